From an optimization exercise on the open Yosys and OpenROAD flow, aimed at small area, a short achievable clock period and few clock cycles per item; shortcuts taken in it are not production practice. At most, simulation tests tie the RTL to the original design; equivalence was not proved. The runs stand in the order in which they began. Some may have run side by side, so a run need not build on the results above it, and the first need not be the original design. Not every run is shown, and edits may drop behaviour that the tests do not exercise. For runs 1 to 3, only the layout was checked, not whether the RTL still works.

<file path="run.sh">
#!/bin/bash
# synth_recipe.tcl (not shown) runs the flow's synth.tcl, then flattens the netlist and writes it again
# the make line also repeats each setting of config.mk as NAME=value (left out here)
make -C /OpenROAD-flow-scripts/flow DESIGN_CONFIG=/design/flow/config.mk WORK_HOME=/design/flow/orfs CLKGATE_MAP_FILE= SYNTH_SCRIPT=/design/flow/synth_recipe.tcl finish
</file>
<file path="config.mk">
export PLATFORM = sky130hd
export DESIGN_NAME = fpa_alu
export DESIGN_NICKNAME = fpa_alu
export VERILOG_FILES = /design/flow/design.v
export SDC_FILE = /design/flow/constraint.sdc
export NUM_CORES = 4
export LEC_CHECK = 0
export ABC_CLOCK_PERIOD_IN_PS = 3000
export CAP_MARGIN = 20
export CORE_MARGIN = 2
export CORE_UTILIZATION = 40
export SLEW_MARGIN = 20
</file>
<file path="constraint.sdc">
create_clock -name core_clock -period 10.0 [get_ports {clk}]
set_input_delay 2.0000 -clock core_clock [delete_from_list [all_inputs] [get_ports {clk}]]
set_output_delay 2.0000 -clock core_clock [all_outputs]
set_load 0.01 [all_outputs]
</file>
<file path="design.v">
package fpa_pkg;
	typedef enum logic [3:0] {
		CMD_INT2FIX = 4'd0,
		CMD_TRUNC   = 4'd1,
		CMD_ROUND   = 4'd2,
		CMD_ADD     = 4'd3,
		CMD_SUB     = 4'd4,
		CMD_ADDINT  = 4'd5,
		CMD_SUBINT  = 4'd6,
		CMD_MUL     = 4'd7,
		CMD_MULINT  = 4'd8,
		CMD_DIV     = 4'd9,
		CMD_DIVINT  = 4'd10
	} cmd_t;
	typedef struct packed {
		logic [3:0]         cmd;
		logic signed [31:0] operand_a;
		logic signed [31:0] operand_b;
	} req_t;
	typedef struct packed {
		logic signed [31:0] value_out;
		logic               divide_by_zero;
	} rsp_t;
	typedef struct packed {
		logic valid;
		logic mul_op;
		logic mulint_op;
		logic div_op;
		logic dz;
		logic neg;
	} ctl_t;
endpackage
module fpa_alu (
	input  logic        clk,
	input  logic        arst_n,
	input  logic        req_valid,
	output logic        req_stall,
	input  logic [3:0]  req_cmd,
	input  logic [31:0] req_a,
	input  logic [31:0] req_b,
	output logic        rsp_valid,
	input  logic        rsp_stall,
	output logic [31:0] rsp_value,
	output logic        rsp_dz
);
	function automatic logic [5:0] bitlen(input logic [31:0] x);
		bitlen = 6'd0;
		for (int i = 0; i < 32; i++)
			if (x[i]) bitlen = 6'(i + 1);
	endfunction
	logic        i_v;
	logic [3:0]  i_cmd;
	logic [31:0] i_a;
	logic [31:0] i_b;
	logic        x_v;
	logic        x_done;
	logic        x_rot;       
	logic        x_mul;       
	logic        x_frac;      
	logic        x_div;       
	logic        x_neg;
	logic        x_dz;
	logic [5:0]  x_cnt;
	logic [5:0]  x_rs;
	logic [45:0] x_acc;
	logic [45:0] x_n;
	logic [31:0] x_d;
	logic        o_v;
	logic [31:0] o_val;
	logic        o_dz;
	logic        s_v;
	logic [31:0] s_val;
	logic        s_dz;
	logic x_adv, x_accept, i_ready, deliver;
	assign x_adv    = x_v && x_done && !s_v;
	assign x_accept = i_v && (!x_v || x_adv);
	assign i_ready  = !i_v || x_accept;
	assign req_stall = !i_ready;
	assign deliver  = o_v && !rsp_stall;
	assign rsp_valid = o_v;
	assign rsp_value = o_val;
	assign rsp_dz    = o_dz;
	always_ff @(posedge clk or negedge arst_n) begin
		if (!arst_n) i_v <= 1'b0;
		else if (i_ready) i_v <= req_valid;
	end
	always_ff @(posedge clk) begin
		if (i_ready) begin
			i_cmd <= req_cmd;
			i_a   <= req_a;
			i_b   <= req_b;
		end
	end
	logic        c_mul, c_mulint, c_div, c_divint, b_zero, c_engine;
	logic [31:0] simple;
	logic [31:0] a_sh, addend, sum;
	logic        inc, sub;
	assign c_mul    = (i_cmd == 4'd7);
	assign c_mulint = (i_cmd == 4'd8);
	assign c_div    = (i_cmd == 4'd9);
	assign c_divint = (i_cmd == 4'd10);
	assign b_zero   = (i_b == 32'd0);
	assign c_engine = c_mul || c_mulint || ((c_div || c_divint) && !b_zero);
	assign a_sh   = {{14{i_a[31]}}, i_a[31:14]};
	assign inc    = (i_cmd == 4'd1) ? (i_a[31] && (i_a[13:0] != 14'd0))
	                                : (i_a[13] && (!i_a[31] || (i_a[12:0] != 13'd0)));
	assign sub    = (i_cmd == 4'd4) || (i_cmd == 4'd6);
	assign addend = ((i_cmd == 4'd5) || (i_cmd == 4'd6)) ? {i_b[17:0], 14'd0} : i_b;
	assign sum    = i_a + (sub ? ~addend : addend) + {31'd0, sub};
	always_comb begin
		case (i_cmd)
			4'd0:                   simple = {i_b[17:0], 14'd0};
			4'd1, 4'd2:             simple = a_sh + {31'd0, inc};
			4'd3, 4'd4, 4'd5, 4'd6: simple = sum;
			default:                simple = 32'd0;
		endcase
	end
	logic [31:0] a_mag, b_mag;
	logic [5:0]  la, lb_lo, lb_hi, ls, lr;
	logic signed [7:0] m;
	logic [5:0]  m_ev;
	logic        a_small;
	assign a_mag = i_a[31] ? (~i_a + 32'd1) : i_a;
	assign b_mag = i_b[31] ? (~i_b + 32'd1) : i_b;
	assign la    = bitlen(i_a ^ {32{i_a[31]}}) + {5'd0, i_a[31]};
	assign lb_lo = bitlen(i_b ^ {32{i_b[31]}});
	assign lb_hi = lb_lo + {5'd0, i_b[31]};
	assign a_small = (la <= lb_hi);
	assign ls    = a_small ? la : lb_hi;
	assign lr    = (ls + 6'd3) & 6'b111100;
	assign m     = $signed({2'b00, la}) + (c_div ? 8'sd15 : 8'sd1) - $signed({2'b00, lb_lo});
	always_comb begin
		if (m <= 8'sd0)       m_ev = 6'd0;
		else if (m >= 8'sd46) m_ev = 6'd46;
		else                  m_ev = 6'(m);
	end
	logic [45:0] rot_in, rot, himask;
	assign rot_in = (x_frac || x_mul) ? {x_acc[31:0], 14'd0} : {14'd0, x_acc[31:0]};
	always_comb begin
		rot = rot_in;
		for (int k = 0; k < 6; k++)
			if (x_rs[k]) rot = (rot >> (1 << k)) | (rot << (46 - (1 << k)));
	end
	always_comb begin
		for (int k = 0; k < 46; k++)
			himask[k] = (k >= 46 - x_rs);
	end
	logic [32:0] s1, t1;
	logic        ge1;
	logic [31:0] r1;
	logic [45:0] macc;
	assign s1  = {x_acc[31:0], x_n[45]};
	assign t1  = s1 - {1'b0, x_d};
	assign ge1 = !t1[32];
	assign r1  = ge1 ? t1[31:0] : s1[31:0];
	assign macc = {x_acc[41:0], 4'd0} + 46'(x_d * x_n[45:42]);
	always_ff @(posedge clk or negedge arst_n) begin
		if (!arst_n) begin
			x_v    <= 1'b0;
			x_done <= 1'b0;
			x_rot  <= 1'b0;
		end else if (x_accept) begin
			x_v    <= 1'b1;
			x_done <= !c_engine;
			x_rot  <= c_engine;
		end else if (x_adv) begin
			x_v    <= 1'b0;
		end else if (x_v && !x_done) begin
			x_rot  <= 1'b0;
			x_done <= x_rot ? (x_cnt == 6'd0) : (x_cnt == 6'd1);
		end
	end
	always_ff @(posedge clk) begin
		if (x_accept) begin
			x_mul  <= c_mul || c_mulint;
			x_frac <= c_mul || c_div;
			x_div  <= (c_div || c_divint) && !b_zero;
			x_neg  <= c_engine && (i_a[31] ^ i_b[31]);
			x_dz   <= (c_div || c_divint) && b_zero;
			if (c_mul || c_mulint) begin
				x_acc <= {14'd0, a_small ? a_mag : b_mag};
				x_d   <= a_small ? b_mag : a_mag;
				x_rs  <= 6'd14 + lr;
				x_cnt <= {2'd0, lr[5:2]};
			end else begin
				x_acc <= {14'd0, c_engine ? a_mag : simple};
				x_d   <= b_mag;
				x_rs  <= m_ev;
				x_cnt <= m_ev;
			end
		end else if (x_v && !x_done) begin
			if (x_rot) begin
				if (x_mul) begin
					x_n   <= rot;
					x_acc <= 46'd0;
				end else begin
					x_n   <= rot & himask;
					x_acc <= {14'd0, rot[31:0] & ~himask[31:0]};
				end
			end else begin
				x_cnt <= x_cnt - 6'd1;
				if (x_mul) begin
					x_acc <= macc;
					x_n   <= {x_n[41:0], 4'd0};
				end else begin
					x_acc <= {14'd0, r1};
					x_n   <= {x_n[44:0], ge1};
				end
			end
		end
	end
	logic [31:0] xval, xres;
	always_comb begin
		if (x_mul)      xval = x_frac ? x_acc[45:14] : x_acc[31:0];
		else if (x_div) xval = x_n[31:0];
		else            xval = x_acc[31:0];
	end
	assign xres = x_neg ? (~xval + 32'd1) : xval;
	always_ff @(posedge clk or negedge arst_n) begin
		if (!arst_n) begin
			o_v <= 1'b0;
			s_v <= 1'b0;
		end else begin
			if (!o_v || deliver) o_v <= s_v || x_adv;
			if (s_v) begin
				if (!o_v || deliver) s_v <= 1'b0;
			end else if (x_adv && o_v && !deliver) begin
				s_v <= 1'b1;
			end
		end
	end
	always_ff @(posedge clk) begin
		if (!o_v || deliver) begin
			o_val <= s_v ? s_val : xres;
			o_dz  <= s_v ? s_dz  : x_dz;
		end
		if (!s_v) begin
			s_val <= xres;
			s_dz  <= x_dz;
		end
	end
endmodule
</file>
==> results of run 1 <==
==> final cells by class <==
type                       count  area (µm²)  area share [%]
clock buffer                  43         937            2.77
clock inverter                18         213           0.629
inverter                     187         702            2.07
multi-input combinational   2936       21200            62.5
sequential                   281        8080            23.9
tap                         1030        1290            3.81
timing repair buffer         158        1460            4.33
==> cells in the final DEF (no fill, tap or decap), types with 46 or more instances in the layout <==
master	count
mux2_2	47
nor2_1	205
edfxtp_1	242
and2_1	58
nor3_1	66
xor2_1	101
a211oi_1	69
o21ai_0	270
buf_4	51
a21oi_1	289
fa_1	96
inv_1	177
ha_1	139
nor2b_1	56
clkdlybuf4s50_1	106
xnor2_1	122
mux2i_1	231
nand2b_1	46
a21o_1	53
nand3_1	80
a31oi_1	49
nand2_1	421
==> through the flow <==
stage / area [µm²] / hold WS [ns] / std cells
4_1_cts: 33800 / 0.470 / 4653
2_1_floorplan: 30900 / 0.431 / 3654
3_5_place_dp: 32700 / 0.454 / 4592
6_report: 33800 / 0.463 / 4653
5_1_grt: 33800 / 0.498 / 4653
3_3_place_gp: 32700 / 0.450 / 4592
==> worst max-delay path: cells and delay by family (launching register included) <==
family | cells | cell delay (ns)
compound gates | 9 | 2.06
fa+ha+maj | 3 | 0.77
buf+inv | 3 | 0.84
xor+xnor | 2 | 0.65
simple gates | 5 | 1.47
flops | 1 | 0.36
==> path summary, 6_finish.rpt <==
| check | endpoint | slack (ns) | cells after the start |
|---|---|---|---|
| worst max-delay path | x_rs[4]$_DFFE_PP_ | 3.68 | 22 |
| worst min-delay path | s_val[26]$_DFF_P_ | 0.46 | 2 |
| worst max register to register | x_rs[4]$_DFFE_PP_ | 3.68 | 22 |
| worst min register to register | s_val[26]$_DFF_P_ | 0.46 | 2 |
| max in group asynchronous | s_v$_DFF_PN0_ | 8.06 | 1 |
| min in group asynchronous | i_v$_DFFE_PN0N_ | 1.69 | 1 |
==> kinds of logic (layout without fill, tap and decap cells) <==
logic type | after synthesis | after routing | share of synthesized area (%)
simple gates | 1114 | 1114 | 17.2
compound gates | 1052 | 1052 | 21.4
buf+inv | 437 | 406 | 5.64
mux | 309 | 309 | 11.4
flops | 281 | 281 | 26.1
fa+ha+maj | 235 | 235 | 11.8
xor+xnor | 226 | 226 | 6.47
==> state kept, by name, indices dropped and copies added (netlist names), 6 cells and up <==
signal and flops:
s_val 32, i_a 32, x_d 32, i_b 32, x_acc 46, x_n 46, x_cnt 6, o_val 32
x_rs 6
==> layer usage <==
layer | routed length [µm] | track usage [%] | part of all wire (%) | up-vias
li1 | - | - | - | 13200
met1 | 47400 | 37.4 | 42 | 13600
met2 | 49500 | 43.7 | 44 | 1301
met3 | 8080 | 3.83 | 7.2 | 323
met4 | 6770 | 14.7 | 6.1 | 0
met5 | 0 | 0 | 0 | -
==> summary.txt, run 1 <==
Placed design
  – Pre-CTS setup slack: 3.77 ns
  – Port bufs: 106
  – GP Congestion: 1.01
  – Hpwl dp: 85200 µm

Timing
  – Period minus WS final: 6.32 ns
  – Clock Skew: 0.0336 ns
  – Fin. Hold Viols: 0
  – Fin crit share: 63.2%
  – Final worst setup slack: 3.68 ns
  – Final slew viol count: 0
  – Unrepaired setup endpoints after global routing: no
  – Max_slew headroom: 29.6%
  – Setup TNS: 0 ns
  – Worst slew pin tran: 1.04 ns
  – Final setup violation count: 0
  – Fmax: 158 MHz

Synth
  – Yosys cell types: 96
  – Register area share after synthesis: 26.1%
  – Top-area cell type share of the netlist area: 23.5%
  – Commonest cells post-synth: nand2_1, a21oi_1, o21ai_0, edfxtp_1, mux2i_1
  – Count leader, synth: nand2_1
  – Number of synthesized flops with an enable pin: 242
  – Synth Instances: 3654
  – Post-synth ARST share: 2.14%
  – Area contributors post-synth: edfxtp_1, mux2i_1, fa_1, ha_1, nand2_1
  – Synth Cell Area: 0.0309 mm²
  – Post-synth top flop: edfxtp_1
  – Ys Warns: 1
  – Mapped Avg Cell Area: 8.47 µm²
  – Dominant cell type by area after synthesis: edfxtp_1
  – Syn_nets: 3961
  – Yosys reg bits: 281

Clock tree
  – Hold_buf cts: 0
  – Buffers inserted by post-CTS timing repair: 0
  – CTS Buf Count: 35
  – CTS Buffer Depth: 3
  – CTS tree: built
  – Clock latency on the worst-skew pair: 0.57 ns
  – CTS sink cnt: 281
  – # resized after CTS: 0
  – CTS clk-pin slew, worst paths: 0.06 ns
  – Root buffer cell: clkbuf_16
  – H-Tree Depth: 2

Finish
  – ANT cells: 0
  – Layout area overhead: 9.39%
  – Final Core Density: 44.4%
  – Filler cells: 7622
  – Share of layout cells above drive strength 1: 6.82%
  – Nets@finish: 3906

Drt
  – Routed Antenna Nets: 0
  – Drt pass-1 iters: 6
  – Drt wl/cell: 24.0 µm
  – WL final: 112000 µm
  – Post-route DRC: 0
  – Iter 0 DRT Violations: 2755
  – Vias: 28400
  – Via/cell ratio: 6.10

Worst setup path
  – Critical Path AT: 6.73 ns
  – Slowest cell on crit path: or4_1
  – RR Startpoint: i_a[31]$_DFFE_PN_
  – Critical Path Start: i_a[31]$_DFFE_PN_
  – Worst stage delay on the critical path: 0.62 ns
  – Worst Path Required: 10.40 ns
  – Worst Path Class, Setup: flop to flop
  – CP endpoint kind: flop
  – CP most frequent cell: ha_1
  – Cell chain of the critical path: buf_4 > or4_1 > o211ai_1 > o211ai_1 > a31oi_1 > o21ai_0 > a21boi_0 > ha_1 > a31oi_1 > a21oi_1 > ha_1 > and3_1 > nand4_1 > a21boi_1 > buf_4 > inv_1 > or3_1 > nand3_1 > xor2_1 > ha_1 > xor3_1 > o21ai_1
  – CP Launch Type: flop
  – CP max FO: 76

Floorplan
  – DIE WIDTH: 282 µm
  – Initial Utilization: 40.6%
  – Rows: 101
  – Core area: 0.0762 mm²
  – Die Y: 282 µm
  – I/O pin cnt: 107
  – Die Area: 0.0796 mm²

GRT
  – Vias in the first global route: 27000
  – First-pass GRT wire length: 168000 µm
  – Largest net degree at the start of global routing: 115
  – Global-route usage over all layers: 27.9%
  – Antenna violations before repair: 2
  – Remaining Overflow, GRT: 0

Hold path
  – Worst Hold Class: flop to flop
  – Hold_sp: s_val[26]$_DFF_P_

Run
  – Max Cap Violations: 0

Status
  – Outcome: no timing/DRC/antenna violations
Power of run 1 is left out: the tool's default activity adds up to more than one toggle a clock period on the data nets, which glitch-free logic cannot reach.
==> run 2, diff against run 1 <==
--- a/config.mk
+++ b/config.mk
@@ -9,4 +9,5 @@
 export CAP_MARGIN = 20
 export CORE_MARGIN = 2
 export CORE_UTILIZATION = 40
+export SETUP_SLACK_MARGIN = 5
 export SLEW_MARGIN = 20
==> summary.txt, run 2 <==
Floorplan
  – DIE WIDTH: 282 µm (unchanged)
  – Initial Utilization: 40.6% (unchanged)
  – Core area: 0.0762 mm² (unchanged)
  – Die Y: 282 µm (unchanged)
  – Rows: 101 (unchanged)
  – I/O pin cnt: 107 (unchanged)
  – Die Area: 0.0796 mm² (unchanged)

GRT
  – Met3 Use GR: 5.42% (+1.6 points)
  – Global-route usage over all layers: 29.5% (+1.6 points)
  – Met1 Use GR: 36.9% (-0.47 points)
  – Most Crowded Layer GR: met2
  – First-pass GRT wire length: 177000 µm (+4.9%)
  – Vias in the first global route: 28000 (+3.7%)
  – Antenna violations before repair: 6 (+4)
  – Met2 Use GR: 47.0% (+3.3 points)
  – Remaining Overflow, GRT: 0 (unchanged)
  – Largest net degree at the start of global routing: 79 (-31%)

Worst setup path
  – Worst Path Class, Setup: flop to flop
  – CP endpoint kind: flop
  – CP max FO: 5 (-93%)
  – CP Launch Type: flop
  – Worst Path Required: 10.30 ns (-0.10 ns)
  – Critical Path AT: 5.43 ns (-1.30 ns)

Synth
  – Mux share of post-synthesis cell area: 11.4% (unchanged)
  – Post-synthesis compound-gate area fraction: 21.4% (unchanged)
  – Synth Cell Area: 0.0309 mm² (unchanged)
  – Yosys cell types: 96 (unchanged)
  – Area contributors post-synth: edfxtp_1, mux2i_1, fa_1, ha_1, nand2_1
  – Syn_nets: 3961 (unchanged)
  – Post-synth top flop: edfxtp_1
  – Main combinational cell family by area after synthesis: compound AO/OA/AOI/OAI gates
  – Post-synthesis xor/xnor area fraction: 6.47% (unchanged)
  – Simple-Gate Fraction of Synth Area: 17.2% (unchanged)
  – Post-synth ARST share: 2.14% (unchanged)
  – Yosys reg bits: 281 (unchanged)
  – Count leader, synth: nand2_1
  – Synthesized-area fraction occupied by adder cells: 11.8% (unchanged)
  – Register area share after synthesis: 26.1% (unchanged)
  – Top-area cell type share of the netlist area: 23.5% (unchanged)
  – Commonest cells post-synth: nand2_1, a21oi_1, o21ai_0, edfxtp_1, mux2i_1
  – Number of synthesized flops with an enable pin: 242 (unchanged)
  – Ys Warns: 1 (unchanged)
  – Dominant cell type by area after synthesis: edfxtp_1
  – Synth Instances: 3654 (unchanged)
  – Mapped Avg Cell Area: 8.47 µm² (unchanged)

Timing
  – Final setup violation count: 0 (unchanged)
  – Fin. Hold Viols: 0 (unchanged)
  – Fin crit share: 51.3% (-12 points)
  – Worst slew pin tran: 0.990 ns (-0.0542 ns)
  – Clock Skew: 0.0404 ns (+0.00686 ns)
  – Fmax: 195 MHz (+23%)
  – Period minus WS final: 5.13 ns (-1.20 ns)
  – Max_slew headroom: 34.0% (+4.3 points)
  – Unrepaired setup endpoints after global routing: yes
  – Setup TNS: 0 ns (unchanged)
  – Final slew viol count: 0 (unchanged)

Finish
  – Nets@finish: 4074 (+4.3%)
  – Biggest regs: x_acc: 46 flops, x_n: 46 flops
  – Layout area overhead: 18.2%
  – Multi-input logic area: 0.0222 mm² (+4.8%)
  – Filler cells: 7325 (-3.9%)
  – FF/Latch Area: 0.00808 mm² (unchanged)
  – Commonest non-fill, non-tap cell in the layout: nand2_1
  – Most frequent cells in the layout: nand2_1, a21oi_1, o21ai_0
  – Share of layout cells above drive strength 1: 14.7% (+7.8 points)

Drt
  – Iter 0 DRT Violations: 2852 (+3.5%)
  – WL final: 121000 µm (+8.0%)
  – Via/cell ratio: 6.10 (about the same)
  – Drt pass-1 iters: 6 (unchanged)
  – Drt wl/cell: 25.0 µm (+4.1%)
  – Vias: 29400 (+3.8%)
  – Post-route DRC: 0 (unchanged)
  – Routed Antenna Nets: 0 (unchanged)

Status
  – Outcome: no timing/DRC/antenna violations

Placed design
  – Port bufs: 106 (unchanged)
  – Hpwl dp: 86900 µm (+2.0%)
  – GP Congestion: 1.01 (+0.79%)

Clock tree
  – Clock latency on the worst-skew pair: 0.59 ns (+0.02 ns)
  – CTS Buf Count: 36 (+2.9%)
  – CTS tree: built
  – Root buffer cell: clkbuf_16
  – H-Tree Depth: 2 (unchanged)
  – CTS sink cnt: 281 (unchanged)
  – CTS Buffer Depth: 3 (unchanged)
  – CTS clk-pin slew, worst paths: 0.07 ns (about the same)

Hold path
  – Worst Hold Class: flop to flop

Run
  – Max Cap Violations: 0 (unchanged)
-- run 2: cell counts after synthesis --
No cell type changed its count.
-- run 2: worst max-delay path, stage by stage (launching register included) --
cell and delay, ns:
edfxtp_1 0.41, buf_6 0.14, buf_12 0.14, ha_4 0.15
inv_2 0.04, fa_1 0.43, fa_2 0.55, inv_2 0.04
ha_4 0.21, ha_4 0.16, fa_2 0.39, a211oi_4 0.25
o21ai_2 0.11, a2111oi_4 0.31, buf_4 0.20, o32ai_4 0.10
a32o_2 0.34, nand4_1 0.16, nand3_2 0.12, a41o_4 0.25
buf_4 0.14, xnor2_2 0.12, nor2_1 0.05
-- run 2: final cells by class --
type                       instances  share of cell area, %
tap                             1030                   3.52
clock inverter                    17                  0.520
inverter                         187                   1.95
sequential                       281                   22.1
timing repair buffer             325                   8.42
clock buffer                      47                   2.89
antenna                            1                0.00684
multi-input combinational       2936                   60.6
-- run 2: per-stage QoR --
step / hold slack, ns / setup slack, ns / instances / area (µm²) / util (%)
floorplan: 0.431 / 5.00 / 3654 / 31000 / -
global placement: 0.448 / 3.95 / 4595 / 32700 / 43.0
detailed placement: 0.455 / 3.82 / 4595 / 32700 / 43.0
finish: 0.464 / 4.87 / 4824 / 36600 / 48.0
CTS: 0.468 / 4.89 / 4756 / 35500 / 46.6
global route: 0.486 / 4.69 / 4823 / 36600 / 48.0
-- run 2: path summary, 6_finish.rpt --
path	start	end	slack [ns]	cells past startpoint
worst min-delay path	s_val[27]$_DFF_P_	s_val[27]$_DFF_P_	0.46	2
worst min register to register	s_val[27]$_DFF_P_	s_val[27]$_DFF_P_	0.46	2
max in group asynchronous	arst_n	s_v$_DFF_PN0_	8.09	1
min in group asynchronous	arst_n	o_v$_DFFE_PN0N_	1.68	1
worst max register to register	x_n[45]$_DFFE_PP_	x_acc[37]$_SDFFCE_PP0P_	4.87	22
worst max-delay path	x_n[45]$_DFFE_PP_	x_acc[37]$_SDFFCE_PP0P_	4.87	22
-- run 2: repair_timing --
item / 4_1_cts / 5_1_grt
hold buffers: 0 / 0
resized for setup: 128 / 86
setup endpoints to repair: 90 / 54
pin swaps: 86 / 52
cloned: 6 / 5
setup buffers: 91 / 62
-- run 2: kinds of logic after synthesis --
kind of cell    count (synthesis)
simple gates                 1114
compound gates               1052
buf+inv                       437
mux                           309
flops                         281
fa+ha+maj                     235
xor+xnor                      226
-- run 2: metal layers --
metal	part of all wire, %	up-vias
met5	0.074	-
met4	7.6	12
met3	8.1	391
met2	45	1384
met1	40	14100
li1	-	13500
Power of run 2 is left out for the same reason.
==> run 3, diff against run 2 <==
==> design.v (replaced) <==
package fpa_pkg;
	typedef enum logic [3:0] {
		CMD_INT2FIX = 4'd0,
		CMD_TRUNC   = 4'd1,
		CMD_ROUND   = 4'd2,
		CMD_ADD     = 4'd3,
		CMD_SUB     = 4'd4,
		CMD_ADDINT  = 4'd5,
		CMD_SUBINT  = 4'd6,
		CMD_MUL     = 4'd7,
		CMD_MULINT  = 4'd8,
		CMD_DIV     = 4'd9,
		CMD_DIVINT  = 4'd10
	} cmd_t;
	typedef struct packed {
		logic [3:0]         cmd;
		logic signed [31:0] operand_a;
		logic signed [31:0] operand_b;
	} req_t;
	typedef struct packed {
		logic signed [31:0] value_out;
		logic               divide_by_zero;
	} rsp_t;
	typedef struct packed {
		logic valid;
		logic mul_op;
		logic mulint_op;
		logic div_op;
		logic dz;
		logic neg;
	} ctl_t;
endpackage
module fpa_alu (
	input  logic        clk,
	input  logic        arst_n,
	input  logic        req_valid,
	output logic        req_stall,
	input  logic [3:0]  req_cmd,
	input  logic [31:0] req_a,
	input  logic [31:0] req_b,
	output logic        rsp_valid,
	input  logic        rsp_stall,
	output logic [31:0] rsp_value,
	output logic        rsp_dz
);
	function automatic logic [4:0] bitlen(input logic [30:0] x);
		bitlen = 5'd0;
		for (int i = 0; i < 31; i++)
			if (x[i]) bitlen = 5'(i + 1);
	endfunction
	logic        i_v;
	logic [3:0]  i_cmd;
	logic [31:0] i_a;
	logic [31:0] i_b;
	logic [4:0]  i_la;        
	logic [4:0]  i_lb;        
	logic        x_v;
	logic        x_done;
	logic        x_mul;       
	logic        x_frac;      
	logic        x_div;       
	logic        x_simple;
	logic        x_neg;
	logic        x_cin;
	logic        x_dz;
	logic [5:0]  x_cnt;
	logic [45:0] x_acc;
	logic [45:0] x_n;
	logic [31:0] x_d;
	logic        o_v;
	logic [31:0] o_val;
	logic        o_dz;
	logic        s_v;
	logic [31:0] s_val;
	logic        s_dz;
	logic x_adv, x_accept, i_ready, deliver;
	assign x_adv     = x_v && x_done && !s_v;
	assign x_accept  = i_v && (!x_v || x_adv);
	assign i_ready   = !i_v || x_accept;
	assign req_stall = !i_ready;
	assign deliver   = o_v && !rsp_stall;
	assign rsp_valid = o_v;
	assign rsp_value = o_val;
	assign rsp_dz    = o_dz;
	always_ff @(posedge clk or negedge arst_n) begin
		if (!arst_n) i_v <= 1'b0;
		else if (i_ready) i_v <= req_valid;
	end
	always_ff @(posedge clk) begin
		if (i_ready) begin
			i_cmd <= req_cmd;
			i_a   <= req_a;
			i_b   <= req_b;
			i_la  <= bitlen(req_a[30:0] ^ {31{req_a[31]}});
			i_lb  <= bitlen(req_b[30:0] ^ {31{req_b[31]}});
		end
	end
	logic        c_mul, c_mulint, c_div, c_divint, b_zero, c_engine;
	logic        inc, sub, sh;
	logic [31:0] addend, op_a, op_b;
	assign c_mul    = (i_cmd == 4'd7);
	assign c_mulint = (i_cmd == 4'd8);
	assign c_div    = (i_cmd == 4'd9);
	assign c_divint = (i_cmd == 4'd10);
	assign b_zero   = (i_b == 32'd0);
	assign c_engine = c_mul || c_mulint || ((c_div || c_divint) && !b_zero);
	assign inc    = (i_cmd == 4'd1) ? (i_a[31] && (i_a[13:0] != 14'd0))
	                                : (i_a[13] && (!i_a[31] || (i_a[12:0] != 13'd0)));
	assign sub    = (i_cmd == 4'd4) || (i_cmd == 4'd6);
	assign sh     = (i_cmd == 4'd5) || (i_cmd == 4'd6);
	assign addend = sh ? {i_b[17:0], 14'd0} : i_b;
	always_comb begin
		op_a = 32'd0;
		op_b = 32'd0;
		case (i_cmd)
			4'd0:       op_a = {i_b[17:0], 14'd0};
			4'd1, 4'd2: op_a = {{14{i_a[31]}}, i_a[31:14]};
			4'd3, 4'd4, 4'd5, 4'd6: begin
				op_a = i_a;
				op_b = sub ? ~addend : addend;
			end
			default: ;
		endcase
	end
	logic [31:0] a_mag, b_mag, sml;
	logic [5:0]  la, lb_lo, lb_hi, ls, lr, rs;
	logic signed [7:0] m;
	logic [5:0]  m_c;
	logic        a_small;
	logic [45:0] rot_in, rot, himask;
	assign a_mag = i_a[31] ? (~i_a + 32'd1) : i_a;
	assign b_mag = i_b[31] ? (~i_b + 32'd1) : i_b;
	assign la    = {1'b0, i_la} + {5'd0, i_a[31]};
	assign lb_lo = {1'b0, i_lb};
	assign lb_hi = lb_lo + {5'd0, i_b[31]};
	assign a_small = (la <= lb_hi);
	assign ls    = a_small ? la : lb_hi;
	assign lr    = (ls + 6'd3) & 6'b111100;
	assign m     = $signed({2'b00, la}) + (c_div ? 8'sd15 : 8'sd1) - $signed({2'b00, lb_lo});
	always_comb begin
		if (m <= 8'sd0)       m_c = 6'd0;
		else if (m >= 8'sd46) m_c = 6'd46;
		else                  m_c = 6'(m);
	end
	assign sml  = a_small ? a_mag : b_mag;
	assign rs     = (c_mul || c_mulint) ? (6'd14 + lr) : m_c;
	assign rot_in = (c_mul || c_mulint) ? {sml, 14'd0} : (c_div ? {a_mag, 14'd0} : {14'd0, a_mag});
	always_comb begin
		rot = rot_in;
		for (int k = 0; k < 6; k++)
			if (rs[k]) rot = (rot >> (1 << k)) | (rot << (46 - (1 << k)));
	end
	always_comb begin
		for (int k = 0; k < 46; k++)
			himask[k] = (k >= 46 - m_c);
	end
	logic [32:0] s1, t1;
	logic        ge1;
	logic [31:0] r1;
	logic [45:0] macc;
	assign s1  = {x_acc[31:0], x_n[45]};
	assign t1  = s1 - {1'b0, x_d};
	assign ge1 = !t1[32];
	assign r1  = ge1 ? t1[31:0] : s1[31:0];
	assign macc = {x_acc[41:0], 4'd0} + 46'(x_d * x_n[45:42]);
	always_ff @(posedge clk or negedge arst_n) begin
		if (!arst_n) begin
			x_v    <= 1'b0;
			x_done <= 1'b0;
		end else if (x_accept) begin
			x_v    <= 1'b1;
			x_done <= !c_engine || (((c_mul || c_mulint) ? lr : m_c) == 6'd0);
		end else if (x_adv) begin
			x_v    <= 1'b0;
		end else if (x_v && !x_done) begin
			x_done <= (x_cnt == 6'd1);
		end
	end
	always_ff @(posedge clk) begin
		if (x_accept) begin
			x_mul    <= c_mul || c_mulint;
			x_frac   <= c_mul;
			x_div    <= (c_div || c_divint) && !b_zero;
			x_simple <= !c_engine;
			x_neg    <= c_engine && (i_a[31] ^ i_b[31]);
			x_cin    <= c_engine ? (i_a[31] ^ i_b[31]) : (((i_cmd == 4'd1) || (i_cmd == 4'd2)) ? inc : sub);
			x_dz     <= (c_div || c_divint) && b_zero;
			if (c_mul || c_mulint) begin
				x_acc <= 46'd0;
				x_n   <= rot;
				x_d   <= a_small ? b_mag : a_mag;
				x_cnt <= {2'd0, lr[5:2]};
			end else if (c_engine) begin
				x_acc <= {14'd0, rot[31:0] & ~himask[31:0]};
				x_n   <= rot & himask;
				x_d   <= b_mag;
				x_cnt <= m_c;
			end else begin
				x_acc <= {14'd0, op_a};
				x_d   <= op_b;
			end
		end else if (x_v && !x_done) begin
			x_cnt <= x_cnt - 6'd1;
			if (x_mul) begin
				x_acc <= macc;
				x_n   <= {x_n[41:0], 4'd0};
			end else begin
				x_acc <= {14'd0, r1};
				x_n   <= {x_n[44:0], ge1};
			end
		end
	end
	logic [31:0] xval, xres;
	always_comb begin
		if (x_mul)      xval = x_frac ? x_acc[45:14] : x_acc[31:0];
		else if (x_div) xval = x_n[31:0];
		else            xval = x_acc[31:0];
	end
	assign xres = (xval ^ {32{x_neg}}) + (x_d & {32{x_simple}}) + {31'd0, x_cin};
	always_ff @(posedge clk or negedge arst_n) begin
		if (!arst_n) begin
			o_v <= 1'b0;
			s_v <= 1'b0;
		end else begin
			if (!o_v || deliver) o_v <= s_v || x_adv;
			if (s_v) begin
				if (!o_v || deliver) s_v <= 1'b0;
			end else if (x_adv && o_v && !deliver) begin
				s_v <= 1'b1;
			end
		end
	end
	always_ff @(posedge clk) begin
		if (!o_v || deliver) begin
			o_val <= s_v ? s_val : xres;
			o_dz  <= s_v ? s_dz  : x_dz;
		end
		if (!s_v) begin
			s_val <= xres;
			s_dz  <= x_dz;
		end
	end
endmodule
==> summary.txt, run 3 <==
Floorplan
  – Die Area: 0.0820 mm² (+3.0%)
  – Core area: 0.0790 mm² (+3.7%)
  – I/O pin cnt: 107 (unchanged)
  – DIE WIDTH: 286 µm (+1.5%)
  – Rows: 103 (+2.0%)
  – Die Y: 286 µm (+1.5%)
  – Initial Utilization: 40.4% (-0.24 points)

Synth
  – Commonest cells post-synth: nand2_1, a21oi_1, o21ai_0, edfxtp_1, nor2_1
  – Ys Warns: 1 (unchanged)
  – Yosys reg bits: 286 (+1.8%)
  – Dominant cell type by area after synthesis: edfxtp_1
  – Area contributors post-synth: edfxtp_1, fa_1, ha_1, mux2i_1, nand2_1
  – Post-synth ARST share: 1.75% (-0.39 points)
  – Register area share after synthesis: 25.8% (-0.29 points)
  – Count leader, synth: nand2_1
  – Top-area cell type share of the netlist area: 23.4% (-0.13 points)
  – Syn_nets: 4094 (+3.4%)
  – Synth Instances: 3789 (+3.7%)
  – Post-synth top flop: edfxtp_1
  – Mapped Avg Cell Area: 8.42 µm² (-0.60%)
  – Number of synthesized flops with an enable pin: 248 (+2.5%)
  – Synth Cell Area: 0.0319 mm² (+3.1%)
  – Yosys cell types: 107 (+11%)

Clock tree
  – CTS sink cnt: 286 (+1.8%)
  – CTS Buf Count: 35 (-2.8%)
  – Root buffer cell: clkbuf_16
  – CTS Buffer Depth: 3 (unchanged)
  – Clock latency on the worst-skew pair: 0.59 ns (about the same)
  – CTS clk-pin slew, worst paths: 0.06 ns (about the same)
  – CTS tree: built
  – H-Tree Depth: 2 (unchanged)

Finish
  – Nets@finish: 4448 (+9.2%)
  – Most frequent cells in the layout: nand2_1, buf_4, edfxtp_1
  – Share of layout cells above drive strength 1: 28.6% (+14 points)
  – Fin cells: 5223 (+8.3%)
  – Commonest non-fill, non-tap cell in the layout: nand2_1
  – Layout area overhead: 38.5%
  – Biggest regs: x_acc: 46 flops, x_n: 46 flops

Run
  – Max Cap Violations: 0 (unchanged)

GRT
  – First-pass GRT wire length: 215000 µm (+22%)
  – Antenna violations before repair: 3 (-3)
  – Largest net degree at the start of global routing: 74 (-6.3%)
  – Global-route usage over all layers: 35.0% (+5.5 points)
  – Vias in the first global route: 32500 (+16%)
  – Remaining Overflow, GRT: 0 (unchanged)

Worst setup path
  – CP Launch Type: flop
  – Worst R2R Path Depth: 26 (+18%)
  – RR Startpoint: i_a[31]$_DFFE_PN_
  – CP endpoint kind: flop
  – Reg2reg setup slack: 4.34 ns (-0.53 ns)
  – CP max FO: 6 (+1)
  – RR Endpoint: x_acc[20]$_DFFE_PP_
  – Critical Path AT: 6.11 ns (+0.68 ns)
  – Worst Path Required: 10.46 ns (+0.16 ns)
  – Worst Path Class, Setup: flop to flop

Timing
  – Unrepaired setup endpoints after global routing: yes
  – Hold Slack: 0.454 ns (-0.00918 ns)
  – Fin. Hold Viols: 0 (unchanged)
  – Max_slew headroom: 12.3% (-22 points)
  – Fin crit share: 56.6% (+5.3 points)
  – Final slew viol count: 0 (unchanged)
  – Fmax: 177 MHz (-9.4%)
  – Final setup violation count: 0 (unchanged)
  – Final worst setup slack: 4.34 ns (-0.530 ns)
  – Worst slew pin tran: 1.31 ns (+0.321 ns)
  – Clock Skew: 0.0230 ns (-0.0174 ns)
  – Period minus WS final: 5.66 ns (+0.530 ns)
  – Setup TNS: 0 ns (unchanged)

Drt
  – Drt wl/cell: 29.3 µm (+17%)
  – Iter 0 DRT Violations: 4678 (+64%)
  – Routed Antenna Nets: 0 (unchanged)
  – Post-route DRC: 0 (unchanged)
  – Drt pass-1 iters: 14 (+8)
  – Via/cell ratio: 6.63 (+8.6%)
  – WL final: 153000 µm (+27%)
  – Vias: 34600 (+18%)

Placed design
  – Placed cells: 4761 (+3.6%)
  – Hpwl dp: 101000 µm (+16%)
  – Pre-CTS setup slack: 2.73 ns (-1.09 ns)
  – GP Congestion: 1.05 (+3.4%)
  – Port bufs: 106 (unchanged)

Hold path
  – Hold Path End: s_val[27]$_DFF_P_
  – Worst Hold Class: flop to flop
  – Hold_sp: s_val[27]$_DFF_P_
  – Min-Delay Path Depth: 2 (unchanged)

Status
  – Outcome: no timing/DRC/antenna violations
run 3: cell types whose count changed in the layout (fill, tap and decap cells not counted), moves of 48 or more:
cell	change
mux2i_1	-135
a21oi_1	-59
xnor2_1	-48
buf_4	+83
mux2i_4	+59
nand2_1	-65
o21ai_0	-53
a22oi_1	+49
buf_6	+91
run 3: area by class of cell:
class / instances / area, µm²
inverters: 185 / 718
flip-flops and latches: 286 / 8230
fillers: 6787 / 34800
multi-input cells: 3077 / 26700
well taps: 1050 / 1310
clock inverters: 22 / 224
clock buffers: 42 / 966
repair buffers: 558 / 6000
diodes: 3 / 7.51
run 3: cell families after synthesis:
family                     count (synthesis)  share of synthesized area (%)
DFF                                      286                           25.8
AOI/OAI and AO/OA                       1285                           27.4
xor gates and xnor gates                 199                           5.56
buffers and inverters                    433                           5.25
adders and majority gates                233                           11.4
and+or+nand+nor                         1132                           17.2
muxes                                    221                           7.37
run 3: metrics by stage:
step	area, µm²	utilization [%]
floorplan	32400	-
global placement	34200	43.3
detailed placement	34200	43.3
CTS	41700	52.7
global route	44200	55.9
finish	44200	55.9
run 3: repair_timing:
item,CTS,global route
endpoints found under the setup margin,105,153
pin swaps,221,196
setup buffers,238,121
hold endpoints to repair,0,0
hold buffers,0,0
resized for setup,725,285
gates cloned,32,4
run 3: how the worst max path moves through the flow:
stage	endpoint	start	cells past startpoint
3_5_place_dp	x_acc[9]$_DFFE_PP_	i_cmd[3]$_DFFE_PN_	22
2_1_floorplan	x_acc[37]$_SDFFCE_PP0P_	x_n[43]$_DFFE_PP_	20
4_1_cts	x_acc[37]$_SDFFCE_PP0P_	x_n[45]$_DFFE_PP_	22
3_3_place_gp	x_acc[9]$_DFFE_PP_	i_cmd[3]$_DFFE_PN_	22
5_1_grt	x_n[26]$_DFFE_PP_	i_a[31]$_DFFE_PN_	25
6_report	x_acc[20]$_DFFE_PP_	i_a[31]$_DFFE_PN_	26
run 3: per-layer routing:
layer	vias up	wire (µm)	track usage, %	part of all wire [%]
met1	16600	56500	43.3	37
li1	14900	-	-	-
met5	-	88	0	0.058
met2	2386	65300	54.2	43
met4	4	14200	23.2	9.3
met3	737	16800	8.39	11
run 3: worst max-delay path, cell delays in order (launching register included):
cell and delay (ns):
edfxtp_1 0.43, buf_12 0.16, ha_4 0.17, ha_4 0.18
buf_12 0.12, xor2_4 0.22, ha_4 0.25, ha_4 0.17
a211o_4 0.35, buf_6 0.14, a2111oi_4 0.36, buf_4 0.18
nor2_4 0.06, nand2_4 0.11, nor2_4 0.07, or2_4 0.30
buf_6 0.13, buf_12 0.12, buf_16 0.12, buf_4 0.13
buf_6 0.13, o31ai_2 0.39, o22ai_4 0.18, a222oi_1 0.37
buf_4 0.24, a41o_1 0.25, a22o_1 0.15
Power of run 3 is left out for the same reason.
==> run 4, diff against run 3 <==
==> design.v (replaced) <==
package fpa_pkg;
	typedef enum logic [3:0] {
		CMD_INT2FIX = 4'd0,
		CMD_TRUNC   = 4'd1,
		CMD_ROUND   = 4'd2,
		CMD_ADD     = 4'd3,
		CMD_SUB     = 4'd4,
		CMD_ADDINT  = 4'd5,
		CMD_SUBINT  = 4'd6,
		CMD_MUL     = 4'd7,
		CMD_MULINT  = 4'd8,
		CMD_DIV     = 4'd9,
		CMD_DIVINT  = 4'd10
	} cmd_t;
	typedef struct packed {
		logic [3:0]         cmd;
		logic signed [31:0] operand_a;
		logic signed [31:0] operand_b;
	} req_t;
	typedef struct packed {
		logic signed [31:0] value_out;
		logic               divide_by_zero;
	} rsp_t;
	typedef struct packed {
		logic valid;
		logic mul_op;
		logic mulint_op;
		logic div_op;
		logic dz;
		logic neg;
	} ctl_t;
endpackage
module fpa_alu (
	input  logic        clk,
	input  logic        arst_n,
	input  logic        req_valid,
	output logic        req_stall,
	input  logic [3:0]  req_cmd,
	input  logic [31:0] req_a,
	input  logic [31:0] req_b,
	output logic        rsp_valid,
	input  logic        rsp_stall,
	output logic [31:0] rsp_value,
	output logic        rsp_dz
);
	function automatic logic [5:0] bitlen(input logic [30:0] x);
		bitlen = 6'd0;
		for (int i = 0; i < 31; i++)
			if (x[i]) bitlen = 6'(i + 1);
	endfunction
	function automatic logic [91:0] csa(input logic [45:0] x, input logic [45:0] y, input logic [45:0] z);
		csa = {x ^ y ^ z, ((x & y) | (x & z) | (y & z)) << 1};
	endfunction
	logic        i_v;
	logic [3:0]  i_cmd;
	logic [31:0] i_a;
	logic [31:0] i_b;
	logic        p_v;
	logic        p_mul;       
	logic        p_frac;      
	logic        p_div;       
	logic        p_simple;
	logic        p_neg;
	logic        p_cin;
	logic        p_dz;
	logic        p_zq;        
	logic [5:0]  p_rs;        
	logic [5:0]  p_cnt;       
	logic [31:0] p_val;
	logic [31:0] p_d;
	logic        x_v;
	logic        x_done;
	logic        x_mul;
	logic        x_frac;
	logic        x_div;
	logic        x_simple;
	logic        x_neg;
	logic        x_cin;
	logic        x_dz;
	logic [5:0]  x_cnt;
	logic [45:0] x_s;         
	logic [45:0] x_c;         
	logic [45:0] x_n;
	logic [31:0] x_d;
	logic        o_v;
	logic [31:0] o_val;
	logic        o_dz;
	logic        s_v;
	logic [31:0] s_val;
	logic        s_dz;
	logic x_adv, x_accept, p_ready, p_accept, i_ready, deliver;
	assign x_adv     = x_v && x_done && !s_v;
	assign x_accept  = p_v && (!x_v || x_adv);
	assign p_ready   = !p_v || x_accept;
	assign p_accept  = i_v && p_ready;
	assign i_ready   = !i_v || p_accept;
	assign req_stall = !i_ready;
	assign deliver   = o_v && !rsp_stall;
	assign rsp_valid = o_v;
	assign rsp_value = o_val;
	assign rsp_dz    = o_dz;
	always_ff @(posedge clk or negedge arst_n) begin
		if (!arst_n) i_v <= 1'b0;
		else if (i_ready) i_v <= req_valid;
	end
	always_ff @(posedge clk) begin
		if (i_ready) begin
			i_cmd <= req_cmd;
			i_a   <= req_a;
			i_b   <= req_b;
		end
	end
	logic        c_mul, c_mulint, c_div, c_divint, b_zero, c_engine;
	logic        inc, sub, sh;
	logic [31:0] addend, op_a, op_b;
	logic [31:0] a_mag, b_mag;
	logic [5:0]  la, lb_lo;
	logic        a_small;
	assign c_mul    = (i_cmd == 4'd7);
	assign c_mulint = (i_cmd == 4'd8);
	assign c_div    = (i_cmd == 4'd9);
	assign c_divint = (i_cmd == 4'd10);
	assign b_zero   = (i_b == 32'd0);
	assign c_engine = c_mul || c_mulint || ((c_div || c_divint) && !b_zero);
	assign inc    = (i_cmd == 4'd1) ? (i_a[31] && (i_a[13:0] != 14'd0))
	                                : (i_a[13] && (!i_a[31] || (i_a[12:0] != 13'd0)));
	assign sub    = (i_cmd == 4'd4) || (i_cmd == 4'd6);
	assign sh     = (i_cmd == 4'd5) || (i_cmd == 4'd6);
	assign addend = sh ? {i_b[17:0], 14'd0} : i_b;
	always_comb begin
		op_a = 32'd0;
		op_b = 32'd0;
		case (i_cmd)
			4'd0:       op_a = {i_b[17:0], 14'd0};
			4'd1, 4'd2: op_a = {{14{i_a[31]}}, i_a[31:14]};
			4'd3, 4'd4, 4'd5, 4'd6: begin
				op_a = i_a;
				op_b = sub ? ~addend : addend;
			end
			default: ;
		endcase
	end
	logic [5:0]  bl_a, bl_b, ls;
	logic [3:0]  lr4;
	logic [7:0]  m;
	assign a_mag = i_a[31] ? (~i_a + 32'd1) : i_a;
	assign b_mag = i_b[31] ? (~i_b + 32'd1) : i_b;
	assign la      = bl_a + {5'd0, i_a[31]};
	assign bl_b    = bitlen(i_b[30:0] ^ {31{i_b[31]}});
	assign lb_lo   = {bl_b[5:1], bl_b[0] || (bl_b == 6'd0)};
	assign bl_a    = bitlen(i_a[30:0] ^ {31{i_a[31]}});
	assign a_small = (bl_a <= bl_b);
	assign ls      = a_small ? bl_a : bl_b;
	assign lr4     = {1'b0, ls[4:2]} + 4'd1;
	assign m       = {2'b00, la} + (c_div ? 8'd15 : 8'd1) - {2'b00, lb_lo};
	always_ff @(posedge clk or negedge arst_n) begin
		if (!arst_n) p_v <= 1'b0;
		else if (p_ready) p_v <= i_v;
	end
	always_ff @(posedge clk) begin
		if (p_ready) begin
			p_mul    <= c_mul || c_mulint;
			p_frac   <= c_mul || c_div;
			p_div    <= (c_div || c_divint) && !b_zero;
			p_simple <= !c_engine;
			p_neg    <= c_engine && (i_a[31] ^ i_b[31]);
			p_cin    <= c_engine ? (i_a[31] ^ i_b[31]) : (((i_cmd == 4'd1) || (i_cmd == 4'd2)) ? inc : sub);
			p_dz     <= (c_div || c_divint) && b_zero;
			p_zq     <= m[7] || (m == 8'd0);
			if (c_mul || c_mulint) begin
				p_rs  <= {lr4, 2'd0};
				p_cnt <= {2'd0, lr4} + 6'd1;
				p_val <= a_small ? a_mag : b_mag;
				p_d   <= a_small ? b_mag : a_mag;
			end else if (c_engine) begin
				p_rs  <= m[5:0];
				p_cnt <= m[5:0];
				p_val <= a_mag;
				p_d   <= b_mag;
			end else begin
				p_rs  <= m[5:0];
				p_cnt <= m[5:0];
				p_val <= op_a;
				p_d   <= op_b;
			end
		end
	end
	logic [45:0] rot_in, rot, himask;
	assign rot_in = (p_frac && !p_mul) ? {p_val, 14'd0} : {14'd0, p_val};
	always_comb begin
		rot = rot_in;
		for (int k = 0; k < 6; k++)
			if (p_rs[k]) rot = (rot >> (1 << k)) | (rot << (46 - (1 << k)));
	end
	always_comb begin
		for (int k = 0; k < 46; k++)
			himask[k] = (k >= 46 - p_rs);
	end
	logic [32:0] s1, t1;
	logic        ge1;
	logic [31:0] r1;
	logic [45:0] pp0, pp1, pp2, pp3, ms1, mc1, ms2, mc2, ms3, mc3, ms4, mc4;
	logic [45:0] psum;
	assign s1  = {x_s[31:0], x_n[45]};
	assign t1  = s1 - {1'b0, x_d};
	assign ge1 = !t1[32];
	assign r1  = ge1 ? t1[31:0] : s1[31:0];
	assign pp0 = {14'd0, x_d & {32{x_n[42]}}};
	assign pp1 = {13'd0, x_d & {32{x_n[43]}}, 1'd0};
	assign pp2 = {12'd0, x_d & {32{x_n[44]}}, 2'd0};
	assign pp3 = {11'd0, x_d & {32{x_n[45]}}, 3'd0};
	assign {ms1, mc1} = csa(pp0, pp1, pp2);
	assign {ms2, mc2} = csa(pp3, {x_s[41:0], 4'd0}, {x_c[41:0], 4'd0});
	assign {ms3, mc3} = csa(ms1, mc1, ms2);
	assign {ms4, mc4} = csa(ms3, mc3, mc2);
	assign psum = x_s + x_c;
	always_ff @(posedge clk or negedge arst_n) begin
		if (!arst_n) begin
			x_v    <= 1'b0;
			x_done <= 1'b0;
		end else if (x_accept) begin
			x_v    <= 1'b1;
			x_done <= p_simple || (!p_mul && p_zq);
		end else if (x_adv) begin
			x_v    <= 1'b0;
		end else if (x_v && !x_done) begin
			x_done <= (x_cnt == 6'd1);
		end
	end
	always_ff @(posedge clk) begin
		if (x_accept) begin
			x_mul    <= p_mul;
			x_frac   <= p_frac;
			x_div    <= p_div;
			x_simple <= p_simple;
			x_neg    <= p_neg;
			x_cin    <= p_cin;
			x_dz     <= p_dz;
			x_cnt    <= p_cnt;
			x_d      <= p_d;
			x_c      <= 46'd0;
			if (p_mul) begin
				x_s <= 46'd0;
				x_n <= rot;
			end else if (p_div) begin
				x_s <= {14'd0, rot[31:0] & ~himask[31:0]};
				x_n <= rot & himask & {46{!p_zq}};
			end else begin
				x_s <= {14'd0, p_val};
			end
		end else if (x_v && !x_done) begin
			x_cnt <= x_cnt - 6'd1;
			if (x_mul) begin
				if (x_cnt == 6'd1) begin
					x_s <= psum;
				end else begin
					x_s <= ms4;
					x_c <= mc4;
					x_n <= {x_n[41:0], 4'd0};
				end
			end else begin
				x_s <= {14'd0, r1};
				x_n <= {x_n[44:0], ge1};
			end
		end
	end
	logic [31:0] xval, xres;
	always_comb begin
		if (x_mul)      xval = x_frac ? x_s[45:14] : x_s[31:0];
		else if (x_div) xval = x_n[31:0];
		else            xval = x_s[31:0];
	end
	assign xres = (xval ^ {32{x_neg}}) + (x_d & {32{x_simple}}) + {31'd0, x_cin};
	always_ff @(posedge clk or negedge arst_n) begin
		if (!arst_n) begin
			o_v <= 1'b0;
			s_v <= 1'b0;
		end else begin
			if (!o_v || deliver) o_v <= s_v || x_adv;
			if (s_v) begin
				if (!o_v || deliver) s_v <= 1'b0;
			end else if (x_adv && o_v && !deliver) begin
				s_v <= 1'b1;
			end
		end
	end
	always_ff @(posedge clk) begin
		if (!o_v || deliver) begin
			o_val <= s_v ? s_val : xres;
			o_dz  <= s_v ? s_dz  : x_dz;
		end
		if (!s_v) begin
			s_val <= xres;
			s_dz  <= x_dz;
		end
	end
endmodule
==> summary.txt, run 4 <==
Clock tree
  – CTS Buf Count: 46 (+31%)
  – CTS clk-pin slew, worst paths: 0.06 ns (about the same)
  – CTS Buffer Depth: 3 (unchanged)
  – Root buffer cell: clkbuf_16
  – CTS tree: built
  – CTS sink cnt: 403 (+41%)
  – H-Tree Depth: 2 (unchanged)
  – Clock latency on the worst-skew pair: 0.61 ns (+0.02 ns)

Synth
  – Number of synthesized flops with an enable pin: 322 (+30%)
  – Count leader, synth: nand2_1
  – Post-synth ARST share: 1.49% (-0.26 points)
  – Commonest cells post-synth: nand2_1, edfxtp_1, a21oi_1, nor2_1, o21ai_0
  – Mapped Avg Cell Area: 8.88 µm² (+5.5%)
  – Post-synth top flop: edfxtp_1
  – Area contributors post-synth: edfxtp_1, fa_1, mux2i_1, ha_1, nand2_1
  – Top-area cell type share of the netlist area: 26.5% (+3.2 points)
  – Register area share after synthesis: 31.1% (+5.2 points)
  – Dominant cell type by area after synthesis: edfxtp_1
  – Yosys cell types: 95 (-11%)
  – Yosys reg bits: 403 (+41%)
  – Synth Cell Area: 0.0365 mm² (+14%)
  – Ys Warns: 1 (unchanged)
  – Synth Instances: 4105 (+8.3%)
  – Syn_nets: 4463 (+9.0%)

Finish
  – Share of layout cells above drive strength 1: 6.86% (-22 points)
  – Nets@finish: 4405 (-0.97%)
  – Commonest non-fill, non-tap cell in the layout: nand2_1
  – Layout area overhead: 10.0%
  – Biggest regs: x_n: 46 flops, x_s: 46 flops, x_c: 42 flops
  – Most frequent cells in the layout: nand2_1, edfxtp_1, a21oi_1

Floorplan
  – Initial Utilization: 40.4% (+0.079 points)
  – Die Y: 306 µm (+6.8%)
  – Die Area: 0.0936 mm² (+14%)
  – DIE WIDTH: 306 µm (+6.8%)
  – I/O pin cnt: 107 (unchanged)
  – Rows: 110 (+6.8%)
  – Core area: 0.0901 mm² (+14%)

Drt
  – WL final: 132000 µm (-14%)
  – Via/cell ratio: 6.11 (-7.8%)
  – Drt pass-1 iters: 6 (-8)
  – Iter 0 DRT Violations: 3811 (-19%)
  – Post-route DRC: 0 (unchanged)
  – Drt wl/cell: 25.1 µm (-14%)
  – Vias: 32200 (-7.1%)
  – Routed Antenna Nets: 0 (unchanged)

Worst setup path
  – CP endpoint kind: output port
  – CP Launch Type: flop
  – Worst Path Required: 8.00 ns (-2.46 ns)
  – CP max FO: 68 (+62)
  – Critical Path AT: 2.81 ns (-3.30 ns)
  – Worst Path Class, Setup: flop to output port

GRT
  – First-pass GRT wire length: 197000 µm (-8.5%)
  – Antenna violations before repair: 6 (+3)
  – Global-route usage over all layers: 27.6% (-7.4 points)
  – Largest net degree at the start of global routing: 86 (+16%)
  – Remaining Overflow, GRT: 0 (unchanged)
  – Vias in the first global route: 30600 (-6.0%)

Timing
  – Final slew viol count: 0 (unchanged)
  – Fmax: 208 MHz (+18%)
  – Clock Skew: 0.0285 ns (+0.00544 ns)
  – Max_slew headroom: 20.4% (+8.1 points)
  – Period minus WS final: 4.81 ns (-0.853 ns)
  – Worst slew pin tran: 1.19 ns (-0.119 ns)
  – Fin crit share: 48.1% (-8.5 points)
  – Final setup violation count: 0 (unchanged)
  – Unrepaired setup endpoints after global routing: yes
  – Setup TNS: 0 ns (unchanged)
  – Fin. Hold Viols: 0 (unchanged)

Hold path
  – Worst Hold Class: flop to flop

Run
  – Max Cap Violations: 0 (unchanged)

Status
  – Outcome: no timing/DRC/antenna violations

Placed design
  – Port bufs: 106 (unchanged)
  – GP Congestion: 1.01 (-3.4%)
  – Hpwl dp: 101000 µm (+0.24%)
[run 4: cell count changes in the layout (fill, tap and decap cells not counted), sizes merged, moves of 25 or more]
cell,before,now
nand2,377,417
a211oi,84,53
o41ai,30,3
nor2,230,272
inv,185,248
buf,432,60
a22oi,67,30
edfxtp,248,322
dfxtp,33,75
a21oi,274,305
mux2i,171,233
fa,95,135
and2,88,141
mux4,1,26
[run 4: final cells by class]
class	instances	area, µm²
diodes	2	5.00
clock buffers	55	1210
clock inverters	30	278
fillers	8910	50000
inverters	250	946
multi-input cells	3177	23300
flip-flops and latches	403	11300
well taps	1176	1470
repair buffers	169	1610
[run 4: worst max-delay path, cell delays in order (launching register included)]
cell	delay (ns)
dfrtp_2	0.39
buf_6	0.34
inv_1	0.22
a21boi_2	0.39
nand3_4	0.23
inv_1	0.09
clkdlybuf4s50_1	0.53
[run 4: metal layers]
metal	vias to the layer above	track usage (%)	wire [µm]
li1	14700	-	-
met1	15600	37.0	54800
met2	1517	43.7	59600
met3	311	3.73	10100
met4	2	13.7	7480
met5	-	0	11
[run 4: path summary, 6_finish.rpt]
check	endpoint	start	slack, ns	cells after the start
max	req_stall	s_v$_DFF_PN0_	5.19	6
min	x_dz$_DFFE_PP_	p_dz$_DFFE_PP_	0.41	0
max reg2reg	p_rs[4]$_DFFE_PP_	i_b[31]$_DFFE_PN_	5.22	20
min reg2reg	x_dz$_DFFE_PP_	p_dz$_DFFE_PP_	0.41	0
max in group asynchronous	s_v$_DFF_PN0_	arst_n	8.11	1
min in group asynchronous	x_v$_DFFE_PN0P_	arst_n	1.65	1
[run 4: through the flow]
step / hold WS [ns] / setup slack (ns) / util (%) / cell area, µm² / std cells
after floorplan: 0.400 / 5.07 / - / 36500 / 4105
after global placement: 0.402 / 4.08 / 42.6 / 38400 / 5166
after detailed placement: 0.405 / 4.02 / 42.6 / 38400 / 5166
after CTS: 0.416 / 5.03 / 44.3 / 40000 / 5254
after global routing: 0.412 / 4.99 / 44.5 / 40100 / 5260
final: 0.413 / 5.19 / 44.5 / 40100 / 5262
[run 4: cells by family after synthesis]
| logic type | synth area share, % |
|---|---|
| compound gates | 20.1 |
| buf+inv | 5.49 |
| flops | 31.1 |
| simple gates | 16.3 |
| mux | 9.49 |
| xor+xnor | 4.97 |
| fa+ha+maj | 12.6 |
[run 4: timing repair]
| item | 4_1_cts | 5_1_grt |
|---|---|---|
| hold buffers | 0 | 0 |
| pin swaps | 0 | 2 |
| cloned | 0 | 2 |
| endpoints found under the setup margin | 56 | 49 |
| gates resized for setup | 14 | 14 |
| setup buffers | 3 | 4 |
Testbench counts for the RTL of run 4, summed over its fixed seeds: cycles 27,827, items 7,200.
Power of run 4 is left out for the same reason.
==> run 5, diff against run 4 <==
--- a/design.v
+++ b/design.v
@@ -55,6 +55,8 @@
 	logic [3:0]  i_cmd;
 	logic [31:0] i_a;
 	logic [31:0] i_b;
+	logic [5:0]  i_bla;       
+	logic [5:0]  i_blb;       
 	logic        p_v;
 	logic        p_mul;       
 	logic        p_frac;      
@@ -108,6 +110,8 @@
 			i_cmd <= req_cmd;
 			i_a   <= req_a;
 			i_b   <= req_b;
+			i_bla <= bitlen(req_a[30:0] ^ {31{req_a[31]}});
+			i_blb <= bitlen(req_b[30:0] ^ {31{req_b[31]}});
 		end
 	end
 	logic        c_mul, c_mulint, c_div, c_divint, b_zero, c_engine;
@@ -143,16 +147,18 @@
 	logic [5:0]  bl_a, bl_b, ls;
 	logic [3:0]  lr4;
 	logic [7:0]  m;
+	logic [5:0]  m_e;
 	assign a_mag = i_a[31] ? (~i_a + 32'd1) : i_a;
 	assign b_mag = i_b[31] ? (~i_b + 32'd1) : i_b;
 	assign la      = bl_a + {5'd0, i_a[31]};
-	assign bl_b    = bitlen(i_b[30:0] ^ {31{i_b[31]}});
+	assign bl_b    = i_blb;
 	assign lb_lo   = {bl_b[5:1], bl_b[0] || (bl_b == 6'd0)};
-	assign bl_a    = bitlen(i_a[30:0] ^ {31{i_a[31]}});
+	assign bl_a    = i_bla;
 	assign a_small = (bl_a <= bl_b);
 	assign ls      = a_small ? bl_a : bl_b;
 	assign lr4     = {1'b0, ls[4:2]} + 4'd1;
 	assign m       = {2'b00, la} + (c_div ? 8'd15 : 8'd1) - {2'b00, lb_lo};
+	assign m_e     = m[5:0] + {5'd0, m[0]};
 	always_ff @(posedge clk or negedge arst_n) begin
 		if (!arst_n) p_v <= 1'b0;
 		else if (p_ready) p_v <= i_v;
@@ -173,8 +179,8 @@
 				p_val <= a_small ? a_mag : b_mag;
 				p_d   <= a_small ? b_mag : a_mag;
 			end else if (c_engine) begin
-				p_rs  <= m[5:0];
-				p_cnt <= m[5:0];
+				p_rs  <= m_e;
+				p_cnt <= {1'b0, m_e[5:1]};
 				p_val <= a_mag;
 				p_d   <= b_mag;
 			end else begin
@@ -196,15 +202,22 @@
 		for (int k = 0; k < 46; k++)
 			himask[k] = (k >= 46 - p_rs);
 	end
-	logic [32:0] s1, t1;
-	logic        ge1;
-	logic [31:0] r1;
+	logic [33:0] s2;
+	logic [34:0] t1, t2, t3;
+	logic [1:0]  qd;
+	logic [31:0] r2;
 	logic [45:0] pp0, pp1, pp2, pp3, ms1, mc1, ms2, mc2, ms3, mc3, ms4, mc4;
 	logic [45:0] psum;
-	assign s1  = {x_s[31:0], x_n[45]};
-	assign t1  = s1 - {1'b0, x_d};
-	assign ge1 = !t1[32];
-	assign r1  = ge1 ? t1[31:0] : s1[31:0];
+	assign s2 = {x_s[31:0], x_n[45:44]};
+	assign t1 = {1'b0, s2} - {3'b000, x_d};
+	assign t2 = {1'b0, s2} - {2'b00, x_d, 1'b0};
+	assign t3 = {1'b0, s2} - {1'b0, x_c[33:0]};
+	always_comb begin
+		if (!t3[34])      begin r2 = t3[31:0]; qd = 2'd3; end
+		else if (!t2[34]) begin r2 = t2[31:0]; qd = 2'd2; end
+		else if (!t1[34]) begin r2 = t1[31:0]; qd = 2'd1; end
+		else              begin r2 = s2[31:0]; qd = 2'd0; end
+	end
 	assign pp0 = {14'd0, x_d & {32{x_n[42]}}};
 	assign pp1 = {13'd0, x_d & {32{x_n[43]}}, 1'd0};
 	assign pp2 = {12'd0, x_d & {32{x_n[44]}}, 2'd0};
@@ -238,7 +251,7 @@
 			x_dz     <= p_dz;
 			x_cnt    <= p_cnt;
 			x_d      <= p_d;
-			x_c      <= 46'd0;
+			x_c      <= p_div ? {12'd0, {2'b00, p_d} + {1'b0, p_d, 1'b0}} : 46'd0;
 			if (p_mul) begin
 				x_s <= 46'd0;
 				x_n <= rot;
@@ -259,8 +272,8 @@
 					x_n <= {x_n[41:0], 4'd0};
 				end
 			end else begin
-				x_s <= {14'd0, r1};
-				x_n <= {x_n[44:0], ge1};
+				x_s <= {14'd0, r2};
+				x_n <= {x_n[43:0], qd};
 			end
 		end
 	end
==> summary.txt, run 5 <==
Timing
  – Unrepaired setup endpoints after global routing: yes
  – Max_slew headroom: 27.0% (+6.6 points)
  – Fin. Hold Viols: 0 (unchanged)
  – Period minus WS final: 4.83 ns (+0.0278 ns)
  – Worst slew pin tran: 1.09 ns (-0.102 ns)
  – Final slew viol count: 0 (unchanged)
  – Fin crit share: 48.3% (+0.28 points)
  – Final setup violation count: 0 (unchanged)
  – Fmax: 207 MHz (-0.58%)
  – Setup TNS: 0 ns (unchanged)
  – Clock Skew: 0.0739 ns (+0.0454 ns)

Placed design
  – Dpl cell area: 0.0445 mm² (+16%)
  – GP Congestion: 1.07 (+5.7%)
  – Port bufs: 106 (unchanged)
  – Hpwl dp: 131000 µm (+29%)

Worst setup path
  – Worst Path Class, Setup: flop to flop
  – Critical Path AT: 5.22 ns (+2.41 ns)
  – CP most frequent cell: buf_4
  – Cell chain of the critical path: inv_1 > buf_4 > fa_1 > nor2b_1 > o31a_1 > o211ai_1 > a2111oi_1 > o21ai_1 > o31ai_2 > buf_4 > nor2_1 > buf_4 > nand2_1 > nor3_1 > or4_1
  – CP top delay family: compound AO/OA/AOI/OAI gates
  – CP Launch Type: flop
  – Slowest cell on crit path: a2111oi_1
  – Worst stage delay on the critical path: 0.70 ns (+0.17 ns)
  – Worst Path Required: 10.39 ns (+2.39 ns)
  – CP endpoint kind: flop
  – Worst path buffer plus inverter count: 4 (unchanged)
  – CP max FO: 33 (-51%)

Finish
  – Filler cells: 10100 (+14%)
  – Biggest regs: x_c: 46 flops, x_n: 46 flops, x_s: 46 flops
  – Share of layout cells above drive strength 1: 6.32% (-0.53 points)
  – Most frequent cells in the layout: nand2_1, edfxtp_1, a21oi_1
  – Layout area overhead: 10.5%
  – FF/Latch Area: 0.0122 mm² (+7.4%)
  – Nets@finish: 5180 (+18%)
  – Post-route cell area: 0.0464 mm² (+16%)
  – Commonest non-fill, non-tap cell in the layout: nand2_1
  – Multi-input logic area: 0.0279 mm² (+20%)

Drt
  – Iter 0 DRT Violations: 4308 (+13%)
  – Drt wl/cell: 27.1 µm (+8.0%)
  – Post-route DRC: 0 (unchanged)
  – Via/cell ratio: 6.18 (+1.2%)
  – Routed Antenna Nets: 0 (unchanged)
  – WL final: 166000 µm (+26%)
  – Drt pass-1 iters: 6 (unchanged)
  – Vias: 38000 (+18%)

Clock tree
  – CTS clk-pin slew, worst paths: 0.07 ns (about the same)
  – Clock latency on the worst-skew pair: 0.67 ns (+0.06 ns)
  – CTS tree: built
  – H-Tree Depth: 2 (unchanged)
  – CTS sink cnt: 417 (+3.5%)
  – CTS Buffer Depth: 3 (unchanged)
  – Hold_buf cts: 0 (unchanged)
  – CTS Buf Count: 52 (+13%)
  – Root buffer cell: clkbuf_16

Synth
  – Dominant cell type by area after synthesis: edfxtp_1
  – Yosys cell types: 94 (-1.1%)
  – Post-synthesis compound-gate area fraction: 21.2% (+1.1 points)
  – Register area share after synthesis: 29.0% (-2.1 points)
  – Count leader, synth: nand2_1
  – Simple-Gate Fraction of Synth Area: 15.3% (-1.1 points)
  – Commonest cells post-synth: nand2_1, edfxtp_1, a21oi_1, o21ai_0, nor2_1
  – Mux share of post-synthesis cell area: 8.95% (-0.53 points)
  – Post-synthesis xor/xnor area fraction: 6.28% (+1.3 points)
  – Synthesized-area fraction occupied by adder cells: 14.3% (+1.7 points)
  – Top-area cell type share of the netlist area: 27.0% (+0.52 points)
  – Synth Instances: 4719 (+15%)
  – Area contributors post-synth: edfxtp_1, ha_1, fa_1, mux2i_1, a21oi_1
  – Synth Cell Area: 0.0420 mm² (+15%)
  – Mapped Avg Cell Area: 8.90 µm² (+0.16%)
  – Syn_nets: 5182 (+16%)
  – Post-synth ARST share: 1.44% (-0.050 points)
  – Yosys reg bits: 417 (+3.5%)
  – Post-synth top flop: edfxtp_1
  – Main combinational cell family by area after synthesis: compound AO/OA/AOI/OAI gates
  – Number of synthesized flops with an enable pin: 378 (+17%)
  – Ys Warns: 1 (unchanged)

Floorplan
  – I/O pin cnt: 107 (unchanged)
  – Initial Utilization: 40.4% (about the same)
  – Rows: 118 (+7.3%)
  – DIE WIDTH: 328 µm (+7.2%)
  – Die Area: 0.108 mm² (+15%)
  – Core area: 0.104 mm² (+15%)
  – Die Y: 328 µm (+7.2%)

Status
  – Outcome: no timing/DRC/antenna violations

GRT
  – Largest net degree at the start of global routing: 98 (+14%)
  – Antenna violations before repair: 7 (+1)
  – Remaining Overflow, GRT: 0 (unchanged)
  – Vias in the first global route: 36100 (+18%)
  – First-pass GRT wire length: 243000 µm (+23%)
  – Global-route usage over all layers: 30.3% (+2.7 points)

Hold path
  – Worst Hold Class: flop to flop

Run
  – Max Cap Violations: 0 (unchanged)
[run 5: logic make-up (layout without fill, tap and decap cells)]
group                    Yosys count  after routing
XOR/XNOR                         301            301
multiplexers                     320            320
AO/OA/AOI/OAI                   1385           1385
other                              0              5
AND/OR/NAND/NOR                 1354           1355
adder cells (fa/ha/maj)          392            392
flip-flops                       417            417
buffers and inverters            550            591
[run 5: final timing paths]
kind / slack [ns] / end / from / cells past startpoint
max: 5.17 / x_s[25]$_DFFE_PP_ / x_n[45]$_DFFE_PP_ / 15
min in group asynchronous: 1.58 / o_v$_DFFE_PN0N_ / arst_n / 1
min: 0.42 / x_neg$_DFFE_PP_ / p_neg$_DFFE_PP_ / 0
min reg2reg: 0.42 / x_neg$_DFFE_PP_ / p_neg$_DFFE_PP_ / 0
max in group asynchronous: 8.18 / s_v$_DFF_PN0_ / arst_n / 1
max reg2reg: 5.17 / x_s[25]$_DFFE_PP_ / x_n[45]$_DFFE_PP_ / 15
[run 5: area by class of cell]
type / instances / share of cell area (%)
repair buffers: 182 / 3.63
inverters: 311 / 2.52
multi-input cells: 3753 / 60.0
clock inverters: 37 / 0.920
diodes: 5 / 0.0270
flip-flops and latches: 417 / 26.2
clock buffers: 61 / 2.92
well taps: 1380 / 3.72
[run 5: timing repair]
item	CTS	global route
pin swaps	1	2
endpoints found under the setup margin	5	35
gates resized for setup	0	11
setup buffers	0	6
cloned	1	0
[run 5: per-stage QoR]
stage	worst slack (ns)	hold WS, ns	cells	util (%)
floorplan	5.54	0.400	4719	-
global placement	4.96	0.405	6036	42.8
detailed placement	5.00	0.409	6036	42.8
CTS	5.03	0.421	6135	44.6
global route	4.98	0.423	6141	44.7
finish	5.17	0.416	6146	44.7
[run 5: routing by layer]
metal / track usage (%) / wire length [µm]
met1: 39.6 / 66800
met2: 48.5 / 74600
met3: 4.78 / 14600
met4: 15.4 / 10300
met5: 0 / 38
Testbench counts for the RTL of run 5, summed over its fixed seeds: cycles 21,425, items 7,200.
Power of run 5 is left out for the same reason.
==> run 6, diff against run 5 <==
==> flow/run.sh (new file) <==
#!/bin/bash
set -euo pipefail
MARGIN=6.3
sed "s/SETUP_SLACK_MARGIN=[0-9.]*/SETUP_SLACK_MARGIN=$MARGIN/" standard.sh > standard_margin.sh
bash standard_margin.sh > standard.log 2>&1
==> standard.sh (new file) <==
#!/bin/bash
# synth_recipe.tcl (not shown) runs the flow's synth.tcl, then flattens the netlist and writes it again
# the make line also repeats each setting of config.mk as NAME=value (left out here)
make -C /OpenROAD-flow-scripts/flow DESIGN_CONFIG=/design/flow/config.mk WORK_HOME=/design/flow/orfs CLKGATE_MAP_FILE= SYNTH_SCRIPT=/design/flow/synth_recipe.tcl "${@:-finish}"
removed: run.sh
==> summary.txt, run 6 <==
Run
  – Max Cap Violations: 0 (unchanged)

Placed design
  – Port bufs: 106 (unchanged)
  – GP Congestion: 1.05 (-2.1%)
  – Hpwl dp: 131000 µm (+0.40%)
  – Placed cells: 6033 (-0.050%)

Drt
  – WL final: 178000 µm (+6.9%)
  – WL met2: 78200 µm (+4.9%)
  – Post-route DRC: 0 (unchanged)
  – Drt wl/cell: 27.9 µm (+3.1%)
  – Drt pass-1 iters: 8 (+2)
  – Routed length on met1: 67800 µm (+1.5%)
  – Via/cell ratio: 6.28 (+1.5%)
  – Vias: 40000 (+5.3%)
  – Routed Antenna Nets: 0 (unchanged)
  – Top sig layer: met5
  – Iter 0 DRT Violations: 4896 (+14%)
  – Metal3 WL: 18400 µm (+26%)

Synth
  – Yosys cell types: 94 (unchanged)
  – Mapped Avg Cell Area: 8.90 µm² (unchanged)
  – Number of synthesized flops with an enable pin: 378 (unchanged)
  – Commonest cells post-synth: nand2_1, edfxtp_1, a21oi_1, o21ai_0, nor2_1
  – Dominant cell type by area after synthesis: edfxtp_1
  – Syn_nets: 5182 (unchanged)
  – Area contributors post-synth: edfxtp_1, ha_1, fa_1, mux2i_1, a21oi_1
  – Synth Cell Area: 0.0420 mm² (unchanged)
  – Post-synth ARST share: 1.44% (unchanged)
  – Post-synth top flop: edfxtp_1
  – Top-area cell type share of the netlist area: 27.0% (unchanged)
  – Register area share after synthesis: 29.0% (unchanged)
  – Synth Instances: 4719 (unchanged)
  – Ys Warns: 1 (unchanged)
  – Count leader, synth: nand2_1
  – Yosys reg bits: 417 (unchanged)

Worst setup path
  – CP max FO: 2 (-94%)
  – Critical Path Start: x_d[20]$_DFFE_PP_
  – Critical Path AT: 4.39 ns (-0.83 ns)
  – Worst R2R Path Depth: 11 (-4)
  – Worst stage delay on the critical path: 0.76 ns (+0.06 ns)
  – Worst Path Required: 10.38 ns (about the same)
  – Slowest cell on crit path: a222oi_1
  – RR Startpoint: x_d[20]$_DFFE_PP_
  – Cell chain of the critical path: buf_4 > buf_6 > and2_4 > fa_1 > inv_2 > fa_1 > inv_2 > fa_2 > a222oi_1 > o311a_1 > o211ai_1
  – Reg2reg setup slack: 5.99 ns (+0.82 ns)
  – RR Endpoint: x_s[20]$_DFFE_PP_
  – CP endpoint kind: flop
  – Worst Path Class, Setup: flop to flop
  – Critical Path End: x_s[20]$_DFFE_PP_
  – CP Launch Type: flop

Floorplan
  – Die Y: 328 µm (unchanged)
  – Initial Utilization: 40.4% (unchanged)
  – I/O pin cnt: 107 (unchanged)
  – Die Area: 0.108 mm² (unchanged)
  – DIE WIDTH: 328 µm (unchanged)
  – Rows: 118 (unchanged)
  – Core area: 0.104 mm² (unchanged)

GRT
  – First-pass GRT wire length: 255000 µm (+5.3%)
  – Antenna violations before repair: 14 (+7)
  – Vias in the first global route: 37800 (+4.9%)
  – Largest net degree at the start of global routing: 80 (-18%)
  – Remaining Overflow, GRT: 0 (unchanged)
  – Global-route usage over all layers: 32.1% (+1.8 points)

Finish
  – Biggest regs: x_c: 46 flops, x_n: 46 flops, x_s: 46 flops
  – Commonest non-fill, non-tap cell in the layout: nand2_1
  – Most frequent cells in the layout: nand2_1, edfxtp_1, nor2_1
  – Share of layout cells above drive strength 1: 16.7% (+10 points)
  – Nets@finish: 5416 (+4.6%)
  – Fin cells: 6377 (+3.8%)
  – Filler cells: 9864 (-2.7%)
  – Final Core Density: 48.7% (+4.0 points)
  – Layout area overhead: 20.3%

Timing
  – Fmax: 249 MHz (+20%)
  – Worst slew pin tran: 1.14 ns (+0.0454 ns)
  – Unrepaired setup endpoints after global routing: yes
  – Fin crit share: 40.1% (-8.2 points)
  – Period minus WS final: 4.01 ns (-0.819 ns)
  – Clock Skew: 0.107 ns (+0.0334 ns)
  – Final setup violation count: 0 (unchanged)
  – Fin. Hold Viols: 0 (unchanged)
  – Final slew viol count: 0 (unchanged)
  – Setup TNS: 0 ns (unchanged)
  – Max_slew headroom: 23.7% (-3.3 points)

Clock tree
  – H-Tree Depth: 2 (unchanged)
  – CTS sink cnt: 417 (unchanged)
  – CTS tree: built
  – CTS clk-pin slew, worst paths: 0.07 ns (about the same)
  – CTS Buf Count: 50 (-3.8%)
  – Root buffer cell: clkbuf_16
  – Clock latency on the worst-skew pair: 0.70 ns (+0.03 ns)
  – Hold_buf cts: 0 (unchanged)
  – CTS Buffer Depth: 3 (unchanged)

Hold path
  – Hold_sp: p_dz$_DFFE_PP_
  – Worst Hold Class: flop to flop

Status
  – Outcome: no timing/DRC/antenna violations
-- run 6: area by class of cell --
| cell class | count | area, µm² | area share [%] |
|---|---|---|---|
| inverter | 311 | 1190 | 2.36 |
| antenna | 2 | 5.00 | 0.00991 |
| clock buffer | 62 | 1330 | 2.63 |
| timing repair buffer | 419 | 4090 | 8.09 |
| clock inverter | 32 | 412 | 0.815 |
| multi-input combinational | 3754 | 29600 | 58.6 |
| tap | 1380 | 1730 | 3.42 |
| sequential | 417 | 12200 | 24.1 |
-- run 6: logic make-up (layout without fill, tap and decap cells) --
| family | Yosys count | in the layout | synth area share (%) |
|---|---|---|---|
| compound gates | 1385 | 1385 | 21.2 |
| simple gates | 1354 | 1356 | 15.3 |
| buf+inv | 550 | 824 | 5.10 |
| flops | 417 | 417 | 29.0 |
| fa+ha+maj | 392 | 392 | 14.3 |
| mux | 320 | 320 | 8.95 |
| xor+xnor | 301 | 301 | 6.28 |
| other cells | 0 | 2 | 0 |
-- run 6: repair_timing --
action	CTS	global route
setup buffers	160	75
gates resized for setup	282	241
setup endpoints to repair	319	149
pin swaps	85	96
cloned	10	3
-- run 6: worst max-delay path: cells and delay by family, from the launching register on --
kind / cells / cell delay, ns
fa+ha+maj: 3 / 1.52
compound gates: 3 / 1.14
flops: 1 / 0.52
buf+inv: 4 / 0.40
simple gates: 1 / 0.13
-- run 6: metal layers --
layer | up-vias | track usage, %
met1 | 19400 | 40.7
li1 | 17800 | -
met2 | 2284 | 50.3
met5 | - | 0
met3 | 590 | 7.02
met4 | 18 | 18.7
-- run 6: worst min path at each step --
stage | to | slack, ns | cells past startpoint
after detailed placement | x_neg$_DFFE_PP_ | 0.41 | 0
after floorplan | x_cin$_DFFE_PP_ | 0.40 | 0
final | x_dz$_DFFE_PP_ | 0.42 | 0
after CTS | x_neg$_DFFE_PP_ | 0.42 | 0
after global placement | x_cin$_DFFE_PP_ | 0.40 | 0
after global routing | x_neg$_DFFE_PP_ | 0.43 | 0
-- run 6: stage by stage --
stage	setup WS (ns)	hold slack, ns	cell area (µm²)
floorplan	6.18	0.400	42100
global placement	4.81	0.400	44500
detailed placement	4.76	0.407	44500
CTS	6.16	0.422	48900
global route	5.96	0.431	50500
finish	5.99	0.420	50500
Power of run 6 is left out for the same reason.
==> run 7, diff against run 6 <==
--- a/design.v
+++ b/design.v
@@ -71,7 +71,8 @@
 	logic [31:0] p_val;
 	logic [31:0] p_d;
 	logic        x_v;
-	logic        x_done;
+	logic        x_pass;      
+	logic        x_last;      
 	logic        x_mul;
 	logic        x_frac;
 	logic        x_div;
@@ -84,14 +85,21 @@
 	logic [45:0] x_c;         
 	logic [45:0] x_n;
 	logic [31:0] x_d;
+	logic        r_v;
+	logic [31:0] r_val;
+	logic        r_neg;
+	logic        r_dz;
 	logic        o_v;
 	logic [31:0] o_val;
 	logic        o_dz;
 	logic        s_v;
 	logic [31:0] s_val;
 	logic        s_dz;
-	logic x_adv, x_accept, p_ready, p_accept, i_ready, deliver;
-	assign x_adv     = x_v && x_done && !s_v;
+	logic x_fin, r_adv, r_ready, x_adv, x_accept, p_ready, p_accept, i_ready, deliver;
+	assign x_fin     = x_v && x_last;
+	assign r_adv     = r_v && !s_v;
+	assign r_ready   = !r_v || r_adv;
+	assign x_adv     = x_fin && r_ready;
 	assign x_accept  = p_v && (!x_v || x_adv);
 	assign p_ready   = !p_v || x_accept;
 	assign p_accept  = i_v && p_ready;
@@ -228,17 +236,9 @@
 	assign {ms4, mc4} = csa(ms3, mc3, mc2);
 	assign psum = x_s + x_c;
 	always_ff @(posedge clk or negedge arst_n) begin
-		if (!arst_n) begin
-			x_v    <= 1'b0;
-			x_done <= 1'b0;
-		end else if (x_accept) begin
-			x_v    <= 1'b1;
-			x_done <= p_simple || (!p_mul && p_zq);
-		end else if (x_adv) begin
-			x_v    <= 1'b0;
-		end else if (x_v && !x_done) begin
-			x_done <= (x_cnt == 6'd1);
-		end
+		if (!arst_n) x_v <= 1'b0;
+		else if (x_accept) x_v <= 1'b1;
+		else if (x_adv) x_v <= 1'b0;
 	end
 	always_ff @(posedge clk) begin
 		if (x_accept) begin
@@ -250,6 +250,8 @@
 			x_cin    <= p_cin;
 			x_dz     <= p_dz;
 			x_cnt    <= p_cnt;
+			x_pass   <= p_simple || (!p_mul && p_zq);
+			x_last   <= p_simple || (!p_mul && p_zq) || (p_cnt == 6'd1);
 			x_d      <= p_d;
 			x_c      <= p_div ? {12'd0, {2'b00, p_d} + {1'b0, p_d, 1'b0}} : 46'd0;
 			if (p_mul) begin
@@ -261,50 +263,57 @@
 			end else begin
 				x_s <= {14'd0, p_val};
 			end
-		end else if (x_v && !x_done) begin
-			x_cnt <= x_cnt - 6'd1;
+		end else if (x_v && !x_fin) begin
+			x_cnt  <= x_cnt - 6'd1;
+			x_last <= (x_cnt == 6'd2);
 			if (x_mul) begin
-				if (x_cnt == 6'd1) begin
-					x_s <= psum;
-				end else begin
-					x_s <= ms4;
-					x_c <= mc4;
-					x_n <= {x_n[41:0], 4'd0};
-				end
+				x_s <= ms4;
+				x_c <= mc4;
+				x_n <= {x_n[41:0], 4'd0};
 			end else begin
 				x_s <= {14'd0, r2};
 				x_n <= {x_n[43:0], qd};
 			end
 		end
 	end
-	logic [31:0] xval, xres;
-	always_comb begin
-		if (x_mul)      xval = x_frac ? x_s[45:14] : x_s[31:0];
-		else if (x_div) xval = x_n[31:0];
-		else            xval = x_s[31:0];
+	logic [31:0] xsum, rres;
+	assign xsum = x_s[31:0] + x_d + {31'd0, x_cin};
+	always_ff @(posedge clk or negedge arst_n) begin
+		if (!arst_n) r_v <= 1'b0;
+		else if (r_ready) r_v <= x_fin;
+	end
+	always_ff @(posedge clk) begin
+		if (r_ready) begin
+			r_neg <= x_neg;
+			r_dz  <= x_dz;
+			if (x_simple)    r_val <= xsum;
+			else if (x_mul)  r_val <= x_frac ? psum[45:14] : psum[31:0];
+			else if (x_pass) r_val <= x_n[31:0];
+			else             r_val <= {x_n[29:0], qd};
+		end
 	end
-	assign xres = (xval ^ {32{x_neg}}) + (x_d & {32{x_simple}}) + {31'd0, x_cin};
+	assign rres = r_neg ? (~r_val + 32'd1) : r_val;
 	always_ff @(posedge clk or negedge arst_n) begin
 		if (!arst_n) begin
 			o_v <= 1'b0;
 			s_v <= 1'b0;
 		end else begin
-			if (!o_v || deliver) o_v <= s_v || x_adv;
+			if (!o_v || deliver) o_v <= s_v || r_adv;
 			if (s_v) begin
 				if (!o_v || deliver) s_v <= 1'b0;
-			end else if (x_adv && o_v && !deliver) begin
+			end else if (r_adv && o_v && !deliver) begin
 				s_v <= 1'b1;
 			end
 		end
 	end
 	always_ff @(posedge clk) begin
 		if (!o_v || deliver) begin
-			o_val <= s_v ? s_val : xres;
-			o_dz  <= s_v ? s_dz  : x_dz;
+			o_val <= s_v ? s_val : rres;
+			o_dz  <= s_v ? s_dz  : r_dz;
 		end
 		if (!s_v) begin
-			s_val <= xres;
-			s_dz  <= x_dz;
+			s_val <= rres;
+			s_dz  <= r_dz;
 		end
 	end
 endmodule
==> summary.txt, run 7 <==
Synth
  – Number of synthesized flops with an enable pin: 413 (+9.3%)
  – Count leader, synth: edfxtp_1
  – Dominant cell type by area after synthesis: edfxtp_1
  – Register area share after synthesis: 30.7% (+1.7 points)
  – Top-area cell type share of the netlist area: 28.8% (+1.7 points)
  – Ys Warns: 1 (unchanged)
  – Synth Instances: 4708 (-0.23%)
  – Synth Cell Area: 0.0431 mm² (+2.7%)
  – Commonest cells post-synth: edfxtp_1, nand2_1, nor2_1, inv_1, a21oi_1
  – Syn_nets: 5172 (-0.19%)
  – Mapped Avg Cell Area: 9.15 µm² (+2.9%)
  – Post-synth ARST share: 1.33% (-0.11 points)
  – Area contributors post-synth: edfxtp_1, ha_1, fa_1, mux2i_1, nand2_1
  – Yosys reg bits: 452 (+8.4%)
  – Yosys cell types: 91 (-3.2%)
  – Post-synth top flop: edfxtp_1

Placed design
  – Dpl cell area: 0.0456 mm² (+2.6%)
  – Hpwl dp: 134000 µm (+1.9%)
  – Port bufs: 106 (unchanged)
  – Placed cells: 6045 (+0.20%)
  – GP Congestion: 1.04 (-0.40%)

Worst setup path
  – Worst Path Class, Setup: flop to flop
  – Worst Path Required: 10.41 ns (+0.03 ns)
  – Worst R2R Path Depth: 13 (+2)
  – RR Endpoint: x_s[29]$_DFFE_PP_
  – CP Launch Type: flop
  – RR Startpoint: x_d[22]$_DFFE_PP_
  – Critical Path AT: 4.21 ns (-0.18 ns)
  – CP endpoint kind: flop
  – Reg2reg setup slack: 6.19 ns (+0.21 ns)
  – CP max FO: 15 (+13)

Drt
  – Via/cell ratio: 6.22 (-0.98%)
  – Drt wl/cell: 27.5 µm (-1.3%)
  – Vias: 39800 (-0.53%)
  – Routed Antenna Nets: 0 (unchanged)
  – Drt pass-1 iters: 9 (+1)
  – WL final: 176000 µm (-0.89%)
  – Iter 0 DRT Violations: 4493 (-8.2%)
  – Post-route DRC: 0 (unchanged)

Finish
  – Nets@finish: 5418 (+0.037%)
  – Fin cells: 6406 (+0.45%)
  – Commonest non-fill, non-tap cell in the layout: edfxtp_1
  – Filler cells: 10100 (+2.7%)
  – Biggest regs: x_c: 46 flops, x_n: 46 flops, x_s: 46 flops
  – Share of layout cells above drive strength 1: 16.1% (-0.58 points)
  – Most frequent cells in the layout: edfxtp_1, nand2_1, nor2_1
  – Layout area overhead: 20.0%
  – Post-route cell area: 0.0517 mm² (+2.4%)

GRT
  – Met1 Use GR: 40.4% (-0.29 points)
  – Most Crowded Layer GR: met2
  – Largest net degree at the start of global routing: 72 (-10%)
  – Vias in the first global route: 37800 (-0.13%)
  – Met2 Use GR: 48.5% (-1.8 points)
  – Antenna violations before repair: 7 (-7)
  – First-pass GRT wire length: 256000 µm (+0.19%)
  – Remaining Overflow, GRT: 0 (unchanged)
  – Global-route usage over all layers: 31.1% (-1.0 points)
  – Met3 Use GR: 5.63% (-1.4 points)

Timing
  – Final setup violation count: 0 (unchanged)
  – Unrepaired setup endpoints after global routing: yes
  – Worst slew pin tran: 1.20 ns (+0.0600 ns)
  – Fmax: 263 MHz (+5.4%)
  – Fin crit share: 38.1% (-2.1 points)
  – Setup TNS: 0 ns (unchanged)
  – Max_slew headroom: 19.6% (-4.1 points)
  – Final slew viol count: 0 (unchanged)
  – Hold Slack: 0.431 ns (+0.0108 ns)
  – Period minus WS final: 3.81 ns (-0.207 ns)
  – Fin. Hold Viols: 0 (unchanged)
  – Clock Skew: 0.0242 ns (-0.0831 ns)

Hold path
  – Hold Path End: x_neg$_DFFE_PP_
  – Hold_sp: p_neg$_DFFE_PP_
  – Min-Delay Path Depth: 0 (unchanged)
  – Worst Hold Class: flop to flop

Clock tree
  – CTS sink cnt: 452 (+8.4%)
  – CTS Buffer Depth: 3 (unchanged)
  – H-Tree Depth: 2 (unchanged)
  – Root buffer cell: clkbuf_16
  – Clock latency on the worst-skew pair: 0.67 ns (-0.03 ns)
  – CTS clk-pin slew, worst paths: 0.06 ns (about the same)
  – CTS Buf Count: 55 (+10%)
  – CTS tree: built

Floorplan
  – Initial Utilization: 40.3% (-0.13 points)
  – Die Y: 332 µm (+1.3%)
  – Rows: 120 (+1.7%)
  – DIE WIDTH: 332 µm (+1.3%)
  – Core area: 0.107 mm² (+3.0%)
  – Die Area: 0.110 mm² (+2.6%)
  – I/O pin cnt: 107 (unchanged)

Run
  – Max Cap Violations: 0 (unchanged)

Status
  – Outcome: no timing/DRC/antenna violations
[run 7: cell count changes after synthesis, sizes merged, moves of 22 or more]
cell | previous run | this run
a211oi | 77 | 49
a21oi | 355 | 277
and2 | 123 | 92
buf | 55 | 33
edfxtp | 378 | 413
nand2 | 445 | 391
nor2 | 330 | 364
nor2b | 66 | 41
o31ai | 34 | 57
[run 7: cell families (layout without fill, tap and decap cells)]
family / after synthesis / in the layout / synth area share [%]
AO/OA/AOI/OAI: 1328 / 1328 / 20.2
XOR/XNOR: 291 / 291 / 5.91
adder cells (fa/ha/maj): 393 / 393 / 13.9
buffers and inverters: 556 / 841 / 4.87
flip-flops: 452 / 452 / 30.7
multiplexers: 352 / 352 / 9.74
other: 0 / 2 / 0
AND/OR/NAND/NOR: 1336 / 1344 / 14.7
[run 7: per-stage QoR]
step | utilization [%] | setup WS (ns)
6_report | 48.4 | 6.19
3_3_place_gp | 42.7 | 4.82
4_1_cts | 46.8 | 6.16
2_1_floorplan | - | 6.16
3_5_place_dp | 42.7 | 4.78
5_1_grt | 48.4 | 6.11
[run 7: worst max path at each step]
stage | startpoint | endpoint | slack, ns | cells past startpoint
3_3_place_gp | x_d[1]$_DFFE_PP_ | x_s[8]$_DFFE_PP_ | 4.82 | 12
4_1_cts | x_s[0]$_DFFE_PP_ | r_val[28]$_DFFE_PN_ | 6.16 | 16
2_1_floorplan | req_b[1] | bl_b[0]$_SDFFCE_PP1N_ | 6.16 | 10
3_5_place_dp | x_d[1]$_DFFE_PP_ | x_s[10]$_DFFE_PP_ | 4.78 | 12
5_1_grt | x_s[0]$_DFFE_PP_ | x_s[5]$_DFFE_PP_ | 6.11 | 19
6_report | x_d[22]$_DFFE_PP_ | x_s[29]$_DFFE_PP_ | 6.19 | 13
[run 7: what timing repair did]
| item | in CTS | in global routing |
|---|---|---|
| pin swaps | 58 | 106 |
| setup buffers | 134 | 105 |
| gates resized for setup | 245 | 190 |
| gates cloned | 13 | 3 |
| hold buffers | 0 | 0 |
| setup endpoints to repair | 151 | 104 |
[run 7: cell type report]
cell class	count	area (µm²)	share of cell area [%]
antenna	2	5.00	0.00968
clock buffer	64	1510	2.91
clock inverter	40	487	0.941
inverter	329	1280	2.47
multi-input combinational	3708	29600	57.3
sequential	452	13200	25.6
tap	1403	1760	3.39
timing repair buffer	408	3840	7.43
[run 7: worst max-delay path, cell delays in order (launching register included)]
cell and delay (ns):
edfxtp_1 0.61, inv_1 0.28, ha_1 0.45, nand2_1 0.13
nor2b_2 0.25, nand3_1 0.18, o21ai_2 0.26, o311a_4 0.23
o41ai_4 0.07, buf_4 0.19, buf_16 0.16, nor4_2 0.35
a31oi_1 0.08, a211o_1 0.29
[run 7: routing by layer]
metal  routed length (µm)  part of all wire, %
met5                    0                    0
met4                13300                  7.5
met3                15700                  8.9
met2                77400                   44
met1                69900                   40
Testbench counts for the RTL of run 7, summed over its fixed seeds: cycles 19,196, items 7,200.
Power of run 7 is left out for the same reason.
==> run 8, diff against run 7 <==
--- a/design.v
+++ b/design.v
@@ -153,7 +153,7 @@
 		endcase
 	end
 	logic [5:0]  bl_a, bl_b, ls;
-	logic [3:0]  lr4;
+	logic [2:0]  lr8;
 	logic [7:0]  m;
 	logic [5:0]  m_e;
 	assign a_mag = i_a[31] ? (~i_a + 32'd1) : i_a;
@@ -163,8 +163,8 @@
 	assign lb_lo   = {bl_b[5:1], bl_b[0] || (bl_b == 6'd0)};
 	assign bl_a    = i_bla;
 	assign a_small = (bl_a <= bl_b);
-	assign ls      = a_small ? bl_a : bl_b;
-	assign lr4     = {1'b0, ls[4:2]} + 4'd1;
+	assign ls      = a_small ? la : (bl_b + {5'd0, i_b[31]});
+	assign lr8     = {1'b0, ls[5:3]} + 3'd1;
 	assign m       = {2'b00, la} + (c_div ? 8'd15 : 8'd1) - {2'b00, lb_lo};
 	assign m_e     = m[5:0] + {5'd0, m[0]};
 	always_ff @(posedge clk or negedge arst_n) begin
@@ -182,8 +182,8 @@
 			p_dz     <= (c_div || c_divint) && b_zero;
 			p_zq     <= m[7] || (m == 8'd0);
 			if (c_mul || c_mulint) begin
-				p_rs  <= {lr4, 2'd0};
-				p_cnt <= {2'd0, lr4} + 6'd1;
+				p_rs  <= {lr8, 3'd0};
+				p_cnt <= {3'd0, lr8} + 6'd1;
 				p_val <= a_small ? a_mag : b_mag;
 				p_d   <= a_small ? b_mag : a_mag;
 			end else if (c_engine) begin
@@ -214,7 +214,8 @@
 	logic [34:0] t1, t2, t3;
 	logic [1:0]  qd;
 	logic [31:0] r2;
-	logic [45:0] pp0, pp1, pp2, pp3, ms1, mc1, ms2, mc2, ms3, mc3, ms4, mc4;
+	logic [45:0] pp [4];
+	logic [45:0] a1, b1, a2, b2, c1, d1, ms, mc;
 	logic [45:0] psum;
 	assign s2 = {x_s[31:0], x_n[45:44]};
 	assign t1 = {1'b0, s2} - {3'b000, x_d};
@@ -226,14 +227,25 @@
 		else if (!t1[34]) begin r2 = t1[31:0]; qd = 2'd1; end
 		else              begin r2 = s2[31:0]; qd = 2'd0; end
 	end
-	assign pp0 = {14'd0, x_d & {32{x_n[42]}}};
-	assign pp1 = {13'd0, x_d & {32{x_n[43]}}, 1'd0};
-	assign pp2 = {12'd0, x_d & {32{x_n[44]}}, 2'd0};
-	assign pp3 = {11'd0, x_d & {32{x_n[45]}}, 3'd0};
-	assign {ms1, mc1} = csa(pp0, pp1, pp2);
-	assign {ms2, mc2} = csa(pp3, {x_s[41:0], 4'd0}, {x_c[41:0], 4'd0});
-	assign {ms3, mc3} = csa(ms1, mc1, ms2);
-	assign {ms4, mc4} = csa(ms3, mc3, mc2);
+	logic [3:0]  bneg;
+	logic [45:0] cin8;
+	for (genvar j = 0; j < 4; j++) begin : g_pp
+		logic b2, b1, b0, one, two;
+		logic [32:0] mag;
+		assign b2   = x_n[39 + 2*j];
+		assign b1   = x_n[38 + 2*j];
+		assign b0   = x_n[37 + 2*j];
+		assign one  = b1 ^ b0;
+		assign two  = (b2 & !b1 & !b0) | (!b2 & b1 & b0);
+		assign bneg[j] = b2 & !(b1 & b0);
+		assign mag  = ({1'b0, x_d} & {33{one}}) | ({x_d, 1'b0} & {33{two}});
+		assign pp[j] = {{13{bneg[j]}}, mag ^ {33{bneg[j]}}} << (2*j);
+	end
+	assign cin8 = {x_c[37:0], 1'b0, bneg[3], 1'b0, bneg[2], 1'b0, bneg[1], 1'b0, bneg[0]};
+	assign {a1, b1} = csa(pp[0], pp[1], pp[2]);
+	assign {a2, b2} = csa(pp[3], {x_s[37:0], 8'd0}, cin8);
+	assign {c1, d1} = csa(a1, b1, a2);
+	assign {ms, mc} = csa(c1, d1, b2);
 	assign psum = x_s + x_c;
 	always_ff @(posedge clk or negedge arst_n) begin
 		if (!arst_n) x_v <= 1'b0;
@@ -267,9 +279,9 @@
 			x_cnt  <= x_cnt - 6'd1;
 			x_last <= (x_cnt == 6'd2);
 			if (x_mul) begin
-				x_s <= ms4;
-				x_c <= mc4;
-				x_n <= {x_n[41:0], 4'd0};
+				x_s <= ms;
+				x_c <= mc;
+				x_n <= {x_n[37:0], 8'd0};
 			end else begin
 				x_s <= {14'd0, r2};
 				x_n <= {x_n[43:0], qd};
==> summary.txt, run 8 <==
Timing
  – Setup TNS: 0 ns (unchanged)
  – Fin crit share: 41.2% (+3.1 points)
  – Period minus WS final: 4.12 ns (+0.312 ns)
  – Final setup violation count: 0 (unchanged)
  – Fin. Hold Viols: 0 (unchanged)
  – Max_slew headroom: 22.6% (+3.0 points)
  – Worst slew pin tran: 1.16 ns (-0.0387 ns)
  – Clock Skew: 0.0298 ns (+0.00561 ns)
  – Unrepaired setup endpoints after global routing: yes
  – Final slew viol count: 0 (unchanged)
  – Fmax: 243 MHz (-7.6%)

Clock tree
  – Clock latency on the worst-skew pair: 0.68 ns (about the same)
  – CTS sink cnt: 452 (unchanged)
  – CTS clk-pin slew, worst paths: 0.07 ns (about the same)
  – Hold_buf cts: 0 (unchanged)
  – CTS Buffer Depth: 3 (unchanged)
  – H-Tree Depth: 2 (unchanged)
  – CTS Buf Count: 55 (unchanged)
  – CTS tree: built
  – Root buffer cell: clkbuf_16

Worst setup path
  – Worst Path Class, Setup: flop to flop
  – CP max FO: 6 (-9)
  – Slowest cell on crit path: a222oi_1
  – Critical Path AT: 4.53 ns (+0.32 ns)
  – CP endpoint kind: flop
  – Worst Path Required: 10.41 ns (about the same)
  – Cell chain of the critical path: or3_4 > o21ai_4 > buf_12 > buf_12 > a22oi_1 > xor2_1 > fa_2 > fa_1 > inv_1 > fa_1 > a222oi_1 > o21ai_1
  – Worst stage delay on the critical path: 0.55 ns (-0.06 ns)
  – CP Launch Type: flop

Synth
  – Number of synthesized flops with an enable pin: 413 (unchanged)
  – Dominant cell type by area after synthesis: edfxtp_1
  – Syn_nets: 5601 (+8.3%)
  – Simple-Gate Fraction of Synth Area: 12.8% (-1.9 points)
  – Yosys reg bits: 452 (unchanged)
  – Synth Instances: 5120 (+8.8%)
  – Top-area cell type share of the netlist area: 27.2% (-1.5 points)
  – Post-synthesis compound-gate area fraction: 23.4% (+3.3 points)
  – Commonest cells post-synth: edfxtp_1, o21ai_0, nand2_1, inv_1, a21oi_1
  – Synthesized-area fraction occupied by adder cells: 13.8% (-0.065 points)
  – Mapped Avg Cell Area: 8.89 µm² (-2.9%)
  – Yosys cell types: 92 (+1.1%)
  – Post-synth ARST share: 1.33% (unchanged)
  – Post-synth top flop: edfxtp_1
  – Area contributors post-synth: edfxtp_1, fa_1, ha_1, mux2i_1, xnor2_1
  – Mux share of post-synthesis cell area: 7.31% (-2.4 points)
  – Synth Cell Area: 0.0455 mm² (+5.6%)
  – Post-synthesis xor/xnor area fraction: 7.87% (+2.0 points)
  – Ys Warns: 2 (+1)
  – Register area share after synthesis: 29.0% (-1.6 points)
  – Main combinational cell family by area after synthesis: compound AO/OA/AOI/OAI gates
  – Count leader, synth: edfxtp_1

Floorplan
  – DIE WIDTH: 341 µm (+2.7%)
  – Core area: 0.113 mm² (+5.4%)
  – Die Y: 341 µm (+2.7%)
  – I/O pin cnt: 107 (unchanged)
  – Rows: 123 (+2.5%)
  – Die Area: 0.117 mm² (+5.6%)
  – Initial Utilization: 40.4% (+0.095 points)

Drt
  – Routed Antenna Nets: 0 (unchanged)
  – WL final: 201000 µm (+14%)
  – Drt pass-1 iters: 8 (-1)
  – Via/cell ratio: 6.37 (+2.5%)
  – Post-route DRC: 0 (unchanged)
  – Drt wl/cell: 29.0 µm (+5.4%)
  – Iter 0 DRT Violations: 5650 (+26%)
  – Vias: 44200 (+11%)

Finish
  – Nets@finish: 5868 (+8.3%)
  – Layout area overhead: 25.9%
  – Biggest regs: x_c: 46 flops, x_n: 46 flops, x_s: 46 flops
  – Share of layout cells above drive strength 1: 20.9% (+4.8 points)
  – Commonest non-fill, non-tap cell in the layout: edfxtp_1
  – Most frequent cells in the layout: edfxtp_1, nand2_1, o21ai_0

Placed design
  – GP Congestion: 1.06 (+1.6%)
  – Hpwl dp: 143000 µm (+7.1%)
  – Port bufs: 106 (unchanged)

Hold path
  – Worst Hold Class: flop to flop

GRT
  – Remaining Overflow, GRT: 0 (unchanged)
  – First-pass GRT wire length: 287000 µm (+12%)
  – Vias in the first global route: 41600 (+10%)
  – Antenna violations before repair: 7 (unchanged)
  – Global-route usage over all layers: 33.2% (+2.1 points)
  – Largest net degree at the start of global routing: 86 (+19%)

Status
  – Outcome: no timing/DRC/antenna violations

Run
  – Max Cap Violations: 0 (unchanged)
-- run 8: per-stage QoR --
step / hold WS (ns) / worst slack, ns / instances / cell area (µm²) / util [%]
2_1_floorplan: 0.400 / 6.29 / 5120 / 45700 / -
3_3_place_gp: 0.408 / 4.10 / 6505 / 48200 / 42.8
3_5_place_dp: 0.409 / 4.58 / 6506 / 48200 / 42.8
4_1_cts: 0.419 / 5.89 / 6839 / 55100 / 48.9
5_1_grt: 0.433 / 5.82 / 6933 / 57300 / 50.9
6_report: 0.419 / 5.88 / 6934 / 57300 / 50.9
-- run 8: path summary, 6_finish.rpt --
path / startpoint / endpoint / slack [ns] / depth (start not counted)
min: p_cin$_DFFE_PP_ / x_cin$_DFFE_PP_ / 0.42 / 0
min in group asynchronous: arst_n / i_v$_DFFE_PN0N_ / 1.61 / 1
max: x_n[44]$_DFFE_PP_ / x_s[22]$_DFFE_PP_ / 5.88 / 12
min reg2reg: p_cin$_DFFE_PP_ / x_cin$_DFFE_PP_ / 0.42 / 0
max in group asynchronous: arst_n / p_v$_DFFE_PN0P_ / 8.10 / 1
max reg2reg: x_n[44]$_DFFE_PP_ / x_s[22]$_DFFE_PP_ / 5.88 / 12
-- run 8: logic make-up after synthesis --
kind of cell / Yosys count
xor gates and xnor gates: 409
and+or+nand+nor: 1245
AOI/OAI and AO/OA: 1632
muxes: 296
adders and majority gates: 409
buffers and inverters: 677
DFF: 452
-- run 8: layer usage --
layer  part of all wire [%]  up-vias  routed length [µm]  global-route usage, %
li1                       -    19400                   -                      -
met1                     38    21400               75900                   41.8
met2                     44     2635               89200                   52.3
met3                    9.4      721               18800                   5.85
met4                    8.6        2               17200                   22.0
met5                 0.0065        -                  13                      0
-- run 8: layout make-up --
cell class	instances	area (µm²)
clock inverter	33	475
timing repair buffer	515	5410
fill	10300	55300
sequential	452	13200
clock buffer	69	1510
multi-input combinational	4003	33400
timing repair inverter	3	45.0
antenna	2	5.00
tap	1500	1880
inverter	357	1410
-- run 8: timing repair --
item / CTS / global route
gates resized for setup: 582 / 313
pin swaps: 184 / 190
endpoints found under the setup margin: 233 / 187
setup buffers: 199 / 87
gates cloned: 32 / 5
-- run 8: critical path: cells and delay by family, from the launching register on --
family                   cells  cell delay [ns]
XOR/XNOR                     1             0.24
buffers and inverters        3             0.33
AND/OR/NAND/NOR              1             0.44
AO/OA/AOI/OAI                4             0.84
flip-flops                   1             0.50
adder cells (fa/ha/maj)      3             1.50
Testbench counts for the RTL of run 8, summed over its fixed seeds: cycles 16,620, items 7,200.
Power of run 8 is left out for the same reason.
==> run 9, diff against run 8 <==
--- a/design.v
+++ b/design.v
@@ -118,8 +118,8 @@
 			i_cmd <= req_cmd;
 			i_a   <= req_a;
 			i_b   <= req_b;
-			i_bla <= bitlen(req_a[30:0] ^ {31{req_a[31]}});
-			i_blb <= bitlen(req_b[30:0] ^ {31{req_b[31]}});
+			i_bla <= req_a[31] ? bitlen(~req_a[30:0]) : bitlen(req_a[30:0]);
+			i_blb <= req_b[31] ? bitlen(~req_b[30:0]) : bitlen(req_b[30:0]);
 		end
 	end
 	logic        c_mul, c_mulint, c_div, c_divint, b_zero, c_engine;
@@ -153,7 +153,7 @@
 		endcase
 	end
 	logic [5:0]  bl_a, bl_b, ls;
-	logic [2:0]  lr8;
+	logic [3:0]  lr4;
 	logic [7:0]  m;
 	logic [5:0]  m_e;
 	assign a_mag = i_a[31] ? (~i_a + 32'd1) : i_a;
@@ -163,8 +163,8 @@
 	assign lb_lo   = {bl_b[5:1], bl_b[0] || (bl_b == 6'd0)};
 	assign bl_a    = i_bla;
 	assign a_small = (bl_a <= bl_b);
-	assign ls      = a_small ? la : (bl_b + {5'd0, i_b[31]});
-	assign lr8     = {1'b0, ls[5:3]} + 3'd1;
+	assign ls      = a_small ? bl_a : bl_b;
+	assign lr4     = {1'b0, ls[4:2]} + 4'd1;
 	assign m       = {2'b00, la} + (c_div ? 8'd15 : 8'd1) - {2'b00, lb_lo};
 	assign m_e     = m[5:0] + {5'd0, m[0]};
 	always_ff @(posedge clk or negedge arst_n) begin
@@ -182,8 +182,8 @@
 			p_dz     <= (c_div || c_divint) && b_zero;
 			p_zq     <= m[7] || (m == 8'd0);
 			if (c_mul || c_mulint) begin
-				p_rs  <= {lr8, 3'd0};
-				p_cnt <= {3'd0, lr8} + 6'd1;
+				p_rs  <= {lr4, 2'd0};
+				p_cnt <= {2'd0, lr4} + 6'd1;
 				p_val <= a_small ? a_mag : b_mag;
 				p_d   <= a_small ? b_mag : a_mag;
 			end else if (c_engine) begin
@@ -214,8 +214,7 @@
 	logic [34:0] t1, t2, t3;
 	logic [1:0]  qd;
 	logic [31:0] r2;
-	logic [45:0] pp [4];
-	logic [45:0] a1, b1, a2, b2, c1, d1, ms, mc;
+	logic [45:0] pp0, pp1, pp2, pp3, ms1, mc1, ms2, mc2, ms3, mc3, ms4, mc4;
 	logic [45:0] psum;
 	assign s2 = {x_s[31:0], x_n[45:44]};
 	assign t1 = {1'b0, s2} - {3'b000, x_d};
@@ -227,25 +226,14 @@
 		else if (!t1[34]) begin r2 = t1[31:0]; qd = 2'd1; end
 		else              begin r2 = s2[31:0]; qd = 2'd0; end
 	end
-	logic [3:0]  bneg;
-	logic [45:0] cin8;
-	for (genvar j = 0; j < 4; j++) begin : g_pp
-		logic b2, b1, b0, one, two;
-		logic [32:0] mag;
-		assign b2   = x_n[39 + 2*j];
-		assign b1   = x_n[38 + 2*j];
-		assign b0   = x_n[37 + 2*j];
-		assign one  = b1 ^ b0;
-		assign two  = (b2 & !b1 & !b0) | (!b2 & b1 & b0);
-		assign bneg[j] = b2 & !(b1 & b0);
-		assign mag  = ({1'b0, x_d} & {33{one}}) | ({x_d, 1'b0} & {33{two}});
-		assign pp[j] = {{13{bneg[j]}}, mag ^ {33{bneg[j]}}} << (2*j);
-	end
-	assign cin8 = {x_c[37:0], 1'b0, bneg[3], 1'b0, bneg[2], 1'b0, bneg[1], 1'b0, bneg[0]};
-	assign {a1, b1} = csa(pp[0], pp[1], pp[2]);
-	assign {a2, b2} = csa(pp[3], {x_s[37:0], 8'd0}, cin8);
-	assign {c1, d1} = csa(a1, b1, a2);
-	assign {ms, mc} = csa(c1, d1, b2);
+	assign pp0 = {14'd0, x_d & {32{x_n[42]}}};
+	assign pp1 = {13'd0, x_d & {32{x_n[43]}}, 1'd0};
+	assign pp2 = {12'd0, x_d & {32{x_n[44]}}, 2'd0};
+	assign pp3 = {11'd0, x_d & {32{x_n[45]}}, 3'd0};
+	assign {ms1, mc1} = csa(pp0, pp1, pp2);
+	assign {ms2, mc2} = csa(pp3, {x_s[41:0], 4'd0}, {x_c[41:0], 4'd0});
+	assign {ms3, mc3} = csa(ms1, mc1, ms2);
+	assign {ms4, mc4} = csa(ms3, mc3, mc2);
 	assign psum = x_s + x_c;
 	always_ff @(posedge clk or negedge arst_n) begin
 		if (!arst_n) x_v <= 1'b0;
@@ -279,9 +267,9 @@
 			x_cnt  <= x_cnt - 6'd1;
 			x_last <= (x_cnt == 6'd2);
 			if (x_mul) begin
-				x_s <= ms;
-				x_c <= mc;
-				x_n <= {x_n[37:0], 8'd0};
+				x_s <= ms4;
+				x_c <= mc4;
+				x_n <= {x_n[41:0], 4'd0};
 			end else begin
 				x_s <= {14'd0, r2};
 				x_n <= {x_n[43:0], qd};
==> flow/run.sh (replaced) <==
#!/bin/bash
set -euo pipefail
MARGIN=6.0
sed "s/SETUP_SLACK_MARGIN=[0-9.]*/SETUP_SLACK_MARGIN=$MARGIN/" standard.sh > standard_margin.sh
bash standard_margin.sh > standard.log 2>&1
==> summary.txt, run 9 <==
Worst setup path
  – Critical Path AT: 4.44 ns (-0.09 ns)
  – CP endpoint kind: flop
  – Worst Path Required: 10.42 ns (about the same)
  – Worst Path Class, Setup: flop to flop
  – CP Launch Type: flop
  – CP max FO: 29 (+23)

Run
  – Max Cap Violations: 0 (unchanged)

Placed design
  – Pre-CTS setup slack: 4.73 ns (+0.146 ns)
  – Hpwl dp: 141000 µm (-1.3%)
  – Placed cells: 6221 (-4.4%)
  – Dpl cell area: 0.0462 mm² (-4.1%)
  – GP Congestion: 1.09 (+2.6%)
  – Port bufs: 106 (unchanged)

Floorplan
  – Core area: 0.109 mm² (-3.4%)
  – Die Area: 0.112 mm² (-3.5%)
  – I/O pin cnt: 107 (unchanged)
  – Initial Utilization: 40.3% (-0.081 points)
  – Rows: 121 (-1.6%)
  – DIE WIDTH: 335 µm (-1.8%)
  – Die Y: 335 µm (-1.8%)

Synth
  – Yosys cell types: 95 (+3.3%)
  – Synth Instances: 4921 (-3.9%)
  – Area contributors post-synth: edfxtp_1, ha_1, fa_1, o21ai_0, mux2i_1
  – Yosys reg bits: 452 (unchanged)
  – Post-synth top flop: edfxtp_1
  – Ys Warns: 1 (-1)
  – Post-synth ARST share: 1.33% (unchanged)
  – Number of synthesized flops with an enable pin: 413 (unchanged)
  – Top-area cell type share of the netlist area: 28.3% (+1.0 points)
  – Mapped Avg Cell Area: 8.92 µm² (+0.33%)
  – Synth Cell Area: 0.0439 mm² (-3.6%)
  – Dominant cell type by area after synthesis: edfxtp_1
  – Syn_nets: 5390 (-3.8%)
  – Count leader, synth: nand2_1
  – Commonest cells post-synth: nand2_1, edfxtp_1, o21ai_0, nor2_1, a21oi_1
  – Register area share after synthesis: 30.1% (+1.1 points)

Finish
  – Share of layout cells above drive strength 1: 10.8% (-10 points)
  – Biggest regs: x_c: 46 flops, x_n: 46 flops, x_s: 46 flops
  – Nets@finish: 5464 (-6.9%)
  – Post-route cell area: 0.0502 mm² (-12%)
  – Most frequent cells in the layout: nand2_1, edfxtp_1, o21ai_0
  – Fin cells: 6462 (-6.8%)
  – Commonest non-fill, non-tap cell in the layout: nand2_1
  – Layout area overhead: 14.3%

Hold path
  – Worst Hold Class: flop to flop

Clock tree
  – CTS sink cnt: 452 (unchanged)
  – CTS Buf Count: 55 (unchanged)
  – CTS clk-pin slew, worst paths: 0.07 ns (about the same)
  – Root buffer cell: clkbuf_16
  – Clock latency on the worst-skew pair: 0.70 ns (+0.02 ns)
  – H-Tree Depth: 2 (unchanged)
  – Hold_buf cts: 0 (unchanged)
  – CTS Buffer Depth: 3 (unchanged)
  – CTS tree: built

Timing
  – Max_slew headroom: 25.5% (+3.0 points)
  – Worst slew pin tran: 1.11 ns (-0.0483 ns)
  – Period minus WS final: 4.02 ns (-0.0999 ns)
  – Fmax: 249 MHz (+2.5%)
  – Clock Skew: 0.0538 ns (+0.0241 ns)
  – Fin crit share: 40.2% (-1.0 points)
  – Final setup violation count: 0 (unchanged)
  – Final worst setup slack: 5.98 ns (+0.0999 ns)
  – Unrepaired setup endpoints after global routing: yes
  – Final slew viol count: 0 (unchanged)
  – Fin. Hold Viols: 0 (unchanged)
  – Setup TNS: 0 ns (unchanged)

Status
  – Outcome: no timing/DRC/antenna violations

Drt
  – Drt pass-1 iters: 9 (+1)
  – WL final: 184000 µm (-8.6%)
  – Routed Antenna Nets: 0 (unchanged)
  – Via/cell ratio: 6.33 (-0.67%)
  – Iter 0 DRT Violations: 4516 (-20%)
  – Post-route DRC: 0 (unchanged)
  – Drt wl/cell: 28.4 µm (-1.9%)
  – Vias: 40900 (-7.4%)

GRT
  – Largest net degree at the start of global routing: 82 (-4.7%)
  – First-pass GRT wire length: 264000 µm (-8.1%)
  – Global-route usage over all layers: 31.9% (-1.3 points)
  – Antenna violations before repair: 1 (-6)
  – Remaining Overflow, GRT: 0 (unchanged)
  – Vias in the first global route: 38500 (-7.4%)
==> run 9: path summary, 6_finish.rpt <==
path	start	to	slack [ns]	cells past startpoint
setup / recovery	p_mul$_DFFE_PP_	x_s[11]$_DFFE_PP_	5.98	11
hold / removal	p_neg$_DFFE_PP_	x_neg$_DFFE_PP_	0.42	0
setup reg to reg	p_mul$_DFFE_PP_	x_s[11]$_DFFE_PP_	5.98	11
hold reg to reg	p_neg$_DFFE_PP_	x_neg$_DFFE_PP_	0.42	0
max in group asynchronous	arst_n	s_v$_DFF_PN0_	8.08	1
min in group asynchronous	arst_n	i_v$_DFFE_PN0N_	1.63	1
==> run 9: final cells by class <==
type                    instances  area (µm²)
diodes                          6        15.0
clock buffers                  63        1440
clock inverters                41         604
fillers                     10500       58700
inverters                     326        1240
multi-input cells            3872       29200
flip-flops and latches        452       13200
well taps                    1414        1770
repair buffers                288        2680
==> run 9: cells by family (layout without fill, tap and decap cells) <==
| group | Yosys count | in the layout | share of synthesized area, % |
|---|---|---|---|
| AND/OR/NAND/NOR | 1384 | 1385 | 14.9 |
| buffers and inverters | 598 | 718 | 5.24 |
| flip-flops | 452 | 452 | 30.1 |
| multiplexers | 286 | 286 | 7.82 |
| XOR/XNOR | 270 | 270 | 5.39 |
| adder cells (fa/ha/maj) | 397 | 397 | 13.7 |
| other | 0 | 6 | 0 |
| AO/OA/AOI/OAI | 1534 | 1534 | 22.8 |
==> run 9: worst max-delay path, stage by stage, from the launching register on <==
cell and delay, ns:
edfxtp_1 0.32, buf_4 0.35, nand2b_4 0.43, mux2i_1 0.35, o21ai_0 0.18, mux4_2 0.51, mux2i_1 0.25, mux2i_1 0.19
nand2_1 0.11, o21ai_0 0.34, a222oi_1 0.58, o31ai_1 0.14
==> run 9: repair_timing <==
item                                    4_1_cts  5_1_grt
pin swaps                                    12       23
endpoints found under the setup margin      187      105
setup buffers                                76       50
gates resized for setup                      99      111
cloned                                        4        1
hold endpoints to repair                      0        0
==> run 9: stage by stage <==
step                      hold WS (ns)  utilization, %
after CTS                        0.426            45.3
after global routing             0.440            46.1
final                            0.423            46.1
after global placement           0.406            42.4
after detailed placement         0.410            42.4
after floorplan                  0.400               -
==> run 9: routing by layer <==
layer / up-vias / share of wire, % / GRT usage, %
met1: 19900 / 39 / 40.6
met5: - / 0 / 0
met4: 0 / 7.2 / 19.8
met3: 450 / 8.7 / 5.65
met2: 2169 / 45 / 50.3
li1: 18300 / - / -
Testbench counts for the RTL of run 9, summed over its fixed seeds: cycles 19,196, items 7,200.
Power of run 9 is left out for the same reason.
==> run 10, diff against run 9 <==
==> flow/run.sh (replaced) <==
#!/bin/bash
set -euo pipefail
MARGIN=6.3
sed "s/SETUP_SLACK_MARGIN=[0-9.]*/SETUP_SLACK_MARGIN=$MARGIN/" standard.sh > standard_margin.sh
bash standard_margin.sh > standard.log 2>&1
==> summary.txt, run 10 <==
Clock tree
  – CTS Buffer Depth: 3 (unchanged)
  – Root buffer cell: clkbuf_16
  – CTS tree: built
  – Hold_buf cts: 0 (unchanged)
  – CTS sink cnt: 452 (unchanged)
  – CTS Buf Count: 59 (+7.3%)
  – Clock latency on the worst-skew pair: 0.68 ns (-0.02 ns)
  – H-Tree Depth: 2 (unchanged)
  – CTS clk-pin slew, worst paths: 0.07 ns (about the same)

Timing
  – Fin. Hold Viols: 0 (unchanged)
  – Clock Skew: 0.0305 ns (-0.0233 ns)
  – Setup TNS: 0 ns (unchanged)
  – Worst slew pin tran: 1.21 ns (+0.0961 ns)
  – Unrepaired setup endpoints after global routing: yes
  – Max_slew headroom: 18.8% (-6.7 points)
  – Fin crit share: 38.4% (-1.8 points)
  – Fmax: 260 MHz (+4.7%)
  – Period minus WS final: 3.84 ns (-0.180 ns)
  – Final slew viol count: 0 (unchanged)
  – Final setup violation count: 0 (unchanged)
  – Final worst setup slack: 6.16 ns (+0.180 ns)

Drt
  – Vias: 42000 (+2.8%)
  – Iter 0 DRT Violations: 4732 (+4.8%)
  – Drt pass-1 iters: 9 (unchanged)
  – Drt wl/cell: 30.1 µm (+5.9%)
  – Routed Antenna Nets: 0 (unchanged)
  – WL final: 200000 µm (+8.8%)
  – Via/cell ratio: 6.33 (about the same)
  – Post-route DRC: 0 (unchanged)

Synth
  – Synth Cell Area: 0.0439 mm² (unchanged)
  – Syn_nets: 5390 (unchanged)
  – Area contributors post-synth: edfxtp_1, ha_1, fa_1, o21ai_0, mux2i_1
  – Main combinational cell family by area after synthesis: compound AO/OA/AOI/OAI gates
  – Post-synth top flop: edfxtp_1
  – Yosys cell types: 95 (unchanged)
  – Top-area cell type share of the netlist area: 28.3% (unchanged)
  – Mux share of post-synthesis cell area: 7.82% (unchanged)
  – Dominant cell type by area after synthesis: edfxtp_1
  – Post-synthesis xor/xnor area fraction: 5.39% (unchanged)
  – Mapped Avg Cell Area: 8.92 µm² (unchanged)
  – Synth Instances: 4921 (unchanged)
  – Commonest cells post-synth: nand2_1, edfxtp_1, o21ai_0, nor2_1, a21oi_1
  – Synthesized-area fraction occupied by adder cells: 13.7% (unchanged)
  – Count leader, synth: nand2_1
  – Simple-Gate Fraction of Synth Area: 14.9% (unchanged)
  – Ys Warns: 1 (unchanged)
  – Post-synthesis compound-gate area fraction: 22.8% (unchanged)
  – Yosys reg bits: 452 (unchanged)
  – Number of synthesized flops with an enable pin: 413 (unchanged)
  – Register area share after synthesis: 30.1% (unchanged)
  – Post-synth ARST share: 1.33% (unchanged)

GRT
  – Antenna violations before repair: 11 (+10)
  – First-pass GRT wire length: 281000 µm (+6.7%)
  – Remaining Overflow, GRT: 0 (unchanged)
  – Global-route usage over all layers: 34.5% (+2.5 points)
  – Largest net degree at the start of global routing: 89 (+8.5%)
  – Vias in the first global route: 39400 (+2.2%)

Worst setup path
  – CP Launch Type: flop
  – RR Endpoint: x_s[8]$_DFFE_PP_
  – Critical Path AT: 4.27 ns (-0.17 ns)
  – Worst R2R Path Depth: 14 (+3)
  – Worst stage delay on the critical path: 0.61 ns (+0.03 ns)
  – RR Startpoint: x_s[1]$_DFFE_PP_
  – CP most frequent cell: buf_6
  – Slowest cell on crit path: a222oi_1
  – CP endpoint kind: flop
  – Worst Path Required: 10.43 ns (about the same)
  – Cell chain of the critical path: buf_6 > ha_1 > o21a_1 > o31ai_4 > a2111oi_0 > and3b_2 > o32ai_4 > o22ai_1 > buf_4 > nor2_2 > buf_6 > a222oi_1 > o31a_1 > o21ai_1
  – Reg2reg setup slack: 6.16 ns (+0.18 ns)
  – Worst Path Class, Setup: flop to flop
  – CP max FO: 7 (-76%)

Finish
  – Layout area overhead: 20.8%
  – Most frequent cells in the layout: nand2_1, edfxtp_1, o21ai_0
  – Commonest non-fill, non-tap cell in the layout: nand2_1
  – Share of layout cells above drive strength 1: 17.7% (+6.9 points)
  – Biggest regs: x_c: 46 flops, x_n: 46 flops, x_s: 46 flops
  – Nets@finish: 5643 (+3.3%)
  – Fin cells: 6641 (+2.8%)
  – Post-route cell area: 0.0530 mm² (+5.7%)

Placed design
  – Dpl cell area: 0.0463 mm² (+0.16%)
  – Placed cells: 6226 (+0.080%)
  – Hpwl dp: 148000 µm (+5.0%)
  – Port bufs: 106 (unchanged)
  – Pre-CTS setup slack: 5.21 ns (+0.486 ns)
  – GP Congestion: 1.02 (-6.4%)

Floorplan
  – Rows: 121 (unchanged)
  – Initial Utilization: 40.3% (unchanged)
  – Core area: 0.109 mm² (unchanged)
  – Die Y: 335 µm (unchanged)
  – Die Area: 0.112 mm² (unchanged)
  – DIE WIDTH: 335 µm (unchanged)
  – I/O pin cnt: 107 (unchanged)

Hold path
  – Min-Delay Path Depth: 0 (unchanged)
  – Worst Hold Class: flop to flop
  – Hold Path End: x_neg$_DFFE_PP_
  – Hold_sp: p_neg$_DFFE_PP_

Status
  – Outcome: no timing/DRC/antenna violations

Run
  – Max Cap Violations: 0 (unchanged)
## run 10: how the worst max path moves through the flow
| stage | startpoint | to | cells after the start |
|---|---|---|---|
| global placement | x_n[44]$_DFFE_PP_ | x_s[8]$_DFFE_PP_ | 16 |
| global route | x_n[44]$_DFFE_PP_ | x_s[5]$_DFFE_PP_ | 13 |
| detailed placement | x_n[44]$_DFFE_PP_ | x_s[31]$_DFFE_PP_ | 15 |
| finish | x_s[1]$_DFFE_PP_ | x_s[8]$_DFFE_PP_ | 14 |
| CTS | x_n[44]$_DFFE_PP_ | x_s[8]$_DFFE_PP_ | 13 |
| floorplan | s_v$_DFF_PN0_ | req_stall | 4 |
## run 10: repair_timing
| action | 4_1_cts | 5_1_grt |
|---|---|---|
| resized for setup | 270 | 275 |
| setup endpoints to repair | 180 | 128 |
| gates cloned | 12 | 6 |
| pin swaps | 61 | 104 |
| setup buffers | 179 | 104 |
## run 10: per-layer routing
metal | GRT usage [%] | vias up | wire length [µm]
li1 | - | 18700 | -
met1 | 44.4 | 20600 | 78300
met2 | 55.4 | 2191 | 91000
met3 | 5.02 | 494 | 16600
met4 | 19.6 | 2 | 14100
met5 | 0 | - | 14
## run 10: area by class of cell
type                       instances  area, µm²
antenna                            4       10.0
clock buffer                      70       1630
clock inverter                    40        428
fill                           10300      55800
inverter                         326       1270
multi-input combinational       3873      30300
sequential                       452      13200
tap                             1414       1770
timing repair buffer             462       4400
## run 10: cell families after synthesis
| kind of cell | Yosys count |
|---|---|
| multiplexers | 286 |
| XOR/XNOR | 270 |
| AND/OR/NAND/NOR | 1384 |
| adder cells (fa/ha/maj) | 397 |
| buffers and inverters | 598 |
| flip-flops | 452 |
| AO/OA/AOI/OAI | 1534 |
## run 10: metrics by stage
step	utilization [%]	hold WS, ns
2_1_floorplan	-	0.400
3_3_place_gp	42.5	0.405
3_5_place_dp	42.5	0.407
4_1_cts	47.0	0.421
5_1_grt	48.7	0.444
6_report	48.7	0.419
## run 10: critical path: cells and delay by family, from the launching register on
family / cells / cell delay, ns
compound gates: 8 / 1.76
flops: 1 / 0.56
buf+inv: 3 / 0.52
simple gates: 2 / 0.42
fa+ha+maj: 1 / 0.31
Power of run 10 is left out for the same reason.
==> run 11, diff against run 10 <==
--- a/design.v
+++ b/design.v
@@ -87,6 +87,8 @@
 	logic [31:0] x_d;
 	logic        r_v;
 	logic [31:0] r_val;
+	logic [31:0] r_add;
+	logic        r_c;
 	logic        r_neg;
 	logic        r_dz;
 	logic        o_v;
@@ -183,7 +185,7 @@
 			p_zq     <= m[7] || (m == 8'd0);
 			if (c_mul || c_mulint) begin
 				p_rs  <= {lr4, 2'd0};
-				p_cnt <= {2'd0, lr4} + 6'd1;
+				p_cnt <= {2'd0, lr4} + {5'd0, c_mul};
 				p_val <= a_small ? a_mag : b_mag;
 				p_d   <= a_small ? b_mag : a_mag;
 			end else if (c_engine) begin
@@ -215,7 +217,6 @@
 	logic [1:0]  qd;
 	logic [31:0] r2;
 	logic [45:0] pp0, pp1, pp2, pp3, ms1, mc1, ms2, mc2, ms3, mc3, ms4, mc4;
-	logic [45:0] psum;
 	assign s2 = {x_s[31:0], x_n[45:44]};
 	assign t1 = {1'b0, s2} - {3'b000, x_d};
 	assign t2 = {1'b0, s2} - {2'b00, x_d, 1'b0};
@@ -234,7 +235,6 @@
 	assign {ms2, mc2} = csa(pp3, {x_s[41:0], 4'd0}, {x_c[41:0], 4'd0});
 	assign {ms3, mc3} = csa(ms1, mc1, ms2);
 	assign {ms4, mc4} = csa(ms3, mc3, mc2);
-	assign psum = x_s + x_c;
 	always_ff @(posedge clk or negedge arst_n) begin
 		if (!arst_n) x_v <= 1'b0;
 		else if (x_accept) x_v <= 1'b1;
@@ -276,8 +276,9 @@
 			end
 		end
 	end
-	logic [31:0] xsum, rres;
-	assign xsum = x_s[31:0] + x_d + {31'd0, x_cin};
+	logic [31:0] rres, ra, rb, rs3, rc3;
+	logic        c14, rk;
+	assign c14 = ({1'b0, x_s[13:0]} + {1'b0, x_c[13:0]}) >> 14;
 	always_ff @(posedge clk or negedge arst_n) begin
 		if (!arst_n) r_v <= 1'b0;
 		else if (r_ready) r_v <= x_fin;
@@ -286,13 +287,25 @@
 		if (r_ready) begin
 			r_neg <= x_neg;
 			r_dz  <= x_dz;
-			if (x_simple)    r_val <= xsum;
-			else if (x_mul)  r_val <= x_frac ? psum[45:14] : psum[31:0];
-			else if (x_pass) r_val <= x_n[31:0];
-			else             r_val <= {x_n[29:0], qd};
+			if (x_mul) begin
+				r_val <= (x_frac ? x_s[45:14] : ms4[31:0]) ^ {32{x_neg}};
+				r_add <= (x_frac ? x_c[45:14] : mc4[31:0]) ^ {32{x_neg}};
+				r_c   <= (x_frac && c14) ^ x_neg;
+			end else begin
+				if (x_simple)    r_val <= x_s[31:0];
+				else if (x_pass) r_val <= x_n[31:0] ^ {32{x_neg}};
+				else             r_val <= {x_n[29:0], qd} ^ {32{x_neg}};
+				r_add <= x_simple ? x_d : {32{x_neg}};
+				r_c   <= x_simple ? x_cin : x_neg;
+			end
 		end
 	end
-	assign rres = r_neg ? (~r_val + 32'd1) : r_val;
+	assign ra   = r_val;
+	assign rb   = r_add;
+	assign rk   = r_c;
+	assign rs3  = ra ^ rb ^ {31'd0, rk};
+	assign rc3  = {(ra[30:0] & rb[30:0]) | {30'd0, (ra[0] | rb[0]) & rk}, 1'b0};
+	assign rres = rs3 + rc3 + {31'd0, r_neg};
 	always_ff @(posedge clk or negedge arst_n) begin
 		if (!arst_n) begin
 			o_v <= 1'b0;
==> summary.txt, run 11 <==
GRT
  – Antenna violations before repair: 6 (-5)
  – First-pass GRT wire length: 261000 µm (-7.3%)
  – Global-route usage over all layers: 31.8% (-2.7 points)
  – Vias in the first global route: 37800 (-4.0%)
  – Remaining Overflow, GRT: 0 (unchanged)
  – Largest net degree at the start of global routing: 85 (-4.5%)

Floorplan
  – I/O pin cnt: 107 (unchanged)
  – Rows: 121 (unchanged)
  – Die Area: 0.112 mm² (-0.18%)
  – Initial Utilization: 40.3% (about the same)
  – Core area: 0.109 mm² (-0.14%)
  – DIE WIDTH: 335 µm (about the same)
  – Die Y: 335 µm (about the same)

Finish
  – Share of layout cells above drive strength 1: 16.8% (-0.97 points)
  – Most frequent cells in the layout: edfxtp_1, nor2_1, nand2_1
  – Biggest regs: x_c: 46 flops, x_n: 46 flops, x_s: 46 flops
  – Fin cells: 6374 (-4.0%)
  – Commonest non-fill, non-tap cell in the layout: edfxtp_1
  – Nets@finish: 5372 (-4.8%)
  – Layout area overhead: 19.2%

Worst setup path
  – Worst Path Class, Setup: flop to flop
  – CP endpoint kind: flop
  – CP top delay family: adder cells
  – Crit. path cell count: 10 (-4)
  – Worst Path Required: 10.38 ns (-0.05 ns)
  – CP max FO: 6 (-1)
  – Worst stage delay on the critical path: 0.95 ns (+0.34 ns)
  – Worst R2R Path Depth: 10 (-4)
  – CP Launch Type: flop
  – Critical Path AT: 4.36 ns (+0.09 ns)
  – Cell chain of the critical path: inv_2 > buf_12 > nor2_1 > fa_1 > inv_1 > fa_1 > inv_2 > fa_2 > a222oi_1 > o31ai_1
  – Worst path buffer plus inverter count: 4 (+1)
  – Slowest cell on crit path: a222oi_1

Timing
  – Max_slew headroom: 31.4% (+13 points)
  – Fin. Hold Viols: 0 (unchanged)
  – Period minus WS final: 3.98 ns (+0.146 ns)
  – Setup TNS: 0 ns (unchanged)
  – Unrepaired setup endpoints after global routing: yes
  – Fmax: 251 MHz (-3.7%)
  – Worst slew pin tran: 1.03 ns (-0.176 ns)
  – Fin crit share: 39.8% (+1.5 points)
  – Final setup violation count: 0 (unchanged)
  – Final worst setup slack: 6.02 ns (-0.146 ns)
  – Final slew viol count: 0 (unchanged)
  – Hold Slack: 0.424 ns (+0.00576 ns)
  – Clock Skew: 0.0308 ns (+0.000321 ns)

Hold path
  – Min-Delay Path Depth: 0 (unchanged)
  – Worst Hold Class: flop to flop

Placed design
  – GP Congestion: 1.08 (+5.6%)
  – Pre-CTS setup slack: 5.07 ns (-0.143 ns)
  – Placed cells: 6037 (-3.0%)
  – Hpwl dp: 136000 µm (-8.3%)
  – Port bufs: 106 (unchanged)

Clock tree
  – H-Tree Depth: 2 (unchanged)
  – Clock latency on the worst-skew pair: 0.69 ns (about the same)
  – CTS Buf Count: 61 (+3.4%)
  – Hold_buf cts: 0 (unchanged)
  – CTS sink cnt: 485 (+7.3%)
  – CTS clk-pin slew, worst paths: 0.07 ns (about the same)
  – Root buffer cell: clkbuf_16
  – CTS tree: built
  – CTS Buffer Depth: 3 (unchanged)

Synth
  – Count leader, synth: edfxtp_1
  – Ys Warns: 1 (unchanged)
  – Synth Cell Area: 0.0438 mm² (-0.18%)
  – Top-area cell type share of the netlist area: 30.6% (+2.3 points)
  – Dominant cell type by area after synthesis: edfxtp_1
  – Yosys reg bits: 485 (+7.3%)
  – Syn_nets: 5173 (-4.0%)
  – Register area share after synthesis: 32.4% (+2.3 points)
  – Commonest cells post-synth: edfxtp_1, nor2_1, nand2_1, a21oi_1, inv_1
  – Yosys cell types: 86 (-9.5%)
  – Area contributors post-synth: edfxtp_1, ha_1, mux2i_1, fa_1, xor2_1
  – Number of synthesized flops with an enable pin: 446 (+8.0%)
  – Post-synth ARST share: 1.24% (-0.090 points)
  – Post-synth top flop: edfxtp_1
  – Synth Instances: 4708 (-4.3%)
  – Mapped Avg Cell Area: 9.31 µm² (+4.3%)

Drt
  – Routed Antenna Nets: 0 (unchanged)
  – Iter 0 DRT Violations: 4669 (-1.3%)
  – Vias: 39900 (-5.0%)
  – Post-route DRC: 0 (unchanged)
  – Via/cell ratio: 6.26 (-1.1%)
  – Drt pass-1 iters: 8 (-1)
  – WL final: 185000 µm (-7.4%)
  – Drt wl/cell: 29.1 µm (-3.5%)

Status
  – Outcome: no timing/DRC/antenna violations

Run
  – Max Cap Violations: 0 (unchanged)
[run 11: changes by cell type in the layout (fill, tap and decap cells not counted), moves of 24 or more]
cell	previous run	this run
mux2i_1	176	275
nand2_1	450	351
fa_1	130	96
buf_4	289	227
o21ai_0	359	279
mux2_2	46	22
ha_1	206	245
nand3_1	83	56
edfxtp_1	413	446
nor2_1	340	364
xor2_1	136	211
[run 11: timing repair]
action / 4_1_cts / 5_1_grt
resized for setup: 226 / 240
setup endpoints to repair: 179 / 128
setup buffers: 102 / 94
cloned: 13 / 12
pin swaps: 52 / 127
[run 11: final timing paths]
path,startpoint,endpoint,slack [ns]
worst min-delay path,p_neg$_DFFE_PP_,x_neg$_DFFE_PP_,0.42
worst min register to register,p_neg$_DFFE_PP_,x_neg$_DFFE_PP_,0.42
worst max-delay path,x_n[44]$_DFFE_PP_,x_s[13]$_DFFE_PP_,6.02
max in group asynchronous,arst_n,r_v$_DFFE_PN0N_,8.13
worst max register to register,x_n[44]$_DFFE_PP_,x_s[13]$_DFFE_PP_,6.02
min in group asynchronous,arst_n,x_v$_DFFE_PN0P_,1.60
[run 11: stage by stage]
step / instance area (µm²) / util [%]
after floorplan: 43900 / -
after global placement: 46300 / 42.6
after detailed placement: 46300 / 42.6
after CTS: 50300 / 46.3
after global routing: 52200 / 48.1
final: 52200 / 48.1
[run 11: layer usage]
layer,up-vias,routed length (µm),GRT usage [%],share of wire (%)
met1,19400,71700,40.4,39
li1,17700,-,-,-
met2,2238,81400,50.1,44
met3,595,16800,5.09,9.1
met4,6,15300,20.7,8.2
met5,-,47,0,0.025
[run 11: area by class of cell]
| cell class | instances | area, µm² |
|---|---|---|
| multi-input combinational | 3664 | 29200 |
| timing repair buffer | 384 | 3760 |
| antenna | 2 | 5.00 |
| inverter | 311 | 1210 |
| clock buffer | 78 | 1750 |
| sequential | 485 | 14200 |
| clock inverter | 36 | 345 |
| tap | 1414 | 1770 |
| fill | 10200 | 56500 |
[run 11: worst reg2reg max path, cell delays in order, from the launching register on]
cell and delay, ns:
edfxtp_1 0.49, inv_2 0.14, buf_12 0.14, nor2_1 0.06, fa_1 0.51, inv_1 0.07, fa_1 0.51, inv_2 0.05
fa_2 0.57, a222oi_1 0.95, o31ai_1 0.19
[run 11: kinds of logic (layout without fill, tap and decap cells)]
| group | Yosys count | in the layout | share of synthesized area (%) |
|---|---|---|---|
| buf+inv | 567 | 809 | 4.89 |
| mux | 370 | 370 | 9.98 |
| simple gates | 1250 | 1258 | 13.3 |
| other cells | 0 | 2 | 0 |
| flops | 485 | 485 | 32.4 |
| compound gates | 1309 | 1309 | 19.3 |
| fa+ha+maj | 393 | 393 | 13.5 |
| xor+xnor | 334 | 334 | 6.68 |
Testbench counts for the RTL of run 11, summed over its fixed seeds: cycles 18,544, items 7,200.
Power of run 11 is left out for the same reason.
==> run 12, diff against run 11 <==
--- a/config.mk
+++ b/config.mk
@@ -11,3 +11,4 @@
 export CORE_UTILIZATION = 40
 export SETUP_SLACK_MARGIN = 5
 export SLEW_MARGIN = 20
+export TNS_END_PERCENT = 0
==> summary.txt, run 12 <==
Status
  – Outcome: no timing/DRC/antenna violations

Synth
  – Area contributors post-synth: edfxtp_1, ha_1, mux2i_1, fa_1, xor2_1
  – Post-synth ARST share: 1.24% (unchanged)
  – Synthesized-area fraction occupied by adder cells: 13.5% (unchanged)
  – Count leader, synth: edfxtp_1
  – Yosys cell types: 86 (unchanged)
  – Synth Cell Area: 0.0438 mm² (unchanged)
  – Main combinational cell family by area after synthesis: compound AO/OA/AOI/OAI gates
  – Post-synth top flop: edfxtp_1
  – Ys Warns: 1 (unchanged)
  – Synth Instances: 4708 (unchanged)
  – Mux share of post-synthesis cell area: 9.98% (unchanged)
  – Syn_nets: 5173 (unchanged)
  – Mapped Avg Cell Area: 9.31 µm² (unchanged)
  – Simple-Gate Fraction of Synth Area: 13.3% (unchanged)
  – Post-synthesis compound-gate area fraction: 19.3% (unchanged)
  – Post-synthesis xor/xnor area fraction: 6.68% (unchanged)
  – Register area share after synthesis: 32.4% (unchanged)
  – Yosys reg bits: 485 (unchanged)
  – Top-area cell type share of the netlist area: 30.6% (unchanged)
  – Commonest cells post-synth: edfxtp_1, nor2_1, nand2_1, a21oi_1, inv_1
  – Number of synthesized flops with an enable pin: 446 (unchanged)
  – Dominant cell type by area after synthesis: edfxtp_1

Clock tree
  – Clock latency on the worst-skew pair: 0.68 ns (about the same)
  – CTS tree: built
  – CTS Buf Count: 61 (unchanged)
  – CTS clk-pin slew, worst paths: 0.07 ns (about the same)
  – CTS Buffer Depth: 3 (unchanged)
  – H-Tree Depth: 2 (unchanged)
  – CTS sink cnt: 485 (unchanged)
  – Root buffer cell: clkbuf_16

Finish
  – Biggest regs: x_c: 46 flops, x_n: 46 flops, x_s: 46 flops
  – Commonest non-fill, non-tap cell in the layout: edfxtp_1
  – Nets@finish: 5233 (-2.6%)
  – Layout area overhead: 13.4%
  – Most frequent cells in the layout: edfxtp_1, nor2_1, nand2_1
  – Share of layout cells above drive strength 1: 9.46% (-7.3 points)
  – FF/Latch Area: 0.0142 mm² (about the same)
  – Multi-input logic area: 0.0280 mm² (-4.1%)
  – Filler cells: 10400 (+2.0%)

Floorplan
  – Die Y: 335 µm (unchanged)
  – Rows: 121 (unchanged)
  – I/O pin cnt: 107 (unchanged)
  – DIE WIDTH: 335 µm (unchanged)
  – Core area: 0.109 mm² (unchanged)
  – Die Area: 0.112 mm² (unchanged)
  – Initial Utilization: 40.3% (unchanged)

Worst setup path
  – Worst Path Required: 10.37 ns (about the same)
  – Worst stage delay on the critical path: 0.93 ns (-0.02 ns)
  – Slowest cell on crit path: a222oi_1
  – CP endpoint kind: flop
  – Worst R2R Path Depth: 9 (-1)
  – Cell chain of the critical path: clkbuf_8 > mux2_2 > and2_1 > mux4_2 > mux2_2 > o21ai_0 > o21ai_0 > a222oi_1 > o31ai_1
  – Critical Path AT: 4.43 ns (+0.07 ns)
  – Worst Path Class, Setup: flop to flop
  – Worst path buffer plus inverter count: 1 (-3)
  – Reg2reg setup slack: 5.94 ns (-0.07 ns)
  – CP max FO: 45 (+39)
  – CP top delay family: compound AO/OA/AOI/OAI gates
  – RR Endpoint: x_s[13]$_DFFE_PP_
  – RR Startpoint: p_rs[0]$_SDFFCE_PN0P_
  – CP Launch Type: flop

Drt
  – Via/cell ratio: 6.24 (-0.31%)
  – Vias: 38900 (-2.5%)
  – Iter 0 DRT Violations: 4392 (-5.9%)
  – Post-route DRC: 0 (unchanged)
  – WL final: 180000 µm (-3.0%)
  – Drt pass-1 iters: 9 (+1)
  – Drt wl/cell: 28.8 µm (-0.83%)
  – Routed Antenna Nets: 0 (unchanged)

Timing
  – Max_slew headroom: 33.2% (+1.8 points)
  – Hold Slack: 0.424 ns (-0.000778 ns)
  – Final setup violation count: 0 (unchanged)
  – Unrepaired setup endpoints after global routing: yes
  – Fmax: 246 MHz (-1.8%)
  – Final slew viol count: 0 (unchanged)
  – Setup TNS: 0 ns (unchanged)
  – Worst slew pin tran: 1.00 ns (-0.0275 ns)
  – Fin crit share: 40.6% (+0.73 points)
  – Fin. Hold Viols: 0 (unchanged)
  – Final worst setup slack: 5.94 ns (-0.0726 ns)
  – Period minus WS final: 4.06 ns (+0.0726 ns)
  – Clock Skew: 0.0276 ns (-0.00322 ns)

GRT
  – Most Crowded Layer GR: met2
  – Remaining Overflow, GRT: 0 (unchanged)
  – Met2 Use GR: 49.8% (-0.30 points)
  – Largest net degree at the start of global routing: 85 (unchanged)
  – First-pass GRT wire length: 258000 µm (-0.97%)
  – Global-route usage over all layers: 31.5% (-0.32 points)
  – Vias in the first global route: 37500 (-0.72%)
  – Met1 Use GR: 40.1% (-0.37 points)
  – Met3 Use GR: 4.87% (-0.21 points)
  – Antenna violations before repair: 8 (+2)

Placed design
  – GP Congestion: 1.08 (unchanged)
  – Port bufs: 106 (unchanged)
  – Hpwl dp: 136000 µm (unchanged)
  – Pre-CTS setup slack: 5.07 ns (unchanged)

Hold path
  – Min-Delay Path Depth: 0 (unchanged)
  – Worst Hold Class: flop to flop
  – Hold Path End: x_neg$_DFFE_PP_
  – Hold_sp: p_neg$_DFFE_PP_

Run
  – Max Cap Violations: 0 (unchanged)
==> run 12: logic make-up (layout without fill, tap and decap cells) <==
logic type      Yosys count  count (layout)
flops                   485             485
other cells               0               3
xor+xnor                334             334
buf+inv                 567             673
fa+ha+maj               393             393
simple gates           1250            1255
mux                     370             370
compound gates         1309            1309
==> run 12: area by class of cell <==
cell class	count	share of cell area [%]
Timing Repair Buffer	248	4.86
Tap cell	1414	3.56
Multi-Input combinational cell	3661	56.4
Antenna cell	3	0.0151
Inverter	311	2.38
Sequential cell	485	28.6
Clock inverter	36	0.695
Clock buffer	78	3.52
==> run 12: metal layers <==
layer	share of wire, %	up-vias
li1	-	17400
met5	0.037	-
met3	8.5	505
met1	39	18900
met4	7.8	8
met2	44	2082
==> run 12: how the worst max path moves through the flow <==
stage                                      from                   to  slack, ns  cells after the start
final                     p_rs[0]$_SDFFCE_PN0P_    x_s[13]$_DFFE_PP_       5.94                      9
after global routing              r_c$_DFFE_PN_  o_val[30]$_DFFE_PN_       5.85                     15
after CTS                      i_b[6]$_DFFE_PN_    p_d[27]$_DFFE_PP_       6.08                     11
after detailed placement          s_v$_DFF_PN0_    x_s[17]$_DFFE_PP_       5.07                     12
after global placement            s_v$_DFF_PN0_            req_stall       5.22                      6
after floorplan                 r_v$_DFFE_PN0N_            req_stall       6.17                      4
==> run 12: stage by stage <==
| step | instance area (µm²) | std cells | utilization (%) |
|---|---|---|---|
| 2_1_floorplan | 43900 | 4708 | - |
| 3_3_place_gp | 46300 | 6037 | 42.6 |
| 3_5_place_dp | 46300 | 6037 | 42.6 |
| 4_1_cts | 49500 | 6225 | 45.6 |
| 5_1_grt | 49700 | 6234 | 45.7 |
| 6_report | 49700 | 6236 | 45.7 |
==> run 12: what timing repair did <==
| action | 4_1_cts | 5_1_grt |
|---|---|---|
| cloned | 12 | 0 |
| setup buffers | 62 | 8 |
| pin swaps | 17 | 9 |
| hold buffers | 0 | 0 |
| resized for setup | 101 | 14 |
| hold endpoints to repair | 0 | 0 |
| setup endpoints to repair | 179 | 175 |
Power of run 12 is left out for the same reason.
==> run 13, diff against run 12 <==
==> flow/run.sh (replaced) <==
#!/bin/bash
set -euo pipefail
MARGIN=6.0
sed "s/SETUP_SLACK_MARGIN=[0-9.]*/SETUP_SLACK_MARGIN=$MARGIN/" standard.sh > standard_margin.sh
bash standard_margin.sh > standard.log 2>&1
==> summary.txt, run 13 <==
GRT
  – Antenna violations before repair: 7 (-1)
  – Met1 Use GR: 38.9% (-1.2 points)
  – Global-route usage over all layers: 30.8% (-0.68 points)
  – Most Crowded Layer GR: met2
  – Remaining Overflow, GRT: 0 (unchanged)
  – Vias in the first global route: 36900 (-1.7%)
  – Met3 Use GR: 5.43% (+0.56 points)
  – First-pass GRT wire length: 254000 µm (-1.5%)
  – Met2 Use GR: 49.1% (-0.74 points)
  – Largest net degree at the start of global routing: 84 (-1.2%)

Clock tree
  – CTS Buffer Depth: 3 (unchanged)
  – CTS clk-pin slew, worst paths: 0.06 ns (about the same)
  – Root buffer cell: clkbuf_16
  – CTS Buf Count: 59 (-3.3%)
  – Clock latency on the worst-skew pair: 0.69 ns (about the same)
  – CTS tree: built
  – H-Tree Depth: 2 (unchanged)
  – CTS sink cnt: 485 (unchanged)

Synth
  – Top-area cell type share of the netlist area: 30.6% (unchanged)
  – Dominant cell type by area after synthesis: edfxtp_1
  – Ys Warns: 1 (unchanged)
  – Area contributors post-synth: edfxtp_1, ha_1, mux2i_1, fa_1, xor2_1
  – Register area share after synthesis: 32.4% (unchanged)
  – Yosys cell types: 86 (unchanged)
  – Count leader, synth: edfxtp_1
  – Yosys reg bits: 485 (unchanged)
  – Number of synthesized flops with an enable pin: 446 (unchanged)
  – Synth Cell Area: 0.0438 mm² (unchanged)
  – Post-synth ARST share: 1.24% (unchanged)
  – Mapped Avg Cell Area: 9.31 µm² (unchanged)
  – Commonest cells post-synth: edfxtp_1, nor2_1, nand2_1, a21oi_1, inv_1
  – Syn_nets: 5173 (unchanged)
  – Post-synth top flop: edfxtp_1
  – Synth Instances: 4708 (unchanged)

Timing
  – Final setup violation count: 0 (unchanged)
  – Fin crit share: 41.5% (+0.92 points)
  – Setup TNS: 0 ns (unchanged)
  – Fin. Hold Viols: 0 (unchanged)
  – Period minus WS final: 4.15 ns (+0.0917 ns)
  – Final slew viol count: 0 (unchanged)
  – Max_slew headroom: 25.5% (-7.7 points)
  – Worst slew pin tran: 1.12 ns (+0.116 ns)
  – Clock Skew: 0.0517 ns (+0.0241 ns)
  – Unrepaired setup endpoints after global routing: yes
  – Final worst setup slack: 5.85 ns (-0.0917 ns)
  – Fmax: 241 MHz (-2.2%)

Worst setup path
  – Worst stage delay on the critical path: 1.00 ns (+0.07 ns)
  – CP Launch Type: flop
  – Worst R2R Path Depth: 9 (unchanged)
  – CP max FO: 33 (-27%)
  – Worst Path Class, Setup: flop to flop
  – Cell chain of the critical path: buf_6 > and2_1 > fa_1 > inv_1 > fa_1 > inv_1 > fa_2 > a222oi_1 > o31ai_1
  – Slowest cell on crit path: a222oi_1
  – Worst Path Required: 10.36 ns (about the same)
  – CP endpoint kind: flop
  – Critical Path AT: 4.51 ns (+0.08 ns)

Floorplan
  – Initial Utilization: 40.3% (unchanged)
  – Die Area: 0.112 mm² (unchanged)
  – I/O pin cnt: 107 (unchanged)
  – Rows: 121 (unchanged)
  – DIE WIDTH: 335 µm (unchanged)
  – Die Y: 335 µm (unchanged)
  – Core area: 0.109 mm² (unchanged)

Hold path
  – Worst Hold Class: flop to flop
  – Min-Delay Path Depth: 0 (unchanged)

Finish
  – Biggest regs: x_c: 46 flops, x_n: 46 flops, x_s: 46 flops
  – Final Core Density: 45.5% (-0.22 points)
  – Share of layout cells above drive strength 1: 9.53% (+0.071 points)
  – Commonest non-fill, non-tap cell in the layout: edfxtp_1
  – Most frequent cells in the layout: edfxtp_1, nor2_1, nand2_1
  – Layout area overhead: 12.8%
  – Nets@finish: 5219 (-0.27%)

Drt
  – Via/cell ratio: 6.24 (about the same)
  – Routed Antenna Nets: 0 (unchanged)
  – Iter 0 DRT Violations: 4251 (-3.2%)
  – Post-route DRC: 0 (unchanged)
  – WL final: 177000 µm (-1.5%)
  – Vias: 38800 (-0.30%)
  – Drt pass-1 iters: 8 (-1)
  – Drt wl/cell: 28.4 µm (-1.3%)

Placed design
  – Hpwl dp: 136000 µm (about the same)
  – Port bufs: 106 (unchanged)
  – GP Congestion: 1.08 (+0.11%)
  – Pre-CTS setup slack: 4.61 ns (-0.456 ns)

Run
  – Max Cap Violations: 0 (unchanged)

Status
  – Outcome: no timing/DRC/antenna violations
-- run 13: cell counts after synthesis --
No cell type changed its count.
-- run 13: cell type report --
class	instances	area, µm²
Clock inverter	40	320
Sequential cell	485	14200
Fill cell	10500	59300
Tap cell	1414	1770
Clock buffer	71	1660
Multi-Input combinational cell	3661	28100
Timing Repair Buffer	236	2220
Antenna cell	2	5.00
Inverter	311	1190
-- run 13: cell families after synthesis --
group                      Yosys count  share of synthesized area [%]
AOI/OAI and AO/OA                 1309                           19.3
xor gates and xnor gates           334                           6.68
adders and majority gates          393                           13.5
buffers and inverters              567                           4.89
DFF                                485                           32.4
muxes                              370                           9.98
and+or+nand+nor                   1250                           13.3
-- run 13: worst max-delay path, delay by kind of cell (launching register included) --
kind / cells / cell delay (ns)
AO/OA/AOI/OAI: 2 / 1.28
flip-flops: 1 / 0.42
AND/OR/NAND/NOR: 1 / 0.19
buffers and inverters: 3 / 0.33
adder cells (fa/ha/maj): 3 / 1.59
-- run 13: path summary, 6_finish.rpt --
kind                                   start           endpoint  slack [ns]
max                        x_n[43]$_DFFE_PP_  x_s[13]$_DFFE_PP_        5.85
min reg2reg                  p_neg$_DFFE_PP_    x_neg$_DFFE_PP_        0.42
min                          p_neg$_DFFE_PP_    x_neg$_DFFE_PP_        0.42
max in group asynchronous             arst_n      s_v$_DFF_PN0_        8.02
max reg2reg                x_n[43]$_DFFE_PP_  x_s[13]$_DFFE_PP_        5.85
min in group asynchronous             arst_n    x_v$_DFFE_PN0P_        1.66
-- run 13: timing repair --
action	4_1_cts	5_1_grt
setup buffers	17	44
pin swaps	7	24
gates resized for setup	61	71
endpoints found under the hold margin	0	0
gates cloned	6	2
endpoints found under the setup margin	98	90
hold buffers	0	0
-- run 13: through the flow --
stage / hold slack [ns] / cell area, µm² / instances
4_1_cts: 0.419 / 48800 / 6172
3_3_place_gp: 0.406 / 46300 / 6038
6_report: 0.420 / 49400 / 6220
5_1_grt: 0.431 / 49400 / 6218
3_5_place_dp: 0.406 / 46300 / 6038
2_1_floorplan: 0.400 / 43900 / 4708
-- run 13: layer usage --
| layer | wire, µm | up-vias |
|---|---|---|
| li1 | - | 17400 |
| met1 | 70000 | 18800 |
| met2 | 79200 | 2094 |
| met3 | 14600 | 488 |
| met4 | 13100 | 6 |
| met5 | 44 | - |
Power of run 13 is left out for the same reason.
==> run 14, diff against run 13 <==
==> flow/run.sh (replaced) <==
#!/bin/bash
set -euo pipefail
MARGIN=6.6
sed "s/SETUP_SLACK_MARGIN=[0-9.]*/SETUP_SLACK_MARGIN=$MARGIN/" standard.sh > standard_margin.sh
bash standard_margin.sh > standard.log 2>&1
==> summary.txt, run 14 <==
Status
  – Outcome: no timing/DRC/antenna violations

Finish
  – Share of layout cells above drive strength 1: 9.46% (-0.071 points)
  – Nets@finish: 5233 (+0.27%)
  – Most frequent cells in the layout: edfxtp_1, nor2_1, nand2_1
  – Biggest regs: x_c: 46 flops, x_n: 46 flops, x_s: 46 flops
  – Layout area overhead: 13.4%
  – Post-route cell area: 0.0497 mm² (+0.49%)
  – Commonest non-fill, non-tap cell in the layout: edfxtp_1

Timing
  – Unrepaired setup endpoints after global routing: yes
  – Final slew viol count: 0 (unchanged)
  – Fin. Hold Viols: 0 (unchanged)
  – Setup TNS: 0 ns (unchanged)
  – Clock Skew: 0.0276 ns (-0.0241 ns)
  – Final setup violation count: 0 (unchanged)
  – Fmax: 246 MHz (+2.3%)
  – Period minus WS final: 4.06 ns (-0.0917 ns)
  – Fin crit share: 40.6% (-0.92 points)
  – Max_slew headroom: 33.2% (+7.7 points)
  – Worst slew pin tran: 1.00 ns (-0.116 ns)

Synth
  – Post-synth ARST share: 1.24% (unchanged)
  – Top-area cell type share of the netlist area: 30.6% (unchanged)
  – Count leader, synth: edfxtp_1
  – Yosys cell types: 86 (unchanged)
  – Dominant cell type by area after synthesis: edfxtp_1
  – Syn_nets: 5173 (unchanged)
  – Commonest cells post-synth: edfxtp_1, nor2_1, nand2_1, a21oi_1, inv_1
  – Post-synth top flop: edfxtp_1
  – Ys Warns: 1 (unchanged)
  – Mapped Avg Cell Area: 9.31 µm² (unchanged)
  – Area contributors post-synth: edfxtp_1, ha_1, mux2i_1, fa_1, xor2_1
  – Yosys reg bits: 485 (unchanged)
  – Synth Instances: 4708 (unchanged)
  – Synth Cell Area: 0.0438 mm² (unchanged)
  – Register area share after synthesis: 32.4% (unchanged)
  – Number of synthesized flops with an enable pin: 446 (unchanged)

Hold path
  – Hold_sp: p_neg$_DFFE_PP_
  – Hold Path End: x_neg$_DFFE_PP_
  – Min-Delay Path Depth: 0 (unchanged)
  – Worst Hold Class: flop to flop

Placed design
  – Dpl cell area: 0.0463 mm² (about the same)
  – Port bufs: 106 (unchanged)
  – Hpwl dp: 136000 µm (about the same)
  – GP Congestion: 1.08 (-0.11%)

Floorplan
  – DIE WIDTH: 335 µm (unchanged)
  – Die Y: 335 µm (unchanged)
  – Initial Utilization: 40.3% (unchanged)
  – Die Area: 0.112 mm² (unchanged)
  – Rows: 121 (unchanged)
  – Core area: 0.109 mm² (unchanged)
  – I/O pin cnt: 107 (unchanged)

Drt
  – Drt pass-1 iters: 9 (+1)
  – WL final: 180000 µm (+1.6%)
  – Drt wl/cell: 28.8 µm (+1.3%)
  – Post-route DRC: 0 (unchanged)
  – Iter 0 DRT Violations: 4392 (+3.3%)
  – Routed Antenna Nets: 0 (unchanged)
  – Vias: 38900 (+0.30%)
  – Via/cell ratio: 6.24 (about the same)

GRT
  – Global-route usage over all layers: 31.5% (+0.68 points)
  – Vias in the first global route: 37500 (+1.7%)
  – Largest net degree at the start of global routing: 85 (+1.2%)
  – First-pass GRT wire length: 258000 µm (+1.6%)
  – Remaining Overflow, GRT: 0 (unchanged)
  – Antenna violations before repair: 8 (+1)

Clock tree
  – H-Tree Depth: 2 (unchanged)
  – CTS Buffer Depth: 3 (unchanged)
  – Clock latency on the worst-skew pair: 0.68 ns (about the same)
  – CTS tree: built
  – Hold_buf cts: 0 (unchanged)
  – CTS sink cnt: 485 (unchanged)
  – Root buffer cell: clkbuf_16
  – CTS Buf Count: 61 (+3.4%)
  – CTS clk-pin slew, worst paths: 0.07 ns (about the same)

Worst setup path
  – RR Startpoint: p_rs[0]$_SDFFCE_PN0P_
  – CP endpoint kind: flop
  – Cell chain of the critical path: clkbuf_8 > mux2_2 > and2_1 > mux4_2 > mux2_2 > o21ai_0 > o21ai_0 > a222oi_1 > o31ai_1
  – Worst stage delay on the critical path: 0.93 ns (-0.07 ns)
  – Worst Path Class, Setup: flop to flop
  – Worst R2R Path Depth: 9 (unchanged)
  – Reg2reg setup slack: 5.94 ns (+0.09 ns)
  – Slowest cell on crit path: a222oi_1
  – Critical Path AT: 4.43 ns (-0.08 ns)
  – RR Endpoint: x_s[13]$_DFFE_PP_
  – CP Launch Type: flop
  – Worst Path Required: 10.37 ns (about the same)
  – CP max FO: 45 (+36%)

Run
  – Max Cap Violations: 0 (unchanged)
run 14: cell counts after synthesis:
No cell type changed its count.
run 14: repair_timing:
item,in CTS,in global routing
gates resized for setup,101,14
endpoints found under the setup margin,407,284
pin swaps,17,9
setup buffers,62,8
hold endpoints to repair,0,0
cloned,12,0
run 14: per-stage QoR:
stage                     hold WS, ns  util, %  cells  setup WS (ns)
after detailed placement        0.414     42.6   6037           5.07
final                           0.424     45.7   6236           5.94
after floorplan                 0.400        -   4708           6.17
after CTS                       0.424     45.6   6225           6.08
after global placement          0.404     42.6   6037           5.22
after global routing            0.435     45.7   6234           5.85
run 14: final cells by class:
type	instances	area, µm²
Antenna cell	3	7.51
Tap cell	1414	1770
Clock inverter	36	345
Inverter	311	1180
Multi-Input combinational cell	3661	28000
Sequential cell	485	14200
Fill cell	10400	59000
Clock buffer	78	1750
Timing Repair Buffer	248	2410
run 14: cell families after synthesis:
| group | Yosys count | synth area share, % |
|---|---|---|
| buf+inv | 567 | 4.89 |
| xor+xnor | 334 | 6.68 |
| compound gates | 1309 | 19.3 |
| mux | 370 | 9.98 |
| flops | 485 | 32.4 |
| simple gates | 1250 | 13.3 |
| fa+ha+maj | 393 | 13.5 |
run 14: how the worst max path moves through the flow:
stage | start | end | slack [ns]
global route | r_c$_DFFE_PN_ | o_val[30]$_DFFE_PN_ | 5.85
global placement | s_v$_DFF_PN0_ | req_stall | 5.22
floorplan | r_v$_DFFE_PN0N_ | req_stall | 6.17
finish | p_rs[0]$_SDFFCE_PN0P_ | x_s[13]$_DFFE_PP_ | 5.94
detailed placement | s_v$_DFF_PN0_ | x_s[17]$_DFFE_PP_ | 5.07
CTS | i_b[6]$_DFFE_PN_ | p_d[27]$_DFFE_PP_ | 6.08
run 14: routing by layer:
layer  track usage, %  vias up  share of wire (%)
met5                0        -              0.037
met4             20.2        8                7.8
met3             4.87      505                8.5
met2             49.8     2082                 44
met1             40.1    18900                 39
li1                 -    17400                  -
run 14: worst max-delay path, delay by kind of cell (launching register included):
kind	cells	cell delay, ns
compound gates	4	1.56
buf+inv	1	0.42
flops	1	0.33
mux	3	1.24
simple gates	1	0.19
Power of run 14 is left out for the same reason.
==> run 15, diff against run 14 <==
==> flow/run.sh (replaced) <==
#!/bin/bash
set -euo pipefail
MARGIN=6.0
sed "s/SETUP_SLACK_MARGIN=[0-9.]*/SETUP_SLACK_MARGIN=$MARGIN/" standard.sh > standard_margin.sh
bash standard_margin.sh > standard.log 2>&1
--- a/config.mk
+++ b/config.mk
@@ -8,7 +8,7 @@
 export ABC_CLOCK_PERIOD_IN_PS = 3000
 export CAP_MARGIN = 20
 export CORE_MARGIN = 2
-export CORE_UTILIZATION = 40
+export CORE_UTILIZATION = 50
 export SETUP_SLACK_MARGIN = 5
 export SLEW_MARGIN = 20
 export TNS_END_PERCENT = 0
==> summary.txt, run 15 <==
Timing
  – Unrepaired setup endpoints after global routing: yes
  – Final slew viol count: 0 (unchanged)
  – Fmax: 239 MHz (-3.2%)
  – Setup TNS: 0 ns (unchanged)
  – Worst slew pin tran: 0.984 ns (-0.0183 ns)
  – Fin crit share: 41.9% (+1.3 points)
  – Max_slew headroom: 32.6% (-0.66 points)
  – Period minus WS final: 4.19 ns (+0.135 ns)
  – Clock Skew: 0.0347 ns (+0.00709 ns)
  – Final setup violation count: 0 (unchanged)
  – Fin. Hold Viols: 0 (unchanged)

Synth
  – Mapped Avg Cell Area: 9.31 µm² (unchanged)
  – Main combinational cell family by area after synthesis: compound AO/OA/AOI/OAI gates
  – Ys Warns: 1 (unchanged)
  – Post-synth top flop: edfxtp_1
  – Syn_nets: 5173 (unchanged)
  – Synth Instances: 4708 (unchanged)
  – Mux share of post-synthesis cell area: 9.98% (unchanged)
  – Commonest cells post-synth: edfxtp_1, nor2_1, nand2_1, a21oi_1, inv_1
  – Simple-Gate Fraction of Synth Area: 13.3% (unchanged)
  – Yosys reg bits: 485 (unchanged)
  – Post-synthesis compound-gate area fraction: 19.3% (unchanged)
  – Number of synthesized flops with an enable pin: 446 (unchanged)
  – Post-synth ARST share: 1.24% (unchanged)
  – Synthesized-area fraction occupied by adder cells: 13.5% (unchanged)
  – Register area share after synthesis: 32.4% (unchanged)
  – Area contributors post-synth: edfxtp_1, ha_1, mux2i_1, fa_1, xor2_1
  – Post-synthesis xor/xnor area fraction: 6.68% (unchanged)
  – Yosys cell types: 86 (unchanged)
  – Synth Cell Area: 0.0438 mm² (unchanged)
  – Dominant cell type by area after synthesis: edfxtp_1
  – Top-area cell type share of the netlist area: 30.6% (unchanged)
  – Count leader, synth: edfxtp_1

Clock tree
  – CTS sink cnt: 485 (unchanged)
  – H-Tree Depth: 2 (unchanged)
  – CTS tree: built
  – Clock latency on the worst-skew pair: 0.66 ns (-0.02 ns)
  – Root buffer cell: clkbuf_16
  – CTS clk-pin slew, worst paths: 0.06 ns (about the same)
  – CTS Buf Count: 55 (-9.8%)
  – CTS Buffer Depth: 3 (unchanged)
  – Hold_buf cts: 0 (unchanged)

Worst setup path
  – Critical Path Start: x_n[44]$_DFFE_PP_
  – RR Endpoint: x_s[3]$_DFFE_PP_
  – Worst R2R Path Depth: 15 (+6)
  – Worst Path Required: 10.35 ns (-0.02 ns)
  – Critical Path End: x_s[3]$_DFFE_PP_
  – Critical Path AT: 4.55 ns (+0.12 ns)
  – CP max FO: 16 (-64%)
  – RR Startpoint: x_n[44]$_DFFE_PP_
  – CP Launch Type: flop
  – Worst Path Class, Setup: flop to flop
  – Reg2reg setup slack: 5.81 ns (-0.13 ns)
  – CP endpoint kind: flop

Floorplan
  – Core area: 0.0868 mm² (-20%)
  – I/O pin cnt: 107 (unchanged)
  – DIE WIDTH: 300 µm (-10%)
  – Die Y: 300 µm (-10%)
  – Die Area: 0.0900 mm² (-20%)
  – Initial Utilization: 50.5% (+10 points)
  – Rows: 108 (-11%)

Finish
  – Biggest regs: x_c: 46 flops, x_n: 46 flops, x_s: 46 flops
  – Filler cells: 7879 (-25%)
  – Fin cells: 5965 (-4.3%)
  – Layout area overhead: 12.4%
  – Multi-input logic area: 0.0281 mm² (+0.17%)
  – FF/Latch Area: 0.0142 mm² (about the same)
  – Share of layout cells above drive strength 1: 9.25% (-0.21 points)
  – Commonest non-fill, non-tap cell in the layout: edfxtp_1
  – Most frequent cells in the layout: edfxtp_1, nor2_1, nand2_1
  – Nets@finish: 5220 (-0.25%)

Placed design
  – GP Congestion: 1.06 (-1.7%)
  – Hpwl dp: 136000 µm (+0.17%)
  – Placed cells: 5772 (-4.4%)
  – Port bufs: 106 (unchanged)

Drt
  – Post-route DRC: 0 (unchanged)
  – WL final: 177000 µm (-1.5%)
  – Routed Antenna Nets: 0 (unchanged)
  – Drt wl/cell: 29.7 µm (+3.0%)
  – Via/cell ratio: 6.51 (+4.4%)
  – Vias: 38900 (-0.15%)
  – Iter 0 DRT Violations: 4137 (-5.8%)
  – Drt pass-1 iters: 7 (-2)

GRT
  – Global-route usage over all layers: 38.8% (+7.3 points)
  – First-pass GRT wire length: 254000 µm (-1.6%)
  – Remaining Overflow, GRT: 0 (unchanged)
  – Largest net degree at the start of global routing: 100 (+18%)
  – Antenna violations before repair: 9 (+1)
  – Vias in the first global route: 36700 (-2.1%)

Hold path
  – Min-Delay Path Depth: 0 (unchanged)
  – Worst Hold Class: flop to flop

Run
  – Max Cap Violations: 0 (unchanged)

Status
  – Outcome: no timing/DRC/antenna violations
## run 15: cell families after synthesis
logic type / after synthesis
AOI/OAI and AO/OA: 1309
and+or+nand+nor: 1250
buffers and inverters: 567
DFF: 485
adders and majority gates: 393
muxes: 370
xor gates and xnor gates: 334
## run 15: worst min path at each step
stage / start / endpoint
2_1_floorplan: x_dz$_DFFE_PP_ / r_dz$_DFFE_PN_
3_3_place_gp: p_dz$_DFFE_PP_ / x_dz$_DFFE_PP_
3_5_place_dp: p_neg$_DFFE_PP_ / x_neg$_DFFE_PP_
4_1_cts: p_neg$_DFFE_PP_ / x_neg$_DFFE_PP_
5_1_grt: p_cin$_DFFE_PP_ / x_cin$_DFFE_PP_
6_report: p_cin$_DFFE_PP_ / x_cin$_DFFE_PP_
## run 15: metal layers
metal / track usage (%) / vias to the layer above / wire length [µm]
li1: - / 17400 / -
met1: 48.5 / 18800 / 67400
met2: 60.1 / 2089 / 77700
met3: 7.72 / 565 / 16100
met4: 27.7 / 10 / 15700
met5: 0 / - / 67
## run 15: area by class of cell
type | count | area share (%)
clock buffers | 68 | 3.06
multi-input cells | 3659 | 57.0
inverters | 311 | 2.42
clock inverters | 35 | 0.953
flip-flops and latches | 485 | 28.8
diodes | 9 | 0.0457
well taps | 1155 | 2.93
repair buffers | 243 | 4.76
## run 15: timing repair
item | CTS | global route
setup endpoints to repair | 90 | 64
setup buffers | 32 | 39
gates resized for setup | 66 | 56
gates cloned | 8 | 1
pin swaps | 8 | 15
## run 15: through the flow
stage               setup slack [ns]  cell area (µm²)  hold slack, ns  util [%]
floorplan                       6.03            43900           0.400         -
global placement                4.94            45900           0.406      53.0
detailed placement              4.78            45900           0.410      53.0
CTS                             5.91            48600           0.423      56.0
global route                    5.81            49200           0.427      56.7
finish                          5.81            49200           0.422      56.8
## run 15: worst max-delay path, cell delays in order (launching register included)
cell and delay, ns:
edfxtp_1 0.52, inv_2 0.16, buf_12 0.18, ha_1 0.19, fa_1 0.23, nor2b_1 0.07, o2111ai_1 0.28, a21boi_2 0.15
o311ai_0 0.40, nand2b_1 0.24, o211ai_1 0.29, buf_4 0.19, nand2_2 0.25, a41o_1 0.29, nor3_1 0.31, o22ai_1 0.14
Power of run 15 is left out for the same reason.
==> run 16, diff against run 15 <==
--- a/config.mk
+++ b/config.mk
@@ -8,7 +8,7 @@
 export ABC_CLOCK_PERIOD_IN_PS = 3000
 export CAP_MARGIN = 20
 export CORE_MARGIN = 2
-export CORE_UTILIZATION = 50
+export CORE_UTILIZATION = 30
 export SETUP_SLACK_MARGIN = 5
 export SLEW_MARGIN = 20
 export TNS_END_PERCENT = 0
==> summary.txt, run 16 <==
Floorplan
  – Die Y: 386 µm (+29%)
  – Initial Utilization: 30.1% (-20 points)
  – Die Area: 0.149 mm² (+66%)
  – Core area: 0.145 mm² (+68%)
  – I/O pin cnt: 107 (unchanged)
  – Rows: 140 (+30%)
  – DIE WIDTH: 386 µm (+29%)

Placed design
  – Port bufs: 106 (unchanged)
  – Pre-CTS setup slack: 4.36 ns (-0.422 ns)
  – GP Congestion: 1.04 (-1.5%)
  – Hpwl dp: 132000 µm (-3.2%)

Finish
  – Commonest non-fill, non-tap cell in the layout: edfxtp_1
  – Nets@finish: 5201 (-0.36%)
  – Biggest regs: x_c: 46 flops, x_n: 46 flops, x_s: 46 flops
  – Share of layout cells above drive strength 1: 8.47% (-0.78 points)
  – Most frequent cells in the layout: edfxtp_1, nor2_1, nand2_1
  – Layout area overhead: 13.6%

Worst setup path
  – CP endpoint kind: flop
  – Worst Path Class, Setup: flop to flop
  – Worst R2R Path Depth: 14 (-1)
  – Worst Path Required: 10.47 ns (+0.12 ns)
  – Critical Path AT: 4.67 ns (+0.12 ns)
  – CP Launch Type: flop
  – CP max FO: 31 (+15)

Clock tree
  – Clock latency on the worst-skew pair: 0.65 ns (about the same)
  – CTS sink cnt: 485 (unchanged)
  – CTS clk-pin slew, worst paths: 0.07 ns (about the same)
  – H-Tree Depth: 2 (unchanged)
  – CTS Buffer Depth: 3 (unchanged)
  – CTS Buf Count: 56 (+1.8%)
  – CTS tree: built
  – Root buffer cell: clkbuf_16
  – Hold_buf cts: 0 (unchanged)

Timing
  – Final setup violation count: 0 (unchanged)
  – Clock Skew: 0.0300 ns (-0.00465 ns)
  – Unrepaired setup endpoints after global routing: yes
  – Final slew viol count: 0 (unchanged)
  – Fin crit share: 42.1% (+0.16 points)
  – Period minus WS final: 4.21 ns (+0.0155 ns)
  – Final worst setup slack: 5.79 ns (-0.0155 ns)
  – Setup TNS: 0 ns (unchanged)
  – Max_slew headroom: 7.02% (-26 points)
  – Fin. Hold Viols: 0 (unchanged)
  – Worst slew pin tran: 1.36 ns (+0.372 ns)
  – Fmax: 238 MHz (-0.37%)

Hold path
  – Worst Hold Class: flop to flop
  – Min-Delay Path Depth: 0 (unchanged)

Drt
  – Vias: 38800 (-0.23%)
  – Iter 0 DRT Violations: 5093 (+23%)
  – Via/cell ratio: 5.78 (-11%)
  – WL final: 173000 µm (-2.4%)
  – Routed Antenna Nets: 0 (unchanged)
  – Post-route DRC: 0 (unchanged)
  – Drt wl/cell: 25.8 µm (-13%)
  – Drt pass-1 iters: 10 (+3)

Synth
  – Yosys reg bits: 485 (unchanged)
  – Ys Warns: 1 (unchanged)
  – Top-area cell type share of the netlist area: 30.6% (unchanged)
  – Yosys cell types: 86 (unchanged)
  – Count leader, synth: edfxtp_1
  – Post-synth top flop: edfxtp_1
  – Post-synth ARST share: 1.24% (unchanged)
  – Syn_nets: 5173 (unchanged)
  – Synth Instances: 4708 (unchanged)
  – Mapped Avg Cell Area: 9.31 µm² (unchanged)
  – Commonest cells post-synth: edfxtp_1, nor2_1, nand2_1, a21oi_1, inv_1
  – Register area share after synthesis: 32.4% (unchanged)
  – Area contributors post-synth: edfxtp_1, ha_1, mux2i_1, fa_1, xor2_1
  – Synth Cell Area: 0.0438 mm² (unchanged)
  – Number of synthesized flops with an enable pin: 446 (unchanged)
  – Dominant cell type by area after synthesis: edfxtp_1

Run
  – Max Cap Violations: 0 (unchanged)

GRT
  – Remaining Overflow, GRT: 0 (unchanged)
  – Global-route usage over all layers: 22.6% (-16 points)
  – Largest net degree at the start of global routing: 100 (unchanged)
  – First-pass GRT wire length: 250000 µm (-1.5%)
  – Vias in the first global route: 36700 (-0.098%)
  – Antenna violations before repair: 6 (-3)

Status
  – Outcome: no timing/DRC/antenna violations
[run 16: kinds of logic after synthesis]
kind of cell    synth area share [%]
buf+inv                         4.89
mux                             9.98
xor+xnor                        6.68
flops                           32.4
simple gates                    13.3
fa+ha+maj                       13.5
compound gates                  19.3
[run 16: per-layer routing]
layer  wire length, µm  global-route usage [%]
met3             17500                    4.31
met4             10100                    10.8
met2             73900                    34.3
met5                21                       0
met1             71400                    30.8
[run 16: cell type report]
class | count | area, µm²
diodes | 2 | 5.00
clock buffers | 66 | 1470
clock inverters | 39 | 443
fillers | 14900 | 95600
inverters | 311 | 1180
multi-input cells | 3661 | 28000
flip-flops and latches | 485 | 14200
well taps | 1917 | 2400
repair buffers | 221 | 2070
[run 16: final timing paths]
kind	start	to	slack [ns]
min in group asynchronous	arst_n	o_v$_DFFE_PN0N_	1.64
worst min register to register	p_neg$_DFFE_PP_	x_neg$_DFFE_PP_	0.42
max in group asynchronous	arst_n	p_v$_DFFE_PN0P_	8.07
worst max-delay path	x_n[44]$_DFFE_PP_	x_s[31]$_DFFE_PP_	5.79
worst max register to register	x_n[44]$_DFFE_PP_	x_s[31]$_DFFE_PP_	5.79
worst min-delay path	p_neg$_DFFE_PP_	x_neg$_DFFE_PP_	0.42
[run 16: metrics by stage]
stage | hold slack, ns | area, µm² | cells | util (%)
floorplan | 0.400 | 43900 | 4708 | -
global placement | 0.402 | 46900 | 6535 | 32.3
detailed placement | 0.407 | 46900 | 6535 | 32.3
CTS | 0.422 | 49200 | 6660 | 33.9
global route | 0.431 | 49800 | 6700 | 34.2
finish | 0.422 | 49800 | 6702 | 34.2
[run 16: timing repair]
action / 4_1_cts / 5_1_grt
hold endpoints to repair: 0 / 0
endpoints found under the setup margin: 95 / 72
gates cloned: 7 / 0
gates resized for setup: 49 / 47
pin swaps: 7 / 10
setup buffers: 13 / 40
[run 16: worst max-delay path, stage by stage, from the launching register on]
cell	delay, ns
edfxtp_1	0.43
inv_1	0.12
buf_12	0.23
ha_1	0.23
nor2b_1	0.08
o31a_1	0.32
o211ai_1	0.20
buf_4	0.17
a21o_1	0.21
o211ai_1	0.23
a311o_1	0.44
a2111o_1	0.49
a41oi_1	0.28
mux2_2	0.37
o22ai_1	0.20
Power of run 16 is left out for the same reason.

[what the ideal ports hide]
How much do the figures lean on ideal ports? The routed layouts below were timed once more, with nothing changed but the port constraints. Step 1 assumes that a clkbuf_16 drives the clock port and a buf_2 every other input. Step 2 adds t to the input delays and takes it off the output delays; t is the mean of the earliest and latest rising clock arrival at the registers after step 1. Input paths then give back, and output paths get back, about the clock's delay inside the block. Slacks: ideal ports / drivers / drivers and shift; pairs: ideal ports / drivers.
run	t (ns)	setup WS [ns]	worst setup path at the end
run 1	0.623	3.676 / 3.676 / 3.676	register to register
run 2	0.639	4.872 / 4.872 / 4.872	register to register
run 3	0.649	4.342 / 4.342 / 4.342	register to register
run 4	0.661	5.194 / 5.126 / 5.215	register to register
run 5	0.698	5.167 / 5.167 / 5.167	register to register
run 6	0.712	5.986 / 5.986 / 5.746	input to register
run 7	0.730	6.193 / 6.147 / 5.692	input to register
run 8	0.736	5.881 / 5.881 / 5.670	input to register
run 9	0.740	5.981 / 5.981 / 5.583	input to register
run 10	0.738	6.161 / 6.161 / 5.849	input to register
run 11	0.750	6.015 / 6.015 / 5.766	input to register
run 12	0.740	5.943 / 5.943 / 5.722	input to register
run 13	0.737	5.851 / 5.851 / 5.693	input to register
run 14	0.740	5.943 / 5.943 / 5.722	input to register
run 15	0.720	5.808 / 5.808 / 5.577	input to register
run 16	0.715	5.792 / 5.792 / 5.688	input to register
After both steps every run listed still meets setup and hold. For run 7, which loses most, drivers alone change the setup slack by -0.046 ns; drivers and shift together by -0.501 ns.
